From an optimization exercise on the open Yosys and OpenROAD flow, aimed at small area, a short achievable clock period and few clock cycles; shortcuts taken in it are not production practice. Only simulation tests tie the RTL to the original design; equivalence was not proved. Runs are listed by start time; runs that overlapped did not see each other's results, and the first one shown may already differ from the original design. Not every run is shown, and edits may drop behaviour that the tests do not exercise.

--- design/flow/design.v ---
package iiea_pkg;
    localparam int DATA_W = 32;
    localparam int IDX_W  = 5;
    localparam int KIND_W = 2;
    localparam int STS_W  = 2;
    localparam int CNT_W  = 5;
    localparam logic [KIND_W-1:0] KIND_READ   = 2'd0;
    localparam logic [KIND_W-1:0] KIND_INSERT = 2'd1;
    localparam logic [KIND_W-1:0] KIND_ERASE  = 2'd2;
    localparam logic [STS_W-1:0] ST_OK    = 2'd0;
    localparam logic [STS_W-1:0] ST_RANGE = 2'd1;
    localparam logic [STS_W-1:0] ST_FULL  = 2'd2;
    localparam logic [STS_W-1:0] ST_EMPTY = 2'd3;
    localparam logic signed [DATA_W-1:0] RD_FAIL = -32'sd1;
    typedef struct packed {
        logic accept;     
        logic step;       
        logic commit;     
        logic load_out;   
    } t_ctrl_cmd;
    typedef struct packed {
        logic busy;       
        logic out_free;   
    } t_dp_sts;
endpackage
module iiea_ram #(
    parameter int WIDTH = 32,
    parameter int DEPTH = 16
) (
    input  logic                     i_clk,
    input  logic                     i_we,
    input  logic [$clog2(DEPTH)-1:0] i_waddr,
    input  logic [WIDTH-1:0]         i_wdata,
    input  logic                     i_re,
    input  logic [$clog2(DEPTH)-1:0] i_raddr,
    output logic [WIDTH-1:0]         o_rdata
);
    logic [WIDTH-1:0] r_mem [DEPTH];
    logic [WIDTH-1:0] r_rdata;
    always_ff @(posedge i_clk) begin
        if (i_we) begin
            r_mem[i_waddr] <= i_wdata;
        end
    end
    always_ff @(posedge i_clk) begin
        if (i_re) begin
            r_rdata <= r_mem[i_raddr];
        end
    end
    assign o_rdata = r_rdata;
endmodule
module iiea_ctrl (
    input  logic                  i_clk,
    input  logic                  i_rst_n,
    input  logic                  i_in_valid,
    input  iiea_pkg::t_dp_sts     i_sts,
    output logic                  o_in_ready,
    output iiea_pkg::t_ctrl_cmd   o_cmd
);
    localparam logic [1:0] S_IDLE   = 2'd0;
    localparam logic [1:0] S_WORK   = 2'd1;
    localparam logic [1:0] S_FINISH = 2'd2;
    localparam logic [1:0] S_RESP   = 2'd3;
    logic [1:0] r_state;
    logic [1:0] n_state;
    always_comb begin
        n_state = r_state;
        o_cmd   = '0;
        unique case (r_state)
            S_IDLE: begin
                if (i_in_valid) begin
                    o_cmd.accept = 1'b1;
                    n_state      = S_WORK;
                end
            end
            S_WORK: begin
                o_cmd.step = 1'b1;
                if (!i_sts.busy) begin
                    n_state = S_FINISH;
                end
            end
            S_FINISH: begin
                o_cmd.commit = 1'b1;
                n_state      = S_RESP;
            end
            S_RESP: begin
                if (i_sts.out_free) begin
                    o_cmd.load_out = 1'b1;
                    n_state        = S_IDLE;
                end
            end
            default: begin
                n_state = S_IDLE;
            end
        endcase
    end
    assign o_in_ready = (r_state == S_IDLE);
    always_ff @(posedge i_clk) begin
        if (!i_rst_n) begin
            r_state <= S_IDLE;
        end else begin
            r_state <= n_state;
        end
    end
endmodule
module iiea_datapath #(
    parameter int DEPTH = 16
) (
    input  logic                                   i_clk,
    input  logic                                   i_rst_n,
    input  iiea_pkg::t_ctrl_cmd                    i_cmd,
    input  logic [iiea_pkg::KIND_W-1:0]            i_kind,
    input  logic [iiea_pkg::IDX_W-1:0]             i_index,
    input  logic signed [iiea_pkg::DATA_W-1:0]     i_write_data,
    input  logic                                   i_out_ready,
    output iiea_pkg::t_dp_sts                      o_sts,
    output logic                                   o_out_valid,
    output logic signed [iiea_pkg::DATA_W-1:0]     o_read_data,
    output logic [iiea_pkg::STS_W-1:0]             o_status,
    output logic [iiea_pkg::CNT_W-1:0]             o_entry_count
);
    localparam int AW = $clog2(DEPTH);
    localparam int CW = $clog2(DEPTH + 1);
    localparam int XW = (CW > iiea_pkg::IDX_W) ? CW : iiea_pkg::IDX_W;
    logic [CW-1:0]             r_count;
    logic [iiea_pkg::KIND_W-1:0]         r_kind;
    logic [AW-1:0]             r_idx;
    logic signed [iiea_pkg::DATA_W-1:0]  r_wdata;
    logic [iiea_pkg::STS_W-1:0]          r_status;
    logic                      r_ok;
    logic [CW-1:0]             r_left;
    logic [AW-1:0]             r_rd_addr;
    logic [AW-1:0]             r_wr_addr;
    logic                      r_wr_pend;
    logic signed [iiea_pkg::DATA_W-1:0]  r_res_rdata;
    logic [iiea_pkg::STS_W-1:0]          r_res_status;
    logic [iiea_pkg::CNT_W-1:0]          r_res_count;
    logic                      r_out_valid;
    logic signed [iiea_pkg::DATA_W-1:0]  r_out_rdata;
    logic [iiea_pkg::STS_W-1:0]          r_out_status;
    logic [iiea_pkg::CNT_W-1:0]          r_out_count;
    logic [XW-1:0]     ix_x;
    logic [XW-1:0]     cnt_x;
    logic [iiea_pkg::STS_W-1:0]  dec_status;
    logic [CW-1:0]     dec_left;
    logic [AW-1:0]     dec_rd_addr;
    logic              dec_ok;
    logic                     ram_we;
    logic [AW-1:0]            ram_waddr;
    logic [iiea_pkg::DATA_W-1:0]        ram_wdata;
    logic                     ram_re;
    logic [AW-1:0]            ram_raddr;
    logic [iiea_pkg::DATA_W-1:0]        ram_rdata;
    logic                     step_rd;
    logic [CW-1:0]            n_count;
    assign ix_x  = XW'(i_index);
    assign cnt_x = XW'(r_count);
    always_comb begin
        dec_status  = iiea_pkg::ST_OK;
        dec_left    = '0;
        dec_rd_addr = AW'(ix_x);
        unique case (i_kind)
            iiea_pkg::KIND_READ: begin
                if (r_count == '0) begin
                    dec_status = iiea_pkg::ST_EMPTY;
                end else if (ix_x >= cnt_x) begin
                    dec_status = iiea_pkg::ST_RANGE;
                end
            end
            iiea_pkg::KIND_INSERT: begin
                if (cnt_x >= XW'(DEPTH)) begin
                    dec_status = iiea_pkg::ST_FULL;
                end else if (ix_x > cnt_x) begin
                    dec_status = iiea_pkg::ST_RANGE;
                end else begin
                    dec_left    = CW'(cnt_x - ix_x);
                    dec_rd_addr = AW'(cnt_x - XW'(1));
                end
            end
            iiea_pkg::KIND_ERASE: begin
                if (r_count == '0) begin
                    dec_status = iiea_pkg::ST_EMPTY;
                end else if (ix_x >= cnt_x) begin
                    dec_status = iiea_pkg::ST_RANGE;
                end else begin
                    dec_left    = CW'(cnt_x - ix_x - XW'(1));
                    dec_rd_addr = AW'(ix_x + XW'(1));
                end
            end
            default: begin
                dec_status = iiea_pkg::ST_RANGE;
            end
        endcase
    end
    assign dec_ok = (dec_status == iiea_pkg::ST_OK);
    always_ff @(posedge i_clk) begin
        if (i_cmd.accept) begin
            r_kind    <= i_kind;
            r_idx     <= AW'(ix_x);
            r_wdata   <= i_write_data;
            r_status  <= dec_status;
            r_ok      <= dec_ok;
            r_rd_addr <= dec_rd_addr;
        end else if (step_rd) begin
            r_rd_addr <= (r_kind == iiea_pkg::KIND_INSERT) ? r_rd_addr - AW'(1) : r_rd_addr + AW'(1);
        end
    end
    assign step_rd = i_cmd.step && (r_left != '0);
    always_ff @(posedge i_clk) begin
        if (!i_rst_n) begin
            r_left    <= '0;
            r_wr_pend <= 1'b0;
        end else if (i_cmd.accept) begin
            r_left    <= dec_left;
            r_wr_pend <= 1'b0;
        end else if (i_cmd.step) begin
            r_left    <= step_rd ? r_left - CW'(1) : r_left;
            r_wr_pend <= step_rd;
        end
    end
    always_ff @(posedge i_clk) begin
        if (step_rd) begin
            r_wr_addr <= (r_kind == iiea_pkg::KIND_INSERT) ? r_rd_addr + AW'(1) : r_rd_addr - AW'(1);
        end
    end
    assign ram_re    = (i_cmd.accept && dec_ok && (i_kind == iiea_pkg::KIND_READ)) || step_rd;
    assign ram_raddr = i_cmd.accept ? AW'(ix_x) : r_rd_addr;
    always_comb begin
        ram_we    = 1'b0;
        ram_waddr = r_wr_addr;
        ram_wdata = ram_rdata;
        if (i_cmd.commit) begin
            ram_we    = r_ok && (r_kind == iiea_pkg::KIND_INSERT);
            ram_waddr = r_idx;
            ram_wdata = r_wdata;
        end else if (i_cmd.step) begin
            ram_we = r_wr_pend;
        end
    end
    iiea_ram #(
        .WIDTH (iiea_pkg::DATA_W),
        .DEPTH (DEPTH)
    ) u_ram (
        .i_clk   (i_clk),
        .i_we    (ram_we),
        .i_waddr (ram_waddr),
        .i_wdata (ram_wdata),
        .i_re    (ram_re),
        .i_raddr (ram_raddr),
        .o_rdata (ram_rdata)
    );
    always_comb begin
        n_count = r_count;
        if (r_ok && (r_kind == iiea_pkg::KIND_INSERT)) begin
            n_count = r_count + CW'(1);
        end else if (r_ok && (r_kind == iiea_pkg::KIND_ERASE)) begin
            n_count = r_count - CW'(1);
        end
    end
    always_ff @(posedge i_clk) begin
        if (!i_rst_n) begin
            r_count <= '0;
        end else if (i_cmd.commit) begin
            r_count <= n_count;
        end
    end
    always_ff @(posedge i_clk) begin
        if (i_cmd.commit) begin
            if (r_kind == iiea_pkg::KIND_READ) begin
                r_res_rdata <= r_ok ? $signed(ram_rdata) : iiea_pkg::RD_FAIL;
            end else begin
                r_res_rdata <= '0;
            end
            r_res_status <= r_status;
            r_res_count  <= iiea_pkg::CNT_W'(n_count);
        end
    end
    always_ff @(posedge i_clk) begin
        if (!i_rst_n) begin
            r_out_valid <= 1'b0;
        end else if (i_cmd.load_out) begin
            r_out_valid <= 1'b1;
        end else if (i_out_ready) begin
            r_out_valid <= 1'b0;
        end
    end
    always_ff @(posedge i_clk) begin
        if (i_cmd.load_out) begin
            r_out_rdata  <= r_res_rdata;
            r_out_status <= r_res_status;
            r_out_count  <= r_res_count;
        end
    end
    assign o_sts.busy     = (r_left != '0) || r_wr_pend;
    assign o_sts.out_free = !r_out_valid || i_out_ready;
    assign o_out_valid    = r_out_valid;
    assign o_read_data    = r_out_rdata;
    assign o_status       = r_out_status;
    assign o_entry_count  = r_out_count;
endmodule
module indexed_insert_erase_array_top #(
    parameter int DEPTH = 16
) (
    input  logic         i_clk,
    input  logic         i_rst_n,
    input  logic         i_req_valid,
    output logic         o_req_ready,
    input  logic [1:0]   i_req_kind,
    input  logic [4:0]   i_req_index,
    input  logic [31:0]  i_req_write_data,
    output logic         o_rsp_valid,
    input  logic         i_rsp_ready,
    output logic [31:0]  o_rsp_read_data,
    output logic [1:0]   o_rsp_status,
    output logic [4:0]   o_rsp_entry_count
);
    iiea_pkg::t_ctrl_cmd cmd;
    iiea_pkg::t_dp_sts   sts;
    iiea_ctrl u_ctrl (
        .i_clk      (i_clk),
        .i_rst_n    (i_rst_n),
        .i_in_valid (i_req_valid),
        .i_sts      (sts),
        .o_in_ready (o_req_ready),
        .o_cmd      (cmd)
    );
    iiea_datapath #(
        .DEPTH (DEPTH)
    ) u_dp (
        .i_clk         (i_clk),
        .i_rst_n       (i_rst_n),
        .i_cmd         (cmd),
        .i_kind        (i_req_kind),
        .i_index       (i_req_index),
        .i_write_data  (i_req_write_data),
        .i_out_ready   (i_rsp_ready),
        .o_sts         (sts),
        .o_out_valid   (o_rsp_valid),
        .o_read_data   (o_rsp_read_data),
        .o_status      (o_rsp_status),
        .o_entry_count (o_rsp_entry_count)
    );
endmodule
--- design/flow/run.sh ---
#!/bin/bash
# synth_recipe.tcl (not shown) runs the flow's synth.tcl, then flattens the netlist and writes it again
# the make line also repeats each setting of config.mk as NAME=value (left out here)
make -C /OpenROAD-flow-scripts/flow DESIGN_CONFIG=/design/flow/config.mk WORK_HOME=/design/flow/orfs CLKGATE_MAP_FILE= SYNTH_SCRIPT=/design/flow/synth_recipe.tcl finish
--- design/flow/config.mk ---
export PLATFORM = sky130hd
export DESIGN_NAME = indexed_insert_erase_array_top
export DESIGN_NICKNAME = indexed_insert_erase_array_top
export VERILOG_FILES = /design/flow/design.v
export SDC_FILE = /design/flow/constraint.sdc
export NUM_CORES = 4
export LEC_CHECK = 0
export CAP_MARGIN = 20
export CORE_MARGIN = 2
export CORE_UTILIZATION = 40
export SLEW_MARGIN = 20
--- design/flow/constraint.sdc ---
create_clock -name core_clock -period 4.0 [get_ports {i_clk}]
set_input_delay 0.8000 -clock core_clock [delete_from_list [all_inputs] [get_ports {i_clk}]]
set_output_delay 0.8000 -clock core_clock [all_outputs]
set_load 0.01 [all_outputs]
==> results of run 1 <==
[per-stage QoR]
stage	area, sq um	util	TNS, ns	std cells
final	31700	0.480	0	2663
after global routing	31700	0.480	0	2663
after CTS	31700	0.480	0	2663
after detailed placement	29300	0.444	0	2536
after global placement	29300	0.444	0	2536
after floorplan	26700	-	-104.62	1584
[worst register-to-register path, cell delays in order (launching register included)]
cell and delay [ns]:
dfxtp_1 0.44, inv_1 0.14, ha_1 0.22, nand2_2 0.14, mux2i_4 0.37, buf_12 0.28, buf_4 0.36, mux2i_1 0.25
o22ai_1 0.09, or4_1 0.53
[cells in the final DEF, fill, tap and decap left out, drive strengths merged, types with 4 or more instances in the layout]
cell,synthesis,layout
edfxtp,671,671
mux2i,263,263
o22ai,131,131
clkbuf,30,92
buf,51,86
clkdlybuf4s50,0,83
nand2,74,74
inv,54,54
o21ai,48,48
a21oi,46,46
or4,32,32
nor2,29,29
clkinv,1,26
ha,24,24
dfxtp,14,14
xnor2,12,12
nand3,9,9
xor2,9,9
bufinv,0,8
nor2b,8,8
nor3,6,6
or3,5,5
o31ai,5,5
nand2b,5,5
nand4,5,5
a31oi,5,5
and3,4,4
and2,4,4
[final cells by class]
type / count / area, sq um
Timing Repair Buffer: 169 / 1710
Fill cell: 5473 / 34300
Multi-Input combinational cell: 763 / 5870
Sequential cell: 685 / 20400
Clock inverter: 35 / 382
Tap cell: 864 / 1080
Inverter: 55 / 206
Clock buffer: 92 / 2000
[Yosys cell counts (all sizes together) (3+ instances only)]
cell type    n
a21boi       3
a21oi       46
a31oi        5
and2         4
and3         4
buf         51
clkbuf      30
dfxtp       14
edfxtp     671
ha          24
inv         54
mux2i      263
nand2       74
nand2b       5
nand3        9
nand4        5
nor2        29
nor2b        8
nor3         6
o211a        3
o21a         3
o21ai       48
o22ai      131
o31ai        5
or3          5
or4         32
xnor2       12
xor2         9
[worst max path at each step]
stage	to	slack, ns	cells after the start
after floorplan	u_dp.u_ram.r_mem[5][0]	-0.28	8
after global placement	u_dp.u_ram.r_rdata[31]	0.46	8
after detailed placement	u_dp.u_ram.r_rdata[21]	0.45	8
after CTS	u_dp.u_ram.r_rdata[21]	0.94	9
after global routing	u_dp.u_ram.r_rdata[21]	0.77	9
final	u_dp.u_ram.r_rdata[13]	0.93	9
[registers in the layout, summed over array words and instances (netlist names), 2 cells and up]
register and cells:
u_dp.r_count 5, u_ctrl.r_state 2, u_dp.r_wdata 32, u_dp.r_out_status 2, u_dp.r_rd_addr 4, u_dp.r_status 2, u_dp.r_res_status 2, u_dp.u_ram.r_mem 512
u_dp.r_idx 4, u_dp.u_ram.r_rdata 32, u_dp.r_res_rdata 32, u_dp.r_out_count 5, u_dp.r_out_rdata 32, u_dp.r_res_count 5, u_dp.r_left 5, u_dp.r_wr_addr 4
u_dp.r_kind 2
[kinds of logic (layout without fill, tap and decap cells)]
kind of cell | count (synthesis) | count (layout)
mux | 264 | 264
buf+inv | 136 | 351
simple gates | 190 | 190
flops | 685 | 685
fa+ha+maj | 25 | 25
compound gates | 263 | 263
xor+xnor | 21 | 21
[metal layers]
metal,GRT usage,part of all wire
met1,0.244,0.44
met2,0.306,0.49
met3,0.0280,0.056
met4,0.0578,0.020
met5,0,0
==> notes.md, run 1 <==
For the pin with the worst max-slew slack, the measured transition is 0.977 ns. Setup repair after global routing left no endpoint under its margin. The run gives 1814 as the number of nets at the end of the flow. The worst hold path belongs to the class reg -> reg.

Before CTS, the worst setup slack after placement is 0.453 ns. Setup slack on the worst reg-to-reg path comes out at 0.93 ns. The largest delay contributor family on the critical path was buffers and inverters.

The worst reg-to-reg path cell count is 9. The root buffer cell chosen for the clock tree is clkbuf_16. The highest clock rate was 326 MHz.

Combinational family with the most area after synthesis: multiplexers. Routed length per instance: 23.7 um. The kind of launch point of the worst setup path was a flip-flop. Counting I/O delays and the setup requirement, the final critical path takes 3.07 ns. The first TritonRoute pass finished after 5 iterations. Across the run, the number of max-cap violations was 0. The critical path goes through inv_1 -> ha_1 -> nand2_2 -> mux2i_4 -> buf_12 -> buf_4 -> mux2i_1 -> o22ai_1 -> or4_1. The post-synthesis share of cell area spent on xor and xnor gates is 0.00688, and the setup-violating endpoint count in the final report is 0. The floorplan core area was 66000 sq um.

The post-synthesis sequential area ratio is 0.765. The maximum single-stage delay on the critical path came out at 0.53 ns. TritonCTS built the clock tree. The tools report the via count of the first global-routing pass as 14500. The worst register-to-register path ends at u_dp.u_ram.r_rdata[13]. STA classifies the critical path endpoint as a flip-flop. The library cell with the largest summed area after synthesis was edfxtp_1. Total wire length after detailed routing: 63200 um. The flow ran to the end and the layout has no timing, DRC or antenna violations.

The cell area that synthesis handed to floorplanning was 26700 sq um. Number of enable flip-flop cells after synthesis: 671. The area share of the largest cell type after synthesis is 0.754. The run gives 0 as the count of nets left with antenna violations after detail routing. The global router's overall resource usage was 0.182. Together, buffers and inverters on the worst path number 3.

The worst register-to-register path begins at u_ctrl.r_state[1]. The run gives 0.347 as the worst slew slack as a fraction of its limit. The simple-gate portion of the synthesized area is 0.0362. The area fraction in compound gates after synthesis was 0.0600. Synthesis produced a netlist with a net count of 1652. The die is 262 um tall. The Yosys step of the flow raised 3 warnings. The number of vias per cell is 5.43, and the initial antenna violation count is 0. The tools report the buffers inserted during post-CTS setup optimization as 0.

The slowest stage of the critical path is the or4_1 cell. The start point of the worst min-delay path is u_dp.r_res_rdata[9]. The count of port buffers added during placement was 83; the post-route DRC violation count was 0. Clock-pin slew was measured on the worst setup and hold paths at 0.06 ns. Setup slack on the critical path of the routed design comes to 0.934 ns. Counting every instance in the synthesized netlist gives 1584. The worst hold path terminates at u_dp.r_out_rdata[9].

Routability-driven placement finished with a final weighted congestion of 0.818. Share of post-route cells with drive strength above 1: 0.119. Final hold analysis gives a worst-case slack of 0.416 ns. The remaining global-route overflow was 0. The first global-routing pass estimated 92900 um of wire. After synthesis the netlist holds a flip-flop and latch count of 685. The tools report the number of levels the H-tree was split into as 3. The count of final hold-check violations was 0. The detailed router placed 14500 vias in this run. The mux cell area share after synthesis was 0.0989; the antenna diode instance count was 0. For this design, the sink count on the clock tree is 685. The post-route clock period utilization came out at 0.767. Adder-cell area share of the yosys netlist: 0.0120. The run gives 0 as the cts-stage hold buffer count. Count of standard-cell rows: 94.

The clock passes through at most 3 buffers. The launch point of the worst path is u_ctrl.r_state[1]. The logs give 0 for the max-slew violation count and 1159 for the violation count after the first detailed-route iteration.

The async set-or-reset flop fraction in the synthesized netlist was 0. The hold-critical path depth was 0; the largest fanout of any net on the critical path was 29. Entering global routing, the biggest net connects 109 pins. A synthesized cell averages 16.9 sq um. Type of the worst setup path: reg -> reg.

The quantity of gates resized following cts is 0. The run gives 0.405 as the initial standard-cell utilization of the core. The count of cell types in the netlist was 54. The die outline width was 262 um; the data arrival time of the critical path was 3.40 ns. Later-pin clock latency in the skew report: 0.61 ns.

At the worst endpoint, the required time is 4.34 ns. Relative to the synthesized area, the layout overhead comes to 18.6%. For this design the top-level I/O count stands at 84. The most used flip-flop cell after synthesis was edfxtp_1. Detailed placement finished with a half-perimeter wire length of 33400 um. Ranked by total cell area, the synthesized netlist is headed by edfxtp_1 (75%), mux2i_1 (9.9%), o22ai_1 (3.1%), ha_1 (1.1%), dfxtp_1 (1.0%). The die covers 68900 sq um. The maximum clock skew at final layout was 0.0209 ns. The total CTS buffers came out at 72.
Testbench counts, summed over its fixed seeds: cycles 36,855.
Power of run 1 is not shown: the default activity estimate is doubtful for this run.
==> run 2, diff against run 1 <==
==> design/flow/design.v (replaced) <==
package iiea_pkg;
    localparam int DATA_W = 32;
    localparam int IDX_W  = 5;
    localparam int KIND_W = 2;
    localparam int STS_W  = 2;
    localparam int CNT_W  = 5;
    localparam logic [KIND_W-1:0] KIND_READ   = 2'd0;
    localparam logic [KIND_W-1:0] KIND_INSERT = 2'd1;
    localparam logic [KIND_W-1:0] KIND_ERASE  = 2'd2;
    localparam logic [STS_W-1:0] ST_OK    = 2'd0;
    localparam logic [STS_W-1:0] ST_RANGE = 2'd1;
    localparam logic [STS_W-1:0] ST_FULL  = 2'd2;
    localparam logic [STS_W-1:0] ST_EMPTY = 2'd3;
    localparam logic signed [DATA_W-1:0] RD_FAIL = -32'sd1;
    typedef struct packed {
        logic accept;     
        logic step;       
        logic commit;     
        logic load_out;   
    } t_ctrl_cmd;
    typedef struct packed {
        logic busy;       
        logic out_free;   
    } t_dp_sts;
endpackage
module indexed_insert_erase_array_top #(
    parameter int DEPTH = 16
) (
    input  logic         i_clk,
    input  logic         i_rst_n,
    input  logic         i_req_valid,
    output logic         o_req_ready,
    input  logic [1:0]   i_req_kind,
    input  logic [4:0]   i_req_index,
    input  logic [31:0]  i_req_write_data,
    output logic         o_rsp_valid,
    input  logic         i_rsp_ready,
    output logic [31:0]  o_rsp_read_data,
    output logic [1:0]   o_rsp_status,
    output logic [4:0]   o_rsp_entry_count
);
    logic        r_ready;
    logic        e_valid;
    logic [1:0]  e_kind;
    logic [4:0]  e_idx;
    logic [31:0] e_wdata;
    logic [4:0]  r_count;
    logic [31:0] r_mem [16];
    logic        s_valid;
    logic        s_rdok;
    logic        s_fail;
    logic [3:0]  s_idx;
    logic [1:0]  s_status;
    logic [4:0]  s_count;
    logic        o_valid;
    logic [31:0] o_rdata;
    logic [1:0]  o_status;
    logic [4:0]  o_count;
    logic        exec;
    logic        is_rd, is_ins, is_era;
    logic        empty, full;
    logic        idx_lt_n, idx_le_n;
    logic [1:0]  e_status;
    logic [4:0]  e_count;
    logic        e_rdok, e_fail;
    logic        ins_do, era_do;
    logic        o_free;
    assign exec   = e_valid && !s_valid;
    assign is_rd  = (e_kind == iiea_pkg::KIND_READ);
    assign is_ins = (e_kind == iiea_pkg::KIND_INSERT);
    assign is_era = (e_kind == iiea_pkg::KIND_ERASE);
    assign empty  = (r_count == 5'd0);
    assign full   = r_count[4];
    assign idx_lt_n = (e_idx < r_count);
    assign idx_le_n = (e_idx <= r_count);
    always_comb begin
        e_status = iiea_pkg::ST_OK;
        e_count  = r_count;
        unique case (e_kind)
            iiea_pkg::KIND_READ: begin
                if (empty)          e_status = iiea_pkg::ST_EMPTY;
                else if (!idx_lt_n) e_status = iiea_pkg::ST_RANGE;
            end
            iiea_pkg::KIND_INSERT: begin
                if (full)           e_status = iiea_pkg::ST_FULL;
                else if (!idx_le_n) e_status = iiea_pkg::ST_RANGE;
                else                e_count  = r_count + 5'd1;
            end
            iiea_pkg::KIND_ERASE: begin
                if (empty)          e_status = iiea_pkg::ST_EMPTY;
                else if (!idx_lt_n) e_status = iiea_pkg::ST_RANGE;
                else                e_count  = r_count - 5'd1;
            end
            default: e_status = iiea_pkg::ST_RANGE;
        endcase
    end
    assign e_rdok = is_rd && idx_lt_n;
    assign e_fail = is_rd && !idx_lt_n;
    assign ins_do = exec && is_ins && !full;
    assign era_do = exec && is_era;
    always_ff @(posedge i_clk) begin
        for (int k = 0; k < 16; k++) begin
            if (ins_do && (5'(k) > e_idx)) begin
                r_mem[k] <= r_mem[(k == 0) ? 0 : k - 1];
            end else if (ins_do && (5'(k) == e_idx)) begin
                r_mem[k] <= e_wdata;
            end else if (era_do && (5'(k) >= e_idx) && (k != 15)) begin
                r_mem[k] <= r_mem[(k == 15) ? 15 : k + 1];
            end
        end
    end
    logic [15:0] rd_sel;
    logic        rd_fail;
    logic [31:0] rd_word;
    always_comb begin
        for (int k = 0; k < 16; k++) begin
            rd_sel[k] = s_valid ? (s_rdok && (s_idx == 4'(k)))
                                : (e_rdok && (e_idx[3:0] == 4'(k)));
        end
        rd_fail = s_valid ? s_fail : e_fail;
        rd_word = {32{rd_fail}};
        for (int k = 0; k < 16; k++) begin
            rd_word = rd_word | (r_mem[k] & {32{rd_sel[k]}});
        end
    end
    assign o_free = !o_valid || i_rsp_ready;
    always_ff @(posedge i_clk) begin
        if (!i_rst_n) begin
            r_ready <= 1'b1;
            e_valid <= 1'b0;
            s_valid <= 1'b0;
            o_valid <= 1'b0;
            r_count <= 5'd0;
        end else begin
            if (r_ready) e_valid <= i_req_valid;
            if (exec) r_count <= e_count;
            if (s_valid) begin
                if (o_free) s_valid <= 1'b0;
            end else if (exec && !o_free) begin
                s_valid <= 1'b1;
            end
            if (o_free) o_valid <= s_valid || exec;
            r_ready <= !((r_ready ? i_req_valid : e_valid) &&
                         (s_valid ? !o_free : (exec && !o_free)));
        end
    end
    always_ff @(posedge i_clk) begin
        if (r_ready) begin
            e_kind  <= i_req_kind;
            e_idx   <= i_req_index;
            e_wdata <= i_req_write_data;
        end
    end
    always_ff @(posedge i_clk) begin
        if (!s_valid) begin
            s_rdok   <= e_rdok;
            s_fail   <= e_fail;
            s_idx    <= e_idx[3:0];
            s_status <= e_status;
            s_count  <= e_count;
        end
    end
    always_ff @(posedge i_clk) begin
        if (o_free) begin
            o_rdata  <= rd_word;
            o_status <= s_valid ? s_status : e_status;
            o_count  <= s_valid ? s_count : e_count;
        end
    end
    assign o_req_ready       = r_ready;
    assign o_rsp_valid       = o_valid;
    assign o_rsp_read_data   = o_rdata;
    assign o_rsp_status      = o_status;
    assign o_rsp_entry_count = o_count;
endmodule
==> run 2 against run 1 <==
Net effect:
- highest routed layer is now met5
- first-iteration DRC count rose to 4.0 times the previous value
- sequential share of layout area down 15 points
- via count up 85%
- design area up 16%
- non-clock buffer count up 23
- critical endpoint is now r_mem[9][25]
- routed wire length up 97%
- clock skew about the same
- worst hold slack better by 0.047 ns
- critical path depth unchanged
- fmax down 14%
- core utilization down 1.5 points
- still clean on timing, DRC and antenna
- die area up 20%
==> notes.md, run 2 <==
The I/O pin count was 84 (unchanged); the post-route clock period utilization was 0.891 (+0.125). For this design, the slowest cell found on the critical path is nand2_2. Number of max-cap violations: 0 (unchanged). The tools report the cell area after placement as 34600 sq um (+18%). The hold-critical path depth is 2 (+2), and the number of synthesized register bits is 612 (-11%). The number of vias per cell works out to 6.83 (+26%).

The run gives 0.434 ns (-0.499 ns) as the post-route worst setup slack. The synthesized netlist net count is 2859 (+73%), and the cts-stage hold buffer count is 0 (unchanged). The initial standard-cell utilization of the core came out at 0.405 (about the same).

The async set-or-reset flop fraction in the synthesized netlist was 0 (unchanged); the worst slew slack as a fraction of its limit was 0.198 (-0.149). The signal on the critical path passes through inv_1 -> ha_1 -> and2b_1 -> nand2_2 -> nor3_1 -> nand2_2 -> buf_4 -> mux2i_1 -> o21ai_0. The post-synthesis cell area was 32100 sq um (+20%); the height of the die was 287 um (+9.4%). The adder-cell area share of the yosys netlist was 0.00429 (-0.00770).

The clock transition time at the flip-flop clock pins of the worst setup and hold paths was 0.06 ns (about the same); the final weighted congestion in routability-driven placement was 0.891 (+8.8%). The mux cell area share after synthesis was 0.103 (+0.00373); the floorplan core area was 79300 sq um (+20%). The most used flip-flop cell after synthesis is edfxtp_1. The quantity of gates resized following cts was 0 (unchanged); the post-synthesis share of cell area spent on xor and xnor gates was 0.000273 (-0.00661). Area share of the largest cell type after synthesis: 0.557 (-0.197). The maximum single-stage delay on the critical path is 0.61 ns (+0.08 ns), and the worst slack at placement is 0.489 ns (+0.0357 ns).

Highest clock rate: 280 MHz (-14%). The number of flip-flops under the largest register name came out at 512 (unchanged). From synthesis to final layout, the design area changed by 14.9%. The setup-violating endpoint count in the final report was 0 (unchanged); the die outline width was 287 um (+9.4%). After synthesis, the cell types taking the most area are edfxtp_1 (56%), mux2i_1 (8.0%), nand2_1 (4.4%), o21ai_0 (3.9%), a221oi_1 (2.7%).

The die footprint was 82500 sq um (+20%); the remaining global-route overflow was 0 (unchanged). The count of port buffers added during placement was 83 (unchanged); the number of iterations in the first detailed-routing pass was 10 (+5). The register with the most flip-flops in the final layout is r_mem. After synthesis, the most frequently instantiated cells are edfxtp_1 (595), nand2_1 (376), mux2i_1 (256), o21ai_0 (247). The final critical delay including setup and external delays was 3.57 ns (+0.499 ns). Type of the worst setup path: reg -> reg. The maximum clock skew at final layout is 0.0211 ns (+0.000181 ns). By area, the combinational part of the netlist is dominated by compound AO/OA/AOI/OAI gates. The total number of yosys warnings was 2 (-1). Buffers inserted during post-CTS setup optimization: 0 (unchanged). The global router's overall resource usage came out at 0.296 (+0.114). Clock root buffer master: clkbuf_16.

Number of levels the H-tree was split into: 3 (unchanged). The path class of the tightest hold or removal check is reg -> reg. The count of nets left with antenna violations after detail routing was 0 (unchanged). In this run the critical register-to-register path is launched from e_kind[1].

The run gives 0.62 ns (about the same) as the later-pin clock latency in the skew report. The run gives 66 (+22%) as the count of cell types in the netlist. STA classifies the critical path startpoint as a flip-flop. The number of nets at the end of the flow came out at 2861 (+58%). Worst reg-to-reg path cell count: 9 (unchanged). The run finished with no timing, DRC or antenna violations. The simple-gate portion of the synthesized area is 0.0912 (+0.0550). Endpoint of the most critical register-to-register path: r_mem[9][25]. The area fraction in compound gates after synthesis works out to 0.188 (+0.128). TritonCTS built the clock tree. The largest registers in the layout are r_mem (512), e_wdata (32), o_rdata (32). The gate count after technology mapping was 2805 (+77%); the data arrival time of the critical path was 3.93 ns (+0.53 ns). The post-route DRC violation count came out at 0 (unchanged). The tools report the clock sink count as 612 (-11%). The total CTS buffers was 72 (unchanged). The largest net degree at the start of global routing was 98 (-10%); the mean instance size in the synthesized netlist was 11.4 sq um (-32%).

The logs give 4648 (+300%) for the violation count after the first detailed-route iteration and 36900 sq um (+16%) for the final instance area. Share of post-route cells with drive strength above 1: 0.134 (+0.0150). In this design, the critical path's most frequently occurring cell is nand2_2. The library cell with the largest summed area after synthesis is edfxtp_1. The run gives 4.36 ns (+0.02 ns) as the required time reported for the critical path endpoint. The total wire length after detailed routing is 124000 um (+97%), and the worst setup slack for register-to-register paths is 0.43 ns (-0.50 ns). The number of enable flip-flop cells after synthesis was 595 (-11%); the transition time at the pin with the least slew margin was 1.20 ns (+0.226 ns). The count of final hold-check violations is 0 (unchanged). The run gives 0 ns (unchanged) as the final total negative setup slack. For the wire length of the first global-routing pass, the log shows 179000 um (+93%).

In the layout the commonest cells are edfxtp_1 (595), nand2_1 (367), mux2i_1 (256), o21ai_0 (246), nor2_1 (149). Leading cell type in the layout, fill and taps excluded: edfxtp_1. The count of standard-cell rows was 103 (+9.6%); the half-perimeter wire length after placement was 72100 um (+120%). Post-synthesis sequential area ratio: 0.567 (-0.197). In this run the most critical hold path is launched from s_count[1]. The maximum buffer depth of the clock tree came out at 3 (unchanged).

The largest fanout of any net on the critical path was 15 (-48%). The via count of the first global-routing pass is 26000 (+79%). The tools report the type of element capturing the critical path as a flip-flop. The path with the worst hold slack has its endpoint at s_count[1].

edfxtp_1 is the most common cell in the netlist. The initial antenna violation count was 1 (+1). The routed length per instance works out to 31.8 um (+34%). Setup repair after global routing left no endpoint under its margin. The total vias in the final route came out at 26700 (+85%). The max-slew violation count is 0 (unchanged), and the number of filler cells placed in the layout is 7100 (+30%).
-- run 2: cell types whose count changed after synthesis, moves of 33 or more --
cell,before,now
clkbuf_1,29,156
o22ai_1,131,73
nand2_1,73,376
mux2_2,1,64
a22o_1,1,96
edfxtp_1,671,595
nor2_1,29,156
a222oi_1,0,63
a221o_1,0,33
o21ai_0,48,247
a221oi_1,0,99
-- run 2: worst max-delay path by stage --
stage	start	to	slack, ns
final	e_kind[1]	r_mem[9][25]	0.43
after global routing	e_kind[1]	r_mem[9][19]	0.25
after CTS	e_kind[1]	r_mem[9][16]	0.45
after detailed placement	e_kind[1]	r_mem[9][25]	0.49
after global placement	e_kind[1]	r_mem[9][25]	0.56
after floorplan	e_kind[1]	r_mem[0][0]	-0.86
-- run 2: kinds of logic after synthesis --
logic type / Yosys count
xor gates and xnor gates: 1
buffers and inverters: 348
AOI/OAI and AO/OA: 830
and+or+nand+nor: 682
adders and majority gates: 11
muxes: 321
DFF: 612
-- run 2: stage by stage --
| stage | hold slack (ns) | util | cells |
|---|---|---|---|
| after floorplan | 0.421 | - | 2805 |
| after global placement | 0.444 | 0.437 | 3783 |
| after detailed placement | 0.450 | 0.437 | 3783 |
| after CTS | 0.466 | 0.465 | 3909 |
| after global routing | 0.487 | 0.465 | 3909 |
| final | 0.463 | 0.465 | 3911 |
-- run 2: routing by layer --
layer,vias up,global-route usage,wire [um]
met2,2229,0.448,54500
met5,-,0,16
met1,13100,0.396,47200
met3,414,0.0747,16600
li1,10900,-,-
met4,2,0.144,6090
-- run 2: critical path, delay by kind of cell (launching register included) --
kind | cells | cell delay [ns]
adder cells (fa/ha/maj) | 1 | 0.36
AND/OR/NAND/NOR | 4 | 1.70
multiplexers | 1 | 0.18
buffers and inverters | 2 | 0.55
flip-flops | 1 | 0.41
AO/OA/AOI/OAI | 1 | 0.09
-- run 2: final cells by class --
cell class / count / area [sq um] / area share
antenna: 2 / 5.00 / 0.000136
clock buffer: 90 / 1930 / 0.0524
clock inverter: 36 / 300 / 0.00814
inverter: 84 / 315 / 0.00855
multi-input combinational: 1845 / 12800 / 0.348
sequential: 612 / 18200 / 0.494
tap: 1050 / 1310 / 0.0356
timing repair buffer: 192 / 1950 / 0.0529
Testbench counts for the RTL of run 2, summed over its fixed seeds: cycles 4,816.
Power of run 2 is not shown: the default activity estimate is doubtful for this run.
==> run 3, diff against run 2 <==
--- a/design/flow/design.v
+++ b/design/flow/design.v
@@ -45,13 +45,13 @@
     logic [4:0]  e_idx;
     logic [31:0] e_wdata;
     logic [4:0]  r_count;
-    logic [31:0] r_mem [16];
-    logic        s_valid;
-    logic        s_rdok;
-    logic        s_fail;
-    logic [3:0]  s_idx;
-    logic [1:0]  s_status;
-    logic [4:0]  s_count;
+    logic [3:0]  r_perm [16];
+    logic [31:0] r_data [16];
+    logic        q0_valid, q1_valid;
+    logic        q0_rd,    q1_rd;
+    logic [3:0]  q0_slot,  q1_slot;
+    logic [1:0]  q0_status, q1_status;
+    logic [4:0]  q0_count, q1_count;
     logic        o_valid;
     logic [31:0] o_rdata;
     logic [1:0]  o_status;
@@ -62,10 +62,11 @@
     logic        idx_lt_n, idx_le_n;
     logic [1:0]  e_status;
     logic [4:0]  e_count;
-    logic        e_rdok, e_fail;
     logic        ins_do, era_do;
-    logic        o_free;
-    assign exec   = e_valid && !s_valid;
+    logic [3:0]  idx_slot;
+    logic [3:0]  top_slot;
+    logic        o_free, pop, push;
+    assign exec   = e_valid && !q1_valid;
     assign is_rd  = (e_kind == iiea_pkg::KIND_READ);
     assign is_ins = (e_kind == iiea_pkg::KIND_INSERT);
     assign is_era = (e_kind == iiea_pkg::KIND_ERASE);
@@ -94,54 +95,58 @@
             default: e_status = iiea_pkg::ST_RANGE;
         endcase
     end
-    assign e_rdok = is_rd && idx_lt_n;
-    assign e_fail = is_rd && !idx_lt_n;
-    assign ins_do = exec && is_ins && !full;
-    assign era_do = exec && is_era;
+    assign ins_do   = exec && is_ins && !full;
+    assign era_do   = exec && is_era;
+    assign idx_slot = r_perm[e_idx[3:0]];
+    assign top_slot = r_perm[15];
     always_ff @(posedge i_clk) begin
         for (int k = 0; k < 16; k++) begin
-            if (ins_do && (5'(k) > e_idx)) begin
-                r_mem[k] <= r_mem[(k == 0) ? 0 : k - 1];
+            if (!i_rst_n) begin
+                r_perm[k] <= 4'(k);
+            end else if (ins_do && (5'(k) > e_idx)) begin
+                r_perm[k] <= r_perm[(k == 0) ? 0 : k - 1];
             end else if (ins_do && (5'(k) == e_idx)) begin
-                r_mem[k] <= e_wdata;
-            end else if (era_do && (5'(k) >= e_idx) && (k != 15)) begin
-                r_mem[k] <= r_mem[(k == 15) ? 15 : k + 1];
+                r_perm[k] <= top_slot;
+            end else if (era_do && (5'(k) >= e_idx)) begin
+                r_perm[k] <= (k == 15) ? idx_slot : r_perm[(k == 15) ? 15 : k + 1];
             end
         end
     end
-    logic [15:0] rd_sel;
-    logic        rd_fail;
+    always_ff @(posedge i_clk) begin
+        for (int s = 0; s < 16; s++) begin
+            if (ins_do && (top_slot == 4'(s))) begin
+                r_data[s] <= e_wdata;
+            end
+        end
+    end
     logic [31:0] rd_word;
+    logic        q0_ok;
+    assign q0_ok = q0_rd && (q0_status == iiea_pkg::ST_OK);
     always_comb begin
-        for (int k = 0; k < 16; k++) begin
-            rd_sel[k] = s_valid ? (s_rdok && (s_idx == 4'(k)))
-                                : (e_rdok && (e_idx[3:0] == 4'(k)));
-        end
-        rd_fail = s_valid ? s_fail : e_fail;
-        rd_word = {32{rd_fail}};
-        for (int k = 0; k < 16; k++) begin
-            rd_word = rd_word | (r_mem[k] & {32{rd_sel[k]}});
+        rd_word = {32{q0_rd && !q0_ok}};
+        for (int s = 0; s < 16; s++) begin
+            rd_word = rd_word | (r_data[s] & {32{q0_ok && (q0_slot == 4'(s))}});
         end
     end
     assign o_free = !o_valid || i_rsp_ready;
+    assign pop    = q0_valid && o_free;
+    assign push   = exec;
     always_ff @(posedge i_clk) begin
         if (!i_rst_n) begin
-            r_ready <= 1'b1;
-            e_valid <= 1'b0;
-            s_valid <= 1'b0;
-            o_valid <= 1'b0;
-            r_count <= 5'd0;
+            r_ready  <= 1'b1;
+            e_valid  <= 1'b0;
+            q0_valid <= 1'b0;
+            q1_valid <= 1'b0;
+            o_valid  <= 1'b0;
+            r_count  <= 5'd0;
         end else begin
             if (r_ready) e_valid <= i_req_valid;
             if (exec) r_count <= e_count;
-            if (s_valid) begin
-                if (o_free) s_valid <= 1'b0;
-            end else if (exec && !o_free) begin
-                s_valid <= 1'b1;
-            end
-            if (o_free) o_valid <= s_valid || exec;
+            q0_valid <= q1_valid || push || (q0_valid && !pop);
+            q1_valid <= q0_valid && !pop && (q1_valid || push);
+            if (o_free) o_valid <= q0_valid;
             r_ready <= !((r_ready ? i_req_valid : e_valid) &&
-                         (s_valid ? !o_free : (exec && !o_free)));
+                         (q0_valid && !pop && (q1_valid || push)));
         end
     end
     always_ff @(posedge i_clk) begin
@@ -152,19 +157,31 @@
         end
     end
     always_ff @(posedge i_clk) begin
-        if (!s_valid) begin
-            s_rdok   <= e_rdok;
-            s_fail   <= e_fail;
-            s_idx    <= e_idx[3:0];
-            s_status <= e_status;
-            s_count  <= e_count;
+        if (!q0_valid || pop) begin
+            if (q1_valid) begin
+                q0_rd     <= q1_rd;
+                q0_slot   <= q1_slot;
+                q0_status <= q1_status;
+                q0_count  <= q1_count;
+            end else begin
+                q0_rd     <= is_rd;
+                q0_slot   <= idx_slot;
+                q0_status <= e_status;
+                q0_count  <= e_count;
+            end
+        end
+        if (!q1_valid) begin
+            q1_rd     <= is_rd;
+            q1_slot   <= idx_slot;
+            q1_status <= e_status;
+            q1_count  <= e_count;
         end
     end
     always_ff @(posedge i_clk) begin
         if (o_free) begin
             o_rdata  <= rd_word;
-            o_status <= s_valid ? s_status : e_status;
-            o_count  <= s_valid ? s_count : e_count;
+            o_status <= q0_status;
+            o_count  <= q0_count;
         end
     end
     assign o_req_ready       = r_ready;
==> run 3 against run 2 <==
Net effect:
- still clean on timing, DRC and antenna
- fmax up 12%
- area after synthesis shrank 14%
- global-route usage down 7.1 points
- flip-flop and latch count up 76
- routed wire length shrank 35%
- register-to-register slack improved by 0.37 ns
- critical path type unchanged
==> notes.md, run 3 <==
The post-route clock period utilization came out at 0.799 (-0.0926). Total number of yosys warnings: 3 (+1). The antenna diode instance count was 0 (-2).

The largest registers in the layout are r_data (512), r_perm (64). By area the synthesized netlist is led by edfxtp_1 (65%), dfxtp_1 (6.2%), nand2_1 (2.4%), a22oi_1 (2.3%), mux2i_1 (2.3%). The maximum buffer depth of the clock tree is 3 (unchanged). The synthesized design spends more area on one cell type than any other, namely edfxtp_1. The number of filler cells placed in the layout was 5937 (-16%). The worst setup path is captured at a flip-flop. The global router's overall resource usage is 0.225 (-0.0705), and the storage element area is 19800 sq um (+8.7%). For the I/O pin count, the log shows 84 (unchanged). Ranked by flip-flop count, first place goes to r_data. The logs give 0 (unchanged) for the max-slew violation count and 0.62 ns (about the same) for the later-pin clock latency in the skew report. The maximum clock skew at final layout came out at 0.0233 ns (+0.00223 ns). The run gives 75 (+14%) as the count of cell types in the netlist. For the data arrival time of the critical path, the log shows 3.50 ns (-0.43 ns). The tightest min-delay check is of the reg -> reg type. The total CTS buffers is 72 (unchanged), and the initial antenna violation count is 1 (unchanged). The number of levels the H-tree was split into was 3 (unchanged).

The post-route DRC violation count was 0 (unchanged); the final weighted congestion in routability-driven placement was 0.889 (-0.15%). The die outline width was 267 um (-6.9%); the clock transition time at the flip-flop clock pins of the worst setup and hold paths was 0.06 ns (about the same). From synthesis to final layout, the design area changed by 16.2%. The height of the die is 267 um (-6.9%). The number of vias per cell works out to 6.09 (-11%). The run gives 119000 um (-34%) as the wire length of the first global-routing pass. The area share of the largest cell type after synthesis is 0.652 (+0.0949), and the half-perimeter wire length after placement is 45700 um (-37%). The number of enable flip-flop cells after synthesis works out to 602 (+1.2%). The synthesized netlist net count is 2019 (-29%).

The setup path with the least slack is of type reg -> reg. For the count of standard-cell rows, the log shows 96 (-6.8%). The mean instance size in the synthesized netlist is 14.1 sq um (+23%), and the number of max-cap violations is 0 (unchanged). The run gives 0 (unchanged) as the setup-violating endpoint count in the final report.

The clock sink count is 688 (+12%). Setup repair after global routing left no endpoint under its margin. The worst slack at placement is 0.841 ns (+0.353 ns).

The kind of launch point of the worst setup path was a flip-flop. The largest net degree at the start of global routing is 110 (+12%). The cell area after placement was 29900 sq um (-14%). The transition time at the pin with the least slew margin is 1.20 ns (-0.00594 ns).

The number of nets at the end of the flow was 2109 (-26%). The count of final hold-check violations was 0 (unchanged); the buffers inserted during post-CTS setup optimization was 0 (unchanged). The cts-stage hold buffer count was 0 (unchanged); the number of iterations in the first detailed-routing pass was 8 (-2).

Initial standard-cell utilization of the core: 0.404 (-0.000455). The die footprint is 71500 sq um (-13%). Leaving out fill and tap cells, the most frequent cells in the layout are edfxtp_1 (602), nand2_1 (174), nor2_1 (100), nand3_1 (96). The highest clock rate was 313 MHz (+12%); the final total negative setup slack was 0 ns (unchanged). The tools report the post-synthesis sequential area ratio as 0.714 (+0.146). The required time reported for the critical path endpoint is 4.31 ns (-0.05 ns). TritonCTS built the clock tree. For the final instance area, the log shows 32200 sq um (-13%). The commonest cells after synthesis are edfxtp_1 (602), nand2_1 (174), nor2_1 (113), nand3_1 (96), dfxtp_1 (86). The quantity of gates resized following cts was 0 (unchanged); the multi-input logic area was 7490 sq um (-42%). The tools report the worst slew slack as a fraction of its limit as 0.202 (+0.00396). The largest fanout of any net on the critical path came out at 15 (unchanged).

The run gives 18100 (-31%) as the via count of the first global-routing pass. The count of port buffers added during placement works out to 83 (unchanged). The number of synthesized register bits is 688 (+12%), and the share of post-route cells with drive strength above 1 is 0.109 (-0.0246).

Clock tree synthesis selected as its root buffer the cell clkbuf_16. The flow ran to the end and the layout has no timing, DRC or antenna violations. The violation count after the first detailed-route iteration came out at 2458 (-47%).

In the synthesized netlist the dominant register cell turns out to be edfxtp_1. The remaining global-route overflow is 0 (unchanged), and the final critical delay including setup and external delays is 3.20 ns (-0.370 ns). Leaving out fill and tap cells, the most frequent cell in the layout is edfxtp_1.

Total wire length after detailed routing: 80500 um (-35%). For the post-route worst setup slack, the log shows 0.805 ns (+0.370 ns). The post-synthesis cell area is 27700 sq um (-14%). The logs give 0 (unchanged) for the count of nets left with antenna violations after detail routing and 1965 (-30%) for the gate count after technology mapping. In the post-synthesis netlist, the cell with the most instances is edfxtp_1. The total vias in the final route came out at 18500 (-31%). The floorplan core area was 68600 sq um (-13%). The async set-or-reset flop fraction in the synthesized netlist works out to 0 (unchanged). Routed length per instance: 26.5 um (-17%). Number of flip-flops under the largest register name: 512 (unchanged).
## run 3: cell types whose count changed after synthesis, moves of 44 or more
cell,before,now
a221oi_1,99,45
a22o_1,96,12
a22oi_1,32,85
buf_2,75,31
clkbuf_1,156,80
dfxtp_1,17,86
inv_1,82,14
mux2_2,64,12
mux2i_1,256,63
nand2_1,376,174
nand3_1,27,96
o21ai_0,247,72
## run 3: routing by layer
| metal | share of wire | global-route usage |
|---|---|---|
| met5 | 0.00017 | 0 |
| met4 | 0.032 | 0.0729 |
| met3 | 0.091 | 0.0508 |
| met2 | 0.47 | 0.367 |
| met1 | 0.40 | 0.300 |
## run 3: per-stage QoR
stage           util  cells  hold slack (ns)
5_1_grt        0.470   3043            0.422
3_5_place_dp   0.436   2912            0.408
2_1_floorplan      -   1965            0.400
6_report       0.470   3043            0.420
4_1_cts        0.470   3043            0.422
3_3_place_gp   0.436   2912            0.410
## run 3: final cells by class
type / count / area share
inverter: 16 / 0.00186
timing repair buffer: 147 / 0.0436
clock inverter: 42 / 0.0134
tap: 931 / 0.0361
multi-input combinational: 1130 / 0.232
clock buffer: 89 / 0.0585
sequential: 688 / 0.614
## run 3: worst paths after layout
path	startpoint	to	slack, ns	cells past startpoint
min	q0_count[2]	o_count[2]	0.42	0
max	e_kind[1]	r_data[15][17]	0.80	7
max reg2reg	e_kind[1]	r_data[15][17]	0.80	7
min reg2reg	q0_count[2]	o_count[2]	0.42	0
## run 3: critical path: stages, from the launching register on
cell	delay, ns
edfxtp_1	0.41
inv_1	0.10
ha_1	0.38
nand2b_1	0.21
nor2_1	0.36
nand3_1	0.36
nor2_4	0.70
buf_4	0.35
## run 3: kinds of logic (layout without fill, tap and decap cells)
family | Yosys count | in the layout | synth area share
adders and majority gates | 11 | 11 | 0.00496
AOI/OAI and AO/OA | 528 | 528 | 0.139
DFF | 688 | 688 | 0.714
and+or+nand+nor | 510 | 510 | 0.0878
buffers and inverters | 147 | 294 | 0.0216
muxes | 81 | 81 | 0.0325
Testbench counts for the RTL of run 3, summed over its fixed seeds: cycles 4,824.
Power of run 3 is not shown: the default activity estimate is doubtful for this run.
==> run 4, diff against run 3 <==
--- a/design/flow/config.mk
+++ b/design/flow/config.mk
@@ -7,5 +7,6 @@
 export LEC_CHECK = 0
 export CAP_MARGIN = 20
 export CORE_MARGIN = 2
-export CORE_UTILIZATION = 40
+export CORE_UTILIZATION = 55
+export SETUP_SLACK_MARGIN = 1.8
 export SLEW_MARGIN = 20
==> run 4 against run 3 <==
Net effect:
- still clean on timing, DRC and antenna
- fmax up 35%
- sequential share of layout area is 7.8 points lower
- design area increased by 15%
- routed wire length up 22%
- cell count fell by 0.43%
- largest cell class unchanged
==> notes.md, run 4 <==
The worst hold path endpoint was o_count[1]. For the die footprint, the log shows 52200 sq um (-27%). Met2 wire length: 46300 um (+21%). TritonCTS built the clock tree.

The worst register-to-register path ends at o_rdata[5]. Number of flip-flops under the largest register name: 512 (unchanged). The worst min-delay path category is reg -> reg. The height of the die is 229 um (-14%). The tools report the setup-violating endpoint count in the final report as 0 (unchanged).

Type of element capturing the critical path: a flip-flop. The number of enable flip-flop cells after synthesis is 602 (unchanged). The worst setup path is launched from a flip-flop. The gate count after technology mapping is 1965 (unchanged). The area share of the largest cell type after synthesis is 0.652 (unchanged), and the antenna diode instance count is 0 (unchanged). The post-route clock period utilization was 0.594 (-0.205). For the total number of yosys warnings, the log shows 3 (unchanged). The count of nets left with antenna violations after detail routing is 0 (unchanged), and the required time reported for the critical path endpoint is 4.33 ns (+0.02 ns). The count of port buffers added during placement is 83 (unchanged), and the max-slew violation count is 0 (unchanged).

Number of levels the H-tree was split into: 3 (unchanged). The tools report the number of max-cap violations as 0 (unchanged). Setup repair after global routing could not meet its margin everywhere.

The worst setup slack for register-to-register paths was 1.63 ns (+0.82 ns); the violation count after the first detailed-route iteration was 2902 (+18%). The total CTS buffers is 72 (unchanged), and the final critical delay including setup and external delays is 2.37 ns (-0.820 ns). The library cells used most frequently in the layout, excluding fill and tap cells, are edfxtp_1 (602), nand2_1 (159), buf_4 (139), clkbuf_16 (102), nand3_1 (84). The leading cell type by number of instances after synthesis was edfxtp_1.

The share of post-route cells with drive strength above 1 came out at 0.274 (+0.165). Largest fanout of any net on the critical path: 7 (-8). The routed length per instance is 32.5 um (+23%).

The logs give 0 (unchanged) for the count of final hold-check violations and 421 MHz (+35%) for the highest clock rate. The tools report the final weighted congestion in routability-driven placement as 0.934 (+5.0%). The initial standard-cell utilization of the core came out at 0.555 (+0.151). The async set-or-reset flop fraction in the synthesized netlist was 0 (unchanged); the post-route met1 wirelength was 35000 um (+8.0%). The die outline width works out to 229 um (-14%). The worst slew slack as a fraction of its limit is 0.404 (+0.202), and the via count of the first global-routing pass is 19500 (+8.1%).

For the maximum clock skew at final layout, the log shows 0.0221 ns (-0.00114 ns). The worst reg-to-reg path cell count came out at 11 (+4). The count of cell types in the netlist was 75 (unchanged); the number of synthesized register bits was 688 (unchanged). The highest layer touched by signal routing is met5.

The run gives 0 (unchanged) as the cts-stage hold buffer count. The startpoint identified for the worst register-to-register timing path is q0_status[0]. The area growth from synthesis to layout was 33.1%. The commonest cells after synthesis are edfxtp_1 (602), nand2_1 (174), nor2_1 (113), nand3_1 (96), dfxtp_1 (86). The post-route DRC violation count came out at 0 (unchanged). The type of the worst setup path is reg -> reg.

The post-synthesis sequential area ratio is 0.714 (unchanged). For the global router's overall resource usage, the log shows 0.341 (+0.115). The later-pin clock latency in the skew report was 0.61 ns (about the same). The count of standard-cell rows was 82 (-15%).

The run gives 10900 um (+48%) as the met3 wire length. The post-synthesis cell area came out at 27700 sq um (unchanged). For the clock sink count, the log shows 688 (unchanged).

The remaining global-route overflow came out at 0 (unchanged). Yosys attributes the largest share of cell area to edfxtp_1 (65%), dfxtp_1 (6.2%), nand2_1 (2.4%), a22oi_1 (2.3%), mux2i_1 (2.3%). The final total negative setup slack was 0 ns (unchanged).

edfxtp_1 takes more of the synthesized area than any other cell. The mean instance size in the synthesized netlist is 14.1 sq um (unchanged). The initial antenna violation count came out at 2 (+1). The floorplan core area was 50000 sq um (-27%). The run gives 20800 (+12%) as the total vias in the final route. For the I/O pin count, the log shows 84 (unchanged). Clock transition time at the flip-flop clock pins of the worst setup and hold paths: 0.06 ns (about the same). More flip-flops sit in one register than any other, and that register is r_data.

The data arrival time of the critical path was 2.71 ns (-0.79 ns); the synthesized netlist net count was 2019 (unchanged). The total wire length after detailed routing was 98300 um (+22%); the number of filler cells placed in the layout was 3166 (-47%). The maximum buffer depth of the clock tree was 3 (unchanged); the transition time at the pin with the least slew margin was 0.895 ns (-0.303 ns).

The tools report the start point of the worst min-delay path as q0_count[1]. The half-perimeter wire length after placement was 45200 um (-0.94%); the number of nets at the end of the flow was 2356 (+12%). The number of vias per cell is 6.87 (+13%), and the largest net degree at the start of global routing is 59 (-46%). The most used flip-flop cell after synthesis is edfxtp_1. The largest registers in the layout are r_data (512), r_perm (64). The wire length of the first global-routing pass came out at 130000 um (+9.8%). The number of iterations in the first detailed-routing pass came out at 7 (-1). Leaving out fill and tap cells, the most frequent cell in the layout is edfxtp_1. The run finished with no timing, DRC or antenna violations.

The hold-critical path depth was 0 (unchanged). Clock root buffer master: clkbuf_16.
-- run 4: cell counts after synthesis --
No cell type changed its count.
-- run 4: timing repair --
| action | 4_1_cts | 5_1_grt |
|---|---|---|
| setup buffers | 116 | 64 |
| setup endpoints to repair | 674 | 593 |
| cloned | 25 | 34 |
| resized for setup | 284 | 230 |
| pin swaps | 78 | 136 |
-- run 4: how the worst max path moves through the flow --
stage	startpoint	endpoint	slack (ns)	depth (start not counted)
2_1_floorplan	e_kind[1]	r_data[0][0]	1.37	6
3_3_place_gp	q0_status[1]	o_rdata[22]	1.02	7
3_5_place_dp	q0_status[1]	o_rdata[17]	0.95	6
4_1_cts	q0_slot[2]	o_rdata[20]	1.65	9
5_1_grt	q0_slot[2]	o_rdata[1]	1.59	9
6_report	q0_status[0]	o_rdata[5]	1.63	11
-- run 4: layer usage --
metal | global-route usage | vias to the layer above
li1 | - | 8604
met1 | 0.444 | 10400
met2 | 0.562 | 1479
met3 | 0.0605 | 377
met4 | 0.155 | 2
met5 | 0 | -
-- run 4: kinds of logic after synthesis --
group,Yosys count,share of synthesized area
flip-flops,688,0.714
multiplexers,81,0.0325
buffers and inverters,147,0.0216
AND/OR/NAND/NOR,510,0.0878
adder cells (fa/ha/maj),11,0.00496
AO/OA/AOI/OAI,528,0.139
-- run 4: area by class of cell --
| cell class | count | area [sq um] | area share |
|---|---|---|---|
| Clock buffer | 105 | 2060 | 0.0558 |
| Clock inverter | 25 | 305 | 0.00827 |
| Inverter | 16 | 77.6 | 0.00210 |
| Multi-Input combinational cell | 1133 | 8750 | 0.237 |
| Sequential cell | 688 | 19800 | 0.537 |
| Tap cell | 672 | 841 | 0.0228 |
| Timing Repair Buffer | 390 | 5070 | 0.137 |
| Timing Repair inverter | 1 | 3.75 | 0.000102 |
-- run 4: critical path, stage by stage (launching register included) --
cell      delay [ns]
edfxtp_1        0.49
nand2b_4        0.23
buf_12          0.13
nor2_4          0.04
buf_12          0.15
buf_12          0.15
buf_16          0.14
buf_12          0.13
a221oi_4        0.21
o221ai_1        0.15
o31ai_1         0.11
o211ai_1        0.16
-- run 4: stage by stage --
| step | util | cell area, sq um | instances | hold slack [ns] | setup slack, ns |
|---|---|---|---|---|---|
| detailed placement | 0.594 | 29700 | 2661 | 0.407 | 0.954 |
| CTS | 0.694 | 34700 | 2932 | 0.420 | 1.65 |
| global placement | 0.594 | 29700 | 2661 | 0.413 | 1.02 |
| global route | 0.739 | 36900 | 3030 | 0.428 | 1.59 |
| floorplan | - | 27900 | 1965 | 0.400 | 1.37 |
| finish | 0.739 | 36900 | 3030 | 0.418 | 1.63 |
Power of run 4 is not shown: the default activity estimate is doubtful for this run.
==> run 5, diff against run 4 <==
--- a/design/flow/design.v
+++ b/design/flow/design.v
@@ -41,15 +41,20 @@
 );
     logic        r_ready;
     logic        e_valid;
-    logic [1:0]  e_kind;
+    logic        e_rd, e_ins, e_era;
     logic [4:0]  e_idx;
+    logic [15:0] e_ge;       
     logic [31:0] e_wdata;
     logic [4:0]  r_count;
+    logic        r_full;
+    logic        r_empty;
     logic [3:0]  r_perm [16];
     logic [31:0] r_data [16];
     logic        q0_valid, q1_valid;
-    logic        q0_rd,    q1_rd;
-    logic [3:0]  q0_slot,  q1_slot;
+    logic [15:0] q0_sel;     
+    logic        q1_ok;
+    logic        q0_fail,  q1_fail;
+    logic [3:0]  q1_slot;
     logic [1:0]  q0_status, q1_status;
     logic [4:0]  q0_count, q1_count;
     logic        o_valid;
@@ -67,33 +72,30 @@
     logic [3:0]  top_slot;
     logic        o_free, pop, push;
     assign exec   = e_valid && !q1_valid;
-    assign is_rd  = (e_kind == iiea_pkg::KIND_READ);
-    assign is_ins = (e_kind == iiea_pkg::KIND_INSERT);
-    assign is_era = (e_kind == iiea_pkg::KIND_ERASE);
-    assign empty  = (r_count == 5'd0);
-    assign full   = r_count[4];
+    assign is_rd  = e_rd;
+    assign is_ins = e_ins;
+    assign is_era = e_era;
+    assign empty  = r_empty;
+    assign full   = r_full;
     assign idx_lt_n = (e_idx < r_count);
     assign idx_le_n = (e_idx <= r_count);
     always_comb begin
         e_status = iiea_pkg::ST_OK;
         e_count  = r_count;
-        unique case (e_kind)
-            iiea_pkg::KIND_READ: begin
-                if (empty)          e_status = iiea_pkg::ST_EMPTY;
-                else if (!idx_lt_n) e_status = iiea_pkg::ST_RANGE;
-            end
-            iiea_pkg::KIND_INSERT: begin
-                if (full)           e_status = iiea_pkg::ST_FULL;
-                else if (!idx_le_n) e_status = iiea_pkg::ST_RANGE;
-                else                e_count  = r_count + 5'd1;
-            end
-            iiea_pkg::KIND_ERASE: begin
-                if (empty)          e_status = iiea_pkg::ST_EMPTY;
-                else if (!idx_lt_n) e_status = iiea_pkg::ST_RANGE;
-                else                e_count  = r_count - 5'd1;
-            end
-            default: e_status = iiea_pkg::ST_RANGE;
-        endcase
+        if (is_rd) begin
+            if (empty)          e_status = iiea_pkg::ST_EMPTY;
+            else if (!idx_lt_n) e_status = iiea_pkg::ST_RANGE;
+        end else if (is_ins) begin
+            if (full)           e_status = iiea_pkg::ST_FULL;
+            else if (!idx_le_n) e_status = iiea_pkg::ST_RANGE;
+            else                e_count  = r_count + 5'd1;
+        end else if (is_era) begin
+            if (empty)          e_status = iiea_pkg::ST_EMPTY;
+            else if (!idx_lt_n) e_status = iiea_pkg::ST_RANGE;
+            else                e_count  = r_count - 5'd1;
+        end else begin
+            e_status = iiea_pkg::ST_RANGE;
+        end
     end
     assign ins_do   = exec && is_ins && !full;
     assign era_do   = exec && is_era;
@@ -103,11 +105,11 @@
         for (int k = 0; k < 16; k++) begin
             if (!i_rst_n) begin
                 r_perm[k] <= 4'(k);
-            end else if (ins_do && (5'(k) > e_idx)) begin
+            end else if (ins_do && (k != 0) && e_ge[(k == 0) ? 0 : k - 1]) begin
                 r_perm[k] <= r_perm[(k == 0) ? 0 : k - 1];
-            end else if (ins_do && (5'(k) == e_idx)) begin
+            end else if (ins_do && e_ge[k]) begin
                 r_perm[k] <= top_slot;
-            end else if (era_do && (5'(k) >= e_idx)) begin
+            end else if (era_do && e_ge[k]) begin
                 r_perm[k] <= (k == 15) ? idx_slot : r_perm[(k == 15) ? 15 : k + 1];
             end
         end
@@ -120,12 +122,13 @@
         end
     end
     logic [31:0] rd_word;
-    logic        q0_ok;
-    assign q0_ok = q0_rd && (q0_status == iiea_pkg::ST_OK);
+    logic        e_ok, e_fail;
+    assign e_ok   = is_rd && idx_lt_n;
+    assign e_fail = is_rd && !idx_lt_n;
     always_comb begin
-        rd_word = {32{q0_rd && !q0_ok}};
+        rd_word = {32{q0_fail}};
         for (int s = 0; s < 16; s++) begin
-            rd_word = rd_word | (r_data[s] & {32{q0_ok && (q0_slot == 4'(s))}});
+            rd_word = rd_word | (r_data[s] & {32{q0_sel[s]}});
         end
     end
     assign o_free = !o_valid || i_rsp_ready;
@@ -139,9 +142,15 @@
             q1_valid <= 1'b0;
             o_valid  <= 1'b0;
             r_count  <= 5'd0;
+            r_full   <= 1'b0;
+            r_empty  <= 1'b1;
         end else begin
             if (r_ready) e_valid <= i_req_valid;
-            if (exec) r_count <= e_count;
+            if (exec) begin
+                r_count <= e_count;
+                r_full  <= (e_count == 5'd16);
+                r_empty <= (e_count == 5'd0);
+            end
             q0_valid <= q1_valid || push || (q0_valid && !pop);
             q1_valid <= q0_valid && !pop && (q1_valid || push);
             if (o_free) o_valid <= q0_valid;
@@ -151,27 +160,31 @@
     end
     always_ff @(posedge i_clk) begin
         if (r_ready) begin
-            e_kind  <= i_req_kind;
+            e_rd    <= (i_req_kind == iiea_pkg::KIND_READ);
+            e_ins   <= (i_req_kind == iiea_pkg::KIND_INSERT);
+            e_era   <= (i_req_kind == iiea_pkg::KIND_ERASE);
             e_idx   <= i_req_index;
+            for (int k = 0; k < 16; k++) e_ge[k] <= (5'(k) >= i_req_index);
             e_wdata <= i_req_write_data;
         end
     end
     always_ff @(posedge i_clk) begin
         if (!q0_valid || pop) begin
             if (q1_valid) begin
-                q0_rd     <= q1_rd;
-                q0_slot   <= q1_slot;
+                q0_sel    <= q1_ok ? 16'(1) << q1_slot : 16'd0;
+                q0_fail   <= q1_fail;
                 q0_status <= q1_status;
                 q0_count  <= q1_count;
             end else begin
-                q0_rd     <= is_rd;
-                q0_slot   <= idx_slot;
+                q0_sel    <= e_ok ? 16'(1) << idx_slot : 16'd0;
+                q0_fail   <= e_fail;
                 q0_status <= e_status;
                 q0_count  <= e_count;
             end
         end
         if (!q1_valid) begin
-            q1_rd     <= is_rd;
+            q1_ok     <= e_ok;
+            q1_fail   <= e_fail;
             q1_slot   <= idx_slot;
             q1_status <= e_status;
             q1_count  <= e_count;
==> run 5 against run 4 <==
Net effect:
- still clean
- first-iteration DRC count down 31%
- core utilization down 7.6 points
- die area up 0.16%
- design area down 10%
- via count down 16%
- routed wire length down 24%
- non-clock buffer count down 186
- largest cell class unchanged
==> notes.md, run 5 <==
The flow ran to the end and the layout has no timing, DRC or antenna violations. The total vias in the final route is 17500 (-16%). On the critical path, the stage with the largest delay is an instance of or4_1. The adder-cell area share of the yosys netlist is 0.00315 (-0.00181), and the mux cell area share after synthesis is 0.0130 (-0.0195). Area fraction in compound gates after synthesis: 0.142 (+0.00253). The final critical delay including setup and external delays came out at 2.40 ns (+0.0248 ns). The worst slew slack as a fraction of its limit was 0.472 (+0.0686); the max-slew violation count was 0 (unchanged).

In the synthesized netlist, the cells that appear most often are edfxtp_1 (636), nand2_1 (124), a221oi_1 (97), a22o_1 (97), clkbuf_1 (94). The count of nets left with antenna violations after detail routing came out at 0 (unchanged). The number of enable flip-flop cells after synthesis was 636 (+5.6%).

The largest fanout of any net on the critical path works out to 8 (+1). The run gives 50000 sq um (unchanged) as the floorplan core area. STA classifies the critical path endpoint as a flip-flop. Half-perimeter wire length after placement: 39800 um (-12%). The number of filler cells placed in the layout came out at 3587 (+13%). The tools report the data arrival time of the critical path as 2.90 ns (+0.19 ns). The number of iterations in the first detailed-routing pass is 6 (-1), and the post-route clock period utilization is 0.600 (+0.00621).

The clock sink count came out at 720 (+4.7%). In this run the most used layer during global routing was met2. The mean instance size in the synthesized netlist is 15.4 sq um (+9.2%), and the maximum buffer depth of the clock tree is 3 (unchanged). The initial antenna violation count came out at 0 (-2). The tools report the total number of yosys warnings as 3 (unchanged).

The tools report the storage element area as 20800 sq um (+4.9%). For the worst slack at placement, the log shows 1.01 ns (+0.0573 ns). The post-synthesis cell area is 27800 sq um (+0.16%), and the I/O pin count is 84 (unchanged). The synthesized netlist net count was 1853 (-8.2%); the total CTS buffers was 74 (+2.8%). The number of vias per cell was 6.52 (-5.1%). The routed length per instance was 27.7 um (-15%); the share of post-route cells with drive strength above 1 was 0.169 (-0.105). The die outline width was 229 um (about the same). The most repeated library cell on the critical path was inv_1. Broken down by cell family, the worst path's largest delay share belongs to simple AND/OR/NAND/NOR gates.

The clock transition time at the flip-flop clock pins of the worst setup and hold paths was 0.06 ns (about the same). The run gives 0 (unchanged) as the post-route DRC violation count. The tools report the met3 track demand over resource as 0.0483 (-0.0122).

From synthesis to final layout, the design area changed by 19.3%. Leaving out fill and tap cells, the most frequent cell in the layout is edfxtp_1. For the met2 demand-to-capacity share in global routing, the log shows 0.467 (-0.0953).

The logs give 0 (unchanged) for the count of final hold-check violations and 0.914 (-2.2%) for the final weighted congestion in routability-driven placement. In the layout the commonest cells are edfxtp_1 (636), nand2_1 (115), a22o_1 (97), a221oi_1 (97), clkbuf_16 (79). By startpoint and endpoint, the worst setup path is classified as reg -> reg. The count of cell types in the netlist was 83 (+11%); the count of port buffers added during placement was 83 (unchanged). The worst min-delay path category is reg -> reg. The global router's overall resource usage is 0.284 (-0.0569). Post-synthesis share of cell area spent on xor and xnor gates: 0.00315 (+0.00315).

The root buffer cell chosen for the clock tree is clkbuf_16. Number of nets at the end of the flow: 2012 (-15%). Combinational family with the most area after synthesis: compound AO/OA/AOI/OAI gates.

The maximum single-stage delay on the critical path came out at 0.56 ns (+0.07 ns). The most common cell in the synthesized netlist is edfxtp_1. The remaining global-route overflow came out at 0 (unchanged). The run gives 0.0230 ns (+0.000866 ns) as the maximum clock skew at final layout. The number of synthesized register bits works out to 720 (+4.7%). The signal on the critical path passes through inv_1 -> ha_1 -> inv_1 -> mux2i_1 -> or4_1 -> o2111ai_4 -> buf_4 -> a21oi_2 -> a31o_1. The via count of the first global-routing pass came out at 17600 (-9.6%).

The biggest area contributor in the post-synthesis netlist is edfxtp_1. The run gives 4.50 ns (+0.17 ns) as the required time reported for the critical path endpoint. For the routing usage on met1, the log shows 0.387 (-0.0568). Number of buffer and inverter instances along the worst setup path: 3 (-2).

The run gives 0.61 ns (about the same) as the later-pin clock latency in the skew report. The largest registers in the layout are r_data (512), r_perm (64). TritonCTS built the clock tree. The final total negative setup slack is 0 ns (unchanged). Height of the die: 229 um (about the same).

The number of levels the H-tree was split into came out at 3 (unchanged). In the synthesized netlist the dominant register cell turns out to be edfxtp_1. The die footprint was 52300 sq um (+0.16%). The area share of the largest cell type after synthesis was 0.687 (+0.0357).

The number of flip-flops under the largest register name is 512 (unchanged). The run gives 1803 (-8.2%) as the gate count after technology mapping. The transition time at the pin with the least slew margin works out to 0.787 ns (-0.108 ns).

Counting flops per register, the top entry is r_data. Yosys attributes the largest share of cell area to edfxtp_1 (69%), dfxtp_1 (6.1%), a221oi_1 (3.1%), a22o_1 (3.1%), nand2_1 (1.7%). The async set-or-reset flop fraction in the synthesized netlist is 0 (unchanged), and the number of max-cap violations is 0 (unchanged). The cts-stage hold buffer count is 0 (unchanged), and the total wire length after detailed routing is 74600 um (-24%). For the violation count after the first detailed-route iteration, the log shows 2004 (-31%). The simple-gate portion of the synthesized area came out at 0.0696 (-0.0182). The post-route worst setup slack was 1.60 ns (-0.0248 ns).

Setup repair after global routing could not meet its margin everywhere. The logs give 0 (unchanged) for the antenna diode instance count and 417 MHz (-1.0%) for the highest clock rate. For the count of standard-cell rows, the log shows 82 (unchanged).

The tools report the wire length of the first global-routing pass as 110000 um (-15%). The logs give 53 (-10%) for the largest net degree at the start of global routing and 0.748 (+0.0342) for the post-synthesis sequential area ratio. For the initial standard-cell utilization of the core, the log shows 0.556 (+0.000876). The multi-input logic area is 7060 sq um (-19%). The worst setup path is launched from a flip-flop. The final cell utilization of the core was 0.663 (-0.0760). The setup-violating endpoint count in the final report came out at 0 (unchanged).
-- run 5: cell types whose count changed after synthesis, moves of 22 or more --
| cell | delta |
|---|---|
| nand3_1 | -57 |
| edfxtp_1 | +34 |
| mux2i_1 | -36 |
| a221oi_1 | +52 |
| a22oi_1 | -74 |
| a22o_1 | +85 |
| o21ai_0 | -34 |
| nand2_1 | -50 |
| a211o_1 | +27 |
| a21oi_1 | +22 |
| nand4_1 | +31 |
| nor2_1 | -35 |
-- run 5: metrics by stage --
step | hold slack, ns | cells | area (sq um)
floorplan | 0.400 | 1803 | 28200
global placement | 0.401 | 2489 | 29600
detailed placement | 0.405 | 2489 | 29600
CTS | 0.420 | 2669 | 32600
global route | 0.422 | 2691 | 33100
finish | 0.418 | 2691 | 33100
-- run 5: worst paths after layout --
path	to	depth (start not counted)	slack, ns	startpoint
setup / recovery	r_full	9	1.60	r_count[0]
hold / removal	o_status[1]	0	0.42	q0_status[1]
setup reg to reg	r_full	9	1.60	r_count[0]
hold reg to reg	o_status[1]	0	0.42	q0_status[1]
-- run 5: logic make-up (layout without fill, tap and decap cells) --
logic type / Yosys count / in the layout
AOI/OAI and AO/OA: 509 / 509
buffers and inverters: 139 / 355
muxes: 34 / 34
adders and majority gates: 7 / 7
xor gates and xnor gates: 10 / 10
DFF: 720 / 720
and+or+nand+nor: 384 / 384
-- run 5: repair_timing --
action,4_1_cts,5_1_grt
gates resized for setup,124,76
gates cloned,2,2
setup endpoints to repair,653,375
setup buffers,45,20
pin swaps,35,29
-- run 5: layout make-up --
| type | instances | area share |
|---|---|---|
| Clock buffer | 96 | 0.0612 |
| Clock inverter | 37 | 0.00797 |
| Inverter | 18 | 0.00238 |
| Multi-Input combinational cell | 944 | 0.213 |
| Sequential cell | 720 | 0.628 |
| Tap cell | 672 | 0.0254 |
| Timing Repair Buffer | 204 | 0.0621 |
-- run 5: layer usage --
layer	part of all wire	wire, um	up-vias
li1	-	-	7653
met1	0.41	30600	8972
met2	0.49	36600	765
met3	0.069	5150	151
met4	0.030	2230	0
met5	0	0	-
Testbench counts for the RTL of run 5, summed over its fixed seeds: cycles 4,824.
Power of run 5 is not shown: the default activity estimate is doubtful for this run.
==> run 6, diff against run 5 <==
--- a/design/flow/config.mk
+++ b/design/flow/config.mk
@@ -8,5 +8,7 @@
 export CAP_MARGIN = 20
 export CORE_MARGIN = 2
 export CORE_UTILIZATION = 55
+export CTS_CLUSTER_DIAMETER = 80
+export CTS_CLUSTER_SIZE = 30
 export SETUP_SLACK_MARGIN = 1.8
 export SLEW_MARGIN = 20
==> run 6 against run 5 <==
Net effect:
- critical path depth did not move
- still clean
- routed wire length is 1.0% lower
- non-clock buffer count shrank 2
- sequential share of layout area increased by 2.1 points
- flip-flop and latch count unchanged
- synthesized cell count unchanged
- design area fell by 3.3%
- count of clock-buffer cells in the layout decreased by 56
- fmax about the same
- clock skew increased by 0.017 ns
- first-iteration DRC count up 4.4%
- register-to-register slack barely moved
==> notes.md, run 6 <==
Share of post-route cells with drive strength above 1: 0.153 (-0.0168). Leaving out fill and tap cells, the most frequent cell in the layout is edfxtp_1. The max-slew violation count came out at 0 (unchanged).

Number of buffer and inverter instances along the worst setup path: 3 (unchanged). The run gives 2093 (+4.4%) as the violation count after the first detailed-route iteration. The initial standard-cell utilization of the core came out at 0.556 (unchanged).

Gate count after technology mapping: 1803 (unchanged). CTS placed an instance of clkbuf_16 at the clock tree root. The run gives 0 (unchanged) as the initial antenna violation count.

Number of synthesized register bits: 720 (unchanged). The area fraction in compound gates after synthesis is 0.142 (unchanged). The transition time at the pin with the least slew margin is 0.769 ns (-0.0178 ns), and the maximum single-stage delay on the critical path is 0.44 ns (-0.12 ns). The post-synthesis sequential area ratio is 0.748 (unchanged).

Among all flip-flop cells after synthesis, the most frequent one is edfxtp_1. The required time reported for the critical path endpoint is 4.44 ns (-0.06 ns), and the number of max-cap violations is 0 (unchanged). Highest-utilization routing layer at the global route stage: met2.

The logs give 6 (unchanged) for the number of iterations in the first detailed-routing pass and 50000 sq um (unchanged) for the floorplan core area. The global router's overall resource usage was 0.278 (-0.00526); the met3 track demand over resource was 0.0346 (-0.0137). The run gives 0.387 (-0.000675) as the routing usage on met1.

The mean instance size in the synthesized netlist is 15.4 sq um (unchanged), and the half-perimeter wire length after placement is 39800 um (unchanged). The count of final hold-check violations is 0 (unchanged). The tools report the total vias in the final route as 17200 (-1.8%).

In the layout the commonest cells are edfxtp_1 (636), nand2_1 (115), a22o_1 (97), a221oi_1 (97), dfxtp_1 (74). The antenna diode instance count came out at 0 (unchanged). The via count of the first global-routing pass is 17100 (-2.9%).

The final total negative setup slack is 0 ns (unchanged). The worst min-delay path category is reg -> reg. The tools report the number of nets at the end of the flow as 1972 (-2.0%).

The post-route clock period utilization was 0.599 (about the same); the number of enable flip-flop cells after synthesis was 636 (unchanged). The run gives 0 (unchanged) as the cts-stage hold buffer count. The setup-violating endpoint count in the final report was 0 (unchanged); the routed length per instance was 28.2 um (+1.7%).

The tools report the largest net degree at the start of global routing as 53 (unchanged). The die outline width works out to 229 um (unchanged). The count of standard-cell rows is 82 (unchanged). The wire length of the first global-routing pass was 109000 um (-1.5%). Final weighted congestion in routability-driven placement: 0.914 (unchanged). By count the netlist is led by edfxtp_1 (636), nand2_1 (124), a221oi_1 (97), a22o_1 (97), clkbuf_1 (94). Synthesized netlist net count: 1853 (unchanged). edfxtp_1 is the most common cell in the netlist. Walking the worst path, the cells encountered are buf_12 -> buf_8 -> buf_12 -> mux2i_1 -> o32ai_2 -> nor4_4 -> a21oi_4 -> or3b_4 -> o22ai_2.

The logs give 3682 (+2.6%) for the number of filler cells placed in the layout and 83 (unchanged) for the count of cell types in the netlist. The worst setup path is captured at a flip-flop. The maximum buffer depth of the clock tree is 3 (unchanged). Count of port buffers added during placement: 83 (unchanged). TritonCTS built the clock tree. The post-route DRC violation count is 0 (unchanged).

For the die footprint, the log shows 52300 sq um (unchanged). The simple-gate portion of the synthesized area came out at 0.0696 (unchanged). The remaining global-route overflow is 0 (unchanged). The count of nets left with antenna violations after detail routing came out at 0 (unchanged). The type of the worst setup path was reg -> reg.

The clock transition time at the flip-flop clock pins of the worst setup and hold paths works out to 0.11 ns (+0.05 ns). The slowest stage of the critical path is the edfxtp_1 cell. Setup repair after global routing could not meet its margin everywhere.

The run gives 0.0398 ns (+0.0168 ns) as the maximum clock skew at final layout. By area, the combinational part of the netlist is dominated by compound AO/OA/AOI/OAI gates. The later-pin clock latency in the skew report is 0.60 ns (about the same), and the final critical delay including setup and external delays is 2.40 ns (-0.00193 ns).

By area the synthesized netlist is led by edfxtp_1 (69%), dfxtp_1 (6.1%), a221oi_1 (3.1%), a22o_1 (3.1%), nand2_1 (1.7%). I/O pin count: 84 (unchanged). Counting stages on the worst path, the most repeated cell is buf_12. Ranked by flip-flop count, first place goes to r_data. The total wire length after detailed routing was 73800 um (-1.0%); the number of levels the H-tree was split into was 2 (-1). Worst slew slack as a fraction of its limit: 0.484 (+0.0120). The data arrival time of the critical path is 2.84 ns (-0.06 ns), and the highest clock rate is 417 MHz (about the same). For the post-synthesis cell area, the log shows 27800 sq um (unchanged).

The height of the die is 229 um (unchanged), and the clock sink count is 720 (unchanged). Among cell families on the critical path, the largest total delay comes from simple AND/OR/NAND/NOR gates. Area share of the largest cell type after synthesis: 0.687 (unchanged). The number of flip-flops under the largest register name was 512 (unchanged).

The largest total area in the synthesized netlist belongs to edfxtp_1. The area growth from synthesis to layout is 15.3%. The total number of yosys warnings was 3 (unchanged). The async set-or-reset flop fraction in the synthesized netlist is 0 (unchanged).

The post-synthesis share of cell area spent on xor and xnor gates is 0.00315 (unchanged). The total CTS buffers is 36 (-51%), and the number of vias per cell is 6.58 (+0.95%). The worst setup path is launched from a flip-flop. The adder-cell area share of the yosys netlist was 0.00315 (unchanged); the largest fanout of any net on the critical path was 5 (-3). The met2 demand-to-capacity share in global routing was 0.465 (-0.00133); the mux cell area share after synthesis was 0.0130 (unchanged). The largest registers in the layout are r_data (512), r_perm (64).

The run finished with no timing, DRC or antenna violations.
==> run 6: cell counts after synthesis <==
Identical to the previous run, type by type.
==> run 6: routing by layer <==
metal	share of wire	vias up
met3	0.071	113
met4	0.027	0
li1	-	7515
met2	0.49	712
met5	0	-
met1	0.41	8894
==> run 6: per-stage QoR <==
step	instance area [sq um]	utilization	hold WS (ns)	setup slack, ns	cells
finish	32000	0.641	0.419	1.60	2619
global placement	29600	0.593	0.401	1.03	2489
global route	32000	0.641	0.431	1.53	2619
floorplan	28200	-	0.400	1.28	1803
CTS	31600	0.633	0.422	1.63	2600
detailed placement	29600	0.593	0.405	1.01	2489
==> run 6: layout make-up <==
cell class,count,area (sq um),share of cell area
clock buffer,40,937,0.0292
inverter,18,76.3,0.00238
tap,672,841,0.0262
clock inverter,23,302,0.00941
multi-input combinational,944,7020,0.219
sequential,720,20800,0.649
timing repair buffer,202,2070,0.0646
==> run 6: path summary, 6_finish.rpt <==
kind,slack [ns],cells past startpoint,to,start
max,1.60,9,q0_sel[4],e_idx[2]
min,0.42,0,o_count[1],q0_count[1]
max reg2reg,1.60,9,q0_sel[4],e_idx[2]
min reg2reg,0.42,0,o_count[1],q0_count[1]
==> run 6: kinds of logic (layout without fill, tap and decap cells) <==
logic type                 after synthesis  count (layout)
and+or+nand+nor                        384             384
AOI/OAI and AO/OA                      509             509
DFF                                    720             720
muxes                                   34              34
xor gates and xnor gates                10              10
adders and majority gates                7               7
buffers and inverters                  139             283
==> run 6: repair_timing <==
| item | CTS | global route |
|---|---|---|
| pin swaps | 33 | 41 |
| setup buffers | 45 | 15 |
| resized for setup | 128 | 52 |
| setup endpoints to repair | 656 | 212 |
| gates cloned | 3 | 4 |
| endpoints found under the hold margin | 0 | 0 |
Power of run 6 is not shown: the default activity estimate is doubtful for this run.
==> run 7, diff against run 6 <==
--- a/design/flow/design.v
+++ b/design/flow/design.v
@@ -46,8 +46,7 @@
     logic [15:0] e_ge;       
     logic [31:0] e_wdata;
     logic [4:0]  r_count;
-    logic        r_full;
-    logic        r_empty;
+    logic [15:0] r_occ;      
     logic [3:0]  r_perm [16];
     logic [31:0] r_data [16];
     logic        q0_valid, q1_valid;
@@ -75,10 +74,10 @@
     assign is_rd  = e_rd;
     assign is_ins = e_ins;
     assign is_era = e_era;
-    assign empty  = r_empty;
-    assign full   = r_full;
-    assign idx_lt_n = (e_idx < r_count);
-    assign idx_le_n = (e_idx <= r_count);
+    assign empty  = !r_occ[0];
+    assign full   = r_occ[15];
+    assign idx_lt_n = |(e_ge & r_occ);
+    assign idx_le_n = |(e_ge & {r_occ[14:0], 1'b1});
     always_comb begin
         e_status = iiea_pkg::ST_OK;
         e_count  = r_count;
@@ -97,9 +96,14 @@
             e_status = iiea_pkg::ST_RANGE;
         end
     end
-    assign ins_do   = exec && is_ins && !full;
-    assign era_do   = exec && is_era;
-    assign idx_slot = r_perm[e_idx[3:0]];
+    assign ins_do   = is_ins && !q1_valid && !full;
+    assign era_do   = is_era && !q1_valid;
+    always_comb begin
+        idx_slot = '0;
+        for (int k = 0; k < 16; k++) begin
+            if (e_ge[k] && !((k != 0) && e_ge[(k == 0) ? 0 : k - 1])) idx_slot = idx_slot | r_perm[k];
+        end
+    end
     assign top_slot = r_perm[15];
     always_ff @(posedge i_clk) begin
         for (int k = 0; k < 16; k++) begin
@@ -138,18 +142,25 @@
         if (!i_rst_n) begin
             r_ready  <= 1'b1;
             e_valid  <= 1'b0;
+            e_rd     <= 1'b0;
+            e_ins    <= 1'b0;
+            e_era    <= 1'b0;
             q0_valid <= 1'b0;
             q1_valid <= 1'b0;
             o_valid  <= 1'b0;
             r_count  <= 5'd0;
-            r_full   <= 1'b0;
-            r_empty  <= 1'b1;
+            r_occ    <= '0;
         end else begin
-            if (r_ready) e_valid <= i_req_valid;
+            if (r_ready) begin
+                e_valid <= i_req_valid;
+                e_rd    <= i_req_valid && (i_req_kind == iiea_pkg::KIND_READ);
+                e_ins   <= i_req_valid && (i_req_kind == iiea_pkg::KIND_INSERT);
+                e_era   <= i_req_valid && (i_req_kind == iiea_pkg::KIND_ERASE);
+            end
             if (exec) begin
                 r_count <= e_count;
-                r_full  <= (e_count == 5'd16);
-                r_empty <= (e_count == 5'd0);
+                if (is_ins && !full && idx_le_n) r_occ <= {r_occ[14:0], 1'b1};
+                if (is_era && idx_lt_n)          r_occ <= {1'b0, r_occ[15:1]};
             end
             q0_valid <= q1_valid || push || (q0_valid && !pop);
             q1_valid <= q0_valid && !pop && (q1_valid || push);
@@ -160,9 +171,6 @@
     end
     always_ff @(posedge i_clk) begin
         if (r_ready) begin
-            e_rd    <= (i_req_kind == iiea_pkg::KIND_READ);
-            e_ins   <= (i_req_kind == iiea_pkg::KIND_INSERT);
-            e_era   <= (i_req_kind == iiea_pkg::KIND_ERASE);
             e_idx   <= i_req_index;
             for (int k = 0; k < 16; k++) e_ge[k] <= (5'(k) >= i_req_index);
             e_wdata <= i_req_write_data;
==> run 7 against run 6 <==
Net effect:
- global-route usage grew 0.98 points
- largest cell class unchanged
- routed wire length is 3.3% higher
- synthesized cell count rose by 2.9%
- flip-flop and latch count grew 9
- core utilization shrank 0.34 points
- register-to-register slack gained 0.12 ns
==> notes.md, run 7 <==
The tools report the violation count after the first detailed-route iteration as 1964 (-6.2%). Among the stages of the critical path, the cell type that occurs most often is buf_6. The height of the die was 230 um (+0.41%); the setup-violating endpoint count in the final report was 0 (unchanged). For the number of iterations in the first detailed-routing pass, the log shows 7 (+1). The library cells used most frequently in the layout, excluding fill and tap cells, are edfxtp_1 (628), nand2_1 (124), a22o_1 (101), a221oi_1 (100), dfxtp_1 (94). The async set-or-reset flop fraction in the synthesized netlist is 0 (unchanged).

The run finished with no timing, DRC or antenna violations. Die outline width: 230 um (+0.41%). For the clock sink count, the log shows 729 (+1.3%). The library cell used most frequently in the layout, excluding fill and tap cells, is edfxtp_1.

The logs give 2.70 ns (-0.14 ns) for the data arrival time of the critical path and 17600 (+2.9%) for the via count of the first global-routing pass. The later-pin clock latency in the skew report came out at 0.59 ns (about the same). The hold-critical path depth is 0 (unchanged).

r_data holds more flip-flops than any other register. The tools report the number of levels the H-tree was split into as 2 (unchanged). In the synthesized netlist the dominant register cell turns out to be edfxtp_1. The run gives 36 (unchanged) as the total CTS buffers. Setup repair after global routing could not meet its margin everywhere. The global router's overall resource usage is 0.288 (+0.00983), and the number of filler cells placed in the layout is 3689 (+0.19%).

The tools report the required time reported for the critical path endpoint as 4.42 ns (-0.02 ns). The tools report the post-synthesis cell area as 28000 sq um (+0.83%). Transition time at the pin with the least slew margin: 0.951 ns (+0.182 ns). The startpoint of the lowest-slack register-to-register path is e_ge[11]. The tools report the endpoint of the most critical register-to-register path as q0_sel[0]. Count of standard-cell rows: 82 (unchanged). Initial standard-cell utilization of the core: 0.558 (+0.00234).

The post-synthesis sequential area ratio was 0.745 (-0.00261). Ranked by total cell area, the synthesized netlist is headed by edfxtp_1 (67%), dfxtp_1 (7.2%), a221oi_1 (3.3%), a22o_1 (3.2%), nand2_1 (1.7%). The initial antenna violation count is 0 (unchanged).

The maximum buffer depth of the clock tree is 3 (unchanged), and the count of final hold-check violations is 0 (unchanged). The count of cell types in the netlist is 78 (-6.0%), and the number of flip-flops under the largest register name is 512 (unchanged). The startpoint identified for the worst hold timing path is q0_count[3].

The worst reg-to-reg path cell count was 8 (-1). The number of max-cap violations was 0 (unchanged). The total number of yosys warnings is 3 (unchanged). Number of synthesized register bits: 729 (+1.3%).

The run gives 0.0207 ns (-0.0191 ns) as the maximum clock skew at final layout. The tightest min-delay check is of the reg -> reg type. STA classifies the critical path startpoint as a flip-flop. The max-slew violation count is 0 (unchanged), and the mean instance size in the synthesized netlist is 15.1 sq um (-2.0%). The type of the worst setup path was reg -> reg. The number of vias per cell is 6.68 (+1.5%), and the maximum single-stage delay on the critical path is 0.59 ns (+0.15 ns).

For the largest net degree at the start of global routing, the log shows 75 (+42%). The largest total area in the synthesized netlist belongs to edfxtp_1. Traced cell by cell, the critical path runs through buf_6 -> buf_6 -> nand3b_1 -> o21ai_2 -> nor4_4 -> nand4_4 -> or4_4 -> o22ai_2. The worst setup slack for register-to-register paths was 1.72 ns (+0.12 ns). The clock root buffer master is clkbuf_16. The count of port buffers added during placement was 83 (unchanged); the I/O pin count was 84 (unchanged). For the gate count after technology mapping, the log shows 1856 (+2.9%). The share of post-route cells with drive strength above 1 is 0.135 (-0.0180).

The largest fanout of any net on the critical path is 4 (-1), and the floorplan core area is 50200 sq um (+0.41%). For the final total negative setup slack, the log shows 0 ns (unchanged). The worst hold path endpoint was o_count[3].

The tools report the die footprint as 52800 sq um (+0.82%). The commonest cells after synthesis are edfxtp_1 (628), nand2_1 (130), a221oi_1 (105), a22o_1 (101), dfxtp_1 (101). TritonCTS built the clock tree. The half-perimeter wire length after placement was 39700 um (-0.18%).

The synthesized netlist net count is 1901 (+2.6%), and the number of enable flip-flop cells after synthesis is 628 (-1.3%). The area growth from synthesis to layout came out at 14.3%. The area share of the largest cell type after synthesis came out at 0.673 (-0.0143).

The remaining global-route overflow was 0 (unchanged); the count of nets left with antenna violations after detail routing was 0 (unchanged). The type of element capturing the critical path was a flip-flop. The final cell utilization of the core is 0.638 (-0.00337), and the post-route clock period utilization is 0.569 (-0.0306).

The total wire length after detailed routing is 76300 um (+3.3%). The worst slew slack as a fraction of its limit was 0.366 (-0.118); the antenna diode instance count was 0 (unchanged). For the wire length of the first global-routing pass, the log shows 113000 um (+3.8%). The run gives 0 (unchanged) as the cts-stage hold buffer count. The post-route DRC violation count was 0 (unchanged). The run gives 2020 (+2.4%) as the number of nets at the end of the flow. The run gives 17900 (+3.6%) as the total vias in the final route.

By instance count, the leading cell after synthesis is edfxtp_1. The slowest stage of the critical path is the or4_4 cell. Final critical delay including setup and external delays: 2.28 ns (-0.122 ns). The routed length per instance is 28.5 um (+1.3%).

The highest clock rate was 439 MHz (+5.4%); the clock transition time at the flip-flop clock pins of the worst setup and hold paths was 0.10 ns (about the same). In the final layout, the registers with the most flip-flops are r_data (512), r_perm (64). The tools report the final weighted congestion in routability-driven placement as 0.931 (+1.9%).
==> run 7: worst max path at each step <==
stage                     startpoint      endpoint  slack (ns)  cells past startpoint
final                       e_ge[11]     q0_sel[0]        1.72                      8
after global placement       e_ge[3]     q0_sel[1]        1.29                      6
after CTS                   e_ge[10]     q0_sel[0]        1.72                      6
after detailed placement     e_ge[3]     q0_sel[0]        1.26                      6
after floorplan            r_occ[15]  r_data[9][0]        1.48                      6
after global routing        e_ge[11]     q0_sel[0]        1.68                      8
==> run 7: cell type report <==
type	instances	area, sq um	share of cell area
clock buffers	42	945	0.0295
clock inverters	21	272	0.00848
inverters	20	82.6	0.00258
multi-input cells	982	7000	0.219
flip-flops and latches	729	20900	0.653
well taps	672	841	0.0263
repair buffers	206	1970	0.0616
==> run 7: worst max-delay path, delay by kind of cell (launching register included) <==
family,cells,cell delay (ns)
AND/OR/NAND/NOR,4,1.17
buffers and inverters,2,0.23
flip-flops,1,0.48
AO/OA/AOI/OAI,2,0.24
==> run 7: repair_timing <==
action                                  4_1_cts  5_1_grt
gates cloned                                  4        0
pin swaps                                    13       12
resized for setup                           105       52
endpoints found under the setup margin      598      253
setup buffers                                60       11
==> run 7: metrics by stage <==
stage	hold WS (ns)	worst slack (ns)	instances	area [sq um]
after floorplan	0.400	1.48	1856	28200
after global placement	0.404	1.29	2534	29800
after detailed placement	0.411	1.26	2534	29800
after CTS	0.434	1.72	2661	31700
after global routing	0.448	1.68	2672	32000
final	0.432	1.72	2672	32000
==> run 7: cells by family (layout without fill, tap and decap cells) <==
logic type      Yosys count  count (layout)  synth area share
compound gates          546             546             0.152
xor+xnor                  6               6           0.00188
fa+ha+maj                 2               2          0.000893
buf+inv                 146             289            0.0212
flops                   729             729             0.745
mux                       6               6           0.00223
simple gates            421             422            0.0767
==> run 7: layer usage <==
layer,vias to the layer above,GRT usage,share of wire
li1,7762,-,-
met1,9110,0.392,0.40
met2,850,0.486,0.50
met3,130,0.0410,0.075
met4,0,0.0860,0.030
met5,-,0,0
Testbench counts for the RTL of run 7, summed over its fixed seeds: cycles 4,824.
Power of run 7 is not shown: the default activity estimate is doubtful for this run.
==> run 8, diff against run 7 <==
--- a/design/flow/config.mk
+++ b/design/flow/config.mk
@@ -10,5 +10,5 @@
 export CORE_UTILIZATION = 55
 export CTS_CLUSTER_DIAMETER = 80
 export CTS_CLUSTER_SIZE = 30
-export SETUP_SLACK_MARGIN = 1.8
+export SETUP_SLACK_MARGIN = 2.1
 export SLEW_MARGIN = 20
==> run 8 against run 7 <==
Net effect:
- core utilization rose by 4.1 points
- count of clock-buffer cells in the layout unchanged
- area after synthesis unchanged
- routed wire length up 8.9%
- global-route usage rose by 1.1 points
- synthesized cell count unchanged
- cell count rose by 3.7%
- die area did not move
- critical path depth is 1 lower
- design area rose by 6.4%
- critical endpoint unchanged
- largest cell class unchanged
- highest routed layer is now met5
==> notes.md, run 8 <==
The leading cell type by number of instances after synthesis is edfxtp_1. The final total negative setup slack is 0 ns (unchanged). The most used flip-flop cell after synthesis is edfxtp_1. The tools report the type of element capturing the critical path as a flip-flop. Setup repair after global routing could not meet its margin everywhere. The tools report the total number of yosys warnings as 3 (unchanged). The number of vias per cell came out at 6.77 (+1.4%). The initial antenna violation count is 1 (+1). The cell area after placement is 29800 sq um (about the same). The number of nets at the end of the flow was 2118 (+4.9%). The total CTS buffers is 36 (unchanged). The critical path is of the reg -> reg type. The run gives 18800 (+5.1%) as the total vias in the final route. The commonest cells after synthesis are edfxtp_1 (628), nand2_1 (130), a221oi_1 (105), a22o_1 (101), dfxtp_1 (101). The post-synthesis sequential area ratio came out at 0.745 (unchanged).

Die outline width: 230 um (unchanged). The run gives 0.678 (+0.0405) as the final cell utilization of the core. The floorplan core area was 50200 sq um (unchanged); the max-slew violation count was 0 (unchanged). The mean instance size in the synthesized netlist was 15.1 sq um (unchanged); the via count of the first global-routing pass was 17800 (+0.95%). The area share of the largest cell type after synthesis was 0.673 (unchanged).

The global router's overall resource usage was 0.300 (+0.0113). The initial standard-cell utilization of the core is 0.558 (unchanged). The run gives 2 (unchanged) as the number of levels the H-tree was split into. Clock tree synthesis selected as its root buffer the cell clkbuf_16. The library cell with the largest summed area after synthesis was edfxtp_1. For the synthesized netlist net count, the log shows 1901 (unchanged). The post-synthesis cell area is 28000 sq um (unchanged). Number of synthesized register bits: 729 (unchanged). For the clock sink count, the log shows 729 (unchanged). The remaining global-route overflow is 0 (unchanged). The tightest min-delay check is of the reg -> reg type. The antenna diode instance count is 0 (unchanged), and the setup-violating endpoint count in the final report is 0 (unchanged).

From synthesis to final layout, the design area changed by 21.5%. TritonCTS built the clock tree. The run gives 2539 (+0.20%) as the placed cell count. Final instance area: 34000 sq um (+6.4%).

Worst slew slack as a fraction of its limit: 0.516 (+0.150). The flow ran to the end and the layout has no timing, DRC or antenna violations. The logs give 6 (-1) for the number of iterations in the first detailed-routing pass and 83100 um (+8.9%) for the total wire length after detailed routing.

r_data holds more flip-flops than any other register. The maximum clock skew at final layout was 0.0248 ns (+0.00406 ns). The half-perimeter wire length after placement is 39900 um (+0.38%). The count of port buffers added during placement came out at 83 (unchanged). The share of post-route cells with drive strength above 1 is 0.242 (+0.107), and the height of the die is 230 um (unchanged).

The final critical delay including setup and external delays is 2.33 ns (+0.0511 ns). The maximum buffer depth of the clock tree came out at 3 (unchanged). The clock transition time at the flip-flop clock pins of the worst setup and hold paths is 0.11 ns (about the same).

The wire length of the first global-routing pass came out at 116000 um (+3.2%). The async set-or-reset flop fraction in the synthesized netlist was 0 (unchanged); the gate count after technology mapping was 1856 (unchanged). In the layout the commonest cells are edfxtp_1 (628), nand2_1 (121), buf_4 (117), a22o_1 (101), dfxtp_1 (91).

The largest net degree at the start of global routing was 65 (-13%); the cts-stage hold buffer count was 0 (unchanged). The tools report the number of max-cap violations as 0 (unchanged). The data arrival time of the critical path is 2.78 ns (+0.08 ns), and the count of nets left with antenna violations after detail routing is 0 (unchanged). Count of standard-cell rows: 82 (unchanged). The post-route DRC violation count is 0 (unchanged), and the number of flip-flops under the largest register name is 512 (unchanged).

The violation count after the first detailed-route iteration was 2472 (+26%); the count of final hold-check violations was 0 (unchanged). The run gives 78 (unchanged) as the count of cell types in the netlist. I/O pin count: 84 (unchanged).

The worst setup slack for register-to-register paths came out at 1.67 ns (-0.05 ns). The largest registers in the layout are r_data (512), r_perm (64). The post-route clock period utilization works out to 0.582 (+0.0128). The later-pin clock latency in the skew report is 0.60 ns (about the same). The library cell used most frequently in the layout, excluding fill and tap cells, is edfxtp_1. The transition time at the pin with the least slew margin is 0.726 ns (-0.226 ns). The largest fanout of any net on the critical path works out to 6 (+2).

The routed length per instance is 30.0 um (+5.1%), and the final weighted congestion in routability-driven placement is 0.939 (+0.84%). Yosys attributes the largest share of cell area to edfxtp_1 (67%), dfxtp_1 (7.2%), a221oi_1 (3.3%), a22o_1 (3.2%), nand2_1 (1.7%). The run gives 2770 (+3.7%) as the number of non-filler instances in the completed layout.

The kind of launch point of the worst setup path was a flip-flop. The number of enable flip-flop cells after synthesis was 628 (unchanged); the die footprint was 52800 sq um (unchanged). The highest clock rate was 430 MHz (-2.2%); the required time reported for the critical path endpoint was 4.46 ns (+0.04 ns).
[run 8: cell counts after synthesis]
No cell type changed its count.
[run 8: worst paths after layout]
kind	start	end	depth (start not counted)
worst max register to register	e_ge[2]	q0_sel[0]	7
worst min-delay path	q0_count[0]	o_count[0]	0
worst min register to register	q0_count[0]	o_count[0]	0
worst max-delay path	e_ge[2]	q0_sel[0]	7
[run 8: timing repair]
action                     CTS  global route
setup buffers              103            37
resized for setup          377           125
pin swaps                   43            73
gates cloned                14            14
hold endpoints to repair     0             0
setup endpoints to repair  705           458
[run 8: worst max-delay path, cell delays in order, from the launching register on]
cell,delay (ns)
edfxtp_1,0.55
buf_4,0.21
nor2b_4,0.12
a32o_2,0.24
nor4_4,0.25
nand4_4,0.17
or4_4,0.49
o22ai_2,0.16
[run 8: area by class of cell]
type	instances	area [sq um]
Clock inverter	21	302
Clock buffer	42	955
Inverter	20	81.3
Sequential cell	729	20900
Timing Repair Buffer	302	3290
Fill cell	3427	16100
Multi-Input combinational cell	984	7660
Tap cell	672	841
[run 8: stage by stage]
stage                     setup slack [ns]  hold slack [ns]
after floorplan                       1.48            0.400
after CTS                             1.79            0.423
after detailed placement              1.34            0.406
after global placement                1.41            0.402
after global routing                  1.64            0.427
final                                 1.67            0.425
[run 8: per-layer routing]
metal	GRT usage	vias up	routed length, um
met2	0.497	996	40700
met1	0.396	9562	31300
met5	0	-	8
met4	0.136	2	3840
met3	0.0423	208	7210
li1	-	7991	-
[run 8: cells by family after synthesis]
kind of cell / count (synthesis) / share of synthesized area
simple gates: 421 / 0.0767
fa+ha+maj: 2 / 0.000893
xor+xnor: 6 / 0.00188
mux: 6 / 0.00223
compound gates: 546 / 0.152
buf+inv: 146 / 0.0212
flops: 729 / 0.745
Power of run 8 is not shown: the default activity estimate is doubtful for this run.
==> run 9, diff against run 8 <==
--- a/design/flow/config.mk
+++ b/design/flow/config.mk
@@ -10,5 +10,5 @@
 export CORE_UTILIZATION = 55
 export CTS_CLUSTER_DIAMETER = 80
 export CTS_CLUSTER_SIZE = 30
-export SETUP_SLACK_MARGIN = 2.1
+export SETUP_SLACK_MARGIN = 1.6
 export SLEW_MARGIN = 20
==> run 9 against run 8 <==
Net effect:
- flip-flop and latch count unchanged
- design area down 6.6%
- critical path depth up 1
- fmax down 2.3%
- register-to-register slack worse by 0.06 ns
- core utilization down 4.5 points
- synthesized cell count unchanged
- count of clock-buffer cells in the layout down 2
- critical endpoint is now q0_count[3]
- highest routed layer unchanged
==> notes.md, run 9 <==
Setup repair after global routing could not meet its margin everywhere. Routing usage on met1: 0.404 (+0.00784). The run gives 2 (unchanged) as the number of levels the H-tree was split into. The initial antenna violation count was 1 (unchanged); the number of iterations in the first detailed-routing pass was 6 (unchanged). The area share of the largest cell type after synthesis was 0.673 (unchanged); the post-route clock period utilization was 0.595 (+0.0138). The logs give 0 (unchanged) for the count of nets left with antenna violations after detail routing and 31800 sq um (-6.6%) for the final instance area.

The run gives 29800 sq um (+0.10%) as the cell area after placement. Via count of the first global-routing pass: 17500 (-1.9%). The final critical delay including setup and external delays is 2.38 ns (+0.0550 ns). The worst setup slack for register-to-register paths is 1.62 ns (-0.06 ns), and the area growth from synthesis to layout is 13.4%.

The met3 track demand over resource is 0.0420 (-0.000248). The run gives 0 (unchanged) as the antenna diode instance count. The number of nets at the end of the flow was 2024 (-4.4%).

The transition time at the pin with the least slew margin came out at 0.989 ns (+0.263 ns). STA classifies the critical path endpoint as a flip-flop. Largest fanout of any net on the critical path: 18 (+12). By area, the combinational part of the netlist is dominated by compound AO/OA/AOI/OAI gates.

For the violation count after the first detailed-route iteration, the log shows 2150 (-13%). The count of final hold-check violations was 0 (unchanged). The most used flip-flop cell after synthesis was edfxtp_1. Required time reported for the critical path endpoint: 4.33 ns (-0.13 ns). The register containing the most flip-flops in the final layout was r_data. The post-route DRC violation count was 0 (unchanged).

Clock transition time at the flip-flop clock pins of the worst setup and hold paths: 0.11 ns (about the same). Number of vias per cell: 6.70 (-1.1%). The minimum hold slack is 0.432 ns (+0.00661 ns), and the remaining global-route overflow is 0 (unchanged). The run gives 0.492 (-0.00453) as the met2 demand-to-capacity share in global routing.

Simple-gate portion of the synthesized area: 0.0767 (unchanged). In this run the most used layer during global routing was met2. Leaving out fill and tap cells, the most frequent cell in the layout is edfxtp_1. Clock sink count: 729 (unchanged). The initial standard-cell utilization of the core is 0.558 (unchanged), and the count of cell types in the netlist is 78 (unchanged).

The gate count after technology mapping is 1856 (unchanged), and the number of enable flip-flop cells after synthesis is 628 (unchanged). Total number of yosys warnings: 3 (unchanged). The half-perimeter wire length after placement is 42700 um (+7.0%), and the maximum buffer depth of the clock tree is 3 (unchanged). Total vias in the final route: 17900 (-4.5%). The flow ran to the end and the layout has no timing, DRC or antenna violations. In this run the worst hold path is classified as reg -> reg. In the layout the commonest cells are edfxtp_1 (628), nand2_1 (128), buf_4 (111), a22o_1 (101), a221oi_1 (100). Clock root buffer master: clkbuf_16. The leading cell type by number of instances after synthesis is edfxtp_1. The logs give 114000 um (-1.6%) for the wire length of the first global-routing pass and 28000 sq um (unchanged) for the post-synthesis cell area. The largest registers in the layout are r_data (512), r_perm (64). The floorplan core area is 50200 sq um (unchanged). The run gives 0.0235 ns (-0.00127 ns) as the maximum clock skew at final layout.

The critical path is of the reg -> reg type. The final weighted congestion in routability-driven placement is 0.945 (+0.69%). Largest net degree at the start of global routing: 65 (unchanged).

The height of the die came out at 230 um (unchanged). STA classifies the critical path startpoint as a flip-flop. The post-synthesis share of cell area spent on xor and xnor gates was 0.00188 (unchanged); the max-slew violation count was 0 (unchanged). Adder-cell area share of the yosys netlist: 0.000893 (unchanged). The routed length per instance works out to 29.1 um (-2.9%).

After synthesis, the cell types taking the most area are edfxtp_1 (67%), dfxtp_1 (7.2%), a221oi_1 (3.3%), a22o_1 (3.2%), nand2_1 (1.7%). The global router's overall resource usage is 0.293 (-0.00605), and the total CTS buffers is 34 (-5.6%). The mux cell area share after synthesis was 0.00223 (unchanged); the synthesized netlist net count was 1901 (unchanged). The area fraction in compound gates after synthesis is 0.152 (unchanged), and the number of synthesized register bits is 729 (unchanged).

The die outline width works out to 230 um (unchanged). The tools report the I/O pin count as 84 (unchanged). The async set-or-reset flop fraction in the synthesized netlist was 0 (unchanged); the highest clock rate was 420 MHz (-2.3%). The mean instance size in the synthesized netlist is 15.1 sq um (unchanged), and the number of flip-flops under the largest register name is 512 (unchanged). Of all cell types, the one taking the most synthesized area is edfxtp_1. The number of max-cap violations was 0 (unchanged); the count of port buffers added during placement was 83 (unchanged). The final total negative setup slack is 0 ns (unchanged), and the die footprint is 52800 sq um (unchanged). The total wire length after detailed routing was 77900 um (-6.3%). The cts-stage hold buffer count is 0 (unchanged). The run gives 0 (unchanged) as the setup-violating endpoint count in the final report.

The count of standard-cell rows came out at 82 (unchanged). The tools report the data arrival time of the critical path as 2.71 ns (-0.07 ns). Share of post-route cells with drive strength above 1: 0.124 (-0.117). TritonCTS built the clock tree. The worst slew slack as a fraction of its limit is 0.341 (-0.176), and the later-pin clock latency in the skew report is 0.60 ns (about the same). Ranked by instance count, the synthesized netlist is headed by edfxtp_1 (628), nand2_1 (130), a221oi_1 (105), a22o_1 (101), dfxtp_1 (101). The tools report the post-synthesis sequential area ratio as 0.745 (unchanged).
run 9: cell types whose count changed in the layout (fill, tap and decap cells not counted), sizes merged:
cell,before,now
clkinv,9,10
dlygate4sd2,0,1
clkdlybuf4s50,41,80
bufbuf,2,0
clkbuf,53,40
inv,27,24
clkinvlp,2,0
bufinv,3,5
buf,248,130
dlymetal6s2s,0,1
nand2b,15,13
run 9: repair_timing:
action                                  CTS  global route
endpoints found under the setup margin  369           232
gates cloned                              0             1
pin swaps                                 5             4
setup buffers                            53            18
resized for setup                        15            28
run 9: cell type report:
| class | count | area [sq um] |
|---|---|---|
| Tap cell | 672 | 841 |
| Clock buffer | 40 | 908 |
| Clock inverter | 19 | 308 |
| Multi-Input combinational cell | 982 | 6860 |
| Fill cell | 3679 | 18400 |
| Inverter | 20 | 75.1 |
| Sequential cell | 729 | 20900 |
| Timing Repair Buffer | 212 | 1890 |
run 9: kinds of logic after synthesis:
family / count (synthesis)
flip-flops: 729
XOR/XNOR: 6
buffers and inverters: 146
adder cells (fa/ha/maj): 2
AND/OR/NAND/NOR: 421
multiplexers: 6
AO/OA/AOI/OAI: 546
run 9: routing by layer:
| layer | wire, um | vias up |
|---|---|---|
| li1 | - | 7773 |
| met1 | 31400 | 9171 |
| met2 | 38400 | 845 |
| met3 | 6000 | 123 |
| met4 | 2090 | 2 |
| met5 | 13 | - |
run 9: critical path: stages (launching register included):
cell      delay (ns)
edfxtp_1        0.37
buf_4           0.21
a22o_1          0.28
a221oi_2        0.36
and4_4          0.38
buf_4           0.13
o22ai_1         0.07
xnor2_1         0.20
o21ai_1         0.10
run 9: through the flow:
stage | std cells | setup slack, ns | utilization
finish | 2674 | 1.62 | 0.633
global route | 2674 | 1.56 | 0.633
CTS | 2655 | 1.61 | 0.628
detailed placement | 2543 | 1.23 | 0.594
global placement | 2543 | 1.23 | 0.594
floorplan | 1856 | 1.47 | -
run 9: final timing paths:
path / start / end / cells after the start
max: e_ge[4] / q0_count[3] / 8
min: q0_count[3] / o_count[3] / 0
max reg2reg: e_ge[4] / q0_count[3] / 8
min reg2reg: q0_count[3] / o_count[3] / 0
Power of run 9 is not shown: the default activity estimate is doubtful for this run.
==> run 10, diff against run 9 <==
--- a/design/flow/config.mk
+++ b/design/flow/config.mk
@@ -7,8 +7,8 @@
 export LEC_CHECK = 0
 export CAP_MARGIN = 20
 export CORE_MARGIN = 2
-export CORE_UTILIZATION = 55
+export CORE_UTILIZATION = 65
 export CTS_CLUSTER_DIAMETER = 80
 export CTS_CLUSTER_SIZE = 30
-export SETUP_SLACK_MARGIN = 1.6
+export SETUP_SLACK_MARGIN = 1.8
 export SLEW_MARGIN = 20
==> run 10 against run 9 <==
Net effect:
- design area grew 0.48%
- cell count is 3.6% lower
- via count increased by 2.4%
- first-iteration DRC count grew 4.5%
- count of clock-buffer cells in the layout fell by 2
- die area down 15%
- global-route usage grew 4.3 points
- largest cell class unchanged
- non-clock buffer count grew 30
==> notes.md, run 10 <==
The count of port buffers added during placement is 83 (unchanged). The die outline width is 212 um (-7.9%). Yosys instantiated no cell more often than edfxtp_1. The worst setup path is captured at a flip-flop.

The adder-cell area share of the yosys netlist came out at 0.000893 (unchanged). Transition time at the pin with the least slew margin: 1.12 ns (+0.132 ns). The simple-gate portion of the synthesized area is 0.0767 (unchanged). The number of vias per cell was 7.12 (+6.2%); the final critical delay including setup and external delays was 2.37 ns (-0.0103 ns). The number of enable flip-flop cells after synthesis is 628 (unchanged), and the number of synthesized register bits is 729 (unchanged). The area fraction in compound gates after synthesis is 0.152 (unchanged), and the mux cell area share after synthesis is 0.00223 (unchanged). Maximum buffer depth of the clock tree: 3 (unchanged). The synthesized netlist net count came out at 1901 (unchanged). The number of flip-flops under the largest register name was 512 (unchanged); the cell area after placement was 29600 sq um (-0.70%). The clock transition time at the flip-flop clock pins of the worst setup and hold paths was 0.12 ns (about the same). The total number of yosys warnings is 3 (unchanged), and the data arrival time of the critical path is 2.87 ns (+0.16 ns).

In the layout the commonest cells are edfxtp_1 (628), buf_4 (130), nand2_1 (119), a22o_1 (101), a221oi_1 (100). Height of the die: 212 um (-7.9%). After synthesis, the largest family of logic cells by area is compound AO/OA/AOI/OAI gates.

The mean instance size in the synthesized netlist is 15.1 sq um (unchanged). The async set-or-reset flop fraction in the synthesized netlist was 0 (unchanged). For the later-pin clock latency in the skew report, the log shows 0.65 ns (+0.05 ns).

Yosys attributes the largest share of cell area to edfxtp_1 (67%), dfxtp_1 (7.2%), a221oi_1 (3.3%), a22o_1 (3.2%), nand2_1 (1.7%). The run gives 0 (unchanged) as the number of max-cap violations. Counting instances in the post-synthesis netlist gives the leading cell types as edfxtp_1 (628), nand2_1 (130), a221oi_1 (105), a22o_1 (101), dfxtp_1 (101).

Post-synthesis share of cell area spent on xor and xnor gates: 0.00188 (unchanged). The violation count after the first detailed-route iteration was 2247 (+4.5%); the final total negative setup slack was 0 ns (unchanged). Antenna diode instance count: 0 (unchanged). The gate count after technology mapping is 1856 (unchanged).

The via count of the first global-routing pass came out at 17800 (+1.8%). The final weighted congestion in routability-driven placement was 0.999 (+5.6%). Clock tree synthesis selected as its root buffer the cell clkbuf_16. The largest fanout of any net on the critical path was 5 (-13). The count of final hold-check violations was 0 (unchanged). The run gives 0.655 (+0.0963) as the initial standard-cell utilization of the core. The routed length per instance is 29.4 um (+0.99%), and the I/O pin count is 84 (unchanged).

The worst slew slack as a fraction of its limit came out at 0.253 (-0.0879). The logs give 422 MHz (+0.43%) for the highest clock rate and 2699 (-27%) for the number of filler cells placed in the layout. The post-synthesis cell area came out at 28000 sq um (unchanged). Compared with the post-synthesis result, the final layout area differs by 14.0%. The largest registers in the layout are r_data (512), r_perm (64).

The tools report the clock sink count as 729 (unchanged). Setup repair after global routing could not meet its margin everywhere. The run gives 78 (unchanged) as the count of cell types in the netlist. The area share of the largest cell type after synthesis came out at 0.673 (unchanged). The maximum clock skew at final layout is 0.0260 ns (+0.00253 ns), and the global router's overall resource usage is 0.336 (+0.0428).

The tools report the placed cell count as 2409 (-5.3%). The share of post-route cells with drive strength above 1 works out to 0.154 (+0.0297). The library cell used most frequently in the layout, excluding fill and tap cells, is edfxtp_1.

For the half-perimeter wire length after placement, the log shows 40800 um (-4.4%). The min-delay analysis places its worst path in the category reg -> reg. The met3 wire length is 6970 um (+16%). Kind of launch point of the worst setup path: a flip-flop.

The final instance area was 31900 sq um (+0.48%); the wire length of the first global-routing pass was 111000 um (-3.3%). The max-slew violation count is 0 (unchanged). The number of iterations in the first detailed-routing pass is 9 (+3). The worst setup path is of the reg -> reg kind. For the number of nets at the end of the flow, the log shows 2054 (+1.5%). Highest metal layer used by the detailed router: met4. The post-route DRC violation count was 0 (unchanged).

The run gives 0 (unchanged) as the remaining global-route overflow. The run finished with no timing, DRC or antenna violations. The tools report the count of standard-cell rows as 76 (-7.3%). For this run, the leading register cell type out of synthesis is edfxtp_1. The total wire length after detailed routing was 75800 um (-2.6%). The number of levels the H-tree was split into was 1 (-1).

The final cell utilization of the core is 0.746 (+0.113), and the post-synthesis sequential area ratio is 0.745 (unchanged). The post-route clock period utilization came out at 0.593 (-0.00257). TritonCTS built the clock tree. The run gives 2578 (-3.6%) as the number of non-filler instances in the completed layout. The logs give 0 (unchanged) for the setup-violating endpoint count in the final report and 65 (unchanged) for the largest net degree at the start of global routing. The run gives 0 (unchanged) as the count of nets left with antenna violations after detail routing.

The register containing the most flip-flops in the final layout was r_data. The initial antenna violation count is 0 (-1), and the total CTS buffers is 31 (-8.8%). The required time reported for the critical path endpoint was 4.49 ns (+0.16 ns). The tools report the floorplan core area as 42800 sq um (-15%).

The die footprint is 44800 sq um (-15%), and the post-route met1 wirelength is 28200 um (-10%). edfxtp_1 takes more of the synthesized area than any other cell. The met2 wire length was 37400 um (-2.6%). The total vias in the final route is 18300 (+2.4%).
## run 10: layout make-up
cell class                 count  area, sq um  area share
inverter                      20         77.6     0.00243
timing repair buffer         242         2100      0.0658
sequential                   729        20900       0.654
clock inverter                18          189     0.00592
clock buffer                  38          802      0.0251
tap                          546          683      0.0214
multi-input combinational    985         7180       0.225
## run 10: per-stage QoR
stage	setup WS [ns]	hold WS, ns
3_3_place_gp	1.27	0.416
5_1_grt	1.61	0.462
6_report	1.63	0.436
4_1_cts	1.74	0.441
3_5_place_dp	1.21	0.415
2_1_floorplan	1.48	0.400
## run 10: critical path, cell delays in order, from the launching register on
cell and delay (ns):
edfxtp_1 0.52, buf_4 0.17, buf_4 0.10, nor2b_2 0.03
a32o_1 0.25, nor4_4 0.21, nand4_4 0.16, or4_4 0.62
o22ai_2 0.16
## run 10: worst paths after layout
path | start | end | slack, ns | depth (start not counted)
min reg2reg | q0_count[2] | o_count[2] | 0.44 | 0
min | q0_count[2] | o_count[2] | 0.44 | 0
max | e_ge[1] | q0_sel[4] | 1.63 | 8
max reg2reg | e_ge[1] | q0_sel[4] | 1.63 | 8
## run 10: kinds of logic after synthesis
group	after synthesis
xor+xnor	6
compound gates	546
buf+inv	146
simple gates	421
mux	6
fa+ha+maj	2
flops	729
## run 10: layer usage
layer,global-route usage,vias up
li1,-,7840
met1,0.451,9182
met2,0.571,1122
met3,0.0421,203
met4,0.125,0
met5,0,-
## run 10: timing repair
| item | 4_1_cts | 5_1_grt |
|---|---|---|
| pin swaps | 22 | 35 |
| setup buffers | 76 | 30 |
| hold buffers | 0 | 0 |
| setup endpoints to repair | 601 | 178 |
| gates cloned | 5 | 2 |
| gates resized for setup | 97 | 73 |
Power of run 10 is not shown: the default activity estimate is doubtful for this run.
==> run 11, diff against run 10 <==
--- a/design/flow/design.v
+++ b/design/flow/design.v
@@ -50,10 +50,9 @@
     logic [3:0]  r_perm [16];
     logic [31:0] r_data [16];
     logic        q0_valid, q1_valid;
-    logic [15:0] q0_sel;     
-    logic        q1_ok;
+    logic        q0_ok,    q1_ok;
     logic        q0_fail,  q1_fail;
-    logic [3:0]  q1_slot;
+    logic [3:0]  q0_slot,  q1_slot;
     logic [1:0]  q0_status, q1_status;
     logic [4:0]  q0_count, q1_count;
     logic        o_valid;
@@ -132,7 +131,7 @@
     always_comb begin
         rd_word = {32{q0_fail}};
         for (int s = 0; s < 16; s++) begin
-            rd_word = rd_word | (r_data[s] & {32{q0_sel[s]}});
+            rd_word = rd_word | (r_data[s] & {32{q0_ok && (q0_slot == 4'(s))}});
         end
     end
     assign o_free = !o_valid || i_rsp_ready;
@@ -179,12 +178,14 @@
     always_ff @(posedge i_clk) begin
         if (!q0_valid || pop) begin
             if (q1_valid) begin
-                q0_sel    <= q1_ok ? 16'(1) << q1_slot : 16'd0;
+                q0_ok     <= q1_ok;
+                q0_slot   <= q1_slot;
                 q0_fail   <= q1_fail;
                 q0_status <= q1_status;
                 q0_count  <= q1_count;
             end else begin
-                q0_sel    <= e_ok ? 16'(1) << idx_slot : 16'd0;
+                q0_ok     <= e_ok;
+                q0_slot   <= idx_slot;
                 q0_fail   <= e_fail;
                 q0_status <= e_status;
                 q0_count  <= e_count;
--- a/design/flow/config.mk
+++ b/design/flow/config.mk
@@ -7,7 +7,7 @@
 export LEC_CHECK = 0
 export CAP_MARGIN = 20
 export CORE_MARGIN = 2
-export CORE_UTILIZATION = 65
+export CORE_UTILIZATION = 55
 export CTS_CLUSTER_DIAMETER = 80
 export CTS_CLUSTER_SIZE = 30
 export SETUP_SLACK_MARGIN = 1.8
==> run 11 against run 10 <==
Net effect:
- flip-flop and latch count is 11 lower
- first-iteration DRC count is 8.3% higher
- register-to-register slack better by 0.04 ns
- core utilization down 9.1 points
- synthesized cell count rose by 1.2%
- routed wire length grew 3.7%
- clock skew is 0.0030 ns higher
- critical endpoint is now o_rdata[15]
==> notes.md, run 11 <==
The run finished with no timing, DRC or antenna violations. The number of synthesized register bits came out at 718 (-1.5%). The mean instance size in the synthesized netlist is 14.7 sq um (-2.7%). Summed over all instances, the cell type with the most area after synthesis is edfxtp_1. The tools report the total wire length after detailed routing as 78600 um (+3.7%). The area share of the largest cell type after synthesis works out to 0.666 (-0.00737). STA classifies the critical path endpoint as a flip-flop.

The maximum single-stage delay on the critical path was 0.49 ns (-0.13 ns). The commonest cells after synthesis are edfxtp_1 (612), nand2_1 (145), a22oi_1 (124), a21oi_1 (119), dfxtp_1 (106). The transition time at the pin with the least slew margin is 0.860 ns (-0.261 ns). The tools report the remaining global-route overflow as 0 (unchanged). The top cell types in the final layout, fill and taps aside, are edfxtp_1 (612), nand2_1 (141), buf_4 (125), a22oi_1 (115), a21oi_1 (111).

The total CTS buffers came out at 35 (+13%). In the synthesized netlist the dominant register cell turns out to be edfxtp_1. Among all cell types in the netlist, the one instantiated most often is edfxtp_1. From synthesis to final layout, the design area changed by 18.4%.

For the final weighted congestion in routability-driven placement, the log shows 0.919 (-8.0%). Sorting the synthesized cells by area gives the leading types as edfxtp_1 (67%), dfxtp_1 (7.7%), a22oi_1 (3.4%), a21oi_1 (2.2%), a222oi_1 (2.1%). The maximum buffer depth of the clock tree is 3 (unchanged). The largest registers in the layout are r_data (512), r_perm (64). Global router's overall resource usage: 0.294 (-0.0425). The number of iterations in the first detailed-routing pass is 6 (-3), and the highest clock rate is 429 MHz (+1.7%). The post-route DRC violation count was 0 (unchanged); the post-route worst setup slack was 1.67 ns (+0.0394 ns). The run gives 0 (unchanged) as the number of max-cap violations. The worst min-delay path category is reg -> reg. Setup repair after global routing could not meet its margin everywhere. For the total number of yosys warnings, the log shows 3 (unchanged).

Height of the die: 228 um (+7.8%). The post-synthesis sequential area ratio was 0.743 (-0.00266). The leading cell type in the layout, fill and taps excluded is edfxtp_1.

The setup-violating endpoint count in the final report was 0 (unchanged). Traced cell by cell, the critical path runs through buf_6 -> nand2b_4 -> or3b_4 -> nor2_4 -> buf_12 -> buf_8 -> a222oi_1 -> nand4_1 -> or3_1. Counting flops per register, the top entry is r_data. The async set-or-reset flop fraction in the synthesized netlist is 0 (unchanged).

The data arrival time of the critical path was 2.68 ns (-0.19 ns); the largest fanout of any net on the critical path was 7 (+2). The tools report the count of nets left with antenna violations after detail routing as 0 (unchanged). In this design, the largest share of critical-path delay is due to simple AND/OR/NAND/NOR gates. The tools report the worst slack at placement as 1.08 ns (-0.134 ns). The cts-stage hold buffer count is 0 (unchanged). The wire length of the first global-routing pass was 114000 um (+2.6%); the clock sink count was 718 (-1.5%). The count of port buffers added during placement was 83 (unchanged). The violation count after the first detailed-route iteration came out at 2433 (+8.3%). The post-route clock period utilization works out to 0.583 (-0.00985). The logs give 0 (unchanged) for the max-slew violation count and 52000 sq um (+16%) for the die footprint. In this run the clock root is driven by a clkbuf_16.

The floorplan core area came out at 49900 sq um (+17%). TritonCTS built the clock tree. The run gives 0.427 (+0.174) as the worst slew slack as a fraction of its limit. Largest net degree at the start of global routing: 50 (-23%). The via count of the first global-routing pass is 17400 (-2.3%), and the synthesized netlist net count is 1924 (+1.2%). The cell with the largest stage delay on the worst path was edfxtp_1. The number of levels the H-tree was split into came out at 2 (+1).

The tools report the antenna diode instance count as 0 (unchanged). Kind of launch point of the worst setup path: a flip-flop. The tools report the later-pin clock latency in the skew report as 0.58 ns (-0.07 ns). The clock transition time at the flip-flop clock pins of the worst setup and hold paths was 0.11 ns (about the same). The die outline width came out at 228 um (+7.8%). The run gives 4.34 ns (-0.15 ns) as the required time reported for the critical path endpoint.

The number of buffer and inverter instances along the worst setup path came out at 3 (+1). The tools report the count of standard-cell rows as 82 (+7.9%). Count of final hold-check violations: 0 (unchanged).

The run gives 40900 um (+0.25%) as the half-perimeter wire length after placement. The run gives 1879 (+1.2%) as the gate count after technology mapping. The maximum clock skew at final layout is 0.0290 ns (+0.00301 ns), and the I/O pin count is 84 (unchanged). The routed length per instance works out to 28.4 um (-3.5%). The share of post-route cells with drive strength above 1 came out at 0.183 (+0.0290). The initial antenna violation count was 0 (unchanged). Number of enable flip-flop cells after synthesis: 612 (-2.5%). The final total negative setup slack was 0 ns (unchanged); the number of nets at the end of the flow was 2119 (+3.2%). The count of cell types in the netlist was 69 (-12%). The worst setup path is of the reg -> reg kind. The initial standard-cell utilization of the core came out at 0.554 (-0.101). The total vias in the final route is 18300 (-0.13%), and the number of vias per cell is 6.61 (-7.1%). The number of flip-flops under the largest register name was 512 (unchanged). The post-synthesis cell area came out at 27600 sq um (-1.5%).

The final critical delay including setup and external delays works out to 2.33 ns (-0.0394 ns).
## run 11: cell types whose count changed after synthesis, sizes merged, moves of 23 or more
cell and change:
a21boi -23, a21oi +105, a211o -32, a221oi -55
mux2i +36, nand4 -33, o22ai -23, a22oi +117
o21ai -27, a22o -75, a222oi +26
## run 11: worst paths after layout
path,from,end,slack [ns],depth (start not counted)
setup / recovery,q0_slot[0],o_rdata[15],1.67,9
hold reg to reg,q0_status[0],o_status[0],0.43,0
hold / removal,q0_status[0],o_status[0],0.43,0
setup reg to reg,q0_slot[0],o_rdata[15],1.67,9
## run 11: layout make-up
class,instances,area (sq um)
well taps,672,841
flip-flops and latches,718,20500
fillers,3642,17200
inverters,14,56.3
repair buffers,287,3050
clock buffers,41,898
multi-input cells,1018,7100
clock inverters,20,230
## run 11: per-layer routing
layer | vias to the layer above | global-route usage | part of all wire
met5 | - | 0 | 0
met4 | 0 | 0.0968 | 0.031
met3 | 143 | 0.0370 | 0.090
met2 | 1004 | 0.476 | 0.48
met1 | 9274 | 0.418 | 0.40
li1 | 7902 | - | -
## run 11: kinds of logic after synthesis
family / after synthesis / share of synthesized area
AOI/OAI and AO/OA: 540 / 0.141
xor gates and xnor gates: 1 / 0.000317
adders and majority gates: 2 / 0.000907
buffers and inverters: 147 / 0.0229
DFF: 718 / 0.743
muxes: 43 / 0.0157
and+or+nand+nor: 428 / 0.0768
## run 11: worst reg2reg max path: cells and delay by family (launching register included)
kind	cells	cell delay (ns)
AND/OR/NAND/NOR	5	0.88
AO/OA/AOI/OAI	1	0.28
buffers and inverters	3	0.44
flip-flops	1	0.49
## run 11: per-stage QoR
step	util	area, sq um	cells	hold WS, ns
finish	0.656	32700	2770	0.429
global route	0.656	32700	2770	0.435
CTS	0.641	32000	2726	0.431
detailed placement	0.590	29400	2561	0.405
global placement	0.590	29400	2561	0.404
floorplan	-	27800	1879	0.400
## run 11: repair_timing
action,4_1_cts,5_1_grt
setup buffers,91,39
pin swaps,51,67
endpoints found under the setup margin,663,316
gates cloned,13,5
resized for setup,157,84
Testbench counts for the RTL of run 11, summed over its fixed seeds: cycles 4,824.
Power of run 11 is not shown: the default activity estimate is doubtful for this run.
==> run 12, diff against run 11 <==
--- a/design/flow/design.v
+++ b/design/flow/design.v
@@ -50,9 +50,10 @@
     logic [3:0]  r_perm [16];
     logic [31:0] r_data [16];
     logic        q0_valid, q1_valid;
-    logic        q0_ok,    q1_ok;
+    logic [15:0] q0_sel;     
+    logic        q1_ok;
     logic        q0_fail,  q1_fail;
-    logic [3:0]  q0_slot,  q1_slot;
+    logic [3:0]  q1_slot;
     logic [1:0]  q0_status, q1_status;
     logic [4:0]  q0_count, q1_count;
     logic        o_valid;
@@ -131,7 +132,7 @@
     always_comb begin
         rd_word = {32{q0_fail}};
         for (int s = 0; s < 16; s++) begin
-            rd_word = rd_word | (r_data[s] & {32{q0_ok && (q0_slot == 4'(s))}});
+            rd_word = rd_word | (r_data[s] & {32{q0_sel[s]}});
         end
     end
     assign o_free = !o_valid || i_rsp_ready;
@@ -178,14 +179,12 @@
     always_ff @(posedge i_clk) begin
         if (!q0_valid || pop) begin
             if (q1_valid) begin
-                q0_ok     <= q1_ok;
-                q0_slot   <= q1_slot;
+                q0_sel    <= q1_ok ? 16'(1) << q1_slot : 16'd0;
                 q0_fail   <= q1_fail;
                 q0_status <= q1_status;
                 q0_count  <= q1_count;
             end else begin
-                q0_ok     <= e_ok;
-                q0_slot   <= idx_slot;
+                q0_sel    <= e_ok ? 16'(1) << idx_slot : 16'd0;
                 q0_fail   <= e_fail;
                 q0_status <= e_status;
                 q0_count  <= e_count;
--- a/design/flow/config.mk
+++ b/design/flow/config.mk
@@ -5,6 +5,7 @@
 export SDC_FILE = /design/flow/constraint.sdc
 export NUM_CORES = 4
 export LEC_CHECK = 0
+export ABC_AREA = 1
 export CAP_MARGIN = 20
 export CORE_MARGIN = 2
 export CORE_UTILIZATION = 55
==> run 12 against run 11 <==
Net effect:
- sequential share of layout area grew 1.9 points
- clock skew fell by 0.012 ns
- first-iteration DRC count decreased by 28%
- register-to-register slack gained 0.19 ns
- global-route usage is 2.4 points lower
- non-clock buffer count fell by 114
- synthesized cell count grew 21%
- worst hold slack improved by 0.0018 ns
- via count increased by 0.46%
- area after synthesis increased by 3.4%
- routed wire length is 7.1% lower
- critical endpoint is now r_data[11][0]
- highest routed layer unchanged
==> notes.md, run 12 <==
The kind of launch point of the worst setup path was a flip-flop. The register with the most flip-flops in the final layout is r_data. The largest total area in the synthesized netlist belongs to edfxtp_1. For the cts-stage hold buffer count, the log shows 0 (unchanged).

Violation count after the first detailed-route iteration: 1748 (-28%). The maximum buffer depth of the clock tree is 3 (unchanged). The logs give 0 (unchanged) for the post-route DRC violation count and 467 MHz (+8.8%) for the highest clock rate. Final critical delay including setup and external delays: 2.14 ns (-0.190 ns). The count of port buffers added during placement was 83 (unchanged); the total wire length after detailed routing was 73000 um (-7.1%). The max-slew violation count was 0 (unchanged); the total CTS buffers was 36 (+2.9%). The height of the die works out to 232 um (+1.6%). The tools report the post-synthesis sequential area ratio as 0.732 (-0.0109). Type of element capturing the critical path: a flip-flop.

The worst setup slack for register-to-register paths is 1.86 ns (+0.19 ns). The area share of the largest cell type after synthesis is 0.661 (-0.00491), and the number of levels the H-tree was split into is 2 (unchanged). For the count of final hold-check violations, the log shows 0 (unchanged). TritonCTS built the clock tree.

The logs give 17800 (+2.3%) for the via count of the first global-routing pass and 108000 um (-4.6%) for the wire length of the first global-routing pass. The initial standard-cell utilization of the core is 0.556 (+0.00264). For hold timing, the worst endpoint is o_status[0].

The maximum single-stage delay on the critical path was 0.31 ns (-0.18 ns). Area growth from synthesis to layout: 13.2%. Total vias in the final route: 18400 (+0.46%). Endpoint of the most critical register-to-register path: r_data[11][0]. The top cell types in the final layout, fill and taps aside, are edfxtp_1 (628), nand2_1 (596), inv_1 (131), dfxtp_1 (97), nand3_1 (83). The final total negative setup slack was 0 ns (unchanged); the maximum clock skew at final layout was 0.0167 ns (-0.0123 ns).

Adder-cell area share of the yosys netlist: 0.000877 (-0.0000296). The antenna diode instance count was 0 (unchanged); the worst slew slack as a fraction of its limit was 0.259 (-0.168). The number of buffer and inverter instances along the worst setup path came out at 6 (+3). The mux cell area share after synthesis works out to 0 (-0.0157). The signal on the critical path passes through buf_4 -> clkinv_8 -> nand2_8 -> inv_8 -> nand2_2 -> inv_4 -> buf_12 -> nand2_4 -> nor2_4 -> clkbuf_16.

The post-synthesis share of cell area spent on xor and xnor gates was 0 (-0.000317); the post-route clock period utilization was 0.536 (-0.0474). After synthesis, the cell types taking the most area are edfxtp_1 (66%), nand2_1 (7.9%), dfxtp_1 (7.1%), inv_1 (1.8%), a22o_1 (1.6%). The tree is rooted in a clkbuf_16. The cell with the largest stage delay on the worst path was dfxtp_1. The number of synthesized register bits was 729 (+1.5%). The number of max-cap violations is 0 (unchanged). The number of enable flip-flop cells after synthesis is 628 (+2.6%), and the die outline width is 232 um (+1.6%). The half-perimeter wire length after placement was 44000 um (+7.6%).

The total number of yosys warnings was 3 (unchanged); the largest fanout of any net on the critical path was 17 (+10). The area fraction in compound gates after synthesis was 0.0999 (-0.0406). Setup repair after global routing could not meet its margin everywhere. The run gives 6 (unchanged) as the number of iterations in the first detailed-routing pass. The synthesized netlist net count is 2321 (+21%).

The number of flip-flops under the largest register name is 512 (unchanged), and the routed length per instance is 23.5 um (-17%). The setup-violating endpoint count in the final report is 0 (unchanged). The run finished with no timing, DRC or antenna violations. The transition time at the pin with the least slew margin was 1.11 ns (+0.251 ns). Async set-or-reset flop fraction in the synthesized netlist: 0 (unchanged). The global router's overall resource usage was 0.270 (-0.0238); the initial antenna violation count was 0 (unchanged).

The library cell used most frequently in the layout, excluding fill and tap cells, is edfxtp_1. The tools report the count of cell types in the netlist as 52 (-25%). The setup path with the least slack is of type reg -> reg. The required time reported for the critical path endpoint came out at 4.30 ns (-0.04 ns). The clock transition time at the flip-flop clock pins of the worst setup and hold paths was 0.11 ns (about the same). The largest registers in the layout are r_data (512), r_perm (64). The die footprint was 53700 sq um (+3.3%). The gate count after technology mapping is 2276 (+21%). The tools report the count of standard-cell rows as 83 (+1.2%). edfxtp_1 is the most common cell in the netlist. In this run the critical register-to-register path is launched from q1_valid. The hold-critical path depth came out at 0 (unchanged). The run gives 2447 (+15%) as the number of nets at the end of the flow.

After synthesis, the largest family of logic cells by area is simple AND/OR/NAND/NOR gates. Count of nets left with antenna violations after detail routing: 0 (unchanged). The most used flip-flop cell after synthesis is edfxtp_1. The run gives 0.933 (+1.6%) as the final weighted congestion in routability-driven placement.

The share of post-route cells with drive strength above 1 works out to 0.101 (-0.0820). The worst reg-to-reg path cell count is 10 (+1), and the data arrival time of the critical path is 2.45 ns (-0.23 ns). Number of vias per cell: 5.93 (-10%). The start point of the worst min-delay path is q0_status[0]. The tools report the remaining global-route overflow as 0 (unchanged).

The later-pin clock latency in the skew report is 0.59 ns (about the same). The largest delay contributor family on the critical path was buffers and inverters. The I/O pin count is 84 (unchanged), and the post-synthesis cell area is 28500 sq um (+3.4%). The minimum hold slack is 0.430 ns (+0.00182 ns). The mean instance size in the synthesized netlist is 12.5 sq um (-15%). The clock sink count came out at 729 (+1.5%). The largest net degree at the start of global routing was 53 (+6.0%). By count the netlist is led by edfxtp_1 (628), nand2_1 (601), inv_1 (137), dfxtp_1 (101), nor2_1 (97). The simple-gate portion of the synthesized area is 0.134 (+0.0567). The floorplan core area came out at 51300 sq um (+2.9%). The worst hold path belongs to the class reg -> reg.
==> run 12: cell types whose count changed in the layout (fill, tap and decap cells not counted), sizes merged, moves of 56 or more <==
cell / delta
nand2: +466
inv: +139
a22oi: -123
buf: -109
a222oi: -58
nand4: +56
==> run 12: final cells by class <==
class,instances,area (sq um)
Clock buffer,39,933
Multi-Input combinational cell,1308,6940
Fill cell,3969,19000
Inverter,154,613
Clock inverter,23,322
Sequential cell,729,20900
Tap cell,680,851
Timing Repair Buffer,173,1750
==> run 12: worst max-delay path by stage <==
stage	start	cells past startpoint	slack, ns	to
after floorplan	e_ins	9	1.65	r_data[10][0]
final	q1_valid	10	1.86	r_data[11][0]
after detailed placement	q1_valid	9	1.02	r_data[15][14]
after global placement	q1_valid	9	1.12	r_data[15][16]
after CTS	q1_valid	10	1.73	r_data[14][7]
after global routing	e_era	6	1.77	r_perm[0][1]
==> run 12: cell families after synthesis <==
| family | count (synthesis) |
|---|---|
| simple gates | 892 |
| flops | 729 |
| compound gates | 412 |
| buf+inv | 241 |
| fa+ha+maj | 2 |
==> run 12: routing by layer <==
| layer | GRT usage | up-vias | part of all wire |
|---|---|---|---|
| met5 | 0 | - | 0 |
| met4 | 0.0837 | 0 | 0.028 |
| met3 | 0.0287 | 121 | 0.055 |
| met2 | 0.465 | 609 | 0.50 |
| met1 | 0.364 | 9130 | 0.42 |
| li1 | - | 8548 | - |
==> run 12: timing repair <==
action,in CTS,in global routing
pin swaps,6,10
gates resized for setup,88,31
gates cloned,1,5
endpoints found under the hold margin,0,0
endpoints found under the setup margin,624,318
setup buffers,22,21
==> run 12: stage by stage <==
| step | instances | setup slack, ns | utilization | cell area [sq um] |
|---|---|---|---|---|
| 2_1_floorplan | 2276 | 1.65 | - | 28600 |
| 3_3_place_gp | 2995 | 1.12 | 0.592 | 30400 |
| 3_5_place_dp | 2995 | 1.02 | 0.592 | 30400 |
| 4_1_cts | 3080 | 1.73 | 0.623 | 32000 |
| 5_1_grt | 3106 | 1.77 | 0.630 | 32300 |
| 6_report | 3106 | 1.86 | 0.630 | 32300 |
Testbench counts for the RTL of run 12, summed over its fixed seeds: cycles 4,824.
Power of run 12 is not shown: the default activity estimate is doubtful for this run.
==> run 13, diff against run 12 <==
--- a/design/flow/design.v
+++ b/design/flow/design.v
@@ -47,6 +47,8 @@
     logic [31:0] e_wdata;
     logic [4:0]  r_count;
     logic [15:0] r_occ;      
+    logic [3:0]  c_lt;
+    logic        r_dinc, r_ddec;
     logic [3:0]  r_perm [16];
     logic [31:0] r_data [16];
     logic        q0_valid, q1_valid;
@@ -76,8 +78,15 @@
     assign is_era = e_era;
     assign empty  = !r_occ[0];
     assign full   = r_occ[15];
-    assign idx_lt_n = |(e_ge & r_occ);
-    assign idx_le_n = |(e_ge & {r_occ[14:0], 1'b1});
+    assign idx_lt_n = r_dinc ? c_lt[2] : (r_ddec ? c_lt[0] : c_lt[1]);
+    assign idx_le_n = r_dinc ? c_lt[3] : (r_ddec ? c_lt[1] : c_lt[2]);
+    logic [4:0]  cmp_idx;
+    assign cmp_idx = r_ready ? i_req_index : e_idx;
+    always_ff @(posedge i_clk) begin
+        for (int d = 0; d < 4; d++) begin
+            c_lt[d] <= (7'(cmp_idx) + 7'd1) < (7'(r_count) + 7'(d));
+        end
+    end
     always_comb begin
         e_status = iiea_pkg::ST_OK;
         e_count  = r_count;
@@ -150,6 +159,8 @@
             o_valid  <= 1'b0;
             r_count  <= 5'd0;
             r_occ    <= '0;
+            r_dinc   <= 1'b0;
+            r_ddec   <= 1'b0;
         end else begin
             if (r_ready) begin
                 e_valid <= i_req_valid;
@@ -157,6 +168,8 @@
                 e_ins   <= i_req_valid && (i_req_kind == iiea_pkg::KIND_INSERT);
                 e_era   <= i_req_valid && (i_req_kind == iiea_pkg::KIND_ERASE);
             end
+            r_dinc <= exec && is_ins && !full && idx_le_n;
+            r_ddec <= exec && is_era && idx_lt_n;
             if (exec) begin
                 r_count <= e_count;
                 if (is_ins && !full && idx_le_n) r_occ <= {r_occ[14:0], 1'b1};
==> run 13 against run 12 <==
Net effect:
- flip-flop and latch count up 11
- synthesized cell count up 1.6%
- register-to-register slack about the same
- sequential share of layout area about the same
- non-clock buffer count down 18
- count of clock-buffer cells in the layout unchanged
- via count up 1.3%
- die area up 2.0%
==> notes.md, run 13 <==
The run finished with no timing, DRC or antenna violations. The gate count after technology mapping came out at 2312 (+1.6%). The half-perimeter wire length after placement was 43100 um (-2.1%); the number of vias per cell was 5.96 (+0.57%).

The tools report the number of filler cells placed in the layout as 4047 (+2.0%). The routed length per instance is 23.2 um (-1.2%). The synthesized netlist net count was 2381 (+2.6%).

The clock transition time at the flip-flop clock pins of the worst setup and hold paths works out to 0.11 ns (about the same). The tools report the maximum clock skew at final layout as 0.0228 ns (+0.00608 ns). Number of buffer and inverter instances along the worst setup path: 1 (-5). The leading cell type by number of instances after synthesis is edfxtp_1.

Number of flip-flops under the largest register name: 512 (unchanged). From synthesis to final layout, the design area changed by 12.1%. The logs give 0 (unchanged) for the max-slew violation count and 0.914 ns (-0.106 ns) for the worst slack at placement. The run gives 84 (unchanged) as the I/O pin count. In the layout the commonest cells are edfxtp_1 (628), nand2_1 (554), inv_1 (119), nand3_1 (117), dfxtp_1 (108). The final critical delay including setup and external delays is 2.17 ns (+0.0246 ns). The die outline width works out to 234 um (+0.99%). The tools report the clock root buffer master as clkbuf_16. The initial standard-cell utilization of the core is 0.555 (-0.00111), and the number of iterations in the first detailed-routing pass is 8 (+2). Summed over all instances, the cell type with the most area after synthesis is edfxtp_1.

For the worst slew slack as a fraction of its limit, the log shows 0.364 (+0.105). The async set-or-reset flop fraction in the synthesized netlist came out at 0 (unchanged). The tools report the number of max-cap violations as 0 (unchanged).

The run gives 0 (unchanged) as the remaining global-route overflow. The largest registers in the layout are r_data (512), r_perm (64). Leaving out fill and tap cells, the most frequent cell in the layout is edfxtp_1.

The post-route DRC violation count came out at 0 (unchanged). The later-pin clock latency in the skew report came out at 0.60 ns (about the same). The count of cell types in the netlist is 52 (unchanged).

The logs give 0.270 (-0.000368) for the global router's overall resource usage and 1564 (-11%) for the violation count after the first detailed-route iteration. The total CTS buffers is 37 (+2.8%). The worst setup slack for register-to-register paths is 1.86 ns (about the same), and the share of post-route cells with drive strength above 1 is 0.0918 (-0.00919). The tools report the post-synthesis sequential area ratio as 0.725 (-0.00697). Number of synthesized register bits: 740 (+1.5%). The tools report the count of final hold-check violations as 0 (unchanged).

The worst setup path is launched from a flip-flop. For the wire length of the first global-routing pass, the log shows 110000 um (+1.5%). The run gives 43 (-19%) as the largest net degree at the start of global routing. The total number of yosys warnings came out at 3 (unchanged). Type of element capturing the critical path: a primary output. Worst min-delay path category: reg -> reg. The number of nets at the end of the flow is 2485 (+1.6%). The cts-stage hold buffer count was 0 (unchanged). TritonCTS built the clock tree. After synthesis, the most frequently instantiated cells are edfxtp_1 (628), nand2_1 (558), inv_1 (129), nand3_1 (121), dfxtp_1 (112). Count of nets left with antenna violations after detail routing: 0 (unchanged). The tools report the initial antenna violation count as 2 (+2). The floorplan core area was 52400 sq um (+2.2%).

For the total vias in the final route, the log shows 18700 (+1.3%). The maximum single-stage delay on the critical path works out to 0.45 ns (+0.14 ns). Number of enable flip-flop cells after synthesis: 628 (unchanged). The post-route clock period utilization was 0.542 (+0.00614); the post-route worst setup slack was 1.83 ns (-0.0245 ns). The die footprint is 54800 sq um (+2.0%). The area share of the largest cell type after synthesis is 0.648 (-0.0131). By area the synthesized netlist is led by edfxtp_1 (65%), dfxtp_1 (7.7%), nand2_1 (7.2%), nand3_1 (2.1%), a22o_1 (1.8%). The clock sink count is 740 (+1.5%). The data arrival time of the critical path was 1.37 ns (-1.08 ns); the setup-violating endpoint count in the final report was 0 (unchanged). For this design, the slowest cell found on the critical path is edfxtp_1.

The most used flip-flop cell after synthesis was edfxtp_1. The post-synthesis cell area is 29100 sq um (+2.0%). The via count of the first global-routing pass is 18000 (+1.2%).

Height of the die: 234 um (+0.99%). The run gives 0 ns (unchanged) as the final total negative setup slack. The count of port buffers added during placement is 83 (unchanged). The maximum buffer depth of the clock tree is 3 (unchanged). The count of standard-cell rows is 84 (+1.2%), and the transition time at the pin with the least slew margin is 0.953 ns (-0.158 ns).

The total wire length after detailed routing is 72600 um (-0.49%), and the largest fanout of any net on the critical path is 1 (-16). Final weighted congestion in routability-driven placement: 0.881 (-5.6%). The mean instance size in the synthesized netlist works out to 12.6 sq um (+0.44%). The tools report the number of levels the H-tree was split into as 2 (unchanged). The critical path is of the reg -> out type. For the highest clock rate, the log shows 461 MHz (-1.1%). Among cell families on the critical path, the largest total delay comes from flip-flops. The required time reported for the critical path endpoint came out at 3.20 ns (-1.10 ns).

Traced cell by cell, the critical path runs through dlygate4sd2_1. The register with the most flip-flops in the final layout is r_data. Setup repair after global routing could not meet its margin everywhere.
==> run 13: cell count changes in the layout (fill, tap and decap cells not counted), sizes merged, moves of 15 or more <==
| cell | delta |
|---|---|
| nor2 | -20 |
| o22ai | -17 |
| nand2 | -43 |
| a21oi | +15 |
| nand3 | +37 |
| nand4 | -17 |
| ha | +24 |
==> run 13: logic make-up (layout without fill, tap and decap cells) <==
family,after synthesis,count (layout),share of synthesized area
and+or+nand+nor,860,860,0.126
DFF,740,740,0.725
AOI/OAI and AO/OA,448,448,0.104
buffers and inverters,229,357,0.0310
adders and majority gates,26,26,0.0112
xor gates and xnor gates,9,9,0.00271
other,0,1,0
==> run 13: final timing paths <==
kind,startpoint,endpoint,cells past startpoint
max,o_count[0],o_rsp_entry_count[0],1
max reg2reg,e_ins,r_data[3][24],7
min,q0_count[0],o_count[0],0
min reg2reg,q0_count[0],o_count[0],0
==> run 13: routing by layer <==
layer	share of wire	GRT usage	vias to the layer above
li1	-	-	8687
met1	0.42	0.371	9287
met2	0.50	0.457	572
met3	0.055	0.0326	104
met4	0.024	0.0726	0
met5	0	0	-
==> run 13: what timing repair did <==
item,in CTS,in global routing
endpoints found under the setup margin,623,310
pin swaps,7,6
resized for setup,80,28
setup buffers,16,11
==> run 13: cell type report <==
type,instances,area [sq um],share of cell area
flip-flops and latches,740,21100,0.647
multi-input cells,1343,7370,0.226
repair buffers,155,1480,0.0453
clock buffers,39,933,0.0286
well taps,688,861,0.0264
inverters,139,539,0.0165
clock inverters,24,348,0.0107
diodes,1,2.50,0.0000767
==> run 13: metrics by stage <==
| stage | instance area, sq um | std cells | hold slack [ns] | util |
|---|---|---|---|---|
| after detailed placement | 30900 | 3038 | 0.407 | 0.590 |
| after CTS | 32500 | 3117 | 0.428 | 0.619 |
| after floorplan | 29200 | 2312 | 0.400 | - |
| after global placement | 30900 | 3038 | 0.411 | 0.590 |
| final | 32600 | 3129 | 0.423 | 0.622 |
| after global routing | 32600 | 3128 | 0.439 | 0.622 |
Testbench counts for the RTL of run 13, summed over its fixed seeds: cycles 4,824.
Power of run 13 is not shown: the default activity estimate is doubtful for this run.
==> run 14, diff against run 13 <==
--- a/design/flow/design.v
+++ b/design/flow/design.v
@@ -47,8 +47,6 @@
     logic [31:0] e_wdata;
     logic [4:0]  r_count;
     logic [15:0] r_occ;      
-    logic [3:0]  c_lt;
-    logic        r_dinc, r_ddec;
     logic [3:0]  r_perm [16];
     logic [31:0] r_data [16];
     logic        q0_valid, q1_valid;
@@ -78,15 +76,8 @@
     assign is_era = e_era;
     assign empty  = !r_occ[0];
     assign full   = r_occ[15];
-    assign idx_lt_n = r_dinc ? c_lt[2] : (r_ddec ? c_lt[0] : c_lt[1]);
-    assign idx_le_n = r_dinc ? c_lt[3] : (r_ddec ? c_lt[1] : c_lt[2]);
-    logic [4:0]  cmp_idx;
-    assign cmp_idx = r_ready ? i_req_index : e_idx;
-    always_ff @(posedge i_clk) begin
-        for (int d = 0; d < 4; d++) begin
-            c_lt[d] <= (7'(cmp_idx) + 7'd1) < (7'(r_count) + 7'(d));
-        end
-    end
+    assign idx_lt_n = |(e_ge & r_occ);
+    assign idx_le_n = |(e_ge & {r_occ[14:0], 1'b1});
     always_comb begin
         e_status = iiea_pkg::ST_OK;
         e_count  = r_count;
@@ -159,8 +150,6 @@
             o_valid  <= 1'b0;
             r_count  <= 5'd0;
             r_occ    <= '0;
-            r_dinc   <= 1'b0;
-            r_ddec   <= 1'b0;
         end else begin
             if (r_ready) begin
                 e_valid <= i_req_valid;
@@ -168,8 +157,6 @@
                 e_ins   <= i_req_valid && (i_req_kind == iiea_pkg::KIND_INSERT);
                 e_era   <= i_req_valid && (i_req_kind == iiea_pkg::KIND_ERASE);
             end
-            r_dinc <= exec && is_ins && !full && idx_le_n;
-            r_ddec <= exec && is_era && idx_lt_n;
             if (exec) begin
                 r_count <= e_count;
                 if (is_ins && !full && idx_le_n) r_occ <= {r_occ[14:0], 1'b1};
--- a/design/flow/config.mk
+++ b/design/flow/config.mk
@@ -11,5 +11,5 @@
 export CORE_UTILIZATION = 55
 export CTS_CLUSTER_DIAMETER = 80
 export CTS_CLUSTER_SIZE = 30
-export SETUP_SLACK_MARGIN = 1.8
+export SETUP_SLACK_MARGIN = 2.0
 export SLEW_MARGIN = 20
==> run 14 against run 13 <==
Net effect:
- still clean on timing, DRC and antenna
- setup slack gained 0.20 ns
- flip-flop and latch count shrank 11
- core utilization grew 1.7 points
- register-to-register slack gained 0.18 ns
- die area shrank 2.0%
- fmax grew 10%
- count of clock-buffer cells in the layout grew 2
- highest routed layer is now met5
==> notes.md, run 14 <==
The run gives 7230 sq um (-1.9%) as the multi-input logic area. Setup repair after global routing could not meet its margin everywhere. The violation count after the first detailed-route iteration came out at 1607 (+2.7%). The library cell with the largest summed area after synthesis was edfxtp_1. The count of cell types in the netlist is 52 (unchanged). The wire length of the first global-routing pass was 112000 um (+1.9%); the synthesized netlist net count was 2321 (-2.5%). For the remaining global-route overflow, the log shows 0 (unchanged). Post-synthesis cell area: 28500 sq um (-2.0%). The share of post-route cells with drive strength above 1 was 0.161 (+0.0690).

For this run, the leading register cell type out of synthesis is edfxtp_1. The run gives 4290 um (+8.0%) as the met3 wire length. The maximum single-stage delay on the critical path works out to 0.41 ns (-0.04 ns).

The run finished with no timing, DRC or antenna violations. The final weighted congestion in routability-driven placement is 0.921 (+4.5%). The floorplan core area was 51300 sq um (-2.2%); the final total negative setup slack was 0 ns (unchanged). For the worst slew slack as a fraction of its limit, the log shows 0.412 (+0.0476). The area growth from synthesis to layout works out to 15.0%.

Type of the worst setup path: reg -> reg. The global router's overall resource usage is 0.282 (+0.0122). In the layout the commonest cells are edfxtp_1 (628), nand2_1 (571), inv_1 (119), buf_4 (94), dfxtp_1 (91). For the required time reported for the critical path endpoint, the log shows 4.32 ns (+1.12 ns).

The number of enable flip-flop cells after synthesis works out to 628 (unchanged). The met2 wire length came out at 37000 um (+2.5%). By area the synthesized netlist is led by edfxtp_1 (66%), nand2_1 (7.9%), dfxtp_1 (7.1%), inv_1 (1.8%), a22o_1 (1.6%). Count of final hold-check violations: 0 (unchanged). Total wire length after detailed routing: 75200 um (+3.6%). The count of nets left with antenna violations after detail routing was 0 (unchanged). The height of the die works out to 232 um (-0.98%). Most repeated library cell on the critical path: nand2_1. For the die footprint, the log shows 53700 sq um (-2.0%). On the critical path, the stage with the largest delay is an instance of edfxtp_1. The async set-or-reset flop fraction in the synthesized netlist is 0 (unchanged), and the final critical delay including setup and external delays is 1.96 ns (-0.203 ns).

The tools report the initial antenna violation count as 1 (-1). Worst min-delay path category: reg -> reg. The tools report the clock root buffer master as clkbuf_16. TritonCTS built the clock tree.

Register containing the most flip-flops in the final layout: r_data. Largest fanout of any net on the critical path: 5 (+4). STA classifies the critical path endpoint as a flip-flop.

The post-route clock period utilization was 0.491 (-0.0507). The mean instance size in the synthesized netlist is 12.5 sq um (-0.44%). The critical path goes through buf_4 -> nand2_1 -> nand2_1 -> inv_1 -> nand2_1 -> nor2_4 -> nand2_4 -> buf_4 -> nand4_1 -> nand2_1 -> nand2_1 -> nand2_1 -> nand2_2 -> o21ai_1.

The clock transition time at the flip-flop clock pins of the worst setup and hold paths was 0.10 ns (about the same); the number of filler cells placed in the layout was 3973 (-1.8%). The count of standard-cell rows is 83 (-1.2%), and the number of flip-flops under the largest register name is 512 (unchanged). The tools report the maximum clock skew at final layout as 0.0241 ns (+0.00124 ns). For the maximum buffer depth of the clock tree, the log shows 3 (unchanged).

The run gives 0 (unchanged) as the cts-stage hold buffer count. The transition time at the pin with the least slew margin was 0.882 ns (-0.0713 ns). Leaving out fill and tap cells, the most frequent cell in the layout is edfxtp_1. The gate count after technology mapping was 2276 (-1.6%); the post-route DRC violation count was 0 (unchanged). In this run the top signal layer used is met5. For the total vias in the final route, the log shows 18900 (+1.4%). The via count of the first global-routing pass came out at 18200 (+1.0%). The number of max-cap violations is 0 (unchanged), and the number of levels the H-tree was split into is 2 (unchanged). The post-route met1 wirelength is 31300 um (+1.4%), and the number of vias per cell is 6.00 (+0.73%). The run gives 2.04 ns (+0.203 ns) as the post-route worst setup slack. The largest registers in the layout are r_data (512), r_perm (64). The die outline width came out at 232 um (-0.98%). The half-perimeter wire length after placement came out at 45200 um (+4.8%). The tools report the data arrival time of the critical path as 2.29 ns (+0.92 ns). The max-slew violation count was 0 (unchanged). The tools report the worst slack at placement as 0.940 ns (+0.0259 ns). STA classifies the critical path startpoint as a flip-flop. Among all cell types in the netlist, the one instantiated most often is edfxtp_1.

Ranked by instance count, the synthesized netlist is headed by edfxtp_1 (628), nand2_1 (601), inv_1 (137), dfxtp_1 (101), nor2_1 (97). The logs give 729 (-1.5%) for the clock sink count and 0 (-1) for the antenna diode instance count. The area share of the largest cell type after synthesis is 0.661 (+0.0131), and the storage element area is 20900 sq um (-1.0%). The I/O pin count came out at 84 (unchanged).

The post-synthesis sequential area ratio is 0.732 (+0.00697), and the total CTS buffers is 35 (-5.4%). The later-pin clock latency in the skew report was 0.59 ns (about the same); the setup-violating endpoint count in the final report was 0 (unchanged). The largest net degree at the start of global routing came out at 53 (+23%). The run gives 0.556 (+0.00111) as the initial standard-cell utilization of the core.

The number of nets at the end of the flow came out at 2492 (+0.28%). The number of synthesized register bits is 729 (-1.5%), and the count of port buffers added during placement is 83 (unchanged). For the total number of yosys warnings, the log shows 3 (unchanged). The number of iterations in the first detailed-routing pass is 6 (-2), and the routed length per instance is 23.9 um (+2.9%).

The highest clock rate is 509 MHz (+10%).
## run 14: cell type report
class,count,share of cell area
sequential,729,0.637
clock inverter,18,0.00862
inverter,154,0.0188
clock buffer,41,0.0290
timing repair buffer,214,0.0602
multi-input combinational,1312,0.220
timing repair inverter,1,0.000229
tap,680,0.0259
## run 14: routing by layer
layer  global-route usage  vias to the layer above
met5                    0                        -
met2                0.473                      698
met4                0.107                        2
met1                0.380                     9404
met3               0.0329                      160
li1                     -                     8642
## run 14: cells by family after synthesis
family,share of synthesized area
simple gates,0.134
compound gates,0.0999
flops,0.732
fa+ha+maj,0.000877
buf+inv,0.0338
## run 14: per-stage QoR
| step | util | hold WS [ns] | std cells | area [sq um] |
|---|---|---|---|---|
| 6_report | 0.640 | 0.434 | 3149 | 32800 |
| 3_3_place_gp | 0.592 | 0.406 | 2994 | 30400 |
| 4_1_cts | 0.629 | 0.435 | 3110 | 32300 |
| 5_1_grt | 0.640 | 0.440 | 3149 | 32800 |
| 2_1_floorplan | - | 0.400 | 2276 | 28700 |
| 3_5_place_dp | 0.592 | 0.411 | 2994 | 30400 |
## run 14: worst max-delay path, delay by kind of cell (launching register included)
kind,cells,cell delay (ns)
AOI/OAI and AO/OA,1,0.09
DFF,1,0.41
and+or+nand+nor,10,0.86
buffers and inverters,3,0.37
## run 14: timing repair
action                                  in CTS  in global routing
endpoints found under the setup margin     702                131
pin swaps                                   20                 32
cloned                                       6                  4
setup buffers                               51                 35
resized for setup                          233                 92
## run 14: final timing paths
check | cells past startpoint | end | startpoint | slack [ns]
max | 14 | q0_count[3] | e_ge[11] | 2.04
max reg2reg | 14 | q0_count[3] | e_ge[11] | 2.04
min | 0 | o_count[0] | q0_count[0] | 0.43
min reg2reg | 0 | o_count[0] | q0_count[0] | 0.43
Testbench counts for the RTL of run 14, summed over its fixed seeds: cycles 4,824.
Power of run 14 is not shown: the default activity estimate is doubtful for this run.
==> run 15, diff against run 14 <==
--- a/design/flow/config.mk
+++ b/design/flow/config.mk
@@ -11,5 +11,5 @@
 export CORE_UTILIZATION = 55
 export CTS_CLUSTER_DIAMETER = 80
 export CTS_CLUSTER_SIZE = 30
-export SETUP_SLACK_MARGIN = 2.0
+export SETUP_SLACK_MARGIN = 2.2
 export SLEW_MARGIN = 20
==> run 15 against run 14 <==
Net effect:
- still clean on timing, DRC and antenna
- first-iteration DRC count grew 13%
- die area did not move
- clock skew grew 0.010 ns
- routed wire length up 2.6%
- fmax fell by 1.3%
- flip-flop and latch count did not move
- synthesized cell count is the same
- worst hold slack worse by 0.0061 ns
- register-to-register slack worse by 0.03 ns
- critical path type unchanged
- critical endpoint is now q0_sel[9]
- largest cell class unchanged
==> notes.md, run 15 <==
The tools report the minimum hold slack as 0.428 ns (-0.00606 ns). Largest fanout of any net on the critical path: 10 (+5). TritonCTS built the clock tree. The logs give 0.282 (+0.000312) for the global router's overall resource usage and 51300 sq um (unchanged) for the floorplan core area. The storage element area was 20900 sq um (about the same); the number of buffer and inverter instances along the worst setup path was 3 (unchanged).

The number of flip-flops under the largest register name was 512 (unchanged); the count of port buffers added during placement was 83 (unchanged). The run gives 0 (unchanged) as the setup-violating endpoint count in the final report. The largest total area in the synthesized netlist belongs to edfxtp_1. The area share of the largest cell type after synthesis is 0.661 (unchanged). The number of enable flip-flop cells after synthesis was 628 (unchanged); the wire length of the first global-routing pass was 113000 um (+0.60%). The total wire length after detailed routing was 77200 um (+2.6%). The number of max-cap violations is 0 (unchanged), and the share of post-route cells with drive strength above 1 is 0.201 (+0.0402). The depth of the critical timing path with buffers and inverters included was 11 (-3). The startpoint identified for the worst register-to-register timing path is r_perm[15][1]. The tools report the total vias in the final route as 19400 (+2.7%).

The mean instance size in the synthesized netlist was 12.5 sq um (unchanged); the total number of yosys warnings was 3 (unchanged). Sorting the synthesized cells by area gives the leading types as edfxtp_1 (66%), nand2_1 (7.9%), dfxtp_1 (7.1%), inv_1 (1.8%), a22o_1 (1.6%). The number of vias per cell came out at 6.10 (+1.6%). The flow ran to the end and the layout has no timing, DRC or antenna violations. By count the netlist is led by edfxtp_1 (628), nand2_1 (601), inv_1 (137), dfxtp_1 (101), nor2_1 (97). The run gives 2276 (unchanged) as the gate count after technology mapping.

Setup repair after global routing could not meet its margin everywhere. On the critical path, the stage with the largest delay is an instance of dfxtp_2. For the post-synthesis cell area, the log shows 28500 sq um (unchanged). The initial antenna violation count was 0 (-1).

Traced cell by cell, the critical path runs through inv_2 -> o22ai_1 -> nor2_1 -> nand2_1 -> nor2_4 -> buf_12 -> buf_6 -> nand2_4 -> nor2_4 -> nand2_1 -> nand2_1. The tools report the data arrival time of the critical path as 2.35 ns (+0.06 ns). The library cell used most frequently in the layout, excluding fill and tap cells, is edfxtp_1. The most used flip-flop cell after synthesis is edfxtp_1. The count of nets left with antenna violations after detail routing is 0 (unchanged), and the clock transition time at the flip-flop clock pins of the worst setup and hold paths is 0.10 ns (about the same).

The type of element capturing the critical path is a flip-flop. The remaining global-route overflow was 0 (unchanged); the routed length per instance was 24.3 um (+1.5%). The number of filler cells placed in the layout is 3780 (-4.9%).

The clock root buffer master is clkbuf_16. The post-route clock period utilization works out to 0.498 (+0.00669). For the antenna diode instance count, the log shows 0 (unchanged). For the later-pin clock latency in the skew report, the log shows 0.61 ns (+0.02 ns). The run gives 18700 (+2.8%) as the via count of the first global-routing pass.

The largest net degree at the start of global routing came out at 54 (+1.9%). For the final weighted congestion in routability-driven placement, the log shows 0.959 (+4.2%). The number of synthesized register bits was 729 (unchanged). The run gives 7630 sq um (+5.5%) as the multi-input logic area. Worst setup slack for register-to-register paths: 2.01 ns (-0.03 ns). The critical path ends at q0_sel[9]. The transition time at the pin with the least slew margin is 0.882 ns (-0.0000557 ns), and the count of standard-cell rows is 83 (unchanged).

The largest registers in the layout are r_data (512), r_perm (64). The max-slew violation count was 0 (unchanged). The height of the die came out at 232 um (unchanged). edfxtp_1 is the most common cell in the netlist. In this run the worst setup path begins at r_perm[15][1]. The initial standard-cell utilization of the core is 0.556 (unchanged).

Number of nets at the end of the flow: 2525 (+1.3%). Total CTS buffers: 36 (+2.9%). The count of cell types in the netlist was 52 (unchanged); the violation count after the first detailed-route iteration was 1814 (+13%). The post-route DRC violation count was 0 (unchanged).

In the layout the commonest cells are edfxtp_1 (628), nand2_1 (542), inv_1 (110), buf_4 (102), dfxtp_1 (93). More flip-flops sit in one register than any other, and that register is r_data. The final critical delay including setup and external delays was 1.99 ns (+0.0268 ns); the count of final hold-check violations was 0 (unchanged). The logs give 42400 um (-6.2%) for the half-perimeter wire length after placement and 6 (unchanged) for the number of iterations in the first detailed-routing pass.

The run gives 4.35 ns (+0.03 ns) as the required time reported for the critical path endpoint. The cts-stage hold buffer count is 0 (unchanged). Type of the worst setup path: reg -> reg. The final cell utilization of the core came out at 0.656 (+0.0163). The largest delay contributor family on the critical path was flip-flops. In this run the critical register-to-register path is captured at q0_sel[9].

The highest clock rate is 502 MHz (-1.3%), and the async set-or-reset flop fraction in the synthesized netlist is 0 (unchanged). From synthesis to final layout, the design area changed by 17.9%. Die outline width: 232 um (unchanged). Post-synthesis sequential area ratio: 0.732 (unchanged). In this run the worst hold path is classified as reg -> reg. The run gives 0.0342 ns (+0.0102 ns) as the maximum clock skew at final layout.

The maximum single-stage delay on the critical path is 0.60 ns (+0.19 ns). The logs give 2 (unchanged) for the number of levels the H-tree was split into and 84 (unchanged) for the I/O pin count. The die footprint was 53700 sq um (unchanged); the worst reg-to-reg path cell count was 11 (-3). The clock sink count was 729 (unchanged); the maximum buffer depth of the clock tree was 3 (unchanged).

The tools report the synthesized netlist net count as 2321 (unchanged). Counting stages on the worst path, the most repeated cell is nand2_1. The run gives 0.407 (-0.00449) as the worst slew slack as a fraction of its limit.

The kind of launch point of the worst setup path is a flip-flop. The tools report the final total negative setup slack as 0 ns (unchanged).
==> run 15: cell counts after synthesis <==
Identical to the previous run, type by type.
==> run 15: cell type report <==
| cell class | instances | share of cell area |
|---|---|---|
| flip-flops and latches | 729 | 0.621 |
| multi-input cells | 1311 | 0.227 |
| repair buffers | 247 | 0.0696 |
| clock buffers | 37 | 0.0275 |
| well taps | 680 | 0.0253 |
| inverters | 154 | 0.0199 |
| clock inverters | 24 | 0.00948 |
| repair inverters | 1 | 0.000223 |
==> run 15: how the worst min path moves through the flow <==
| stage | depth (start not counted) | to | startpoint |
|---|---|---|---|
| global route | 0 | o_count[3] | q0_count[3] |
| floorplan | 0 | o_count[0] | q0_count[0] |
| finish | 0 | o_count[4] | q0_count[4] |
| CTS | 0 | o_status[1] | q0_status[1] |
| detailed placement | 0 | o_status[1] | q0_status[1] |
| global placement | 0 | o_count[4] | q0_count[4] |
==> run 15: metrics by stage <==
| step | area (sq um) | setup slack [ns] | std cells |
|---|---|---|---|
| after floorplan | 28800 | 2.04 | 2276 |
| after global placement | 30400 | 1.20 | 2994 |
| after detailed placement | 30400 | 1.11 | 2995 |
| after CTS | 32900 | 1.99 | 3151 |
| after global routing | 33600 | 1.94 | 3183 |
| final | 33600 | 2.01 | 3183 |
==> run 15: what timing repair did <==
item	in CTS	in global routing
resized for setup	354	135
gates cloned	7	3
endpoints found under the setup margin	719	458
pin swaps	57	49
setup buffers	88	29
==> run 15: routing by layer <==
| layer | track usage | vias to the layer above | wire length (um) |
|---|---|---|---|
| met5 | 0 | - | 0 |
| met4 | 0.112 | 0 | 3070 |
| met3 | 0.0301 | 168 | 4310 |
| met2 | 0.476 | 766 | 37900 |
| met1 | 0.378 | 9754 | 31900 |
| li1 | - | 8720 | - |
==> run 15: cells by family after synthesis <==
| family | Yosys count | share of synthesized area |
|---|---|---|
| simple gates | 892 | 0.134 |
| flops | 729 | 0.732 |
| compound gates | 412 | 0.0999 |
| buf+inv | 241 | 0.0338 |
| fa+ha+maj | 2 | 0.000877 |
Power of run 15 is not shown: the default activity estimate is doubtful for this run.
==> run 16, diff against run 15 <==
--- a/design/flow/design.v
+++ b/design/flow/design.v
@@ -44,6 +44,9 @@
     logic        e_rd, e_ins, e_era;
     logic [4:0]  e_idx;
     logic [15:0] e_ge;       
+    always_comb begin
+        for (int k = 0; k < 16; k++) e_ge[k] = (5'(k) >= e_idx);
+    end
     logic [31:0] e_wdata;
     logic [4:0]  r_count;
     logic [15:0] r_occ;      
@@ -172,7 +175,6 @@
     always_ff @(posedge i_clk) begin
         if (r_ready) begin
             e_idx   <= i_req_index;
-            for (int k = 0; k < 16; k++) e_ge[k] <= (5'(k) >= i_req_index);
             e_wdata <= i_req_write_data;
         end
     end
--- a/design/flow/config.mk
+++ b/design/flow/config.mk
@@ -11,5 +11,5 @@
 export CORE_UTILIZATION = 55
 export CTS_CLUSTER_DIAMETER = 80
 export CTS_CLUSTER_SIZE = 30
-export SETUP_SLACK_MARGIN = 2.2
+export SETUP_SLACK_MARGIN = 2.0
 export SLEW_MARGIN = 20
==> run 16 against run 15 <==
Net effect:
- area after synthesis decreased by 1.7%
- fmax down 15%
- core utilization rose by 6.7 points
- sequential share of layout area is 5.5 points lower
- clock skew fell by 0.0090 ns
- register-to-register slack got worse by 0.35 ns
- cell count grew 3.8%
- routed wire length up 13%
- count of clock-buffer cells in the layout grew 2
- highest routed layer unchanged
==> notes.md, run 16 <==
In the post-synthesis netlist, the biggest area contributors are edfxtp_1 (66%), dfxtp_1 (7.2%), nand2_1 (6.8%), o21ai_0 (2.2%), a21oi_1 (2.0%). The library cell used most frequently in the layout, excluding fill and tap cells, is edfxtp_1. The largest fanout of any net on the critical path was 4 (-6); the number of nets at the end of the flow was 2656 (+5.2%). The clock transition time at the flip-flop clock pins of the worst setup and hold paths came out at 0.10 ns (about the same).

Among all cell types in the netlist, the one instantiated most often is edfxtp_1. In the layout the commonest cells are edfxtp_1 (617), nand2_1 (429), buf_4 (143), buf_6 (107), inv_1 (104). TritonCTS built the clock tree.

The share of post-route cells with drive strength above 1 is 0.297 (+0.0957), and the required time reported for the critical path endpoint is 4.45 ns (+0.10 ns). The worst min-delay path category was reg -> reg. Number of enable flip-flop cells after synthesis: 617 (-1.8%). Post-synthesis cell area: 28000 sq um (-1.7%). The total CTS buffers came out at 35 (-2.8%). Number of vias per cell: 6.23 (+2.2%).

The run gives 0 (unchanged) as the remaining global-route overflow. The count of port buffers added during placement works out to 83 (unchanged). The number of max-cap violations came out at 0 (unchanged). The max-slew violation count is 0 (unchanged).

The register containing the most flip-flops in the final layout is r_data. The signal on the critical path passes through buf_6 -> nor2_4 -> nand2_4 -> nand2_4 -> nor2_4 -> nand2_2 -> nand3_4 -> nor4_4 -> nand3_2 -> buf_6 -> buf_6 -> nand2_2 -> o2111ai_2. Count of standard-cell rows: 82 (-1.2%).

The total number of yosys warnings came out at 3 (unchanged). The worst setup path is captured at a flip-flop. The mean instance size in the synthesized netlist is 12.5 sq um (about the same). The tools report the largest net degree at the start of global routing as 51 (-5.6%). The initial antenna violation count was 0 (unchanged); the die outline width was 230 um (-0.84%). The logs give 121000 um (+7.1%) for the wire length of the first global-routing pass and 8370 sq um (+9.8%) for the multi-input logic area. The final total negative setup slack was 0 ns (unchanged); the routed length per instance was 26.5 um (+9.3%). Number of iterations in the first detailed-routing pass: 6 (unchanged).

The count of cell types in the netlist was 41 (-21%); the area growth from synthesis to layout was 29.6%. The logs give 0.60 ns (about the same) for the later-pin clock latency in the skew report and 0.0253 ns (-0.00898 ns) for the maximum clock skew at final layout. The run gives 0.410 (+0.00304) as the worst slew slack as a fraction of its limit.

The maximum single-stage delay on the critical path works out to 0.49 ns (-0.11 ns). The most repeated library cell on the critical path was buf_6. The type of the worst setup path is reg -> reg. Clock tree synthesis selected as its root buffer the cell clkbuf_16. The maximum buffer depth of the clock tree is 3 (unchanged).

Counting instances in the post-synthesis netlist gives the leading cell types as edfxtp_1 (617), nand2_1 (509), inv_1 (137), o21ai_0 (125), a21oi_1 (112). The logs give 52800 sq um (-1.7%) for the die footprint and 87600 um (+13%) for the total wire length after detailed routing. The post-route DRC violation count was 0 (unchanged); the number of levels the H-tree was split into was 2 (unchanged). STA classifies the critical path startpoint as a flip-flop. The setup-violating endpoint count in the final report came out at 0 (unchanged). The data arrival time of the critical path is 2.79 ns (+0.44 ns), and the post-route clock period utilization is 0.585 (+0.0876). Count of final hold-check violations: 0 (unchanged).

Async set-or-reset flop fraction in the synthesized netlist: 0 (unchanged). Clock sink count: 718 (-1.5%). The number of buffer and inverter instances along the worst setup path was 3 (unchanged); the antenna diode instance count was 0 (unchanged).

The height of the die came out at 230 um (-0.84%). Initial standard-cell utilization of the core: 0.558 (+0.00167). The post-synthesis sequential area ratio was 0.733 (+0.000955). The flow ran to the end and the layout has no timing, DRC or antenna violations.

The logs give 2236 (-1.8%) for the gate count after technology mapping and 0.935 (-2.5%) for the final weighted congestion in routability-driven placement. Summed over all instances, the cell type with the most area after synthesis is edfxtp_1. The number of filler cells placed in the layout was 3285 (-13%); the global router's overall resource usage was 0.307 (+0.0251). Setup repair after global routing could not meet its margin everywhere. For the count of nets left with antenna violations after detail routing, the log shows 0 (unchanged). The synthesized netlist net count is 2281 (-1.7%), and the total vias in the final route is 20600 (+6.1%). The half-perimeter wire length after placement was 46200 um (+9.2%). The slowest stage of the critical path is the edfxtp_1 cell.

The via count of the first global-routing pass was 19100 (+2.1%). The number of flip-flops under the largest register name was 512 (unchanged). The number of synthesized register bits is 718 (-1.5%), and the floorplan core area is 50300 sq um (-2.0%). In the synthesized netlist the dominant register cell turns out to be edfxtp_1. The largest delay contributor family on the critical path was simple AND/OR/NAND/NOR gates. The tools report the storage element area as 20600 sq um (-1.6%). For the cts-stage hold buffer count, the log shows 0 (unchanged). In the final layout, the registers with the most flip-flops are r_data (512), r_perm (64). The highest clock rate is 427 MHz (-15%). The final critical delay including setup and external delays is 2.34 ns (+0.350 ns), and the transition time at the pin with the least slew margin is 0.878 ns (-0.00452 ns). The I/O pin count is 84 (unchanged), and the violation count after the first detailed-route iteration is 2286 (+26%). Area share of the largest cell type after synthesis: 0.661 (about the same).
==> run 16: cell count changes after synthesis, sizes merged, moves of 16 or more <==
| cell | change |
|---|---|
| o21ai | +43 |
| a31oi | -16 |
| nand2 | -95 |
| a21oi | +29 |
| o22ai | -21 |
==> run 16: layer usage <==
metal / global-route usage / part of all wire / vias up / wire (um)
met5: 0 / 0 / - / 0
met4: 0.105 / 0.050 / 0 / 4360
met3: 0.0423 / 0.081 / 244 / 7110
met2: 0.522 / 0.49 / 1072 / 42800
met1: 0.410 / 0.38 / 10300 / 33300
li1: - / - / 9012 / -
==> run 16: area by class of cell <==
class,count,share of cell area
clock buffers,39,0.0245
repair inverters,2,0.000447
inverters,145,0.0180
repair buffers,418,0.131
multi-input cells,1291,0.230
clock inverters,20,0.00647
flip-flops and latches,718,0.566
well taps,672,0.0231
==> run 16: final timing paths <==
kind | to | start | slack [ns] | cells past startpoint
setup / recovery | r_perm[15][3] | e_idx[0] | 1.66 | 13
hold / removal | o_count[1] | q0_count[1] | 0.43 | 0
setup reg to reg | r_perm[15][3] | e_idx[0] | 1.66 | 13
hold reg to reg | o_count[1] | q0_count[1] | 0.43 | 0
==> run 16: worst register-to-register path, stage by stage (launching register included) <==
cell,delay (ns)
edfxtp_1,0.49
buf_6,0.17
nor2_4,0.19
nand2_4,0.10
nand2_4,0.13
nor2_4,0.06
nand2_2,0.11
nand3_4,0.08
nor4_4,0.26
nand3_2,0.21
buf_6,0.18
buf_6,0.11
nand2_2,0.05
o2111ai_2,0.08
==> run 16: cell families after synthesis <==
| kind of cell | count (synthesis) | synth area share |
|---|---|---|
| AND/OR/NAND/NOR | 808 | 0.123 |
| flip-flops | 718 | 0.733 |
| AO/OA/AOI/OAI | 473 | 0.111 |
| buffers and inverters | 234 | 0.0326 |
| adder cells (fa/ha/maj) | 2 | 0.000892 |
| multiplexers | 1 | 0.000402 |
==> run 16: stage by stage <==
stage	worst slack (ns)	utilization	hold WS (ns)	instance area, sq um	cells
floorplan	1.96	-	0.400	28300	2236
global route	1.58	0.723	0.439	36400	3305
global placement	0.864	0.596	0.404	29900	2948
finish	1.66	0.723	0.430	36400	3305
detailed placement	0.706	0.596	0.406	29900	2948
CTS	1.72	0.673	0.431	33900	3183
==> run 16: timing repair <==
action / CTS / global route
gates cloned: 14 / 32
resized for setup: 561 / 321
setup buffers: 162 / 90
pin swaps: 85 / 118
setup endpoints to repair: 720 / 559
Testbench counts for the RTL of run 16, summed over its fixed seeds: cycles 4,824.
Power of run 16 is not shown: the default activity estimate is doubtful for this run.
==> run 17, diff against run 16 <==
--- a/design/flow/design.v
+++ b/design/flow/design.v
@@ -44,9 +44,6 @@
     logic        e_rd, e_ins, e_era;
     logic [4:0]  e_idx;
     logic [15:0] e_ge;       
-    always_comb begin
-        for (int k = 0; k < 16; k++) e_ge[k] = (5'(k) >= e_idx);
-    end
     logic [31:0] e_wdata;
     logic [4:0]  r_count;
     logic [15:0] r_occ;      
@@ -175,6 +172,7 @@
     always_ff @(posedge i_clk) begin
         if (r_ready) begin
             e_idx   <= i_req_index;
+            for (int k = 0; k < 16; k++) e_ge[k] <= (5'(k) >= i_req_index);
             e_wdata <= i_req_write_data;
         end
     end
--- a/design/flow/config.mk
+++ b/design/flow/config.mk
@@ -11,5 +11,5 @@
 export CORE_UTILIZATION = 55
 export CTS_CLUSTER_DIAMETER = 80
 export CTS_CLUSTER_SIZE = 30
-export SETUP_SLACK_MARGIN = 2.0
+export SETUP_SLACK_MARGIN = 2.1
 export SLEW_MARGIN = 20
==> run 17 against run 16 <==
Net effect:
- routed wire length is 16% lower
- global-route usage is 3.4 points lower
- critical path type unchanged
- register-to-register slack better by 0.41 ns
- die area is 1.7% higher
- non-clock buffer count is 181 lower
- critical endpoint is now q0_count[3]
- synthesized cell count is 1.8% higher
- setup slack better by 0.41 ns
- design area is 8.8% lower
- cell count is 3.9% lower
- clock skew is 0.0038 ns higher
==> notes.md, run 17 <==
The run finished with no timing, DRC or antenna violations. The logs give 4.34 ns (-0.11 ns) for the required time reported for the critical path endpoint and 0 (unchanged) for the count of nets left with antenna violations after detail routing. The tools report the post-synthesis sequential area ratio as 0.732 (-0.000955). The post-route clock period utilization was 0.483 (-0.102). The number of flip-flops under the largest register name works out to 512 (unchanged).

The die outline width is 232 um (+0.85%), and the number of buffer and inverter instances along the worst setup path is 1 (-2). The path with the worst hold slack has its endpoint at o_status[1]. In the layout the commonest cells are edfxtp_1 (628), nand2_1 (565), inv_1 (118), buf_4 (102), dfxtp_1 (94).

The logs give 110000 um (-9.2%) for the wire length of the first global-routing pass and 0 (unchanged) for the setup-violating endpoint count in the final report. The later-pin clock latency in the skew report came out at 0.60 ns (about the same). The post-route DRC violation count is 0 (unchanged). Among cell families on the critical path, the largest total delay comes from simple AND/OR/NAND/NOR gates.

Gate count after technology mapping: 2276 (+1.8%). Walking the worst path, the cells encountered are buf_4 -> nand2_1 -> nand2_1 -> nor2_2 -> nand2_1 -> o21ai_2 -> nand2_1 -> nand2_2 -> nor2_1 -> nand2_1 -> nand2_1 -> nand2_2 -> o21ai_2. The mean instance size in the synthesized netlist is 12.5 sq um (about the same), and the remaining global-route overflow is 0 (unchanged). The commonest cells after synthesis are edfxtp_1 (628), nand2_1 (601), inv_1 (137), dfxtp_1 (101), nor2_1 (97).

The tree is rooted in a clkbuf_16. The number of iterations in the first detailed-routing pass was 7 (+1); the total number of yosys warnings was 3 (unchanged). The number of levels the H-tree was split into came out at 2 (unchanged). Register containing the most flip-flops in the final layout: r_data. I/O pin count: 84 (unchanged). The die footprint is 53700 sq um (+1.7%), and the worst reg-to-reg path cell count is 13 (unchanged). The violation count after the first detailed-route iteration came out at 1525 (-33%).

In the post-synthesis netlist, the biggest area contributors are edfxtp_1 (66%), nand2_1 (7.9%), dfxtp_1 (7.1%), inv_1 (1.8%), a22o_1 (1.6%). Number of max-cap violations: 0 (unchanged). The highest clock rate was 517 MHz (+21%). The clock sink count is 729 (+1.5%). The tools report the initial standard-cell utilization of the core as 0.556 (-0.00167). Counting stages on the worst path, the most repeated cell is nand2_1. The number of synthesized register bits is 729 (+1.5%).

Setup repair after global routing could not meet its margin everywhere. The count of cell types in the netlist is 52 (+27%). The worst hold path begins at q0_status[1]. The count of port buffers added during placement works out to 83 (unchanged). The run gives 0.936 (about the same) as the final weighted congestion in routability-driven placement. The most used flip-flop cell after synthesis is edfxtp_1. The global router's overall resource usage was 0.273 (-0.0338). The tools report the kind of launch point of the worst setup path as a flip-flop.

The total wire length after detailed routing was 74000 um (-16%). Share of post-route cells with drive strength above 1: 0.173 (-0.124). By instance count, the leading cell after synthesis is edfxtp_1. The count of standard-cell rows is 83 (+1.2%).

Cell with the largest stage delay on the worst path: edfxtp_1. The number of enable flip-flop cells after synthesis is 628 (+1.8%), and the maximum buffer depth of the clock tree is 3 (unchanged). The number of filler cells placed in the layout came out at 3926 (+20%). For the initial antenna violation count, the log shows 0 (unchanged). The height of the die is 232 um (+0.85%). The startpoint of the lowest-slack register-to-register path was e_ge[3].

The hold-critical path depth works out to 0 (unchanged). Of all cell types, the one taking the most synthesized area is edfxtp_1. Multi-input logic area: 7330 sq um (-12%). For the data arrival time of the critical path, the log shows 2.27 ns (-0.52 ns).

The routed length per instance was 23.3 um (-12%). The library cell used most frequently in the layout, excluding fill and tap cells, is edfxtp_1. The clock transition time at the flip-flop clock pins of the worst setup and hold paths was 0.09 ns (about the same). The floorplan core area came out at 51300 sq um (+2.0%). The largest fanout of any net on the critical path is 3 (-1). In the final layout, the registers with the most flip-flops are r_data (512), r_perm (64).

The depth of the critical timing path with buffers and inverters included came out at 13 (unchanged). The maximum single-stage delay on the critical path is 0.41 ns (-0.08 ns), and the count of final hold-check violations is 0 (unchanged). The tools report the post-synthesis cell area as 28500 sq um (+1.7%). For the maximum clock skew at final layout, the log shows 0.0291 ns (+0.00385 ns). The worst slew slack as a fraction of its limit came out at 0.417 (+0.00682).

For the storage element area, the log shows 20900 sq um (+1.6%). For the half-perimeter wire length after placement, the log shows 43400 um (-6.2%). Relative to the synthesized area, the layout overhead comes to 16.2%. The max-slew violation count was 0 (unchanged); the transition time at the pin with the least slew margin was 0.874 ns (-0.00348 ns). The async set-or-reset flop fraction in the synthesized netlist came out at 0 (unchanged). The run gives 18000 (-5.9%) as the via count of the first global-routing pass. The min-delay analysis places its worst path in the category reg -> reg. The area share of the largest cell type after synthesis is 0.661 (about the same).

The final total negative setup slack is 0 ns (unchanged), and the synthesized netlist net count is 2321 (+1.8%). Type of the worst setup path: reg -> reg. The number of vias per cell came out at 5.93 (-4.8%). The worst setup path is captured at a flip-flop. The run gives 18800 (-8.5%) as the total vias in the final route. The minimum hold slack was 0.428 ns (-0.00240 ns). Worst setup slack for register-to-register paths: 2.07 ns (+0.41 ns). TritonCTS built the clock tree. The number of nets at the end of the flow was 2515 (-5.3%). The antenna diode instance count was 0 (unchanged). The final critical delay including setup and external delays was 1.93 ns (-0.408 ns); the total CTS buffers was 36 (+2.9%). The worst register-to-register path ends at q0_count[3].

The tools report the largest net degree at the start of global routing as 53 (+3.9%).
[run 17: cell types whose count changed after synthesis, moves of 16 or more]
cell      change
a31oi_1      +16
a221oi_1     -16
o21ai_0      -43
o22ai_1      +21
nand2_1      +92
a21oi_1      -34
[run 17: worst max-delay path by stage]
stage | end | startpoint | slack (ns)
after floorplan | r_data[10][0] | e_ins | 2.04
after global placement | r_data[6][21] | q1_valid | 1.15
after detailed placement | r_data[6][19] | q1_valid | 1.07
after CTS | o_rsp_entry_count[1] | o_count[1] | 2.04
after global routing | q0_count[4] | e_ge[1] | 1.98
final | q0_count[3] | e_ge[3] | 2.07
[run 17: repair_timing]
item                                    CTS  global route
cloned                                    6             4
endpoints found under the setup margin  713           303
hold buffers                              0             0
setup buffers                            74            33
pin swaps                                33            43
resized for setup                       284            91
[run 17: stage by stage]
| step | util | cells | instance area, sq um | setup slack (ns) |
|---|---|---|---|---|
| floorplan | - | 2276 | 28700 | 2.04 |
| global placement | 0.592 | 2994 | 30400 | 1.15 |
| detailed placement | 0.593 | 2995 | 30400 | 1.07 |
| CTS | 0.633 | 3138 | 32500 | 2.04 |
| global route | 0.646 | 3175 | 33200 | 1.98 |
| finish | 0.646 | 3175 | 33200 | 2.07 |
[run 17: kinds of logic (layout without fill, tap and decap cells)]
family | after synthesis | count (layout) | share of synthesized area
buffers and inverters | 241 | 456 | 0.0338
adders and majority gates | 2 | 2 | 0.000877
and+or+nand+nor | 892 | 896 | 0.134
DFF | 729 | 729 | 0.732
AOI/OAI and AO/OA | 412 | 412 | 0.0999
[run 17: area by class of cell]
cell class | count | share of cell area
clock inverters | 19 | 0.00562
repair inverters | 2 | 0.000453
well taps | 680 | 0.0257
flip-flops and latches | 729 | 0.630
clock buffers | 44 | 0.0291
multi-input cells | 1310 | 0.221
repair buffers | 237 | 0.0685
inverters | 154 | 0.0192
[run 17: routing by layer]
layer  wire, um  share of wire  track usage  vias to the layer above
met4       2510          0.034       0.0948                        0
met5          0              0            0                        -
met2      36600           0.49        0.463                      593
met1      31300           0.42        0.374                     9411
met3       3630          0.049       0.0249                      134
li1           -              -            -                     8699
Testbench counts for the RTL of run 17, summed over its fixed seeds: cycles 4,824.
Power of run 17 is not shown: the default activity estimate is doubtful for this run.
==> run 18, diff against run 17 <==
--- a/design/flow/design.v
+++ b/design/flow/design.v
@@ -47,6 +47,8 @@
     logic [31:0] e_wdata;
     logic [4:0]  r_count;
     logic [15:0] r_occ;      
+    logic [3:0]  c_lt;
+    logic        r_dinc, r_ddec;
     logic [3:0]  r_perm [16];
     logic [31:0] r_data [16];
     logic        q0_valid, q1_valid;
@@ -76,8 +78,15 @@
     assign is_era = e_era;
     assign empty  = !r_occ[0];
     assign full   = r_occ[15];
-    assign idx_lt_n = |(e_ge & r_occ);
-    assign idx_le_n = |(e_ge & {r_occ[14:0], 1'b1});
+    assign idx_lt_n = r_dinc ? c_lt[2] : (r_ddec ? c_lt[0] : c_lt[1]);
+    assign idx_le_n = r_dinc ? c_lt[3] : (r_ddec ? c_lt[1] : c_lt[2]);
+    logic [4:0]  cmp_idx;
+    assign cmp_idx = r_ready ? i_req_index : e_idx;
+    always_ff @(posedge i_clk) begin
+        for (int d = 0; d < 4; d++) begin
+            c_lt[d] <= (7'(cmp_idx) + 7'd1) < (7'(r_count) + 7'(d));
+        end
+    end
     always_comb begin
         e_status = iiea_pkg::ST_OK;
         e_count  = r_count;
@@ -150,6 +159,8 @@
             o_valid  <= 1'b0;
             r_count  <= 5'd0;
             r_occ    <= '0;
+            r_dinc   <= 1'b0;
+            r_ddec   <= 1'b0;
         end else begin
             if (r_ready) begin
                 e_valid <= i_req_valid;
@@ -157,6 +168,8 @@
                 e_ins   <= i_req_valid && (i_req_kind == iiea_pkg::KIND_INSERT);
                 e_era   <= i_req_valid && (i_req_kind == iiea_pkg::KIND_ERASE);
             end
+            r_dinc <= exec && is_ins && !full && idx_le_n;
+            r_ddec <= exec && is_era && idx_lt_n;
             if (exec) begin
                 r_count <= e_count;
                 if (is_ins && !full && idx_le_n) r_occ <= {r_occ[14:0], 1'b1};
==> run 18 against run 17 <==
Net effect:
- global-route usage up 1.4 points
- clock skew about the same
- via count up 6.2%
- register-to-register slack worse by 0.15 ns
- critical path depth down 3
- fmax down 7.3%
- largest cell class unchanged
- first-iteration DRC count up 35%
- sequential share of layout area down 2.7 points
- still clean on timing, DRC and antenna
- worst hold slack worse by 0.0014 ns
- critical path type unchanged
- setup slack worse by 0.15 ns
- synthesized cell count up 1.6%
- design area up 5.7%
==> notes.md, run 18 <==
The number of nets at the end of the flow is 2642 (+5.0%), and the worst slew slack as a fraction of its limit is 0.353 (-0.0643). The number of max-cap violations came out at 0 (unchanged). The initial standard-cell utilization of the core came out at 0.555 (-0.00111). The worst setup slack for register-to-register paths is 1.91 ns (-0.15 ns), and the async set-or-reset flop fraction in the synthesized netlist is 0 (unchanged). In the layout the commonest cells are edfxtp_1 (628), nand2_1 (531), buf_4 (137), dfxtp_1 (101), inv_1 (100).

The violation count after the first detailed-route iteration was 2066 (+35%); the mean instance size in the synthesized netlist was 12.6 sq um (+0.44%). The antenna diode instance count is 0 (unchanged), and the post-synthesis sequential area ratio is 0.725 (-0.00697). The tools report the via count of the first global-routing pass as 18700 (+4.4%). The min-delay analysis places its worst path in the category reg -> reg.

The largest fanout of any net on the critical path is 8 (+5), and the max-slew violation count is 0 (unchanged). The post-route clock period utilization was 0.521 (+0.0381). The post-route worst setup slack was 1.91 ns (-0.153 ns); the count of standard-cell rows was 84 (+1.2%). The gate count after technology mapping is 2312 (+1.6%). The run gives 0.59 ns (about the same) as the later-pin clock latency in the skew report. The worst setup path is launched from a flip-flop. In the synthesized netlist, the cells that appear most often are edfxtp_1 (628), nand2_1 (558), inv_1 (129), nand3_1 (121), dfxtp_1 (112). For the I/O pin count, the log shows 84 (unchanged).

The number of vias per cell was 6.09 (+2.7%). The run gives 3 (unchanged) as the maximum buffer depth of the clock tree. The number of filler cells placed in the layout is 3802 (-3.2%), and the total number of yosys warnings is 3 (unchanged). The data arrival time of the critical path was 2.55 ns (+0.28 ns). The largest total area in the synthesized netlist belongs to edfxtp_1. The height of the die came out at 234 um (+0.99%). The post-synthesis cell area is 29100 sq um (+2.0%), and the wire length of the first global-routing pass is 116000 um (+5.6%). The clock sink count is 740 (+1.5%), and the number of levels the H-tree was split into is 2 (unchanged). The tools report the global router's overall resource usage as 0.287 (+0.0135). The run gives 31000 sq um (+2.1%) as the cell area after placement. The final total negative setup slack was 0 ns (unchanged); the placed cell count was 3039 (+1.5%). The clock transition time at the flip-flop clock pins of the worst setup and hold paths came out at 0.11 ns (+0.02 ns). The largest net degree at the start of global routing came out at 48 (-9.4%).

Final instance area: 35000 sq um (+5.7%). In the final layout, the registers with the most flip-flops are r_data (512), r_perm (64). The number of synthesized register bits works out to 740 (+1.5%). The area share of the largest cell type after synthesis is 0.648 (-0.0131). The floorplan core area was 52400 sq um (+2.2%). Setup repair after global routing could not meet its margin everywhere.

The number of iterations in the first detailed-routing pass was 5 (-2). The required time reported for the critical path endpoint was 4.47 ns (+0.13 ns). Count of cell types in the netlist: 52 (unchanged).

For the maximum clock skew at final layout, the log shows 0.0287 ns (-0.000452 ns). Die outline width: 234 um (+0.99%). The number of flip-flops under the largest register name came out at 512 (unchanged).

The initial antenna violation count is 0 (unchanged), and the count of port buffers added during placement is 83 (unchanged). The number of enable flip-flop cells after synthesis works out to 628 (unchanged). Leading cell type in the layout, fill and taps excluded: edfxtp_1. Counting flops per register, the top entry is r_data. The total wire length after detailed routing is 81700 um (+10%), and the highest clock rate is 479 MHz (-7.3%). Total vias in the final route: 20000 (+6.2%). Clock tree synthesis selected as its root buffer the cell clkbuf_16.

Most used flip-flop cell after synthesis: edfxtp_1. In the post-synthesis netlist, the cell with the most instances is edfxtp_1. Setup-violating endpoint count in the final report: 0 (unchanged). The hold-critical path depth came out at 0 (unchanged). Storage element area: 21100 sq um (+1.1%). The run gives 2381 (+2.6%) as the synthesized netlist net count.

The worst reg-to-reg path cell count is 10 (-3), and the area growth from synthesis to layout is 20.4%. For the post-route DRC violation count, the log shows 0 (unchanged). The share of post-route cells with drive strength above 1 came out at 0.204 (+0.0311). The tools report the die footprint as 54800 sq um (+2.0%). The run gives 0.903 ns (-0.166 ns) as the worst slack at placement. The tools report the final weighted congestion in routability-driven placement as 0.905 (-3.3%).

For the remaining global-route overflow, the log shows 0 (unchanged). The final critical delay including setup and external delays is 2.09 ns (+0.153 ns). Yosys attributes the largest share of cell area to edfxtp_1 (65%), dfxtp_1 (7.7%), nand2_1 (7.2%), nand3_1 (2.1%), a22o_1 (1.8%). The tools report the multi-input logic area as 8020 sq um (+9.3%). The critical path is of the reg -> reg type. The number of non-filler instances in the completed layout was 3283 (+3.4%). TritonCTS built the clock tree. The routed length per instance was 24.9 um (+6.8%). The transition time at the pin with the least slew margin came out at 0.971 ns (+0.0965 ns). For the half-perimeter wire length after placement, the log shows 45400 um (+4.6%). The run finished with no timing, DRC or antenna violations. For the count of nets left with antenna violations after detail routing, the log shows 0 (unchanged). STA classifies the critical path endpoint as a flip-flop. The run gives 0 (unchanged) as the count of final hold-check violations. The total CTS buffers came out at 34 (-5.6%).
-- run 18: changes by cell type after synthesis, sizes merged, moves of 16 or more --
cell,previous run,this run
nand2,610,569
nand3,85,122
ha,2,26
nor2,110,90
nand4,65,48
o22ai,29,12
inv,153,137
-- run 18: what timing repair did --
item,CTS,global route
setup buffers,106,54
pin swaps,40,54
resized for setup,310,159
cloned,8,18
hold buffers,0,0
setup endpoints to repair,727,435
-- run 18: critical path, stage by stage, from the launching register on --
cell and delay [ns]:
dfxtp_4 0.42, buf_12 0.12, inv_8 0.04, o21ai_4 0.22, ha_4 0.19, buf_6 0.10, nand3_4 0.08, xor2_4 0.19
ha_4 0.29, nand2_1 0.04, o221a_2 0.27
-- run 18: cell type report --
| type | count | share of cell area |
|---|---|---|
| sequential | 740 | 0.603 |
| multi-input combinational | 1347 | 0.229 |
| timing repair buffer | 310 | 0.0946 |
| clock buffer | 40 | 0.0255 |
| tap | 688 | 0.0246 |
| inverter | 139 | 0.0169 |
| clock inverter | 18 | 0.00621 |
| timing repair inverter | 1 | 0.000179 |
-- run 18: path summary, 6_finish.rpt --
check | from | endpoint
min | q0_count[0] | o_count[0]
max reg2reg | r_ready | c_lt[3]
max | r_ready | c_lt[3]
min reg2reg | q0_count[0] | o_count[0]
-- run 18: per-stage QoR --
stage               hold slack (ns)  utilization
floorplan                     0.400            -
global placement              0.417        0.591
detailed placement            0.415        0.592
CTS                           0.433        0.640
global route                  0.435        0.668
finish                        0.426        0.668
-- run 18: metal layers --
| metal | part of all wire | vias to the layer above | GRT usage | wire length (um) |
|---|---|---|---|---|
| li1 | - | 9027 | - | - |
| met1 | 0.42 | 10100 | 0.402 | 34300 |
| met2 | 0.49 | 803 | 0.483 | 39900 |
| met3 | 0.063 | 119 | 0.0311 | 5160 |
| met4 | 0.028 | 0 | 0.0738 | 2280 |
| met5 | 0 | - | 0 | 0 |
-- run 18: cell families (layout without fill, tap and decap cells) --
family,after synthesis,after routing,synth area share
and+or+nand+nor,860,864,0.126
buffers and inverters,229,508,0.0310
DFF,740,740,0.725
adders and majority gates,26,26,0.0112
AOI/OAI and AO/OA,448,448,0.104
xor gates and xnor gates,9,9,0.00271
Testbench counts for the RTL of run 18, summed over its fixed seeds: cycles 4,824.
Power of run 18 is not shown: the default activity estimate is doubtful for this run.
==> run 19, diff against run 18 <==
--- a/design/flow/design.v
+++ b/design/flow/design.v
@@ -47,8 +47,6 @@
     logic [31:0] e_wdata;
     logic [4:0]  r_count;
     logic [15:0] r_occ;      
-    logic [3:0]  c_lt;
-    logic        r_dinc, r_ddec;
     logic [3:0]  r_perm [16];
     logic [31:0] r_data [16];
     logic        q0_valid, q1_valid;
@@ -78,15 +76,8 @@
     assign is_era = e_era;
     assign empty  = !r_occ[0];
     assign full   = r_occ[15];
-    assign idx_lt_n = r_dinc ? c_lt[2] : (r_ddec ? c_lt[0] : c_lt[1]);
-    assign idx_le_n = r_dinc ? c_lt[3] : (r_ddec ? c_lt[1] : c_lt[2]);
-    logic [4:0]  cmp_idx;
-    assign cmp_idx = r_ready ? i_req_index : e_idx;
-    always_ff @(posedge i_clk) begin
-        for (int d = 0; d < 4; d++) begin
-            c_lt[d] <= (7'(cmp_idx) + 7'd1) < (7'(r_count) + 7'(d));
-        end
-    end
+    assign idx_lt_n = |(e_ge & r_occ);
+    assign idx_le_n = |(e_ge & {r_occ[14:0], 1'b1});
     always_comb begin
         e_status = iiea_pkg::ST_OK;
         e_count  = r_count;
@@ -159,8 +150,6 @@
             o_valid  <= 1'b0;
             r_count  <= 5'd0;
             r_occ    <= '0;
-            r_dinc   <= 1'b0;
-            r_ddec   <= 1'b0;
         end else begin
             if (r_ready) begin
                 e_valid <= i_req_valid;
@@ -168,8 +157,6 @@
                 e_ins   <= i_req_valid && (i_req_kind == iiea_pkg::KIND_INSERT);
                 e_era   <= i_req_valid && (i_req_kind == iiea_pkg::KIND_ERASE);
             end
-            r_dinc <= exec && is_ins && !full && idx_le_n;
-            r_ddec <= exec && is_era && idx_lt_n;
             if (exec) begin
                 r_count <= e_count;
                 if (is_ins && !full && idx_le_n) r_occ <= {r_occ[14:0], 1'b1};
--- a/design/flow/config.mk
+++ b/design/flow/config.mk
@@ -8,7 +8,7 @@
 export ABC_AREA = 1
 export CAP_MARGIN = 20
 export CORE_MARGIN = 2
-export CORE_UTILIZATION = 55
+export CORE_UTILIZATION = 45
 export CTS_CLUSTER_DIAMETER = 80
 export CTS_CLUSTER_SIZE = 30
 export SETUP_SLACK_MARGIN = 2.1
==> run 19 against run 18 <==
Net effect:
- non-clock buffer count down 81
- setup slack better by 0.085 ns
- area after synthesis down 2.0%
- core utilization down 14 points
- sequential share of layout area up 2.2 points
- critical path type is now reg -> out
==> notes.md, run 19 <==
The highest metal layer used by the detailed router was met4. The worst slew slack as a fraction of its limit is 0.422 (+0.0693), and the number of max-cap violations is 0 (unchanged). The run gives 0.454 (-0.101) as the initial standard-cell utilization of the core. The mean instance size in the synthesized netlist was 12.5 sq um (-0.44%). The logs give 0 (unchanged) for the post-route DRC violation count and 52 (unchanged) for the count of cell types in the netlist.

The number of buffer and inverter instances along the worst setup path works out to 1 (-2). The remaining global-route overflow is 0 (unchanged). Of all cell types, the one taking the most synthesized area is edfxtp_1. The setup-violating endpoint count in the final report is 0 (unchanged), and the number of flip-flops under the largest register name is 512 (unchanged). The logs give 1.20 ns (-1.35 ns) for the data arrival time of the critical path and 42900 um (-5.4%) for the half-perimeter wire length after placement. The synthesized netlist net count came out at 2321 (-2.5%). Setup repair after global routing could not meet its margin everywhere. Largest delay contributor family on the critical path: flip-flops.

The number of non-filler instances in the completed layout was 3325 (+1.3%); the worst reg-to-reg path cell count was 12 (+2). The startpoint identified for the worst register-to-register timing path is e_ge[0]. The total number of yosys warnings was 3 (unchanged). The worst slack at placement came out at 1.12 ns (+0.214 ns). The simple-gate portion of the synthesized area came out at 0.134 (+0.00760). Leading cell type by number of instances after synthesis: edfxtp_1. The run gives 18600 (-0.83%) as the via count of the first global-routing pass.

The mux cell area share after synthesis was 0 (unchanged); the met2 wire length was 38600 um (-3.4%). The run finished with no timing, DRC or antenna violations. Number of vias per cell: 5.70 (-6.5%). The violation count after the first detailed-route iteration is 1478 (-28%).

The slowest stage of the critical path is the edfxtp_1 cell. The adder-cell area share of the yosys netlist works out to 0.000877 (-0.0103). The leading cell type in the layout, fill and taps excluded is edfxtp_1. The largest fanout of any net on the critical path was 1 (-7); the die footprint was 65400 sq um (+19%). For the number of nets at the end of the flow, the log shows 2505 (-5.2%). Traced cell by cell, the critical path runs through buf_2.

The area share of the largest cell type after synthesis came out at 0.661 (+0.0131). The total CTS buffers was 35 (+2.9%); the count of final hold-check violations was 0 (unchanged). The logs give 113000 um (-2.7%) for the wire length of the first global-routing pass and 3.20 ns (-1.27 ns) for the required time reported for the critical path endpoint. The tools report the largest net degree at the start of global routing as 53 (+10%). Number of enable flip-flop cells after synthesis: 628 (unchanged).

The initial antenna violation count is 0 (unchanged). STA classifies the critical path endpoint as a primary output. The post-route worst setup slack came out at 2.00 ns (+0.0846 ns).

The logs give 18900 (-5.3%) for the total vias in the final route and 0.732 (+0.00697) for the post-synthesis sequential area ratio. For the post-synthesis cell area, the log shows 28500 sq um (-2.0%). The endpoint of the most critical register-to-register path is q0_sel[7]. The maximum clock skew at final layout came out at 0.0303 ns (+0.00164 ns). The total wire length after detailed routing was 76300 um (-6.6%). After synthesis, the largest family of logic cells by area is simple AND/OR/NAND/NOR gates.

TritonCTS built the clock tree. Sorting the synthesized cells by area gives the leading types as edfxtp_1 (66%), nand2_1 (7.9%), dfxtp_1 (7.1%), inv_1 (1.8%), a22o_1 (1.6%). Clock transition time at the flip-flop clock pins of the worst setup and hold paths: 0.10 ns (about the same). The hold-critical path depth came out at 0 (unchanged).

The commonest cells after synthesis are edfxtp_1 (628), nand2_1 (601), inv_1 (137), dfxtp_1 (101), nor2_1 (97). The tightest min-delay check is of the reg -> reg type. The tools report the clock sink count as 729 (-1.5%). The gate count after technology mapping was 2276 (-1.6%).

Area growth from synthesis to layout: 17.2%. The placed cell count is 3159 (+3.9%), and the post-route met1 wirelength is 32100 um (-6.4%). The run gives 0.224 (-0.0625) as the global router's overall resource usage.

The top cell types in the final layout, fill and taps aside, are edfxtp_1 (628), nand2_1 (546), inv_1 (116), dfxtp_1 (91), buf_4 (90). The maximum single-stage delay on the critical path works out to 0.44 ns (+0.02 ns). The type of the worst setup path is reg -> out. The transition time at the pin with the least slew margin came out at 0.860 ns (-0.111 ns). For hold timing, the worst endpoint is o_count[0]. The minimum hold slack is 0.421 ns (-0.00503 ns).

STA classifies the critical path startpoint as a flip-flop. The later-pin clock latency in the skew report was 0.62 ns (+0.03 ns). The async set-or-reset flop fraction in the synthesized netlist was 0 (unchanged). In the synthesized netlist the dominant register cell turns out to be edfxtp_1.

The area fraction in compound gates after synthesis is 0.0999 (-0.00438). The cts-stage hold buffer count was 0 (unchanged); the final critical delay including setup and external delays was 2.00 ns (-0.0846 ns). Register containing the most flip-flops in the final layout: r_data. The final weighted congestion in routability-driven placement came out at 0.903 (-0.19%). The largest registers in the layout are r_data (512), r_perm (64). Clock root buffer master: clkbuf_16.

The floorplan core area was 62900 sq um (+20%); the final total negative setup slack was 0 ns (unchanged). The highest clock rate was 500 MHz (+4.2%); the post-synthesis share of cell area spent on xor and xnor gates was 0 (-0.00271). The routed length per instance came out at 23.0 um (-7.8%). The count of standard-cell rows is 92 (+9.5%). For the met3 wire length, the log shows 3820 um (-26%). The run gives 5 (unchanged) as the number of iterations in the first detailed-routing pass. The antenna diode instance count is 0 (unchanged), and the maximum buffer depth of the clock tree is 3 (unchanged).

The post-route clock period utilization is 0.500 (-0.0211). Start point of the worst min-delay path: q0_count[0]. The count of port buffers added during placement is 83 (unchanged). The number of levels the H-tree was split into was 2 (unchanged).

The number of synthesized register bits was 729 (-1.5%); the count of nets left with antenna violations after detail routing was 0 (unchanged). The height of the die is 256 um (+9.3%), and the number of filler cells placed in the layout is 5342 (+41%). The max-slew violation count is 0 (unchanged). The I/O pin count was 84 (unchanged); the worst setup slack for register-to-register paths was 2.01 ns (+0.10 ns). The share of post-route cells with drive strength above 1 was 0.183 (-0.0207).

Die outline width: 256 um (+9.3%).
[run 19: changes by cell type in the layout (fill, tap and decap cells not counted), sizes merged, moves of 16 or more]
cell / change
ha: -24
o22ai: +17
nand3: -37
inv: +22
nor2: +16
buf: -71
nand2: +45
nand4: +17
[run 19: cell type report]
type / instances / area (sq um) / area share
multi-input cells: 1310 / 7470 / 0.223
inverters: 154 / 632 / 0.0189
clock buffers: 38 / 908 / 0.0272
flip-flops and latches: 729 / 20900 / 0.625
clock inverters: 18 / 265 / 0.00793
well taps: 846 / 1060 / 0.0317
repair buffers: 229 / 2190 / 0.0655
repair inverters: 1 / 7.51 / 0.000225
[run 19: logic make-up (layout without fill, tap and decap cells)]
kind of cell	Yosys count	in the layout
AO/OA/AOI/OAI	412	412
adder cells (fa/ha/maj)	2	2
buffers and inverters	241	440
flip-flops	729	729
AND/OR/NAND/NOR	892	896
[run 19: what timing repair did]
item,4_1_cts,5_1_grt
endpoints found under the setup margin,704,625
hold endpoints to repair,0,0
pin swaps,37,58
gates cloned,4,6
setup buffers,68,32
resized for setup,328,128
[run 19: metal layers]
metal / vias to the layer above / global-route usage
met2: 552 / 0.397
met3: 99 / 0.0320
li1: 8668 / -
met5: - / 0
met1: 9628 / 0.292
met4: 0 / 0.0552
[run 19: worst max path at each step]
| stage | slack, ns | end | startpoint | cells past startpoint |
|---|---|---|---|---|
| final | 2.00 | o_rsp_status[1] | o_status[1] | 1 |
| after global routing | 1.93 | q0_sel[9] | e_ge[0] | 14 |
| after CTS | 1.98 | o_rsp_status[1] | o_status[1] | 1 |
| after detailed placement | 1.12 | r_ready | i_rsp_ready | 7 |
| after global placement | 1.18 | r_ready | i_rsp_ready | 7 |
| after floorplan | 2.04 | r_data[10][0] | e_ins | 9 |
[run 19: stage by stage]
stage | instance area, sq um | util
floorplan | 28700 | -
global route | 33400 | 0.532
global placement | 30500 | 0.486
detailed placement | 30500 | 0.486
finish | 33400 | 0.532
CTS | 32600 | 0.519
Testbench counts for the RTL of run 19, summed over its fixed seeds: cycles 4,824.
Power of run 19 is not shown: the default activity estimate is doubtful for this run.
==> run 20, diff against run 19 <==
--- a/design/flow/design.v
+++ b/design/flow/design.v
@@ -44,6 +44,7 @@
     logic        e_rd, e_ins, e_era;
     logic [4:0]  e_idx;
     logic [15:0] e_ge;       
+    logic [15:0] e_eq;       
     logic [31:0] e_wdata;
     logic [4:0]  r_count;
     logic [15:0] r_occ;      
@@ -101,7 +102,7 @@
     always_comb begin
         idx_slot = '0;
         for (int k = 0; k < 16; k++) begin
-            if (e_ge[k] && !((k != 0) && e_ge[(k == 0) ? 0 : k - 1])) idx_slot = idx_slot | r_perm[k];
+            if (e_eq[k]) idx_slot = idx_slot | r_perm[k];
         end
     end
     assign top_slot = r_perm[15];
@@ -111,7 +112,7 @@
                 r_perm[k] <= 4'(k);
             end else if (ins_do && (k != 0) && e_ge[(k == 0) ? 0 : k - 1]) begin
                 r_perm[k] <= r_perm[(k == 0) ? 0 : k - 1];
-            end else if (ins_do && e_ge[k]) begin
+            end else if (ins_do && e_eq[k]) begin
                 r_perm[k] <= top_slot;
             end else if (era_do && e_ge[k]) begin
                 r_perm[k] <= (k == 15) ? idx_slot : r_perm[(k == 15) ? 15 : k + 1];
@@ -173,6 +174,7 @@
         if (r_ready) begin
             e_idx   <= i_req_index;
             for (int k = 0; k < 16; k++) e_ge[k] <= (5'(k) >= i_req_index);
+            for (int k = 0; k < 16; k++) e_eq[k] <= (5'(k) == i_req_index);
             e_wdata <= i_req_write_data;
         end
     end
--- a/design/flow/config.mk
+++ b/design/flow/config.mk
@@ -8,7 +8,7 @@
 export ABC_AREA = 1
 export CAP_MARGIN = 20
 export CORE_MARGIN = 2
-export CORE_UTILIZATION = 45
+export CORE_UTILIZATION = 55
 export CTS_CLUSTER_DIAMETER = 80
 export CTS_CLUSTER_SIZE = 30
 export SETUP_SLACK_MARGIN = 2.1
==> run 20 against run 19 <==
Net effect:
- still clean on timing, DRC and antenna
- cell count fell by 4.0%
- sequential share of layout area rose by 1.1 points
- synthesized cell count rose by 1.8%
- clock skew rose by 0.0036 ns
- die area fell by 15%
- design area rose by 0.49%
- flip-flop and latch count rose by 16
- critical path depth did not move
- count of clock-buffer cells in the layout rose by 1
- area after synthesis rose by 3.1%
==> notes.md, run 20 <==
The gate count after technology mapping was 2316 (+1.8%). For the post-synthesis cell area, the log shows 29400 sq um (+3.1%). The logs give 19100 (+0.99%) for the total vias in the final route and 3192 (-4.0%) for the number of non-filler instances in the completed layout.

Final total negative setup slack: 0 ns (unchanged). The initial antenna violation count came out at 0 (unchanged). The antenna diode instance count is 0 (unchanged). The largest registers in the layout are r_data (512), r_perm (64). Leaving out fill and tap cells, the most frequent cell in the layout is edfxtp_1. Maximum single-stage delay on the critical path: 0.44 ns (about the same). The synthesized netlist net count was 2361 (+1.7%); the number of vias per cell was 5.99 (+5.2%). STA classifies the critical path startpoint as a flip-flop. Number of enable flip-flop cells after synthesis: 644 (+2.5%). The run gives 0 (unchanged) as the number of max-cap violations. Setup repair after global routing could not meet its margin everywhere.

The largest fanout of any net on the critical path was 1 (unchanged). The highest clock rate was 502 MHz (+0.38%). The count of cell types in the netlist was 53 (+1.9%).

The tools report the total CTS buffers as 36 (+2.9%). The tools report the required time reported for the critical path endpoint as 3.20 ns (about the same). The number of synthesized register bits was 745 (+2.2%); the share of post-route cells with drive strength above 1 was 0.162 (-0.0214).

The routed length per instance is 23.7 um (+3.1%). The path class of the tightest hold or removal check is reg -> reg. The mean instance size in the synthesized netlist is 12.7 sq um (+1.3%), and the die footprint is 55400 sq um (-15%).

In the post-synthesis netlist, the biggest area contributors are edfxtp_1 (66%), dfxtp_1 (6.9%), nand2_1 (6.5%), a22o_1 (2.1%), inv_1 (2.0%). The maximum buffer depth of the clock tree is 3 (unchanged), and the initial standard-cell utilization of the core is 0.558 (+0.104). Area share of the largest cell type after synthesis: 0.657 (-0.00360).

Violation count after the first detailed-route iteration: 1781 (+21%). The number of buffer and inverter instances along the worst setup path came out at 1 (unchanged). Setup-violating endpoint count in the final report: 0 (unchanged). The logs give 84 (-8.7%) for the count of standard-cell rows and 0.0339 ns (+0.00364 ns) for the maximum clock skew at final layout.

For this run, the leading register cell type out of synthesis is edfxtp_1. The count of final hold-check violations came out at 0 (unchanged). The number of nets at the end of the flow came out at 2523 (+0.72%). The clock root buffer master is clkbuf_16. The floorplan core area was 52800 sq um (-16%); the number of flip-flops under the largest register name was 512 (unchanged). For the later-pin clock latency in the skew report, the log shows 0.60 ns (-0.02 ns). The run gives 44200 um (+2.9%) as the half-perimeter wire length after placement. In this design, the largest share of critical-path delay is due to flip-flops.

The run gives 113000 um (+0.39%) as the wire length of the first global-routing pass. The clock transition time at the flip-flop clock pins of the worst setup and hold paths was 0.10 ns (about the same); the data arrival time of the critical path was 1.19 ns (about the same). The run finished with no timing, DRC or antenna violations. The post-synthesis sequential area ratio is 0.726 (-0.00574). The logs give 0.979 (+8.5%) for the final weighted congestion in routability-driven placement and 0.513 (+0.0911) for the worst slew slack as a fraction of its limit. Highest metal layer used by the detailed router: met4. The synthesized design spends more area on one cell type than any other, namely edfxtp_1.

The run gives 75600 um (-0.98%) as the total wire length after detailed routing. The run gives 5 (unchanged) as the number of iterations in the first detailed-routing pass. The placed cell count was 3052 (-3.4%). The logs give 0 (unchanged) for the count of nets left with antenna violations after detail routing and 31400 um (-2.3%) for the post-route met1 wirelength. By instance count, the leading cell after synthesis is edfxtp_1. The I/O pin count was 84 (unchanged); the total number of yosys warnings was 3 (unchanged). Height of the die: 235 um (-8.0%).

Global router's overall resource usage: 0.271 (+0.0466). The slowest stage of the critical path is the edfxtp_1 cell. The number of levels the H-tree was split into is 2 (unchanged).

Type of element capturing the critical path: a primary output. The via count of the first global-routing pass was 18500 (-0.64%); the largest net degree at the start of global routing was 60 (+13%). The register containing the most flip-flops in the final layout is r_data. The die outline width came out at 235 um (-8.0%). The remaining global-route overflow came out at 0 (unchanged). For the max-slew violation count, the log shows 0 (unchanged). The met3 wire length is 4530 um (+19%), and the async set-or-reset flop fraction in the synthesized netlist is 0 (unchanged).

TritonCTS built the clock tree. Area growth from synthesis to layout: 14.2%. The top cell types in the final layout, fill and taps aside, are edfxtp_1 (644), nand2_1 (496), inv_1 (133), a21oi_1 (102), dfxtp_1 (91). The tools report the met2 wire length as 36200 um (-6.1%). The final critical delay including setup and external delays was 1.99 ns (-0.00762 ns); the post-route clock period utilization was 0.498 (-0.00190). The tools report the final cell utilization of the core as 0.637 (+0.105). Sorting the synthesized cells by how often they occur yields edfxtp_1 (644), nand2_1 (509), inv_1 (154), nor2_1 (111), a21oi_1 (107). The transition time at the pin with the least slew margin is 0.727 ns (-0.133 ns). The tools report the post-route DRC violation count as 0 (unchanged). The clock sink count was 745 (+2.2%); the count of port buffers added during placement was 83 (unchanged).

Type of the worst setup path: reg -> out. The critical path goes through buf_6.
## run 20: changes by cell type in the layout (fill, tap and decap cells not counted), sizes merged, moves of 20 or more
| cell | change |
|---|---|
| o21ai | +37 |
| inv | +25 |
| a21oi | +25 |
| buf | -26 |
| nor2 | +27 |
| nand2 | -90 |
| a22o | +20 |
## run 20: final timing paths
check	from	to	slack, ns	cells past startpoint
worst max register to register	e_eq[12]	q0_sel[1]	2.14	9
worst max-delay path	o_rdata[10]	o_rsp_read_data[10]	2.01	1
worst min register to register	q0_count[4]	o_count[4]	0.43	0
worst min-delay path	q0_count[4]	o_count[4]	0.43	0
## run 20: area by class of cell
type                            instances  area [sq um]
Tap cell                              688           861
Timing Repair Buffer                  200          1850
Inverter                              178           702
Multi-Input combinational cell       1317          7560
Fill cell                            4064         19200
Sequential cell                       745         21400
Clock buffer                           39           953
Clock inverter                         25           280
## run 20: per-layer routing
metal	up-vias	track usage
met4	0	0.114
met5	-	0
li1	8801	-
met3	177	0.0284
met2	727	0.448
met1	9429	0.371
## run 20: stage by stage
step                cell area (sq um)  hold WS [ns]  worst slack [ns]
floorplan                       29500         0.400              1.74
global placement                31300         0.405              1.18
detailed placement              31300         0.409              1.09
CTS                             33100         0.435              2.00
global route                    33600         0.441              1.99
finish                          33600         0.433              2.01
## run 20: logic make-up after synthesis
| group | after synthesis | synth area share |
|---|---|---|
| adders and majority gates | 2 | 0.000850 |
| buffers and inverters | 258 | 0.0353 |
| AOI/OAI and AO/OA | 479 | 0.110 |
| DFF | 745 | 0.726 |
| and+or+nand+nor | 832 | 0.128 |
## run 20: what timing repair did
| item | 4_1_cts | 5_1_grt |
|---|---|---|
| gates resized for setup | 253 | 98 |
| endpoints found under the setup margin | 713 | 309 |
| cloned | 3 | 2 |
| hold buffers | 0 | 0 |
| setup buffers | 46 | 25 |
| pin swaps | 16 | 26 |
Testbench counts for the RTL of run 20, summed over its fixed seeds: cycles 4,824.
Power of run 20 is not shown: the default activity estimate is doubtful for this run.
==> run 21, diff against run 20 <==
--- a/design/flow/design.v
+++ b/design/flow/design.v
@@ -44,7 +44,6 @@
     logic        e_rd, e_ins, e_era;
     logic [4:0]  e_idx;
     logic [15:0] e_ge;       
-    logic [15:0] e_eq;       
     logic [31:0] e_wdata;
     logic [4:0]  r_count;
     logic [15:0] r_occ;      
@@ -102,7 +101,7 @@
     always_comb begin
         idx_slot = '0;
         for (int k = 0; k < 16; k++) begin
-            if (e_eq[k]) idx_slot = idx_slot | r_perm[k];
+            if (e_ge[k] && !((k != 0) && e_ge[(k == 0) ? 0 : k - 1])) idx_slot = idx_slot | r_perm[k];
         end
     end
     assign top_slot = r_perm[15];
@@ -112,7 +111,7 @@
                 r_perm[k] <= 4'(k);
             end else if (ins_do && (k != 0) && e_ge[(k == 0) ? 0 : k - 1]) begin
                 r_perm[k] <= r_perm[(k == 0) ? 0 : k - 1];
-            end else if (ins_do && e_eq[k]) begin
+            end else if (ins_do && e_ge[k]) begin
                 r_perm[k] <= top_slot;
             end else if (era_do && e_ge[k]) begin
                 r_perm[k] <= (k == 15) ? idx_slot : r_perm[(k == 15) ? 15 : k + 1];
@@ -174,7 +173,6 @@
         if (r_ready) begin
             e_idx   <= i_req_index;
             for (int k = 0; k < 16; k++) e_ge[k] <= (5'(k) >= i_req_index);
-            for (int k = 0; k < 16; k++) e_eq[k] <= (5'(k) == i_req_index);
             e_wdata <= i_req_write_data;
         end
     end
--- a/design/flow/config.mk
+++ b/design/flow/config.mk
@@ -11,5 +11,6 @@
 export CORE_UTILIZATION = 55
 export CTS_CLUSTER_DIAMETER = 80
 export CTS_CLUSTER_SIZE = 30
+export PLACE_DENSITY = 0.75
 export SETUP_SLACK_MARGIN = 2.1
 export SLEW_MARGIN = 20
==> run 21 against run 20 <==
Net effect:
- cell count about the same
- global-route usage down 0.85 points
- non-clock buffer count up 60
- die area down 3.0%
- via count up 2.9%
- sequential share of layout area down 1.6 points
- core utilization up 1.9 points
- routed wire length down 0.37%
- largest cell class unchanged
==> notes.md, run 21 <==
The cell family contributing the most delay on the critical path is flip-flops. The number of levels the H-tree was split into came out at 1 (-1). By area the synthesized netlist is led by edfxtp_1 (66%), nand2_1 (7.9%), dfxtp_1 (7.1%), inv_1 (1.8%), a22o_1 (1.6%).

The tools report the later-pin clock latency in the skew report as 0.65 ns (+0.05 ns). The maximum clock skew at final layout was 0.0341 ns (+0.000142 ns); the number of flip-flops under the largest register name was 512 (unchanged). The logs give 28500 sq um (-3.0%) for the post-synthesis cell area and 2276 (-1.7%) for the gate count after technology mapping. The largest net degree at the start of global routing was 51 (-15%); the multi-input logic area was 7600 sq um (+0.51%). The routed length per instance works out to 23.6 um (-0.40%). Leaving out fill and tap cells, the most frequent cells in the layout are edfxtp_1 (628), nand2_1 (549), inv_1 (121), buf_4 (100), dfxtp_1 (92).

The count of port buffers added during placement is 83 (unchanged). Most used flip-flop cell after synthesis: edfxtp_1. The number of buffer and inverter instances along the worst setup path was 1 (unchanged); the initial standard-cell utilization of the core was 0.556 (-0.00143). The run finished with no timing, DRC or antenna violations. The count of final hold-check violations is 0 (unchanged), and the post-route clock period utilization is 0.510 (+0.0120). The tools report the initial antenna violation count as 0 (unchanged). For the storage element area, the log shows 20900 sq um (-2.3%). TritonCTS built the clock tree. The min-delay analysis places its worst path in the category reg -> reg. The area share of the largest cell type after synthesis came out at 0.661 (+0.00360). The wire length of the first global-routing pass is 108000 um (-4.7%), and the setup-violating endpoint count in the final report is 0 (unchanged).

The largest fanout of any net on the critical path works out to 1 (unchanged). In this run the clock root is driven by a clkbuf_16. The count of standard-cell rows is 83 (-1.2%), and the area growth from synthesis to layout is 18.0%. The post-synthesis sequential area ratio was 0.732 (+0.00574). STA classifies the critical path endpoint as a primary output.

The largest registers in the layout are r_data (512), r_perm (64). Number of vias per cell: 6.17 (+2.9%). The run gives 18500 (+0.12%) as the via count of the first global-routing pass. The count of cell types in the netlist was 52 (-1.9%); the post-route DRC violation count was 0 (unchanged). Final critical delay including setup and external delays: 2.04 ns (+0.0479 ns). Height of the die: 232 um (-1.5%). The leading cell type in the layout, fill and taps excluded is edfxtp_1. Setup repair after global routing could not meet its margin everywhere. The maximum single-stage delay on the critical path is 0.44 ns (about the same), and the total vias in the final route is 19700 (+2.9%). Transition time at the pin with the least slew margin: 0.873 ns (+0.146 ns). The tools report the worst slew slack as a fraction of its limit as 0.413 (-0.100). Count of nets left with antenna violations after detail routing: 0 (unchanged). The worst setup path is launched from a flip-flop.

The clock transition time at the flip-flop clock pins of the worst setup and hold paths works out to 0.11 ns (about the same). The data arrival time of the critical path was 1.24 ns (+0.05 ns). The max-slew violation count is 0 (unchanged). The final total negative setup slack was 0 ns (unchanged). The maximum buffer depth of the clock tree was 3 (unchanged); the number of enable flip-flop cells after synthesis was 628 (-2.5%). For the half-perimeter wire length after placement, the log shows 41500 um (-6.1%).

The share of post-route cells with drive strength above 1 is 0.189 (+0.0277). The async set-or-reset flop fraction in the synthesized netlist was 0 (unchanged). Antenna diode instance count: 0 (unchanged). The tools report the number of nets at the end of the flow as 2535 (+0.48%). The total number of yosys warnings was 3 (unchanged).

The run gives 3596 (-12%) as the number of filler cells placed in the layout. The cell with the largest stage delay on the worst path was edfxtp_1. Remaining global-route overflow: 0 (unchanged). For the required time reported for the critical path endpoint, the log shows 3.20 ns (about the same). The die outline width came out at 232 um (-1.5%). For the clock sink count, the log shows 729 (-2.1%).

The number of iterations in the first detailed-routing pass was 5 (unchanged). After synthesis, the most frequently instantiated cells are edfxtp_1 (628), nand2_1 (601), inv_1 (137), dfxtp_1 (101), nor2_1 (97). The tools report the final weighted congestion in routability-driven placement as 0.934 (-4.6%). The run gives 53700 sq um (-3.0%) as the die footprint.

The violation count after the first detailed-route iteration came out at 2434 (+37%). The number of synthesized register bits works out to 729 (-2.1%). Traced cell by cell, the critical path runs through buf_2.

The number of max-cap violations is 0 (unchanged). The synthesized design spends more area on one cell type than any other, namely edfxtp_1. The total wire length after detailed routing is 75300 um (-0.37%). Global router's overall resource usage: 0.263 (-0.00853).

The worst setup path is of the reg -> out kind. The tools report the I/O pin count as 84 (unchanged). Leading cell type by number of instances after synthesis: edfxtp_1.

The tools report the floorplan core area as 51300 sq um (-2.8%). Ranked by flip-flop count, first place goes to r_data. The mean instance size in the synthesized netlist was 12.5 sq um (-1.3%).

The logs give 2321 (-1.7%) for the synthesized netlist net count and 29 (-19%) for the total CTS buffers. Highest clock rate: 490 MHz (-2.3%).
## run 21: changes by cell type in the layout (fill, tap and decap cells not counted), sizes merged, moves of 24 or more
cell   delta
a21oi    -25
buf      +47
inv      -30
nand2    +91
nor2     -24
o21ai    -37
## run 21: area by class of cell
type / instances / area share
well taps: 680 / 0.0253
flip-flops and latches: 729 / 0.621
clock inverters: 6 / 0.00234
repair buffers: 260 / 0.0825
inverters: 154 / 0.0192
multi-input cells: 1314 / 0.226
clock buffers: 48 / 0.0237
repair inverters: 2 / 0.000483
## run 21: worst paths after layout
kind	from	end	slack, ns	cells past startpoint
max	o_status[1]	o_rsp_status[1]	1.96	1
min	q0_count[2]	o_count[2]	0.44	0
max reg2reg	e_ge[7]	r_occ[5]	1.98	12
min reg2reg	q0_count[2]	o_count[2]	0.44	0
## run 21: cells by family after synthesis
group / synth area share
compound gates: 0.0999
fa+ha+maj: 0.000877
buf+inv: 0.0338
simple gates: 0.134
flops: 0.732
## run 21: layer usage
| layer | GRT usage | up-vias | wire length, um |
|---|---|---|---|
| li1 | - | 8729 | - |
| met1 | 0.361 | 9662 | 28900 |
| met2 | 0.440 | 1110 | 36700 |
| met3 | 0.0282 | 189 | 6400 |
| met4 | 0.0899 | 0 | 3320 |
| met5 | 0 | - | 0 |
## run 21: timing repair
| item | CTS | global route |
|---|---|---|
| gates resized for setup | 293 | 180 |
| setup buffers | 70 | 54 |
| pin swaps | 34 | 74 |
| gates cloned | 6 | 19 |
| hold buffers | 0 | 0 |
| endpoints found under the setup margin | 725 | 422 |
## run 21: through the flow
stage / hold slack, ns / utilization / std cells / setup slack [ns] / area (sq um)
6_report: 0.438 / 0.656 / 3193 / 1.96 / 33700
4_1_cts: 0.442 / 0.627 / 3120 / 1.92 / 32200
3_5_place_dp: 0.410 / 0.592 / 2990 / 1.09 / 30400
3_3_place_gp: 0.405 / 0.592 / 2990 / 1.19 / 30400
5_1_grt: 0.446 / 0.656 / 3193 / 1.79 / 33700
2_1_floorplan: 0.400 / - / 2276 / 2.04 / 28700
Testbench counts for the RTL of run 21, summed over its fixed seeds: cycles 4,824.
Power of run 21 is not shown: the default activity estimate is doubtful for this run.
==> run 22, diff against run 21 <==
--- a/design/flow/config.mk
+++ b/design/flow/config.mk
@@ -6,11 +6,10 @@
 export NUM_CORES = 4
 export LEC_CHECK = 0
 export ABC_AREA = 1
-export CAP_MARGIN = 20
+export CAP_MARGIN = 5
 export CORE_MARGIN = 2
 export CORE_UTILIZATION = 55
 export CTS_CLUSTER_DIAMETER = 80
 export CTS_CLUSTER_SIZE = 30
-export PLACE_DENSITY = 0.75
 export SETUP_SLACK_MARGIN = 2.1
-export SLEW_MARGIN = 20
+export SLEW_MARGIN = 5
==> run 22 against run 21 <==
Net effect:
- still clean
- non-clock buffer count is 11 lower
- cell count is 0.16% lower
- synthesized cell count stayed put
- critical path depth is 11 higher
- via count is 3.4% lower
- worst hold slack worse by 0.011 ns
- register-to-register slack better by 0.04 ns
- first-iteration DRC count is 31% lower
- setup slack better by 0.065 ns
- clock skew is 0.014 ns lower
- sequential share of layout area is 0.57 points higher
- critical path type is now reg -> reg
- critical endpoint is now q0_sel[13]
==> notes.md, run 22 <==
The run finished with no timing, DRC or antenna violations. The highest clock rate is 506 MHz (+3.3%). The kind of launch point of the worst setup path is a flip-flop. Die outline width: 232 um (unchanged).

The area share of the largest cell type after synthesis came out at 0.661 (unchanged). The total CTS buffers was 36 (+24%); the number of levels the H-tree was split into was 2 (+1). The run gives 3890 (+8.2%) as the number of filler cells placed in the layout.

The worst reg-to-reg path cell count is 12 (unchanged). Library cell with the largest summed area after synthesis: edfxtp_1. The gate count after technology mapping was 2276 (unchanged); the violation count after the first detailed-route iteration was 1678 (-31%). The largest net degree at the start of global routing was 53 (+3.9%). The library cell used most frequently in the layout, excluding fill and tap cells, is edfxtp_1. Worst min-delay path category: reg -> reg. For the cts-stage hold buffer count, the log shows 0 (unchanged).

Leading cell type by number of instances after synthesis: edfxtp_1. The via count of the first global-routing pass came out at 18200 (-1.7%). The type of the worst setup path is reg -> reg. The logs give 0 (unchanged) for the post-route DRC violation count and 53700 sq um (unchanged) for the die footprint. The share of post-route cells with drive strength above 1 was 0.176 (-0.0132); the clock transition time at the flip-flop clock pins of the worst setup and hold paths was 0.10 ns (about the same). The number of enable flip-flop cells after synthesis is 628 (unchanged), and the max-slew violation count is 0 (unchanged). The maximum single-stage delay on the critical path is 0.43 ns (about the same), and the initial standard-cell utilization of the core is 0.556 (unchanged).

The routed length per instance works out to 23.4 um (-0.71%). TritonCTS built the clock tree. The height of the die is 232 um (unchanged). STA classifies the critical path endpoint as a flip-flop.

The number of flip-flops under the largest register name came out at 512 (unchanged). The half-perimeter wire length after placement came out at 43200 um (+4.3%). The number of iterations in the first detailed-routing pass is 5 (unchanged), and the global router's overall resource usage is 0.277 (+0.0149). The count of standard-cell rows is 83 (unchanged), and the maximum buffer depth of the clock tree is 3 (unchanged). I/O pin count: 84 (unchanged). The post-synthesis cell area came out at 28500 sq um (unchanged). The total number of yosys warnings was 3 (unchanged). The hold-critical path depth was 0 (unchanged). Leaving out fill and tap cells, the most frequent cells in the layout are edfxtp_1 (628), nand2_1 (561), inv_1 (118), buf_4 (107), dfxtp_1 (95). The tools report the number of nets at the end of the flow as 2528 (-0.28%). In the final layout, the registers with the most flip-flops are r_data (512), r_perm (64).

The tools report the total vias in the final route as 19000 (-3.4%). The clock sink count came out at 729 (unchanged). For the worst slew slack as a fraction of its limit, the log shows 0.377 (-0.0365).

The number of vias per cell is 5.97 (-3.2%), and the number of max-cap violations is 0 (unchanged). The async set-or-reset flop fraction in the synthesized netlist was 0 (unchanged); the setup-violating endpoint count in the final report was 0 (unchanged). After synthesis, the cell types taking the most area are edfxtp_1 (66%), nand2_1 (7.9%), dfxtp_1 (7.1%), inv_1 (1.8%), a22o_1 (1.6%). The logs give 2321 (unchanged) for the synthesized netlist net count and 0 (unchanged) for the count of final hold-check violations. For the remaining global-route overflow, the log shows 0 (unchanged). After synthesis, the most frequently instantiated cells are edfxtp_1 (628), nand2_1 (601), inv_1 (137), dfxtp_1 (101), nor2_1 (97). The transition time at the pin with the least slew margin was 0.928 ns (+0.0544 ns); the floorplan core area was 51300 sq um (unchanged). The later-pin clock latency in the skew report is 0.59 ns (-0.06 ns), and the wire length of the first global-routing pass is 111000 um (+3.0%).

The cell sitting at the root of the clock tree is a clkbuf_16. Post-route clock period utilization: 0.494 (-0.0161). Final total negative setup slack: 0 ns (unchanged). The count of port buffers added during placement is 83 (unchanged), and the initial antenna violation count is 0 (unchanged). The run gives 52 (unchanged) as the count of cell types in the netlist.

The logs give 2.33 ns (+1.09 ns) for the data arrival time of the critical path and 74600 um (-0.86%) for the total wire length after detailed routing. The required time reported for the critical path endpoint came out at 4.35 ns (+1.15 ns). The register with the most flip-flops in the final layout is r_data. Largest fanout of any net on the critical path: 4 (+3).

The cell that appears most often on the critical path is nand2_1. The antenna diode instance count is 0 (unchanged). The maximum clock skew at final layout came out at 0.0196 ns (-0.0145 ns). The area growth from synthesis to layout is 16.9%. The final critical delay including setup and external delays is 1.98 ns (-0.0645 ns), and the number of synthesized register bits is 729 (unchanged). The slowest stage of the critical path belongs to the cell edfxtp_1. Post-synthesis sequential area ratio: 0.732 (unchanged). For this run, the leading register cell type out of synthesis is edfxtp_1. The count of nets left with antenna violations after detail routing came out at 0 (unchanged).

The final weighted congestion in routability-driven placement is 0.936 (+0.16%), and the mean instance size in the synthesized netlist is 12.5 sq um (unchanged). The signal on the critical path passes through buf_6 -> clkinvlp_4 -> nand2_4 -> buf_4 -> o21ai_2 -> nor2_1 -> nand2_1 -> nor2_4 -> buf_6 -> nor2_4 -> nand2_1 -> nand2_1. Setup repair after global routing could not meet its margin everywhere.
run 22: cell counts after synthesis:
No cell type changed its count.
run 22: per-stage QoR:
stage                     area, sq um  worst slack (ns)  hold WS (ns)  utilization  std cells
after floorplan                 28700              2.04         0.400            -       2276
after global placement          30400              1.15         0.401        0.592       2994
after detailed placement        30400              1.09         0.407        0.592       2994
after CTS                       32700              2.04         0.432        0.638       3150
after global routing            33300              1.93         0.438        0.650       3188
final                           33300              2.02         0.427        0.650       3188
run 22: per-layer routing:
metal  global-route usage  share of wire  up-vias  routed length [um]
met3               0.0305          0.052      129                3860
met5                    0              0        -                   0
li1                     -              -     8725                   -
met4               0.0925          0.032        0                2390
met1                0.380           0.42     9545               31700
met2                0.467           0.49      626               36700
run 22: cell type report:
type | instances | area [sq um] | area share
clock buffer | 42 | 970 | 0.0291
clock inverter | 21 | 234 | 0.00702
inverter | 154 | 643 | 0.0193
multi-input combinational | 1312 | 7350 | 0.220
sequential | 729 | 20900 | 0.627
tap | 680 | 851 | 0.0255
timing repair buffer | 249 | 2400 | 0.0720
timing repair inverter | 1 | 7.51 | 0.000225
run 22: final timing paths:
check          startpoint          end  slack (ns)
min reg2reg  q0_status[0]  o_status[0]        0.43
min          q0_status[0]  o_status[0]        0.43
max               e_ge[2]   q0_sel[13]        2.02
max reg2reg       e_ge[2]   q0_sel[13]        2.02
run 22: worst max-delay path: cells and delay by family, from the launching register on:
family	cells	cell delay, ns
AND/OR/NAND/NOR	7	0.68
buffers and inverters	4	0.57
flip-flops	1	0.43
AO/OA/AOI/OAI	1	0.05
run 22: cells by family after synthesis:
logic type               count (synthesis)  share of synthesized area
AO/OA/AOI/OAI                          412                     0.0999
adder cells (fa/ha/maj)                  2                   0.000877
flip-flops                             729                      0.732
buffers and inverters                  241                     0.0338
AND/OR/NAND/NOR                        892                      0.134
run 22: repair_timing:
action                     4_1_cts  5_1_grt
setup endpoints to repair      718      445
resized for setup              287      103
pin swaps                       30       34
setup buffers                   85       36
gates cloned                     8        2
Power of run 22 is not shown: the default activity estimate is doubtful for this run.
==> run 23, diff against run 22 <==
--- a/design/flow/config.mk
+++ b/design/flow/config.mk
@@ -6,10 +6,11 @@
 export NUM_CORES = 4
 export LEC_CHECK = 0
 export ABC_AREA = 1
-export CAP_MARGIN = 5
+export CAP_MARGIN = 20
 export CORE_MARGIN = 2
 export CORE_UTILIZATION = 55
 export CTS_CLUSTER_DIAMETER = 80
 export CTS_CLUSTER_SIZE = 30
+export GPL_ROUTABILITY_DRIVEN = 0
 export SETUP_SLACK_MARGIN = 2.1
-export SLEW_MARGIN = 5
+export SLEW_MARGIN = 20
==> run 23 against run 22 <==
Net effect:
- via count is essentially flat
- sequential share of layout area shrank 0.25 points
- flip-flop and latch count is the same
- clock skew grew 0.0014 ns
- count of clock-buffer cells in the layout shrank 4
==> notes.md, run 23 <==
The final critical delay including setup and external delays came out at 1.94 ns (-0.0347 ns). The largest registers in the layout are r_data (512), r_perm (64). TritonCTS built the clock tree. For the synthesized netlist net count, the log shows 2321 (unchanged). The later-pin clock latency in the skew report was 0.60 ns (about the same).

The height of the die is 232 um (unchanged), and the via count of the first global-routing pass is 18300 (+0.74%). The required time reported for the critical path endpoint was 3.20 ns (-1.15 ns). The worst min-delay path category was reg -> reg. The number of iterations in the first detailed-routing pass was 6 (+1). The depth of the critical timing path with buffers and inverters included was 1 (-11).

The post-route clock period utilization is 0.486 (-0.00867). Setup repair after global routing could not meet its margin everywhere. The area share of the largest cell type after synthesis is 0.661 (unchanged). For the clock sink count, the log shows 729 (unchanged). The run gives 1835 (+9.4%) as the violation count after the first detailed-route iteration. The number of vias per cell works out to 5.99 (+0.30%).

For the global router's overall resource usage, the log shows 0.276 (-0.00140). Gate count after technology mapping: 2276 (unchanged). Leading cell type by number of instances after synthesis: edfxtp_1. STA classifies the critical path startpoint as a flip-flop. Total CTS buffers: 34 (-5.6%). The wire length of the first global-routing pass is 111000 um (-0.35%), and the maximum clock skew at final layout is 0.0210 ns (+0.00138 ns).

The floorplan core area is 51300 sq um (unchanged). The run gives 515 MHz (+1.8%) as the highest clock rate. The number of synthesized register bits works out to 729 (unchanged). The maximum single-stage delay on the critical path works out to 0.39 ns (-0.04 ns). The transition time at the pin with the least slew margin works out to 0.898 ns (-0.0294 ns). The total number of yosys warnings is 3 (unchanged), and the number of enable flip-flop cells after synthesis is 628 (unchanged). Library cell with the largest summed area after synthesis: edfxtp_1.

The async set-or-reset flop fraction in the synthesized netlist works out to 0 (unchanged). The tools report the post-synthesis sequential area ratio as 0.732 (unchanged). The number of flip-flops under the largest register name came out at 512 (unchanged). The die footprint came out at 53700 sq um (unchanged). The number of levels the H-tree was split into was 2 (unchanged).

The number of buffer and inverter instances along the worst setup path was 1 (-3); the mean instance size in the synthesized netlist was 12.5 sq um (unchanged). Post-route DRC violation count: 0 (unchanged). Among all flip-flop cells after synthesis, the most frequent one is edfxtp_1. Share of post-route cells with drive strength above 1: 0.193 (+0.0166).

Largest delay contributor family on the critical path: flip-flops. Half-perimeter wire length after placement: 42700 um (-1.2%). The tools report the data arrival time of the critical path as 1.14 ns (-1.19 ns).

The clock root buffer master was clkbuf_16. The hold-critical path depth is 0 (unchanged), and the number of max-cap violations is 0 (unchanged). The final total negative setup slack is 0 ns (unchanged). Ranked by instance count, the synthesized netlist is headed by edfxtp_1 (628), nand2_1 (601), inv_1 (137), dfxtp_1 (101), nor2_1 (97). The flow ran to the end and the layout has no timing, DRC or antenna violations.

The tools report the count of standard-cell rows as 83 (unchanged). The worst setup path is captured at a primary output. The logs give 0 (unchanged) for the setup-violating endpoint count in the final report and 52 (unchanged) for the count of cell types in the netlist. The initial antenna violation count was 0 (unchanged).

The largest fanout of any net on the critical path is 1 (-3), and the total wire length after detailed routing is 75100 um (+0.57%). For the largest net degree at the start of global routing, the log shows 53 (unchanged). The library cells used most frequently in the layout, excluding fill and tap cells, are edfxtp_1 (628), nand2_1 (546), inv_1 (114), dfxtp_1 (92), buf_4 (89).

Leading cell type in the layout, fill and taps excluded: edfxtp_1. The area growth from synthesis to layout came out at 17.4%. By area the synthesized netlist is led by edfxtp_1 (66%), nand2_1 (7.9%), dfxtp_1 (7.1%), inv_1 (1.8%), a22o_1 (1.6%). The total vias in the final route was 19000 (+0.021%); the I/O pin count was 84 (unchanged).

The worst reg-to-reg path cell count is 12 (unchanged), and the count of nets left with antenna violations after detail routing is 0 (unchanged). On the critical path, the stage with the largest delay is an instance of edfxtp_1. The register containing the most flip-flops in the final layout is r_data. For the number of nets at the end of the flow, the log shows 2522 (-0.24%). The count of port buffers added during placement is 83 (unchanged). The post-synthesis cell area was 28500 sq um (unchanged); the die outline width was 232 um (unchanged). The type of the worst setup path was reg -> out. The routed length per instance is 23.6 um (+0.86%), and the antenna diode instance count is 0 (unchanged). The worst slew slack as a fraction of its limit was 0.401 (+0.0244). The initial standard-cell utilization of the core is 0.556 (unchanged). The max-slew violation count came out at 0 (unchanged).

The maximum buffer depth of the clock tree was 3 (unchanged). The signal on the critical path passes through buf_2. For the remaining global-route overflow, the log shows 0 (unchanged). The count of final hold-check violations was 0 (unchanged); the clock transition time at the flip-flop clock pins of the worst setup and hold paths was 0.11 ns (about the same).
-- run 23: cell count changes in the layout (fill, tap and decap cells not counted), moves of 4 or more --
cell | before | now
buf_4 | 107 | 89
nand2_1 | 561 | 546
nand2_2 | 29 | 44
buf_6 | 27 | 39
o22ai_1 | 28 | 20
o22ai_2 | 1 | 8
o21ai_2 | 9 | 15
nor2_2 | 18 | 23
a21oi_1 | 78 | 74
a21oi_2 | 2 | 6
inv_1 | 118 | 114
inv_2 | 21 | 25
-- run 23: kinds of logic (layout without fill, tap and decap cells) --
group	after synthesis	count (layout)	share of synthesized area
compound gates	412	412	0.0999
fa+ha+maj	2	2	0.000877
buf+inv	241	459	0.0338
flops	729	729	0.732
simple gates	892	897	0.134
-- run 23: timing repair --
action                                 CTS  global route
hold buffers                             0             0
pin swaps                               29            74
setup endpoints to repair              703           343
setup buffers                           70            46
resized for setup                      260           184
endpoints found under the hold margin    0             0
cloned                                   8             5
-- run 23: path summary, 6_finish.rpt --
check	from	endpoint	slack [ns]
setup / recovery	o_rdata[18]	o_rsp_read_data[18]	2.06
hold / removal	q0_count[1]	o_count[1]	0.43
setup reg to reg	e_ge[15]	q0_sel[10]	2.07
hold reg to reg	q0_count[1]	o_count[1]	0.43
-- run 23: stage by stage --
| step | setup slack [ns] | cells | area, sq um | hold slack (ns) | utilization |
|---|---|---|---|---|---|
| 2_1_floorplan | 2.04 | 2276 | 28700 | 0.400 | - |
| 3_3_place_gp | 1.15 | 2991 | 30400 | 0.407 | 0.592 |
| 3_5_place_dp | 1.08 | 2992 | 30400 | 0.405 | 0.592 |
| 4_1_cts | 1.96 | 3128 | 32400 | 0.431 | 0.632 |
| 5_1_grt | 1.97 | 3179 | 33500 | 0.437 | 0.653 |
| 6_report | 2.06 | 3179 | 33500 | 0.430 | 0.653 |
-- run 23: area by class of cell --
cell class	instances	area, sq um
Multi-Input combinational cell	1311	7470
Inverter	154	647
Clock buffer	38	887
Sequential cell	729	20900
Timing Repair Buffer	245	2450
Timing Repair inverter	2	16.3
Fill cell	3832	17800
Clock inverter	20	256
Tap cell	680	851
-- run 23: metal layers --
layer,share of wire,GRT usage
met2,0.50,0.466
met3,0.054,0.0324
met5,0,0
met4,0.037,0.106
met1,0.41,0.369
-- run 23: worst reg2reg max path: stages (launching register included) --
cell and delay [ns]:
edfxtp_1 0.43, inv_1 0.16, nor2_1 0.07, inv_2 0.11, o22ai_1 0.09, nor2_1 0.14, nand2_2 0.09, nor2_4 0.25
inv_4 0.09, nand2_2 0.09, nor2_2 0.05, nand2_1 0.07, nand2_1 0.04
Power of run 23 is not shown: the default activity estimate is doubtful for this run.

==> separate check: timing with driven ports <==
The results above use ideal ports. As a check the final layouts listed here were re-extracted and re-timed, cells and wires unchanged.
Step 1 sets driving cells, clkbuf_16 on the clock port and buf_2 on the other inputs (assumed; they add their load-dependent delay and slew).
Step 2 also shifts input and output timing later by t, the mid clock arrival at the registers, as if the neighbouring blocks saw the same clock.
a / b / c = ideal ports / drivers / drivers and shift; a / b = the first two.
run | t, ns | slack for setup (ns) | worst setup path after step 2
run 1 | 0.659 | 0.934 / 0.934 / 0.432 | input to register
run 2 | 0.686 | 0.434 / 0.434 / 0.434 | register to register
run 3 | 0.669 | 0.805 / 0.805 / 0.805 | register to register
run 4 | 0.659 | 1.625 / 1.625 / 1.596 | input to register
run 5 | 0.667 | 1.600 / 1.600 / 1.329 | input to register
run 6 | 0.639 | 1.602 / 1.602 / 1.333 | input to register
run 7 | 0.641 | 1.724 / 1.724 / 1.570 | input to register
run 8 | 0.651 | 1.673 / 1.673 / 1.657 | input to register
run 9 | 0.643 | 1.618 / 1.618 / 1.411 | input to register
run 10 | 0.693 | 1.629 / 1.629 / 1.430 | input to register
run 11 | 0.634 | 1.668 / 1.668 / 1.498 | input to register
run 12 | 0.639 | 1.858 / 1.857 / 1.540 | input to register
run 13 | 0.645 | 1.833 / 1.777 / 1.237 | input to register
run 14 | 0.633 | 2.036 / 2.023 / 1.566 | input to register
run 15 | 0.650 | 2.009 / 1.953 / 1.662 | input to register
run 16 | 0.645 | 1.659 / 1.659 / 1.535 | input to register
run 17 | 0.645 | 2.067 / 2.008 / 1.504 | input to register
run 18 | 0.644 | 1.914 / 1.903 / 1.413 | input to register
run 19 | 0.663 | 1.999 / 1.937 / 1.615 | input to register
run 20 | 0.640 | 2.006 / 1.946 / 1.555 | input to register
run 21 | 0.694 | 1.958 / 1.900 / 1.486 | input to register
run 22 | 0.648 | 2.023 / 2.002 / 1.566 | input to register
run 23 | 0.643 | 2.058 / 1.998 / 1.562 | input to register
After both steps every run listed still meets setup and hold. The setup slack of run 13, which loses most, moves by -0.056 ns with the drivers and by -0.596 ns with both steps.
